Context: an optimization exercise on an open-source flow, tuned for small area. The choices shown serve that exercise and are no tape-out recipe. RTL that was checked went through simulation tests only; none was proved equivalent to the original. The runs stand in the order in which they began. Some may have run side by side, so a run need not build on the results above it, and the first need not be the original design. Not every run is shown, and edits may drop behaviour that the tests do not exercise. Function not checked in runs 2 to 6 and 10: the RTL went through the layout flow alone. No activity file was given, so power comes from the tool's default toggle rates.

==> design.v <==
package idct_pkg;
  localparam int DEF_BITS  = 25;
  localparam int DEF_SHIFT = 13;
  localparam int INT_W     = DEF_BITS + 10;
  localparam int C39 = 39;
  localparam int C36 = 36;
  localparam int C15 = 15;
  localparam int C35 = 35;
  localparam int C2  = 2;
  localparam int C8  = 8;
  localparam int C30 = 30;
  localparam int C16 = 16;
  localparam int C6  = 6;
  localparam int C19 = 19;
  localparam int C14 = 14;
  localparam int NORM_MUL   = 43;
  localparam int NORM_SHIFT = 19;
  function automatic logic signed [63:0] saturate(input logic signed [63:0] v, input int bits);
    logic signed [63:0] hi;
    logic signed [63:0] lo;
    hi = (64'sd1 <<< (bits - 1)) - 64'sd1;
    lo = -(64'sd1 <<< (bits - 1));
    if (v > hi)      saturate = hi;
    else if (v < lo) saturate = lo;
    else             saturate = v;
  endfunction
endpackage
import idct_pkg::*;
module idct8_core
#(
  parameter int BITS  = DEF_BITS,
  parameter int SHIFT = DEF_SHIFT
) (
  input  logic [8*BITS-1:0] coef,
  output logic [8*BITS-1:0] x
);
  localparam int IW = BITS + 10;
  localparam logic signed [63:0] SAT_HI = (64'sd1 <<< (BITS - 1)) - 64'sd1;
  localparam logic signed [63:0] SAT_LO = -(64'sd1 <<< (BITS - 1));
  logic signed [IW-1:0] xc0, xc1, xc2, xc3, xc4, xc5, xc6, xc7;
  logic signed [IW-1:0] w0, w1, w2, w3, w4, w5, w6, w7;
  logic signed [IW-1:0] b0, b1, b2, b3, b4, b5, b6, b7;
  logic signed [IW-1:0] a0, a1, a2, a3, a4, a5, a6, a7;
  logic signed [IW-1:0] r  [0:7];
  logic signed [63:0]   s  [0:7];
  logic signed [63:0]   t  [0:7];
  assign xc0 = $signed(coef[0*BITS +: BITS]);
  assign xc1 = $signed(coef[1*BITS +: BITS]);
  assign xc2 = $signed(coef[2*BITS +: BITS]);
  assign xc3 = $signed(coef[3*BITS +: BITS]);
  assign xc4 = $signed(coef[4*BITS +: BITS]);
  assign xc5 = $signed(coef[5*BITS +: BITS]);
  assign xc6 = $signed(coef[6*BITS +: BITS]);
  assign xc7 = $signed(coef[7*BITS +: BITS]);
  localparam logic signed [IW-1:0] K39 = C39;
  localparam logic signed [IW-1:0] K36 = C36;
  localparam logic signed [IW-1:0] K15 = C15;
  localparam logic signed [IW-1:0] K35 = C35;
  localparam logic signed [IW-1:0] K2  = C2;
  localparam logic signed [IW-1:0] K8  = C8;
  localparam logic signed [IW-1:0] K30 = C30;
  localparam logic signed [IW-1:0] K16 = C16;
  localparam logic signed [IW-1:0] K6  = C6;
  localparam logic signed [IW-1:0] K19 = C19;
  localparam logic signed [IW-1:0] K14 = C14;
  assign w0 = K39 * xc0;
  assign w1 = K39 * xc4;
  assign w2 = K36 * xc2 - K15 * xc6;
  assign w3 = K15 * xc2 + K36 * xc6;
  assign w4 = K35 * xc1 - K14 * xc3 + K8  * xc5 - K6  * xc7;
  assign w5 = K19 * xc3 - K2  * xc1 + K30 * xc5 - K16 * xc7;
  assign w6 = K16 * xc1 + K30 * xc3 - K19 * xc5 - K2  * xc7;
  assign w7 = K6  * xc1 + K8  * xc3 + K14 * xc5 + K35 * xc7;
  assign b0 = w0 + w2;  assign b2 = w0 - w2;
  assign b4 = w1 + w3;  assign b6 = w3 - w1;
  assign b1 = w4 + w6;  assign b3 = w4 - w6;
  assign b5 = w5 + w7;  assign b7 = w7 - w5;
  assign a0 = b0 + b4;  assign a1 = b0 - b4;
  assign a2 = b2 + b6;  assign a3 = b2 - b6;
  assign a4 = b1 + b5;  assign a5 = b1 - b5;
  assign a6 = b3 + b7;  assign a7 = b3 - b7;
  assign r[0] = a0 + a4;  assign r[7] = a0 - a4;
  assign r[1] = a1 + a5;  assign r[6] = a1 - a5;
  assign r[2] = a2 + a6;  assign r[5] = a2 - a6;
  assign r[3] = a3 + a7;  assign r[4] = a3 - a7;
  for (genvar j = 0; j < 8; j++) begin : g_scale
    logic signed [63:0] rw;
    assign rw = r[j];
    assign s[j] = rw >>> SHIFT;
    assign t[j] = (s[j] > SAT_HI) ? SAT_HI : (s[j] < SAT_LO) ? SAT_LO : s[j];
    assign x[j*BITS +: BITS] = t[j][BITS-1:0];
  end
endmodule
import idct_pkg::*;
module idct8_serial
#(
  parameter int BITS  = DEF_BITS,
  parameter int SHIFT = DEF_SHIFT
) (
  input  logic                   clk,
  input  logic                   rst,
  input  logic                   in_valid,
  input  logic signed [BITS-1:0] in,
  output logic                   out_valid,
  output logic                   frame_start,
  output logic signed [BITS-1:0] O
);
  logic [2:0]             k;
  logic                   primed;
  logic signed [BITS-1:0] coef  [0:7];
  logic signed [BITS-1:0] obuf  [0:7];
  logic signed [BITS-1:0] xform [0:7];
  logic [8*BITS-1:0]      coef_flat;
  logic [8*BITS-1:0]      xform_flat;
  for (genvar i = 0; i < 8; i++) begin : g_flat
    assign coef_flat[i*BITS +: BITS] = coef[i];
    assign xform[i] = $signed(xform_flat[i*BITS +: BITS]);
  end
  idct8_core #(.BITS(BITS), .SHIFT(SHIFT)) u_core (
    .coef (coef_flat),
    .x    (xform_flat)
  );
  always_ff @(posedge clk) begin
    if (rst) begin
      k           <= '0;
      primed      <= 1'b0;
      out_valid   <= 1'b0;
      frame_start <= 1'b0;
      O           <= '0;
      for (int i = 0; i < 8; i++) begin
        coef[i] <= '0;
        obuf[i] <= '0;
      end
    end else if (in_valid) begin
      coef[k]     <= in;
      k           <= k + 3'd1;
      out_valid   <= primed;
      frame_start <= primed && (k == 3'd0);
      if (k == 3'd0) begin
        O <= xform[0];
        for (int i = 0; i < 8; i++) obuf[i] <= xform[i];
      end else begin
        O <= obuf[k];
      end
      if (k == 3'd7) primed <= 1'b1;
    end else begin
      out_valid   <= 1'b0;
      frame_start <= 1'b0;
    end
  end
endmodule
==> run.sh <==
#!/bin/bash
# synth_recipe.tcl (not shown) runs the flow's synth.tcl, then flattens the netlist and writes it again
# the make line also repeats each setting of config.mk as NAME=value (left out here)
make -C /OpenROAD-flow-scripts/flow DESIGN_CONFIG=/design/flow/config.mk WORK_HOME=/design/flow/orfs CLKGATE_MAP_FILE= SYNTH_SCRIPT=/design/flow/synth_recipe.tcl finish
==> config.mk <==
export PLATFORM = sky130hd
export DESIGN_NAME = idct8_serial
export DESIGN_NICKNAME = idct8_serial
export VERILOG_FILES = /design/flow/design.v
export SDC_FILE = /design/flow/constraint.sdc
export NUM_CORES = 4
export LEC_CHECK = 0
export CAP_MARGIN = 20
export CORE_MARGIN = 2
export CORE_UTILIZATION = 40
export SLEW_MARGIN = 20
==> constraint.sdc <==
create_clock -name core_clock -period 15.0 [get_ports {clk}]
set_input_delay 3.0000 -clock core_clock [delete_from_list [all_inputs] [get_ports {clk}]]
set_output_delay 3.0000 -clock core_clock [all_outputs]
set_load 0.01 [all_outputs]
==> impl_metrics.sql, run 1 <==
INSERT INTO impl_metrics (metric_group, metric, value, unit) VALUES
('global_route', 'globalRouteMet3Util', '0.0173', ''),
('die', 'die-area', '255000', 'um^2'),
('sta', 'timing.clock.skew', '0.0262', 'ns'),
('global_route', 'grt_max_degree', '85', ''),
('drt', 'detail_route.first_pass.iterations', '8', ''),
('synthesis', 'yosys-mux-area-fraction', '0.00456', ''),
('synthesis', 'synth_enable_flop_cells', '200', ''),
('synthesis', 'synth_comb_area_leader', 'adder cells', ''),
('placement', 'place_congestion', '0.981', ''),
('run_status', 'outcome', 'no timing/DRC/antenna violations', ''),
('die', 'std_cell_rows', '183', ''),
('clock_tree', 'cts-root-to-sink-buffers', '3', ''),
('drt', 'via_density', '5.38', ''),
('sta', 'max_transition_margin', '0.199', ''),
('finish', 'final_layout_size_suffix_gt1_frac', '0.0359', ''),
('global_route', 'globalRoute.busiestLayer', 'met2', ''),
('clock_tree', 'cts.hold.buffers_added', '0', ''),
('sta', 'worst-slew-pin-transition', '1.20', 'ns'),
('finish', 'layout-area-overhead-vs-synth', '7.18', '%'),
('synthesis', 'synthesized_instance_count', '12800', ''),
('worst_setup_path', 'r2r_path_end', 'obuf[6][24]', ''),
('sta', 'final-max-slew-violation-count', '0', ''),
('synthesis', 'distinct_cell_type_count_after_synthesis', '98', ''),
('sta', 'finalHoldWorstSlack', '0.452', 'ns'),
('synthesis', 'synth_top_cell_area_share', '0.245', ''),
('worst_setup_path', 'crit_path_start_kind', 'flop', ''),
('worst_setup_path', 'timing.critical_path.slowest_cell_delay', '0.65', 'ns'),
('worst_setup_path', 'cell_with_the_largest_stage_delay_on_the_worst_path', 'sky130_fd_sc_hd__xnor2_1', ''),
('sta', 'hold_violations', '0', ''),
('drt', 'drc_errors', '0', ''),
('clock_tree', 'clkSlewWorstSetupHoldPaths', '0.06', 'ns'),
('drt', 'drt_iter0_markers', '6079', ''),
('drt', 'detailroute.via_count', '87000', ''),
('die', 'die_x', '505', 'um'),
('worst_setup_path', 'worst_setup_end_kind', 'flop', ''),
('drt', 'routed_wirelength', '334000', 'um'),
('synthesis', 'synth-async-reset-ratio', '0', ''),
('synthesis', 'avgSynthCellArea', '7.87', 'um^2'),
('synthesis', 'yosysMostFrequentCell', 'sky130_fd_sc_hd__inv_1', ''),
('worst_setup_path', 'endpoint', 'obuf[6][24]', ''),
('finish', 'final-seq-area', '9810', 'um^2'),
('synthesis', 'mappedNetlistArea', '100000', 'um^2'),
('worst_hold_path', 'hold_path_class', 'flop to flop', ''),
('run', 'cap_viol_max_count', '0', ''),
('synthesis', 'postSynth.topFlopCell', 'sky130_fd_sc_hd__edfxtp_1', ''),
('worst_setup_path', 'crit_path_max_fanout', '8', ''),
('global_route', 'global_route.overflow_total', '0', ''),
('clock_tree', 'cts_inserted_buffers', '57', ''),
('die', 'placeableCoreArea', '249000', 'um^2'),
('die', 'pin_count', '55', ''),
('drt', 'routed_wire_length_per_instance', '20.7', 'um'),
('worst_setup_path', 'critical_path.most_common_cell', 'sky130_fd_sc_hd__a21oi_1', ''),
('synthesis', 'synthTopCellsByCount', 'sky130_fd_sc_hd__inv_1 (2369), sky130_fd_sc_hd__ha_1 (1964), sky130_fd_sc_hd__a21oi_1 (1054), sky130_fd_sc_hd__nor2_1 (1015), sky130_fd_sc_hd__xnor2_1 (913)', ''),
('clock_tree', 'cts_sinks', '390', ''),
('synthesis', 'ys.warnings.count', '7', ''),
('finish', 'fin_nets', '15400', ''),
('worst_setup_path', 'required', '15.62', 'ns'),
('placement', 'port-buffer-count', '54', ''),
('worst_setup_path', 'r2r_setup_slack', '0.89', 'ns'),
('finish', 'multiInputGateArea', '80700', 'um^2'),
('global_route', 'antenna_found_initial', '21', ''),
('synthesis', 'netlist_top_cells_area', 'sky130_fd_sc_hd__ha_1 (24%), sky130_fd_sc_hd__fa_1 (11%), sky130_fd_sc_hd__inv_1 (8.9%), sky130_fd_sc_hd__xnor2_1 (8.0%), sky130_fd_sc_hd__edfxtp_1 (6.0%)', ''),
('die', 'die-height', '505', 'um'),
('clock_tree', 'cts-root-buf', 'sky130_fd_sc_hd__clkbuf_16', ''),
('synthesis', 'synth-simple-area-share', '0.133', ''),
('placement', 'hpwlAfterDp', '289000', 'um'),
('sta', 'fin_crit_sh', '0.941', ''),
('synthesis', 'synth_area_leader_cell', 'sky130_fd_sc_hd__ha_1', ''),
('worst_setup_path', 'worst-endpoint-arrival', '14.73', 'ns'),
('clock_tree', 'cts.htree.levels', '2', ''),
('global_route', 'gr-usage-met2', '0.438', '');
[logic make-up (layout without fill, tap and decap cells)]
group | Yosys count | after routing
mux | 43 | 43
compound gates | 3086 | 3086
fa+ha+maj | 2529 | 2529
simple gates | 2794 | 2794
flops | 390 | 390
xor+xnor | 1269 | 1269
buf+inv | 2654 | 2741
other cells | 0 | 5
[flip-flops by register name, summed over array words and instances (netlist names)]
name         count
coef           200
obuf           161
primed           1
frame_start      1
k                3
out_valid        1
O               23
[stage by stage]
step           setup WS, ns  area (um^2)  instances  utilization
2_1_floorplan          2.65       100000      12800            -
3_3_place_gp          0.649       106000      16100        0.424
3_5_place_dp          0.625       106000      16100        0.424
4_1_cts               0.542       108000      16200        0.432
5_1_grt             0.00592       108000      16200        0.432
6_report              0.886       108000      16200        0.432
[timing repair]
action	in CTS	in global routing
setup buffers	0	2
resized for setup	0	15
setup endpoints to repair	0	41
[final cells by class]
type	instances	share of cell area
Sequential cell	390	0.0912
Clock buffer	70	0.0142
Tap cell	3330	0.0387
Timing Repair Buffer	267	0.0200
Antenna cell	5	0.000116
Multi-Input combinational cell	9721	0.750
Clock inverter	34	0.00312
Inverter	2370	0.0827
[placed cells by master (no fill, tap or decap), types with 50 or more instances in the layout]
cell type,netlist,layout
sky130_fd_sc_hd__o31ai_1,53,51
sky130_fd_sc_hd__or3_1,83,83
sky130_fd_sc_hd__a21boi_0,63,63
sky130_fd_sc_hd__clkbuf_16,0,58
sky130_fd_sc_hd__buf_4,2,212
sky130_fd_sc_hd__xnor2_1,913,912
sky130_fd_sc_hd__ha_1,1964,1964
sky130_fd_sc_hd__dfxtp_1,190,190
sky130_fd_sc_hd__o21a_1,131,131
sky130_fd_sc_hd__nand4_1,50,50
sky130_fd_sc_hd__o21bai_1,258,257
sky130_fd_sc_hd__nor3_1,219,218
sky130_fd_sc_hd__nor2_1,1015,1011
sky130_fd_sc_hd__nand2_1,479,479
sky130_fd_sc_hd__nor2b_1,157,157
sky130_fd_sc_hd__and3_1,65,65
sky130_fd_sc_hd__a31oi_1,84,84
sky130_fd_sc_hd__a21oi_1,1054,1052
sky130_fd_sc_hd__or2_2,52,52
sky130_fd_sc_hd__edfxtp_1,200,200
sky130_fd_sc_hd__xor2_1,351,348
sky130_fd_sc_hd__a21o_1,307,307
sky130_fd_sc_hd__nand3_1,159,159
sky130_fd_sc_hd__and2_1,244,243
sky130_fd_sc_hd__o21ai_0,532,531
sky130_fd_sc_hd__fa_1,565,565
sky130_fd_sc_hd__a211oi_1,159,157
sky130_fd_sc_hd__inv_1,2369,2369
sky130_fd_sc_hd__nand2b_1,165,165
sky130_fd_sc_hd__clkdlybuf4s50_1,0,52
[worst max-delay path, delay by kind of cell, from the launching register on]
family / cells / cell delay [ns]
flops: 1 / 0.52
buf+inv: 3 / 0.36
simple gates: 11 / 1.92
fa+ha+maj: 10 / 3.70
compound gates: 25 / 5.54
xor+xnor: 7 / 1.94
[worst min-delay path by stage]
| stage | slack [ns] | depth (start not counted) | start | endpoint |
|---|---|---|---|---|
| 6_report | 0.45 | 2 | obuf[2][8] | obuf[2][8] |
| 5_1_grt | 0.46 | 2 | obuf[1][13] | obuf[1][13] |
| 4_1_cts | 0.45 | 2 | obuf[2][14] | obuf[2][14] |
| 3_5_place_dp | 0.44 | 1 | obuf[6][23] | obuf[6][23] |
| 3_3_place_gp | 0.43 | 1 | obuf[6][23] | obuf[6][23] |
| 2_1_floorplan | 0.42 | 1 | obuf[6][23] | obuf[6][23] |
[routing by layer]
layer,part of all wire,routed length [um],up-vias
met5,0,0,-
met4,0.031,10400,0
met3,0.046,15400,401
met2,0.47,156000,2012
met1,0.46,152000,41900
li1,-,-,42800
Power of run 1 is not shown: default switching activity piles up to over one toggle a cycle in this logic, so the estimate is an artifact.
==> run 2: changes to the inputs <==
==> design.v (replaced) <==
package idct_pkg;
  localparam int DEF_BITS  = 25;
  localparam int DEF_SHIFT = 13;
  localparam int INT_W     = DEF_BITS + 10;
  localparam int C39 = 39;
  localparam int C36 = 36;
  localparam int C15 = 15;
  localparam int C35 = 35;
  localparam int C2  = 2;
  localparam int C8  = 8;
  localparam int C30 = 30;
  localparam int C16 = 16;
  localparam int C6  = 6;
  localparam int C19 = 19;
  localparam int C14 = 14;
  localparam int NORM_MUL   = 43;
  localparam int NORM_SHIFT = 19;
  function automatic logic signed [63:0] saturate(input logic signed [63:0] v, input int bits);
    logic signed [63:0] hi;
    logic signed [63:0] lo;
    hi = (64'sd1 <<< (bits - 1)) - 64'sd1;
    lo = -(64'sd1 <<< (bits - 1));
    if (v > hi)      saturate = hi;
    else if (v < lo) saturate = lo;
    else             saturate = v;
  endfunction
endpackage
module idct8_core (
  input  logic [8*25-1:0] coef,
  output logic [8*21-1:0] x
);
  wire signed [24:0] c0 = coef[0*25 +: 25];
  wire signed [24:0] c1 = coef[1*25 +: 25];
  wire signed [24:0] c2 = coef[2*25 +: 25];
  wire signed [24:0] c3 = coef[3*25 +: 25];
  wire signed [24:0] c4 = coef[4*25 +: 25];
  wire signed [24:0] c5 = coef[5*25 +: 25];
  wire signed [24:0] c6 = coef[6*25 +: 25];
  wire signed [24:0] c7 = coef[7*25 +: 25];
  wire [25:0] u2;
  rca #(26) i_u2 (.a({{1{c0[24]}}, c0}), .b({{1{c4[24]}}, c4}), .ci(1'b0), .s(u2));
  wire signed [25:0] t1 = u2;
  wire [25:0] u4;
  rca #(26) i_u4 (.a({{1{c0[24]}}, c0}), .b(~({{1{c4[24]}}, c4})), .ci(1'b1), .s(u4));
  wire signed [25:0] t3 = u4;
  wire [25:0] u6;
  rca #(26) i_u6 (.a({{1{c2[24]}}, c2}), .b({{1{c6[24]}}, c6}), .ci(1'b0), .s(u6));
  wire signed [25:0] t5 = u6;
  wire [25:0] u8;
  rca #(26) i_u8 (.a({{1{c2[24]}}, c2}), .b(~({{1{c6[24]}}, c6})), .ci(1'b1), .s(u8));
  wire signed [25:0] t7 = u8;
  wire signed [23:0] h10 = t1[25:2];
  wire [26:0] u11;
  rca #(27) i_u11 (.a({{3{h10[23]}}, h10}), .b({{1{t1[25]}}, t1}), .ci(1'b0), .s(u11));
  wire signed [28:0] t9 = {u11, t1[1:0]};
  wire signed [31:0] e13 = {t9, 3'b0};
  wire [31:0] u14;
  rca #(32) i_u14 (.a(e13), .b(~({{6{t1[25]}}, t1})), .ci(1'b1), .s(u14));
  wire signed [31:0] t12 = u14;
  wire signed [23:0] h16 = t3[25:2];
  wire [26:0] u17;
  rca #(27) i_u17 (.a({{3{h16[23]}}, h16}), .b({{1{t3[25]}}, t3}), .ci(1'b0), .s(u17));
  wire signed [28:0] t15 = {u17, t3[1:0]};
  wire signed [31:0] e19 = {t15, 3'b0};
  wire [31:0] u20;
  rca #(32) i_u20 (.a(e19), .b(~({{6{t3[25]}}, t3})), .ci(1'b1), .s(u20));
  wire signed [31:0] t18 = u20;
  wire signed [22:0] h22 = t5[25:3];
  wire [26:0] u23;
  rca #(27) i_u23 (.a({{4{h22[22]}}, h22}), .b({{1{t5[25]}}, t5}), .ci(1'b0), .s(u23));
  wire signed [29:0] t21 = {u23, t5[2:0]};
  wire signed [22:0] h25 = t7[25:3];
  wire [26:0] u26;
  rca #(27) i_u26 (.a({{4{h25[22]}}, h25}), .b({{1{t7[25]}}, t7}), .ci(1'b0), .s(u26));
  wire signed [29:0] t24 = {u26, t7[2:0]};
  wire signed [29:0] e28 = {t7, 4'b0};
  wire [30:0] u29;
  rca #(31) i_u29 (.a({{1{e28[29]}}, e28}), .b(~({{5{t7[25]}}, t7})), .ci(1'b1), .s(u29));
  wire signed [30:0] t27 = u29;
  wire signed [29:0] e31 = {t5, 4'b0};
  wire [30:0] u32;
  rca #(31) i_u32 (.a({{1{e31[29]}}, e31}), .b(~({{5{t5[25]}}, t5})), .ci(1'b1), .s(u32));
  wire signed [30:0] t30 = u32;
  wire signed [28:0] h34 = t27[30:2];
  wire [29:0] u35;
  rca #(30) i_u35 (.a({{1{h34[28]}}, h34}), .b(t21), .ci(1'b0), .s(u35));
  wire signed [31:0] t33 = {u35, t27[1:0]};
  wire signed [31:0] e37 = {t24, 2'b0};
  wire [31:0] u38;
  rca #(32) i_u38 (.a(e37), .b(~({{1{t30[30]}}, t30})), .ci(1'b1), .s(u38));
  wire signed [31:0] t36 = u38;
  wire [32:0] u40;
  rca #(33) i_u40 (.a({{1{t12[31]}}, t12}), .b({{1{t33[31]}}, t33}), .ci(1'b0), .s(u40));
  wire signed [32:0] t39 = u40;
  wire [32:0] u42;
  rca #(33) i_u42 (.a({{1{t12[31]}}, t12}), .b(~({{1{t33[31]}}, t33})), .ci(1'b1), .s(u42));
  wire signed [32:0] t41 = u42;
  wire [32:0] u44;
  rca #(33) i_u44 (.a({{1{t18[31]}}, t18}), .b({{1{t36[31]}}, t36}), .ci(1'b0), .s(u44));
  wire signed [32:0] t43 = u44;
  wire [32:0] u46;
  rca #(33) i_u46 (.a({{1{t18[31]}}, t18}), .b(~({{1{t36[31]}}, t36})), .ci(1'b1), .s(u46));
  wire signed [32:0] t45 = u46;
  wire signed [23:0] h48 = c1[24:1];
  wire [25:0] u49;
  rca #(26) i_u49 (.a({{2{h48[23]}}, h48}), .b({{1{c1[24]}}, c1}), .ci(1'b0), .s(u49));
  wire signed [26:0] t47 = {u49, c1[0:0]};
  wire signed [23:0] h51 = t47[26:3];
  wire [25:0] u52;
  rca #(26) i_u52 (.a({{2{h51[23]}}, h51}), .b({{1{c1[24]}}, c1}), .ci(1'b0), .s(u52));
  wire signed [28:0] t50 = {u52, t47[2:0]};
  wire signed [23:0] h54 = t47[26:3];
  wire [26:0] u55;
  rca #(27) i_u55 (.a({{3{h54[23]}}, h54}), .b(t47), .ci(1'b0), .s(u55));
  wire signed [29:0] t53 = {u55, t47[2:0]};
  wire signed [30:0] e57 = {t47, 4'b0};
  wire [30:0] u58;
  rca #(31) i_u58 (.a(e57), .b(~({{6{c1[24]}}, c1})), .ci(1'b1), .s(u58));
  wire signed [30:0] t56 = u58;
  wire signed [26:0] h60 = t50[28:2];
  wire [28:0] u61;
  rca #(29) i_u61 (.a({{2{h60[26]}}, h60}), .b(t50), .ci(1'b0), .s(u61));
  wire signed [30:0] t59 = {u61, t50[1:0]};
  wire signed [23:0] h63 = c3[24:1];
  wire [25:0] u64;
  rca #(26) i_u64 (.a({{2{h63[23]}}, h63}), .b({{1{c3[24]}}, c3}), .ci(1'b0), .s(u64));
  wire signed [26:0] t62 = {u64, c3[0:0]};
  wire signed [23:0] h66 = t62[26:3];
  wire [25:0] u67;
  rca #(26) i_u67 (.a({{2{h66[23]}}, h66}), .b({{1{c3[24]}}, c3}), .ci(1'b0), .s(u67));
  wire signed [28:0] t65 = {u67, t62[2:0]};
  wire signed [19:0] h69 = c3[24:5];
  wire [25:0] u70;
  rca #(26) i_u70 (.a({{6{h69[19]}}, h69}), .b({{1{c3[24]}}, c3}), .ci(1'b0), .s(u70));
  wire signed [30:0] t68 = {u70, c3[4:0]};
  wire signed [23:0] h72 = t65[28:5];
  wire [25:0] u73;
  rca #(26) i_u73 (.a({{2{h72[23]}}, h72}), .b({{1{c3[24]}}, c3}), .ci(1'b0), .s(u73));
  wire signed [30:0] t71 = {u73, t65[4:0]};
  wire signed [26:0] h75 = t65[28:2];
  wire [28:0] u76;
  rca #(29) i_u76 (.a({{2{h75[26]}}, h75}), .b(t65), .ci(1'b0), .s(u76));
  wire signed [30:0] t74 = {u76, t65[1:0]};
  wire signed [23:0] h78 = c5[24:1];
  wire [25:0] u79;
  rca #(26) i_u79 (.a({{2{h78[23]}}, h78}), .b({{1{c5[24]}}, c5}), .ci(1'b0), .s(u79));
  wire signed [26:0] t77 = {u79, c5[0:0]};
  wire signed [23:0] h81 = t77[26:3];
  wire [25:0] u82;
  rca #(26) i_u82 (.a({{2{h81[23]}}, h81}), .b({{1{c5[24]}}, c5}), .ci(1'b0), .s(u82));
  wire signed [28:0] t80 = {u82, t77[2:0]};
  wire signed [19:0] h84 = c5[24:5];
  wire [25:0] u85;
  rca #(26) i_u85 (.a({{6{h84[19]}}, h84}), .b({{1{c5[24]}}, c5}), .ci(1'b0), .s(u85));
  wire signed [30:0] t83 = {u85, c5[4:0]};
  wire signed [23:0] h87 = t80[28:5];
  wire [25:0] u88;
  rca #(26) i_u88 (.a({{2{h87[23]}}, h87}), .b({{1{c5[24]}}, c5}), .ci(1'b0), .s(u88));
  wire signed [30:0] t86 = {u88, t80[4:0]};
  wire signed [26:0] h90 = t80[28:2];
  wire [28:0] u91;
  rca #(29) i_u91 (.a({{2{h90[26]}}, h90}), .b(t80), .ci(1'b0), .s(u91));
  wire signed [30:0] t89 = {u91, t80[1:0]};
  wire signed [23:0] h93 = c7[24:1];
  wire [25:0] u94;
  rca #(26) i_u94 (.a({{2{h93[23]}}, h93}), .b({{1{c7[24]}}, c7}), .ci(1'b0), .s(u94));
  wire signed [26:0] t92 = {u94, c7[0:0]};
  wire signed [23:0] h96 = t92[26:3];
  wire [25:0] u97;
  rca #(26) i_u97 (.a({{2{h96[23]}}, h96}), .b({{1{c7[24]}}, c7}), .ci(1'b0), .s(u97));
  wire signed [28:0] t95 = {u97, t92[2:0]};
  wire signed [23:0] h99 = t92[26:3];
  wire [26:0] u100;
  rca #(27) i_u100 (.a({{3{h99[23]}}, h99}), .b(t92), .ci(1'b0), .s(u100));
  wire signed [29:0] t98 = {u100, t92[2:0]};
  wire signed [30:0] e102 = {t92, 4'b0};
  wire [30:0] u103;
  rca #(31) i_u103 (.a(e102), .b(~({{6{c7[24]}}, c7})), .ci(1'b1), .s(u103));
  wire signed [30:0] t101 = u103;
  wire signed [26:0] h105 = t95[28:2];
  wire [28:0] u106;
  rca #(29) i_u106 (.a({{2{h105[26]}}, h105}), .b(t95), .ci(1'b0), .s(u106));
  wire signed [30:0] t104 = {u106, t95[1:0]};
  wire [31:0] u108;
  rca #(32) i_u108 (.a({{1{t59[30]}}, t59}), .b({{1{t71[30]}}, t71}), .ci(1'b0), .s(u108));
  wire signed [31:0] t107 = u108;
  wire [30:0] u110;
  rca #(31) i_u110 (.a(t83), .b({{2{t95[28]}}, t95}), .ci(1'b0), .s(u110));
  wire signed [30:0] t109 = u110;
  wire [32:0] u112;
  rca #(33) i_u112 (.a({{1{t107[31]}}, t107}), .b({{2{t109[30]}}, t109}), .ci(1'b0), .s(u112));
  wire signed [32:0] t111 = u112;
  wire [31:0] u114;
  rca #(32) i_u114 (.a({{3{t65[28]}}, t65}), .b({{1{t89[30]}}, t89}), .ci(1'b0), .s(u114));
  wire signed [31:0] t113 = u114;
  wire [31:0] u116;
  rca #(32) i_u116 (.a(t113), .b({{2{t98[29]}}, t98}), .ci(1'b0), .s(u116));
  wire signed [31:0] t115 = u116;
  wire [32:0] u118;
  rca #(33) i_u118 (.a({{2{t56[30]}}, t56}), .b(~({{1{t115[31]}}, t115})), .ci(1'b1), .s(u118));
  wire signed [32:0] t117 = u118;
  wire [30:0] u120;
  rca #(31) i_u120 (.a({{1{t53[29]}}, t53}), .b({{2{t80[28]}}, t80}), .ci(1'b0), .s(u120));
  wire signed [30:0] t119 = u120;
  wire [31:0] u122;
  rca #(32) i_u122 (.a({{1{t119[30]}}, t119}), .b({{1{t101[30]}}, t101}), .ci(1'b0), .s(u122));
  wire signed [31:0] t121 = u122;
  wire [32:0] u124;
  rca #(33) i_u124 (.a({{1{t121[31]}}, t121}), .b(~({{2{t74[30]}}, t74})), .ci(1'b1), .s(u124));
  wire signed [32:0] t123 = u124;
  wire [30:0] u126;
  rca #(31) i_u126 (.a({{2{t50[28]}}, t50}), .b(t86), .ci(1'b0), .s(u126));
  wire signed [30:0] t125 = u126;
  wire [31:0] u128;
  rca #(32) i_u128 (.a({{1{t68[30]}}, t68}), .b({{1{t104[30]}}, t104}), .ci(1'b0), .s(u128));
  wire signed [31:0] t127 = u128;
  wire [32:0] u130;
  rca #(33) i_u130 (.a({{2{t125[30]}}, t125}), .b(~({{1{t127[31]}}, t127})), .ci(1'b1), .s(u130));
  wire signed [32:0] t129 = u130;
  wire [33:0] u132;
  rca #(34) i_u132 (.a({{1{t39[32]}}, t39}), .b({{1{t111[32]}}, t111}), .ci(1'b0), .s(u132));
  wire signed [33:0] t131 = u132;
  wire [33:0] u134;
  rca #(34) i_u134 (.a({{1{t39[32]}}, t39}), .b(~({{1{t111[32]}}, t111})), .ci(1'b1), .s(u134));
  wire signed [33:0] t133 = u134;
  wire [33:0] u136;
  rca #(34) i_u136 (.a({{1{t43[32]}}, t43}), .b({{1{t117[32]}}, t117}), .ci(1'b0), .s(u136));
  wire signed [33:0] t135 = u136;
  wire [33:0] u138;
  rca #(34) i_u138 (.a({{1{t43[32]}}, t43}), .b(~({{1{t117[32]}}, t117})), .ci(1'b1), .s(u138));
  wire signed [33:0] t137 = u138;
  wire [33:0] u140;
  rca #(34) i_u140 (.a({{1{t45[32]}}, t45}), .b({{1{t123[32]}}, t123}), .ci(1'b0), .s(u140));
  wire signed [33:0] t139 = u140;
  wire [33:0] u142;
  rca #(34) i_u142 (.a({{1{t45[32]}}, t45}), .b(~({{1{t123[32]}}, t123})), .ci(1'b1), .s(u142));
  wire signed [33:0] t141 = u142;
  wire [33:0] u144;
  rca #(34) i_u144 (.a({{1{t41[32]}}, t41}), .b({{1{t129[32]}}, t129}), .ci(1'b0), .s(u144));
  wire signed [33:0] t143 = u144;
  wire [33:0] u146;
  rca #(34) i_u146 (.a({{1{t41[32]}}, t41}), .b(~({{1{t129[32]}}, t129})), .ci(1'b1), .s(u146));
  wire signed [33:0] t145 = u146;
  assign x[0*21 +: 21] = t131[33:13];
  assign x[1*21 +: 21] = t135[33:13];
  assign x[2*21 +: 21] = t139[33:13];
  assign x[3*21 +: 21] = t143[33:13];
  assign x[4*21 +: 21] = t145[33:13];
  assign x[5*21 +: 21] = t141[33:13];
  assign x[6*21 +: 21] = t137[33:13];
  assign x[7*21 +: 21] = t133[33:13];
endmodule
module rca #(parameter int W = 8) (
  input  logic [W-1:0] a,
  input  logic [W-1:0] b,
  input  logic         ci,
  output logic [W-1:0] s
);
  logic [W:0] c;
  assign c[0] = ci;
  for (genvar i = 0; i < W; i++) begin : g_fa
    assign s[i]   = a[i] ^ b[i] ^ c[i];
    assign c[i+1] = (a[i] & b[i]) | (c[i] & (a[i] ^ b[i]));
  end
endmodule
module idct8_serial (
  input  logic        clk,
  input  logic        rst,
  input  logic        in_valid,
  input  logic [24:0] in,
  output logic        out_valid,
  output logic        frame_start,
  output logic [24:0] O
);
  logic [2:0]   k;
  logic         primed;
  logic [24:0]  slot [0:7];
  logic [20:0]  o_q;
  logic [199:0] coef_flat;
  logic [167:0] x_flat;
  for (genvar i = 0; i < 8; i++) begin : g_flat
    assign coef_flat[i*25 +: 25] = slot[i];
  end
  idct8_core u_core (.coef(coef_flat), .x(x_flat));
  always_ff @(posedge clk) begin
    if (rst) begin
      k           <= '0;
      primed      <= 1'b0;
      out_valid   <= 1'b0;
      frame_start <= 1'b0;
    end else if (in_valid) begin
      k           <= k + 3'd1;
      out_valid   <= primed;
      frame_start <= primed && (k == 3'd0);
      if (k == 3'd7) primed <= 1'b1;
    end else begin
      out_valid   <= 1'b0;
      frame_start <= 1'b0;
    end
  end
  always_ff @(posedge clk) begin
    if (in_valid) begin
      slot[k] <= in;
      if (k == 3'd0) begin
        o_q <= x_flat[20:0];
        for (int i = 1; i < 8; i++) slot[i][20:0] <= x_flat[i*21 +: 21];
      end else begin
        o_q <= slot[k][20:0];
      end
    end
  end
  assign O = {{4{o_q[20]}}, o_q};
endmodule
==> run 2 against run 1 <==
Against the previous run:
- now fails the layout checks on setup timing
- die area shrank 52%
- final area decreased by 46%
- final cell count shrank 62%
==> impl_metrics.sql, run 2 <==
INSERT INTO impl_metrics (metric_group, metric, value, unit) VALUES
('finish', 'final-seq-area', '6820', 'um^2'),
('global_route', 'grt_max_degree', '69', ''),
('synthesis', 'netlist_top_cells_area', 'sky130_fd_sc_hd__fa_1 (61%), sky130_fd_sc_hd__edfxtp_1 (14%), sky130_fd_sc_hd__inv_1 (11%), sky130_fd_sc_hd__ha_1 (4.2%), sky130_fd_sc_hd__a22o_1 (1.2%)', ''),
('clock_tree', 'cts_inserted_buffers', '30', ''),
('finish', 'layout_commonest_cell', 'sky130_fd_sc_hd__inv_1', ''),
('synthesis', 'synthesized_instance_count', '3846', ''),
('worst_setup_path', 'timing_worst_setup_path_type', 'flop to flop', ''),
('drt', 'drc_errors', '0', ''),
('finish', 'layout-area-overhead-vs-synth', '20.1', '%'),
('sta', 'finalHoldWorstSlack', '0.470', 'ns'),
('synthesis', 'yosysMostFrequentCell', 'sky130_fd_sc_hd__fa_1', ''),
('drt', 'dr_wl_met2', '75500', 'um'),
('worst_setup_path', 'worst_setup_end_kind', 'flop', ''),
('worst_setup_path', 'crit_path_max_fanout', '4', ''),
('synthesis', 'seq_area_frac_synth', '0.142', ''),
('placement', 'placedCellCount', '6034', ''),
('finish', 'fin_nets', '6142', ''),
('synthesis', 'postSynthNetCount', '5514', ''),
('clock_tree', 'clock_tree_from_tritoncts', 'built', ''),
('placement', 'dp_slack', '-1.09', 'ns'),
('global_route', 'grt_first_pass_wirelength', '216000', 'um'),
('sta', 'worst_slack', '-0.923', 'ns'),
('drt', 'ant_nets', '0', ''),
('placement', 'port-buffer-count', '54', ''),
('clock_tree', 'clkSlewWorstSetupHoldPaths', '0.07', 'ns'),
('run_status', 'checks_that_blocked_layout_checks', 'setup timing', ''),
('synthesis', 'synth_top_cell_area_share', '0.615', ''),
('clock_tree', 'cts-root-buf', 'sky130_fd_sc_hd__clkbuf_16', ''),
('finish', 'multiInputGateArea', '37500', 'um^2'),
('synthesis', 'synth-async-reset-ratio', '0', ''),
('global_route', 'global_route.overflow_total', '0', ''),
('sta', 'setup_viol_count_final', '31', ''),
('finish', 'final_layout_size_suffix_gt1_frac', '0.327', ''),
('sta', 'finalCriticalPeriod', '15.92', 'ns'),
('sta', 'timing.fmax', '0.0628', 'GHz'),
('worst_hold_path', 'hold_path_class', 'flop to flop', ''),
('synthesis', 'ys.warnings.count', '1', ''),
('finish', 'top_register', 'slot', ''),
('die', 'std_cell_rows', '127', ''),
('sta', 'grt_setup_unrepaired', 'yes', ''),
('synthesis', 'synth_enable_flop_cells', '221', ''),
('clock_tree', 'cts-root-to-sink-buffers', '3', ''),
('die', 'pin_count', '55', ''),
('synthesis', 'distinct_cell_type_count_after_synthesis', '48', ''),
('placement', 'hpwlAfterDp', '135000', 'um'),
('worst_setup_path', 'worst-endpoint-arrival', '16.31', 'ns'),
('drt', 'detail_route.first_pass.iterations', '7', ''),
('die', 'die_x', '351', 'um'),
('synthesis', 'synthTopCellsByCount', 'sky130_fd_sc_hd__fa_1 (1478), sky130_fd_sc_hd__inv_1 (1451), sky130_fd_sc_hd__edfxtp_1 (221), sky130_fd_sc_hd__ha_1 (162), sky130_fd_sc_hd__a22o_1 (65)', ''),
('worst_setup_path', 'crit_path_start_kind', 'flop', ''),
('finish', 'finish.cell_count_without_fillers', '6113', ''),
('synthesis', 'mappedNetlistArea', '48100', 'um^2'),
('sta', 'hold_violations', '0', ''),
('clock_tree', 'insertion_delay', '0.63', 'ns'),
('finish', 'post_route_core_utilization', '0.483', ''),
('die', 'start_util', '0.402', ''),
('run_status', 'outcome', 'complete, but fails checks', ''),
('finish', 'final.fill_count', '10600', ''),
('worst_setup_path', 'worstPathBufferInverterCount', '4', ''),
('sta', 'timing.clock.skew', '0.0211', 'ns'),
('worst_setup_path', 'cell_with_the_largest_stage_delay_on_the_worst_path', 'sky130_fd_sc_hd__fa_2', ''),
('synthesis', 'synth_seq_cells', '230', ''),
('run', 'cap_viol_max_count', '0', ''),
('synthesis', 'synth_area_leader_cell', 'sky130_fd_sc_hd__fa_1', ''),
('finish', 'largest_register_ffs', '200', ''),
('worst_setup_path', 'critPathTopFamily', 'adder cells', ''),
('clock_tree', 'cts.htree.levels', '1', ''),
('drt', 'via_density', '4.70', ''),
('die', 'die-area', '123000', 'um^2'),
('worst_setup_path', 'required', '15.38', 'ns'),
('global_route', 'antenna_found_initial', '7', ''),
('drt', 'drt_iter0_markers', '1614', ''),
('drt', 'highest_layer', 'met5', ''),
('finish', 'reg.largest.list', 'slot (200), o_q (21), k (3)', ''),
('synthesis', 'postSynth.topFlopCell', 'sky130_fd_sc_hd__edfxtp_1', ''),
('synthesis', 'avgSynthCellArea', '12.5', 'um^2'),
('drt', 'wire_length_on_met3', '6130', 'um'),
('drt', 'routedLengthMet1', '53600', 'um'),
('drt', 'routed_wirelength', '143000', 'um'),
('die', 'die-height', '351', 'um'),
('sta', 'fin_crit_sh', '1.06', ''),
('clock_tree', 'cts_sinks', '230', ''),
('die', 'placeableCoreArea', '120000', 'um^2'),
('sta', 'max_transition_margin', '0.289', ''),
('finish', 'highest_count_cells_in_the_layout_ignoring_fill_and_taps', 'sky130_fd_sc_hd__inv_1 (1375), sky130_fd_sc_hd__fa_1 (831), sky130_fd_sc_hd__fa_2 (647)', ''),
('worst_setup_path', 'critical_path.most_common_cell', 'sky130_fd_sc_hd__fa_2', ''),
('drt', 'routed_wire_length_per_instance', '23.5', 'um'),
('global_route', 'first_global_vias', '33200', ''),
('drt', 'detailroute.via_count', '28700', ''),
('sta', 'worst-slew-pin-transition', '1.06', 'ns'),
('worst_setup_path', 'timing.critical_path.slowest_cell_delay', '0.60', 'ns'),
('global_route', 'grtUsageTotal', '0.246', ''),
('placement', 'place_congestion', '0.970', ''),
('sta', 'final-max-slew-violation-count', '0', '');
==> run 2: cells by family (layout without fill, tap and decap cells) <==
family                     after synthesis  count (layout)  share of synthesized area
DFF                                    230             230                      0.142
and+or+nand+nor                        136             136                     0.0134
muxes                                   65              65                     0.0264
AOI/OAI and AO/OA                      253             253                     0.0391
other                                    0               3                          0
adders and majority gates             1640            1640                      0.657
xor gates and xnor gates                18              18                    0.00327
buffers and inverters                 1504            2156                      0.119
==> run 2: worst paths after layout <==
path	startpoint	cells past startpoint	to	slack, ns
setup reg to reg	slot[5][1]	47	slot[1][19]	-0.92
hold / removal	primed	2	out_valid	0.47
hold reg to reg	primed	2	out_valid	0.47
setup / recovery	slot[5][1]	47	slot[1][19]	-0.92
==> run 2: cell type report <==
cell class | instances | area share
multi-input combinational | 2112 | 0.649
clock inverter | 18 | 0.00286
clock buffer | 38 | 0.0135
antenna | 3 | 0.000130
inverter | 1451 | 0.0942
sequential | 230 | 0.118
timing repair buffer | 649 | 0.0873
tap | 1612 | 0.0349
==> run 2: per-layer routing <==
layer,vias up,global-route usage
met2,749,0.443
met1,15400,0.297
met3,261,0.0276
met4,8,0.108
li1,12300,-
met5,-,0
==> run 2: timing repair <==
action,CTS,global route
hold buffers,0,0
gates resized for setup,167,106
pin swaps,73,91
setup buffers,8,12
endpoints found under the setup margin,37,40
==> run 2: worst register-to-register path: cells and delay by family, from the launching register on <==
| kind | cells | cell delay, ns |
|---|---|---|
| buffers and inverters | 4 | 0.17 |
| AOI/OAI and AO/OA | 3 | 0.44 |
| and+or+nand+nor | 2 | 0.37 |
| adders and majority gates | 38 | 14.31 |
| DFF | 1 | 0.40 |
==> run 2: per-stage QoR <==
stage / area, um^2 / TNS, ns
finish: 57800 / -14.47
global route: 57800 / -25.51
CTS: 57400 / -15.54
detailed placement: 56000 / -23.62
global placement: 56000 / -17.73
floorplan: 49400 / -5.78
Power of run 2 is left out for the same reason.
==> run 3: changes to the inputs <==
==> design.v (replaced) <==
package idct_pkg;
  localparam int DEF_BITS  = 25;
  localparam int DEF_SHIFT = 13;
  localparam int INT_W     = DEF_BITS + 10;
  localparam int C39 = 39;
  localparam int C36 = 36;
  localparam int C15 = 15;
  localparam int C35 = 35;
  localparam int C2  = 2;
  localparam int C8  = 8;
  localparam int C30 = 30;
  localparam int C16 = 16;
  localparam int C6  = 6;
  localparam int C19 = 19;
  localparam int C14 = 14;
  localparam int NORM_MUL   = 43;
  localparam int NORM_SHIFT = 19;
  function automatic logic signed [63:0] saturate(input logic signed [63:0] v, input int bits);
    logic signed [63:0] hi;
    logic signed [63:0] lo;
    hi = (64'sd1 <<< (bits - 1)) - 64'sd1;
    lo = -(64'sd1 <<< (bits - 1));
    if (v > hi)      saturate = hi;
    else if (v < lo) saturate = lo;
    else             saturate = v;
  endfunction
endpackage
module rca #(parameter int W = 8) (
  input  logic [W-1:0] a,
  input  logic [W-1:0] b,
  input  logic         ci,
  output logic [W-1:0] s,
  output logic         co
);
  logic [W:0] c;
  assign c[0] = ci;
  for (genvar i = 0; i < W; i++) begin : g_fa
    assign s[i]   = a[i] ^ b[i] ^ c[i];
    assign c[i+1] = (a[i] & b[i]) | (c[i] & (a[i] ^ b[i]));
  end
  assign co = c[W];
endmodule
module idct8_serial (
  input  logic        clk,
  input  logic        rst,
  input  logic        in_valid,
  input  logic [24:0] in,
  output logic        out_valid,
  output logic        frame_start,
  output logic [24:0] O
);
  logic [2:0]  k;
  logic        primed;
  logic        pend;           
  logic [2:0]  kb;             
  logic [17:0] xh;             
  logic [12:0] accp_a [0:3], accq_a [0:3], sump_a [0:3], sumq_a [0:3];
  logic [20:0] accp_b [0:3], accq_b [0:3], sump_b [0:3], sumq_b [0:3];
  logic [3:0]  cp, cq, cp_q, cq_q;
  logic [20:0] obuf [1:7];
  logic [20:0] o_q;
  logic [12:0] m3_a; logic m3_c, m3_cq;
  logic [13:0] m3_b;
  logic [12:0] m9_a; logic m9_c, m9_cq;
  logic [15:0] m9_b;
  logic [12:0] m11_a; logic m11_c, m11_cq;
  logic [15:0] m11_b;
  logic [12:0] m27_a; logic m27_c, m27_cq;
  logic [16:0] m27_b;
  logic [12:0] m33_a; logic m33_c, m33_cq;
  logic [17:0] m33_b;
  logic [12:0] m39_a; logic m39_c, m39_cq;
  logic [17:0] m39_b;
  logic [12:0] m43_a; logic m43_c, m43_cq;
  logic [17:0] m43_b;
  logic [12:0] m47_a; logic m47_c, m47_cq;
  logic [17:0] m47_b;
  logic [12:0] m51_a; logic m51_c, m51_cq;
  logic [17:0] m51_b;
  logic [12:0] m21_a; logic m21_c, m21_cq;
  logic [16:0] m21_b;
  logic [12:0] m55_a; logic m55_c, m55_cq;
  logic [17:0] m55_b;
  logic [12:0] m3_lq;
  logic [12:0] m9_lq;
  wire [12:0] p11_a = m11_a;
  wire [20:0] p11_b = {m11_b[15], m11_b[15], m11_b[15], m11_b[15], m11_b[15], m11_b[15], m11_b[14], m11_b[13], m11_b[12], m11_b[11], m11_b[10], m11_b[9], m11_b[8], m11_b[7], m11_b[6], m11_b[5], m11_b[4], m11_b[3], m11_b[2], m11_b[1], m11_b[0]};
  wire [12:0] p27_a = m27_a;
  wire [20:0] p27_b = {m27_b[16], m27_b[16], m27_b[16], m27_b[16], m27_b[16], m27_b[15], m27_b[14], m27_b[13], m27_b[12], m27_b[11], m27_b[10], m27_b[9], m27_b[8], m27_b[7], m27_b[6], m27_b[5], m27_b[4], m27_b[3], m27_b[2], m27_b[1], m27_b[0]};
  wire [12:0] p33_a = m33_a;
  wire [20:0] p33_b = {m33_b[17], m33_b[17], m33_b[17], m33_b[17], m33_b[16], m33_b[15], m33_b[14], m33_b[13], m33_b[12], m33_b[11], m33_b[10], m33_b[9], m33_b[8], m33_b[7], m33_b[6], m33_b[5], m33_b[4], m33_b[3], m33_b[2], m33_b[1], m33_b[0]};
  wire [12:0] p39_a = m39_a;
  wire [20:0] p39_b = {m39_b[17], m39_b[17], m39_b[17], m39_b[17], m39_b[16], m39_b[15], m39_b[14], m39_b[13], m39_b[12], m39_b[11], m39_b[10], m39_b[9], m39_b[8], m39_b[7], m39_b[6], m39_b[5], m39_b[4], m39_b[3], m39_b[2], m39_b[1], m39_b[0]};
  wire [12:0] p43_a = m43_a;
  wire [20:0] p43_b = {m43_b[17], m43_b[17], m43_b[17], m43_b[17], m43_b[16], m43_b[15], m43_b[14], m43_b[13], m43_b[12], m43_b[11], m43_b[10], m43_b[9], m43_b[8], m43_b[7], m43_b[6], m43_b[5], m43_b[4], m43_b[3], m43_b[2], m43_b[1], m43_b[0]};
  wire [12:0] p47_a = m47_a;
  wire [20:0] p47_b = {m47_b[17], m47_b[17], m47_b[17], m47_b[17], m47_b[16], m47_b[15], m47_b[14], m47_b[13], m47_b[12], m47_b[11], m47_b[10], m47_b[9], m47_b[8], m47_b[7], m47_b[6], m47_b[5], m47_b[4], m47_b[3], m47_b[2], m47_b[1], m47_b[0]};
  wire [12:0] p51_a = m51_a;
  wire [20:0] p51_b = {m51_b[17], m51_b[17], m51_b[17], m51_b[17], m51_b[16], m51_b[15], m51_b[14], m51_b[13], m51_b[12], m51_b[11], m51_b[10], m51_b[9], m51_b[8], m51_b[7], m51_b[6], m51_b[5], m51_b[4], m51_b[3], m51_b[2], m51_b[1], m51_b[0]};
  wire [12:0] p21_a = m21_a;
  wire [20:0] p21_b = {m21_b[16], m21_b[16], m21_b[16], m21_b[16], m21_b[16], m21_b[15], m21_b[14], m21_b[13], m21_b[12], m21_b[11], m21_b[10], m21_b[9], m21_b[8], m21_b[7], m21_b[6], m21_b[5], m21_b[4], m21_b[3], m21_b[2], m21_b[1], m21_b[0]};
  wire [12:0] p55_a = m55_a;
  wire [20:0] p55_b = {m55_b[17], m55_b[17], m55_b[17], m55_b[17], m55_b[16], m55_b[15], m55_b[14], m55_b[13], m55_b[12], m55_b[11], m55_b[10], m55_b[9], m55_b[8], m55_b[7], m55_b[6], m55_b[5], m55_b[4], m55_b[3], m55_b[2], m55_b[1], m55_b[0]};
  rca #(13) i_m3_a (.a({in[12], in[11], in[10], in[9], in[8], in[7], in[6], in[5], in[4], in[3], in[2], in[1], in[0]}), .b({in[11], in[10], in[9], in[8], in[7], in[6], in[5], in[4], in[3], in[2], in[1], in[0], 1'b0}), .ci(1'b0), .s(m3_a), .co(m3_c));
  rca #(13) i_m9_a (.a({in[9], in[8], in[7], in[6], in[5], in[4], in[3], in[2], in[1], in[0], 1'b0, 1'b0, 1'b0}), .b({in[12], in[11], in[10], in[9], in[8], in[7], in[6], in[5], in[4], in[3], in[2], in[1], in[0]}), .ci(1'b0), .s(m9_a), .co(m9_c));
  rca #(13) i_m11_a (.a({in[9], in[8], in[7], in[6], in[5], in[4], in[3], in[2], in[1], in[0], 1'b0, 1'b0, 1'b0}), .b({m3_a[12], m3_a[11], m3_a[10], m3_a[9], m3_a[8], m3_a[7], m3_a[6], m3_a[5], m3_a[4], m3_a[3], m3_a[2], m3_a[1], m3_a[0]}), .ci(1'b0), .s(m11_a), .co(m11_c));
  rca #(13) i_m27_a (.a({m3_a[9], m3_a[8], m3_a[7], m3_a[6], m3_a[5], m3_a[4], m3_a[3], m3_a[2], m3_a[1], m3_a[0], 1'b0, 1'b0, 1'b0}), .b({m3_a[12], m3_a[11], m3_a[10], m3_a[9], m3_a[8], m3_a[7], m3_a[6], m3_a[5], m3_a[4], m3_a[3], m3_a[2], m3_a[1], m3_a[0]}), .ci(1'b0), .s(m27_a), .co(m27_c));
  rca #(13) i_m33_a (.a({in[7], in[6], in[5], in[4], in[3], in[2], in[1], in[0], 1'b0, 1'b0, 1'b0, 1'b0, 1'b0}), .b({in[12], in[11], in[10], in[9], in[8], in[7], in[6], in[5], in[4], in[3], in[2], in[1], in[0]}), .ci(1'b0), .s(m33_a), .co(m33_c));
  rca #(13) i_m39_a (.a({m9_a[10], m9_a[9], m9_a[8], m9_a[7], m9_a[6], m9_a[5], m9_a[4], m9_a[3], m9_a[2], m9_a[1], m9_a[0], 1'b0, 1'b0}), .b({m3_a[12], m3_a[11], m3_a[10], m3_a[9], m3_a[8], m3_a[7], m3_a[6], m3_a[5], m3_a[4], m3_a[3], m3_a[2], m3_a[1], m3_a[0]}), .ci(1'b0), .s(m39_a), .co(m39_c));
  rca #(13) i_m43_a (.a({in[7], in[6], in[5], in[4], in[3], in[2], in[1], in[0], 1'b0, 1'b0, 1'b0, 1'b0, 1'b0}), .b({m11_a[12], m11_a[11], m11_a[10], m11_a[9], m11_a[8], m11_a[7], m11_a[6], m11_a[5], m11_a[4], m11_a[3], m11_a[2], m11_a[1], m11_a[0]}), .ci(1'b0), .s(m43_a), .co(m43_c));
  rca #(13) i_m47_a (.a({m3_a[8], m3_a[7], m3_a[6], m3_a[5], m3_a[4], m3_a[3], m3_a[2], m3_a[1], m3_a[0], 1'b0, 1'b0, 1'b0, 1'b0}), .b({~in[12], ~in[11], ~in[10], ~in[9], ~in[8], ~in[7], ~in[6], ~in[5], ~in[4], ~in[3], ~in[2], ~in[1], ~in[0]}), .ci(1'b1), .s(m47_a), .co(m47_c));
  rca #(13) i_m51_a (.a({m3_a[8], m3_a[7], m3_a[6], m3_a[5], m3_a[4], m3_a[3], m3_a[2], m3_a[1], m3_a[0], 1'b0, 1'b0, 1'b0, 1'b0}), .b({m3_a[12], m3_a[11], m3_a[10], m3_a[9], m3_a[8], m3_a[7], m3_a[6], m3_a[5], m3_a[4], m3_a[3], m3_a[2], m3_a[1], m3_a[0]}), .ci(1'b0), .s(m51_a), .co(m51_c));
  rca #(13) i_m21_a (.a({m3_a[9], m3_a[8], m3_a[7], m3_a[6], m3_a[5], m3_a[4], m3_a[3], m3_a[2], m3_a[1], m3_a[0], 1'b0, 1'b0, 1'b0}), .b({~m3_a[12], ~m3_a[11], ~m3_a[10], ~m3_a[9], ~m3_a[8], ~m3_a[7], ~m3_a[6], ~m3_a[5], ~m3_a[4], ~m3_a[3], ~m3_a[2], ~m3_a[1], ~m3_a[0]}), .ci(1'b1), .s(m21_a), .co(m21_c));
  rca #(13) i_m55_a (.a({in[6], in[5], in[4], in[3], in[2], in[1], in[0], 1'b0, 1'b0, 1'b0, 1'b0, 1'b0, 1'b0}), .b({~m9_a[12], ~m9_a[11], ~m9_a[10], ~m9_a[9], ~m9_a[8], ~m9_a[7], ~m9_a[6], ~m9_a[5], ~m9_a[4], ~m9_a[3], ~m9_a[2], ~m9_a[1], ~m9_a[0]}), .ci(1'b1), .s(m55_a), .co(m55_c));
  rca #(14) i_m3_b (.a({xh[17], xh[17], xh[17], xh[16], xh[15], xh[14], xh[13], xh[12], xh[11], xh[10], xh[9], xh[8], xh[7], xh[6]}), .b({xh[17], xh[17], xh[16], xh[15], xh[14], xh[13], xh[12], xh[11], xh[10], xh[9], xh[8], xh[7], xh[6], xh[5]}), .ci(m3_cq), .s(m3_b), .co());
  rca #(16) i_m9_b (.a({xh[17], xh[17], xh[16], xh[15], xh[14], xh[13], xh[12], xh[11], xh[10], xh[9], xh[8], xh[7], xh[6], xh[5], xh[4], xh[3]}), .b({xh[17], xh[17], xh[17], xh[17], xh[17], xh[16], xh[15], xh[14], xh[13], xh[12], xh[11], xh[10], xh[9], xh[8], xh[7], xh[6]}), .ci(m9_cq), .s(m9_b), .co());
  rca #(16) i_m11_b (.a({xh[17], xh[17], xh[16], xh[15], xh[14], xh[13], xh[12], xh[11], xh[10], xh[9], xh[8], xh[7], xh[6], xh[5], xh[4], xh[3]}), .b({m3_b[13], m3_b[13], m3_b[13], m3_b[12], m3_b[11], m3_b[10], m3_b[9], m3_b[8], m3_b[7], m3_b[6], m3_b[5], m3_b[4], m3_b[3], m3_b[2], m3_b[1], m3_b[0]}), .ci(m11_cq), .s(m11_b), .co());
  rca #(17) i_m27_b (.a({m3_b[13], m3_b[12], m3_b[11], m3_b[10], m3_b[9], m3_b[8], m3_b[7], m3_b[6], m3_b[5], m3_b[4], m3_b[3], m3_b[2], m3_b[1], m3_b[0], m3_lq[12], m3_lq[11], m3_lq[10]}), .b({m3_b[13], m3_b[13], m3_b[13], m3_b[13], m3_b[12], m3_b[11], m3_b[10], m3_b[9], m3_b[8], m3_b[7], m3_b[6], m3_b[5], m3_b[4], m3_b[3], m3_b[2], m3_b[1], m3_b[0]}), .ci(m27_cq), .s(m27_b), .co());
  rca #(18) i_m33_b (.a({xh[17], xh[17], xh[16], xh[15], xh[14], xh[13], xh[12], xh[11], xh[10], xh[9], xh[8], xh[7], xh[6], xh[5], xh[4], xh[3], xh[2], xh[1]}), .b({xh[17], xh[17], xh[17], xh[17], xh[17], xh[17], xh[17], xh[16], xh[15], xh[14], xh[13], xh[12], xh[11], xh[10], xh[9], xh[8], xh[7], xh[6]}), .ci(m33_cq), .s(m33_b), .co());
  rca #(18) i_m39_b (.a({m9_b[15], m9_b[14], m9_b[13], m9_b[12], m9_b[11], m9_b[10], m9_b[9], m9_b[8], m9_b[7], m9_b[6], m9_b[5], m9_b[4], m9_b[3], m9_b[2], m9_b[1], m9_b[0], m9_lq[12], m9_lq[11]}), .b({m3_b[13], m3_b[13], m3_b[13], m3_b[13], m3_b[13], m3_b[12], m3_b[11], m3_b[10], m3_b[9], m3_b[8], m3_b[7], m3_b[6], m3_b[5], m3_b[4], m3_b[3], m3_b[2], m3_b[1], m3_b[0]}), .ci(m39_cq), .s(m39_b), .co());
  rca #(18) i_m43_b (.a({xh[17], xh[17], xh[16], xh[15], xh[14], xh[13], xh[12], xh[11], xh[10], xh[9], xh[8], xh[7], xh[6], xh[5], xh[4], xh[3], xh[2], xh[1]}), .b({m11_b[15], m11_b[15], m11_b[15], m11_b[14], m11_b[13], m11_b[12], m11_b[11], m11_b[10], m11_b[9], m11_b[8], m11_b[7], m11_b[6], m11_b[5], m11_b[4], m11_b[3], m11_b[2], m11_b[1], m11_b[0]}), .ci(m43_cq), .s(m43_b), .co());
  rca #(18) i_m47_b (.a({m3_b[13], m3_b[12], m3_b[11], m3_b[10], m3_b[9], m3_b[8], m3_b[7], m3_b[6], m3_b[5], m3_b[4], m3_b[3], m3_b[2], m3_b[1], m3_b[0], m3_lq[12], m3_lq[11], m3_lq[10], m3_lq[9]}), .b({~xh[17], ~xh[17], ~xh[17], ~xh[17], ~xh[17], ~xh[17], ~xh[17], ~xh[16], ~xh[15], ~xh[14], ~xh[13], ~xh[12], ~xh[11], ~xh[10], ~xh[9], ~xh[8], ~xh[7], ~xh[6]}), .ci(m47_cq), .s(m47_b), .co());
  rca #(18) i_m51_b (.a({m3_b[13], m3_b[12], m3_b[11], m3_b[10], m3_b[9], m3_b[8], m3_b[7], m3_b[6], m3_b[5], m3_b[4], m3_b[3], m3_b[2], m3_b[1], m3_b[0], m3_lq[12], m3_lq[11], m3_lq[10], m3_lq[9]}), .b({m3_b[13], m3_b[13], m3_b[13], m3_b[13], m3_b[13], m3_b[12], m3_b[11], m3_b[10], m3_b[9], m3_b[8], m3_b[7], m3_b[6], m3_b[5], m3_b[4], m3_b[3], m3_b[2], m3_b[1], m3_b[0]}), .ci(m51_cq), .s(m51_b), .co());
  rca #(17) i_m21_b (.a({m3_b[13], m3_b[12], m3_b[11], m3_b[10], m3_b[9], m3_b[8], m3_b[7], m3_b[6], m3_b[5], m3_b[4], m3_b[3], m3_b[2], m3_b[1], m3_b[0], m3_lq[12], m3_lq[11], m3_lq[10]}), .b({~m3_b[13], ~m3_b[13], ~m3_b[13], ~m3_b[13], ~m3_b[12], ~m3_b[11], ~m3_b[10], ~m3_b[9], ~m3_b[8], ~m3_b[7], ~m3_b[6], ~m3_b[5], ~m3_b[4], ~m3_b[3], ~m3_b[2], ~m3_b[1], ~m3_b[0]}), .ci(m21_cq), .s(m21_b), .co());
  rca #(18) i_m55_b (.a({xh[17], xh[16], xh[15], xh[14], xh[13], xh[12], xh[11], xh[10], xh[9], xh[8], xh[7], xh[6], xh[5], xh[4], xh[3], xh[2], xh[1], xh[0]}), .b({~m9_b[15], ~m9_b[15], ~m9_b[15], ~m9_b[14], ~m9_b[13], ~m9_b[12], ~m9_b[11], ~m9_b[10], ~m9_b[9], ~m9_b[8], ~m9_b[7], ~m9_b[6], ~m9_b[5], ~m9_b[4], ~m9_b[3], ~m9_b[2], ~m9_b[1], ~m9_b[0]}), .ci(m55_cq), .s(m55_b), .co());
  logic [12:0] ma0; logic naP0, naQ0;
  logic [20:0] mb0; logic nbP0, nbQ0;
  always_comb begin
    ma0 = '0; naP0 = 1'b0; naQ0 = 1'b0;
    if (in_valid) case (k)
      3'd0: begin ma0 = p39_a; naP0 = 1'b0; naQ0 = 1'b0; end
      3'd1: begin ma0 = p55_a; naP0 = 1'b0; naQ0 = 1'b1; end
      3'd2: begin ma0 = p51_a; naP0 = 1'b0; naQ0 = 1'b0; end
      3'd3: begin ma0 = p43_a; naP0 = 1'b0; naQ0 = 1'b1; end
      3'd4: begin ma0 = p39_a; naP0 = 1'b0; naQ0 = 1'b0; end
      3'd5: begin ma0 = p33_a; naP0 = 1'b0; naQ0 = 1'b1; end
      3'd6: begin ma0 = p21_a; naP0 = 1'b0; naQ0 = 1'b0; end
      3'd7: begin ma0 = p11_a; naP0 = 1'b0; naQ0 = 1'b1; end
    endcase
  end
  always_comb begin
    mb0 = '0; nbP0 = 1'b0; nbQ0 = 1'b0;
    if (pend) case (kb)
      3'd0: begin mb0 = p39_b; nbP0 = 1'b0; nbQ0 = 1'b0; end
      3'd1: begin mb0 = p55_b; nbP0 = 1'b0; nbQ0 = 1'b1; end
      3'd2: begin mb0 = p51_b; nbP0 = 1'b0; nbQ0 = 1'b0; end
      3'd3: begin mb0 = p43_b; nbP0 = 1'b0; nbQ0 = 1'b1; end
      3'd4: begin mb0 = p39_b; nbP0 = 1'b0; nbQ0 = 1'b0; end
      3'd5: begin mb0 = p33_b; nbP0 = 1'b0; nbQ0 = 1'b1; end
      3'd6: begin mb0 = p21_b; nbP0 = 1'b0; nbQ0 = 1'b0; end
      3'd7: begin mb0 = p11_b; nbP0 = 1'b0; nbQ0 = 1'b1; end
    endcase
  end
  logic [12:0] ma1; logic naP1, naQ1;
  logic [20:0] mb1; logic nbP1, nbQ1;
  always_comb begin
    ma1 = '0; naP1 = 1'b0; naQ1 = 1'b0;
    if (in_valid) case (k)
      3'd0: begin ma1 = p39_a; naP1 = 1'b0; naQ1 = 1'b0; end
      3'd1: begin ma1 = p47_a; naP1 = 1'b0; naQ1 = 1'b1; end
      3'd2: begin ma1 = p21_a; naP1 = 1'b0; naQ1 = 1'b0; end
      3'd3: begin ma1 = p11_a; naP1 = 1'b1; naQ1 = 1'b0; end
      3'd4: begin ma1 = p39_a; naP1 = 1'b1; naQ1 = 1'b1; end
      3'd5: begin ma1 = p55_a; naP1 = 1'b1; naQ1 = 1'b0; end
      3'd6: begin ma1 = p51_a; naP1 = 1'b1; naQ1 = 1'b1; end
      3'd7: begin ma1 = p27_a; naP1 = 1'b1; naQ1 = 1'b0; end
    endcase
  end
  always_comb begin
    mb1 = '0; nbP1 = 1'b0; nbQ1 = 1'b0;
    if (pend) case (kb)
      3'd0: begin mb1 = p39_b; nbP1 = 1'b0; nbQ1 = 1'b0; end
      3'd1: begin mb1 = p47_b; nbP1 = 1'b0; nbQ1 = 1'b1; end
      3'd2: begin mb1 = p21_b; nbP1 = 1'b0; nbQ1 = 1'b0; end
      3'd3: begin mb1 = p11_b; nbP1 = 1'b1; nbQ1 = 1'b0; end
      3'd4: begin mb1 = p39_b; nbP1 = 1'b1; nbQ1 = 1'b1; end
      3'd5: begin mb1 = p55_b; nbP1 = 1'b1; nbQ1 = 1'b0; end
      3'd6: begin mb1 = p51_b; nbP1 = 1'b1; nbQ1 = 1'b1; end
      3'd7: begin mb1 = p27_b; nbP1 = 1'b1; nbQ1 = 1'b0; end
    endcase
  end
  logic [12:0] ma2; logic naP2, naQ2;
  logic [20:0] mb2; logic nbP2, nbQ2;
  always_comb begin
    ma2 = '0; naP2 = 1'b0; naQ2 = 1'b0;
    if (in_valid) case (k)
      3'd0: begin ma2 = p39_a; naP2 = 1'b0; naQ2 = 1'b0; end
      3'd1: begin ma2 = p27_a; naP2 = 1'b0; naQ2 = 1'b1; end
      3'd2: begin ma2 = p21_a; naP2 = 1'b1; naQ2 = 1'b1; end
      3'd3: begin ma2 = p55_a; naP2 = 1'b1; naQ2 = 1'b0; end
      3'd4: begin ma2 = p39_a; naP2 = 1'b1; naQ2 = 1'b1; end
      3'd5: begin ma2 = p11_a; naP2 = 1'b0; naQ2 = 1'b1; end
      3'd6: begin ma2 = p51_a; naP2 = 1'b0; naQ2 = 1'b0; end
      3'd7: begin ma2 = p47_a; naP2 = 1'b0; naQ2 = 1'b1; end
    endcase
  end
  always_comb begin
    mb2 = '0; nbP2 = 1'b0; nbQ2 = 1'b0;
    if (pend) case (kb)
      3'd0: begin mb2 = p39_b; nbP2 = 1'b0; nbQ2 = 1'b0; end
      3'd1: begin mb2 = p27_b; nbP2 = 1'b0; nbQ2 = 1'b1; end
      3'd2: begin mb2 = p21_b; nbP2 = 1'b1; nbQ2 = 1'b1; end
      3'd3: begin mb2 = p55_b; nbP2 = 1'b1; nbQ2 = 1'b0; end
      3'd4: begin mb2 = p39_b; nbP2 = 1'b1; nbQ2 = 1'b1; end
      3'd5: begin mb2 = p11_b; nbP2 = 1'b0; nbQ2 = 1'b1; end
      3'd6: begin mb2 = p51_b; nbP2 = 1'b0; nbQ2 = 1'b0; end
      3'd7: begin mb2 = p47_b; nbP2 = 1'b0; nbQ2 = 1'b1; end
    endcase
  end
  logic [12:0] ma3; logic naP3, naQ3;
  logic [20:0] mb3; logic nbP3, nbQ3;
  always_comb begin
    ma3 = '0; naP3 = 1'b0; naQ3 = 1'b0;
    if (in_valid) case (k)
      3'd0: begin ma3 = p39_a; naP3 = 1'b0; naQ3 = 1'b0; end
      3'd1: begin ma3 = p11_a; naP3 = 1'b0; naQ3 = 1'b1; end
      3'd2: begin ma3 = p51_a; naP3 = 1'b1; naQ3 = 1'b1; end
      3'd3: begin ma3 = p33_a; naP3 = 1'b1; naQ3 = 1'b0; end
      3'd4: begin ma3 = p39_a; naP3 = 1'b0; naQ3 = 1'b0; end
      3'd5: begin ma3 = p43_a; naP3 = 1'b0; naQ3 = 1'b1; end
      3'd6: begin ma3 = p21_a; naP3 = 1'b1; naQ3 = 1'b1; end
      3'd7: begin ma3 = p55_a; naP3 = 1'b1; naQ3 = 1'b0; end
    endcase
  end
  always_comb begin
    mb3 = '0; nbP3 = 1'b0; nbQ3 = 1'b0;
    if (pend) case (kb)
      3'd0: begin mb3 = p39_b; nbP3 = 1'b0; nbQ3 = 1'b0; end
      3'd1: begin mb3 = p11_b; nbP3 = 1'b0; nbQ3 = 1'b1; end
      3'd2: begin mb3 = p51_b; nbP3 = 1'b1; nbQ3 = 1'b1; end
      3'd3: begin mb3 = p33_b; nbP3 = 1'b1; nbQ3 = 1'b0; end
      3'd4: begin mb3 = p39_b; nbP3 = 1'b0; nbQ3 = 1'b0; end
      3'd5: begin mb3 = p43_b; nbP3 = 1'b0; nbQ3 = 1'b1; end
      3'd6: begin mb3 = p21_b; nbP3 = 1'b1; nbQ3 = 1'b1; end
      3'd7: begin mb3 = p55_b; nbP3 = 1'b1; nbQ3 = 1'b0; end
    endcase
  end
  logic [12:0] maj [0:3];
  logic [20:0] mbj [0:3];
  logic naPj [0:3], naQj [0:3], nbPj [0:3], nbQj [0:3];
  assign maj[0] = ma0; assign mbj[0] = mb0; assign naPj[0] = naP0; assign naQj[0] = naQ0; assign nbPj[0] = nbP0; assign nbQj[0] = nbQ0;
  assign maj[1] = ma1; assign mbj[1] = mb1; assign naPj[1] = naP1; assign naQj[1] = naQ1; assign nbPj[1] = nbP1; assign nbQj[1] = nbQ1;
  assign maj[2] = ma2; assign mbj[2] = mb2; assign naPj[2] = naP2; assign naQj[2] = naQ2; assign nbPj[2] = nbP2; assign nbQj[2] = nbQ2;
  assign maj[3] = ma3; assign mbj[3] = mb3; assign naPj[3] = naP3; assign naQj[3] = naQ3; assign nbPj[3] = nbP3; assign nbQj[3] = nbQ3;
  wire first_a = in_valid && (k == 3'd0);
  wire first_b = pend && (kb == 3'd0);
  for (genvar j = 0; j < 4; j++) begin : g_acc
    rca #(13) i_pa (.a(first_a ? 13'd0 : accp_a[j]), .b(maj[j] ^ {13{naPj[j]}}), .ci(naPj[j]), .s(sump_a[j]), .co(cp[j]));
    rca #(13) i_qa (.a(first_a ? 13'd0 : accq_a[j]), .b(maj[j] ^ {13{naQj[j]}}), .ci(naQj[j]), .s(sumq_a[j]), .co(cq[j]));
    rca #(21) i_pb (.a(first_b ? 21'd0 : accp_b[j]), .b(mbj[j] ^ {21{nbPj[j]}}), .ci(cp_q[j]), .s(sump_b[j]), .co());
    rca #(21) i_qb (.a(first_b ? 21'd0 : accq_b[j]), .b(mbj[j] ^ {21{nbQj[j]}}), .ci(cq_q[j]), .s(sumq_b[j]), .co());
  end
  always_ff @(posedge clk) begin
    if (rst) begin
      k           <= '0;
      primed      <= 1'b0;
      out_valid   <= 1'b0;
      frame_start <= 1'b0;
    end else if (in_valid) begin
      k           <= k + 3'd1;
      out_valid   <= primed;
      frame_start <= primed && (k == 3'd0);
      if (k == 3'd7) primed <= 1'b1;
    end else begin
      out_valid   <= 1'b0;
      frame_start <= 1'b0;
    end
  end
  always_ff @(posedge clk) begin
    pend <= in_valid;
    kb   <= k;
    xh   <= in[24:7];
    m3_cq <= m3_c;
    m9_cq <= m9_c;
    m11_cq <= m11_c;
    m27_cq <= m27_c;
    m33_cq <= m33_c;
    m39_cq <= m39_c;
    m43_cq <= m43_c;
    m47_cq <= m47_c;
    m51_cq <= m51_c;
    m21_cq <= m21_c;
    m55_cq <= m55_c;
    m3_lq[9] <= m3_a[9];
    m3_lq[10] <= m3_a[10];
    m3_lq[11] <= m3_a[11];
    m3_lq[12] <= m3_a[12];
    m9_lq[11] <= m9_a[11];
    m9_lq[12] <= m9_a[12];
    cp_q <= cp;
    cq_q <= cq;
    for (int j = 0; j < 4; j++) begin
      accp_a[j] <= sump_a[j];
      accq_a[j] <= sumq_a[j];
      accp_b[j] <= sump_b[j];
      accq_b[j] <= sumq_b[j];
    end
    if (in_valid) begin
      if (k == 3'd0) begin
        o_q     <= sump_b[0];
        obuf[7] <= sumq_b[0];
        for (int j = 1; j < 4; j++) begin
          obuf[j]     <= sump_b[j];
          obuf[7 - j] <= sumq_b[j];
        end
      end else begin
        o_q <= obuf[k];
      end
    end
  end
  assign O = {{4{o_q[20]}}, o_q};
endmodule
==> run 3 against run 2 <==
Against the previous run:
- the run now finishes clean
- sequential share of layout area up 18 points
- routed wire length down 31%
- critical path depth down 15
- critical path type unchanged
- largest cell class unchanged
==> impl_metrics.sql, run 3 <==
INSERT INTO impl_metrics (metric_group, metric, value, unit) VALUES
('run_status', 'outcome', 'no timing/DRC/antenna violations', ''),
('drt', 'wire_length_on_met3', '8980', 'um'),
('power_and_ir_drop', 'finalPower', '7.40', 'mW'),
('synthesis', 'synthTopCellsByCount', 'sky130_fd_sc_hd__fa_1 (524), sky130_fd_sc_hd__inv_1 (393), sky130_fd_sc_hd__nand2_1 (350), sky130_fd_sc_hd__dfxtp_1 (325), sky130_fd_sc_hd__edfxtp_1 (168)', ''),
('power_and_ir_drop', 'switching_share', '0.399', ''),
('placement', 'place_congestion', '0.939', ''),
('clock_tree', 'cts-root-buf', 'sky130_fd_sc_hd__clkbuf_16', ''),
('worst_setup_path', 'crit_path_max_fanout', '7', ''),
('synthesis', 'synth_area_leader_cell', 'sky130_fd_sc_hd__fa_1', ''),
('synthesis', 'synth_top_cell_area_share', '0.300', ''),
('global_route', 'grtUsageTotal', '0.226', ''),
('synthesis', 'ys.warnings.count', '48', ''),
('finish', 'post_route_core_utilization', '0.442', ''),
('power_and_ir_drop', 'reported_leakage_power', '15.1', 'nW'),
('clock_tree', 'cts.hold.buffers_added', '0', ''),
('drt', 'routed_wirelength', '98200', 'um'),
('power_and_ir_drop', 'clock_network_fraction_of_total_power', '0.195', ''),
('finish', 'top_register', 'obuf', ''),
('clock_tree', 'clkSlewWorstSetupHoldPaths', '0.06', 'ns'),
('drt', 'via_density', '5.37', ''),
('clock_tree', 'cts_sinks', '493', ''),
('worst_setup_path', 'required', '15.35', 'ns'),
('drt', 'dr_wl_met2', '43500', 'um'),
('die', 'die-height', '300', 'um'),
('die', 'std_cell_rows', '108', ''),
('run', 'cap_viol_max_count', '0', ''),
('placement', 'hpwlAfterDp', '72300', 'um'),
('drt', 'ant_nets', '0', ''),
('sta', 'finalCriticalPeriod', '13.72', 'ns'),
('global_route', 'grt_max_degree', '85', ''),
('clock_tree', 'clock_tree_from_tritoncts', 'built', ''),
('global_route', 'grt_first_pass_wirelength', '154000', 'um'),
('drt', 'highest_layer', 'met4', ''),
('sta', 'final-max-slew-violation-count', '0', ''),
('finish', 'layout-area-overhead-vs-synth', '9.57', '%'),
('die', 'start_util', '0.404', ''),
('synthesis', 'synthesized_instance_count', '3190', ''),
('worst_setup_path', 'crit_path_start_kind', 'flop', ''),
('finish', 'largest_register_ffs', '147', ''),
('synthesis', 'yosysMostFrequentCell', 'sky130_fd_sc_hd__fa_1', ''),
('synthesis', 'avgSynthCellArea', '11.0', 'um^2'),
('worst_hold_path', 'hold_path_class', 'flop to flop', ''),
('drt', 'detail_route.first_pass.iterations', '13', ''),
('die', 'die-area', '89900', 'um^2'),
('synthesis', 'synth-async-reset-ratio', '0', ''),
('placement', 'port-buffer-count', '54', ''),
('sta', 'hold_violations', '0', ''),
('clock_tree', 'insertion_delay', '0.65', 'ns'),
('sta', 'fin_setup_tns', '0', 'ns'),
('sta', 'timing.fmax', '0.0729', 'GHz'),
('finish', 'highest_count_cells_in_the_layout_ignoring_fill_and_taps', 'sky130_fd_sc_hd__fa_1 (524), sky130_fd_sc_hd__inv_1 (392), sky130_fd_sc_hd__nand2_1 (348)', ''),
('sta', 'setup_viol_count_final', '0', ''),
('drt', 'routed_wire_length_per_instance', '22.6', 'um'),
('synthesis', 'synth_enable_flop_cells', '168', ''),
('drt', 'routedLengthMet1', '43000', 'um'),
('synthesis', 'synth_seq_cells', '493', ''),
('drt', 'drc_errors', '0', ''),
('synthesis', 'mappedNetlistArea', '35000', 'um^2'),
('sta', 'max_transition_margin', '0.345', ''),
('clock_tree', 'cts-resized-gates', '0', ''),
('synthesis', 'postSynthNetCount', '3763', ''),
('clock_tree', 'cts_inserted_buffers', '57', ''),
('die', 'placeableCoreArea', '86800', 'um^2'),
('finish', 'reg.largest.list', 'obuf (147), accp_b (84), accq_b (84)', ''),
('power_and_ir_drop', 'internal-power', '4.45', 'mW'),
('synthesis', 'netlist_top_cells_area', 'sky130_fd_sc_hd__fa_1 (30%), sky130_fd_sc_hd__dfxtp_1 (19%), sky130_fd_sc_hd__edfxtp_1 (14%), sky130_fd_sc_hd__inv_1 (4.2%), sky130_fd_sc_hd__nand2_1 (3.8%)', ''),
('drt', 'drt_iter0_markers', '2468', ''),
('drt', 'detailroute.via_count', '23400', ''),
('clock_tree', 'post_cts_buffers', '0', ''),
('worst_setup_path', 'worst-endpoint-arrival', '14.06', 'ns'),
('finish', 'fin_nets', '3718', ''),
('die', 'pin_count', '55', ''),
('synthesis', 'seq_area_frac_synth', '0.330', ''),
('power_and_ir_drop', 'net_switching_power_of_the_design', '2.95', 'mW'),
('clock_tree', 'cts.htree.levels', '2', ''),
('placement', 'placedCellCount', '4241', ''),
('finish', 'layout_commonest_cell', 'sky130_fd_sc_hd__fa_1', ''),
('power_and_ir_drop', 'power.share.sequential', '0.318', ''),
('finish', 'antenna_cells_inserted', '0', ''),
('sta', 'timing.clock.skew', '0.0301', 'ns'),
('power_and_ir_drop', 'power-per-cell-area', '193', 'nW/um^2'),
('clock_tree', 'cts-root-to-sink-buffers', '3', ''),
('power_and_ir_drop', 'p_comb_frac', '0.487', ''),
('global_route', 'antenna_found_initial', '0', ''),
('worst_setup_path', 'cell_with_the_largest_stage_delay_on_the_worst_path', 'sky130_fd_sc_hd__fa_1', ''),
('sta', 'grt_setup_unrepaired', 'no', ''),
('worst_setup_path', 'timing_worst_setup_path_type', 'flop to flop', ''),
('worst_setup_path', 'critical_path.most_common_cell', 'sky130_fd_sc_hd__fa_1', ''),
('finish', 'final_layout_size_suffix_gt1_frac', '0.0883', ''),
('synthesis', 'distinct_cell_type_count_after_synthesis', '87', ''),
('sta', 'worst-slew-pin-transition', '0.978', 'ns'),
('power_and_ir_drop', 'vdd_ir_drop_max', '0.0881', 'mV'),
('synthesis', 'postSynth.topFlopCell', 'sky130_fd_sc_hd__dfxtp_1', ''),
('finish', 'finish.cell_count_without_fillers', '4349', ''),
('worst_setup_path', 'timing.critical_path.slowest_cell_delay', '0.72', 'ns'),
('worst_setup_path', 'worst_setup_end_kind', 'flop', ''),
('die', 'die_x', '300', 'um'),
('global_route', 'global_route.overflow_total', '0', ''),
('sta', 'fin_crit_sh', '0.915', ''),
('global_route', 'first_global_vias', '24600', '');
run 3: cell count changes after synthesis, sizes merged, moves of 88 or more:
cell / before / now
a21oi: 28 / 126
and2: 1 / 108
buf: 30 / 118
dfxtp: 9 / 325
fa: 1478 / 524
ha: 162 / 21
inv: 1451 / 397
mux2i: 3 / 97
nand2: 58 / 353
run 3: cells by family after synthesis:
logic type                 Yosys count  share of synthesized area
AOI/OAI and AO/OA                  558                      0.121
xor gates and xnor gates           124                     0.0312
adders and majority gates          545                      0.307
buffers and inverters              607                     0.0718
DFF                                493                      0.330
muxes                              135                     0.0401
and+or+nand+nor                    728                     0.0987
run 3: stage by stage:
step                setup slack (ns)  hold slack [ns]  cell area (um^2)
floorplan                       2.19            0.352             35000
global placement                1.33            0.436             36400
detailed placement              1.29            0.447             36400
CTS                             1.21            0.455             38400
global route                   0.707            0.481             38400
finish                          1.28            0.454             38400
run 3: path summary, 6_finish.rpt:
| path | slack [ns] | startpoint | endpoint | cells past startpoint |
|---|---|---|---|---|
| worst max-delay path | 1.28 | xh[6] | obuf[1][20] | 32 |
| worst max register to register | 1.28 | xh[6] | obuf[1][20] | 32 |
| worst min-delay path | 0.45 | accq_a[3][0] | accq_a[3][0] | 1 |
| worst min register to register | 0.45 | accq_a[3][0] | accq_a[3][0] | 1 |
run 3: critical path: cells and delay by family (launching register included):
| family | cells | cell delay, ns |
|---|---|---|
| muxes | 1 | 0.18 |
| and+or+nand+nor | 2 | 0.39 |
| buffers and inverters | 2 | 0.51 |
| DFF | 1 | 0.67 |
| xor gates and xnor gates | 1 | 0.16 |
| adders and majority gates | 22 | 10.60 |
| AOI/OAI and AO/OA | 4 | 0.88 |
run 3: power groups by stage:
stage          clock [mW]  sequential (mW)  combinational, mW
6_report             1.44             2.36               3.60
5_1_grt              1.53             2.41               4.12
4_1_cts              1.48             2.36               3.61
3_5_place_dp            0             2.38               3.59
3_3_place_gp            0             2.37               3.51
2_1_floorplan           0             2.32               2.56
run 3: layer usage:
layer,GRT usage,up-vias
met2,0.339,935
met1,0.321,11800
met4,0.0681,0
li1,-,10500
met5,0,-
met3,0.0620,165
run 3: area by class of cell:
cell class	count	area [um^2]
clock buffer	80	1630
clock inverter	28	308
fill	8114	48400
inverter	398	1500
multi-input combinational	2090	21000
sequential	493	11600
tap	1155	1450
timing repair buffer	105	921
==> run 4: changes to the inputs <==
--- a/config.mk
+++ b/config.mk
@@ -6,6 +6,7 @@
 export NUM_CORES = 4
 export LEC_CHECK = 0
+export ABC_AREA = 1
 export CAP_MARGIN = 20
 export CORE_MARGIN = 2
-export CORE_UTILIZATION = 40
+export CORE_UTILIZATION = 70
 export SLEW_MARGIN = 20
==> run 4 against run 3 <==
Against the previous run:
- total power rose by 5.8%
- die area fell by 42%
- maximum frequency fell by 1.9%
- count of clock-buffer cells in the layout fell by 18
- synthesized area fell by 0.11%
- clock skew rose by 0.028 ns
- via count rose by 23%
- worst setup slack got worse by 0.26 ns
- global-route usage rose by 22 points
- register-to-register slack got worse by 0.26 ns
- largest power group unchanged
- flip-flop and latch count did not move
==> impl_metrics.sql, run 4 <==
INSERT INTO impl_metrics (metric_group, metric, value, unit) VALUES
('run_status', 'outcome', 'no timing/DRC/antenna violations', ''),
('worst_setup_path', 'timing.critical_path.slowest_cell_delay', '0.72', 'ns'),
('die', 'die-area', '51800', 'um^2'),
('synthesis', 'synth_top_cell_area_share', '0.300', ''),
('power_and_ir_drop', 'power-per-cell-area', '208', 'nW/um^2'),
('synthesis', 'synth_enable_flop_cells', '168', ''),
('die', 'die-height', '228', 'um'),
('finish', 'finish.cell_count_without_fillers', '4652', ''),
('synthesis', 'distinct_cell_type_count_after_synthesis', '46', ''),
('sta', 'fin_crit_sh', '0.932', ''),
('sta', 'max_transition_margin', '0.205', ''),
('placement', 'placedCellCount', '4551', ''),
('finish', 'reg.largest.list', 'obuf (147), accp_b (84), accq_b (84)', ''),
('finish', 'final_layout_size_suffix_gt1_frac', '0.0424', ''),
('synthesis', 'postSynth.topFlopCell', 'sky130_fd_sc_hd__dfxtp_1', ''),
('finish', 'final.fill_count', '3129', ''),
('die', 'placeableCoreArea', '49200', 'um^2'),
('finish', 'multiInputGateArea', '20100', 'um^2'),
('finish', 'finalInstanceArea', '37600', 'um^2'),
('finish', 'fin_nets', '4515', ''),
('clock_tree', 'cts-root-to-sink-buffers', '3', ''),
('worst_setup_path', 'crit_path_start_kind', 'flop', ''),
('clock_tree', 'cts-root-buf', 'sky130_fd_sc_hd__clkbuf_16', ''),
('clock_tree', 'cts_inserted_buffers', '51', ''),
('synthesis', 'netlist_top_cells_area', 'sky130_fd_sc_hd__fa_1 (30%), sky130_fd_sc_hd__dfxtp_1 (19%), sky130_fd_sc_hd__edfxtp_1 (14%), sky130_fd_sc_hd__nand2_1 (12%), sky130_fd_sc_hd__inv_1 (7.1%)', ''),
('drt', 'routed_wirelength', '111000', 'um'),
('finish', 'final-seq-area', '11600', 'um^2'),
('worst_setup_path', 'critical_path.most_common_cell', 'sky130_fd_sc_hd__fa_1', ''),
('placement', 'port-buffer-count', '54', ''),
('sta', 'finalHoldWorstSlack', '0.358', 'ns'),
('synthesis', 'ys.warnings.count', '48', ''),
('sta', 'worst_slack', '1.02', 'ns'),
('power_and_ir_drop', 'vdd_ir_drop_max', '0.129', 'mV'),
('synthesis', 'synth_seq_cells', '493', ''),
('placement', 'place_congestion', '0.973', ''),
('finish', 'layout-area-overhead-vs-synth', '7.57', '%'),
('global_route', 'antenna_found_initial', '7', ''),
('clock_tree', 'insertion_delay', '0.65', 'ns'),
('placement', 'hpwlAfterDp', '80900', 'um'),
('clock_tree', 'clkSlewWorstSetupHoldPaths', '0.07', 'ns'),
('synthesis', 'synth_area_leader_cell', 'sky130_fd_sc_hd__fa_1', ''),
('global_route', 'grtUsageTotal', '0.443', ''),
('synthesis', 'postSynthNetCount', '4537', ''),
('drt', 'drc_errors', '0', ''),
('synthesis', 'synth-async-reset-ratio', '0', ''),
('worst_setup_path', 'required', '15.39', 'ns'),
('worst_setup_path', 'worstPathBufferInverterCount', '5', ''),
('clock_tree', 'cts.hold.buffers_added', '0', ''),
('sta', 'timing.fmax', '0.0715', 'GHz'),
('worst_setup_path', 'worst-endpoint-arrival', '14.37', 'ns'),
('sta', 'setup_viol_count_final', '0', ''),
('global_route', 'grt_first_pass_wirelength', '168000', 'um'),
('drt', 'via_density', '6.17', ''),
('run', 'cap_viol_max_count', '0', ''),
('worst_setup_path', 'timing_worst_setup_path_type', 'flop to flop', ''),
('clock_tree', 'post_cts_buffers', '0', ''),
('die', 'die_x', '228', 'um'),
('clock_tree', 'cts_sinks', '493', ''),
('finish', 'top_register', 'obuf', ''),
('die', 'pin_count', '55', ''),
('clock_tree', 'clock_tree_from_tritoncts', 'built', ''),
('synthesis', 'synthTopCellsByCount', 'sky130_fd_sc_hd__nand2_1 (1101), sky130_fd_sc_hd__inv_1 (660), sky130_fd_sc_hd__fa_1 (524), sky130_fd_sc_hd__dfxtp_1 (325), sky130_fd_sc_hd__nor2_1 (254)', ''),
('drt', 'detailroute.via_count', '28700', ''),
('sta', 'timing.clock.skew', '0.0578', 'ns'),
('worst_setup_path', 'cell_with_the_largest_stage_delay_on_the_worst_path', 'sky130_fd_sc_hd__fa_1', ''),
('finish', 'largest_register_ffs', '147', ''),
('sta', 'grt_setup_unrepaired', 'no', ''),
('drt', 'ant_nets', '0', ''),
('sta', 'fin_setup_tns', '0', 'ns'),
('synthesis', 'avgSynthCellArea', '8.82', 'um^2'),
('finish', 'highest_count_cells_in_the_layout_ignoring_fill_and_taps', 'sky130_fd_sc_hd__nand2_1 (1099), sky130_fd_sc_hd__inv_1 (660), sky130_fd_sc_hd__fa_1 (524)', ''),
('clock_tree', 'cts.htree.levels', '2', ''),
('sta', 'final-max-slew-violation-count', '0', ''),
('die', 'std_cell_rows', '81', ''),
('global_route', 'global_route.overflow_total', '0', ''),
('drt', 'detail_route.first_pass.iterations', '10', ''),
('drt', 'drt_iter0_markers', '4645', ''),
('die', 'start_util', '0.711', ''),
('worst_hold_path', 'hold_path_class', 'flop to flop', ''),
('global_route', 'first_global_vias', '29200', ''),
('synthesis', 'mappedNetlistArea', '35000', 'um^2'),
('worst_setup_path', 'crit_path_max_fanout', '7', ''),
('clock_tree', 'cts-resized-gates', '0', ''),
('sta', 'finalCriticalPeriod', '13.98', 'ns'),
('synthesis', 'synthesized_instance_count', '3964', ''),
('global_route', 'grt_max_degree', '79', ''),
('power_and_ir_drop', 'reported_leakage_power', '18.0', 'nW'),
('placement', 'dpl-instance-area', '35800', 'um^2'),
('sta', 'hold_violations', '0', ''),
('synthesis', 'yosysMostFrequentCell', 'sky130_fd_sc_hd__nand2_1', ''),
('sta', 'worst-slew-pin-transition', '1.19', 'ns'),
('drt', 'routed_wire_length_per_instance', '23.9', 'um'),
('placement', 'dp_slack', '1.23', 'ns'),
('synthesis', 'seq_area_frac_synth', '0.330', ''),
('worst_setup_path', 'critPathTopFamily', 'adder cells', ''),
('finish', 'layout_commonest_cell', 'sky130_fd_sc_hd__nand2_1', ''),
('worst_setup_path', 'worst_setup_end_kind', 'flop', '');
## run 4: changes by cell type in the layout (fill, tap and decap cells not counted), sizes merged, moves of 62 or more
cell and change:
nand4 +62, nand3 +178, inv +279, and2 -108, xnor2 -66, nor2 +174, nand2 +750, mux2i -97
## run 4: final timing paths
| path | startpoint | end | slack [ns] | cells after the start |
|---|---|---|---|---|
| hold / removal | k[1] | kb[1] | 0.36 | 0 |
| setup / recovery | xh[6] | o_q[20] | 1.02 | 37 |
| hold reg to reg | k[1] | kb[1] | 0.36 | 0 |
| setup reg to reg | xh[6] | o_q[20] | 1.02 | 37 |
## run 4: cells by family after synthesis
logic type / after synthesis / share of synthesized area
simple gates: 1658 / 0.194
buf+inv: 842 / 0.0962
fa+ha+maj: 545 / 0.307
flops: 493 / 0.330
compound gates: 376 / 0.0594
xor+xnor: 50 / 0.0125
## run 4: cell type report
| class | count | area share |
|---|---|---|
| Tap cell | 664 | 0.0221 |
| Multi-Input combinational cell | 2629 | 0.534 |
| Timing Repair Buffer | 85 | 0.0205 |
| Clock inverter | 34 | 0.0115 |
| Clock buffer | 62 | 0.0361 |
| Inverter | 682 | 0.0681 |
| Sequential cell | 493 | 0.307 |
| Antenna cell | 3 | 0.000200 |
## run 4: power by group
group,switching [mW],internal [mW]
sequential,0.210,2.19
clock,0.601,0.764
combinational,2.67,1.40
total,3.48,4.35
## run 4: routing by layer
layer	routed length, um	track usage	vias to the layer above
met5	99	0	-
met4	4110	0.143	8
met3	19300	0.191	431
met2	46700	0.631	2467
met1	41000	0.618	13700
li1	-	-	12100
## run 4: per-stage QoR
step | util | power (mW)
floorplan | - | 4.91
global placement | 0.728 | 5.90
detailed placement | 0.728 | 6.20
CTS | 0.765 | 7.66
global route | 0.765 | 8.32
finish | 0.765 | 7.83
## run 4: worst register-to-register path: cells and delay by family (launching register included)
| kind | cells | cell delay [ns] |
|---|---|---|
| flops | 1 | 0.65 |
| compound gates | 1 | 0.16 |
| fa+ha+maj | 23 | 11.48 |
| buf+inv | 5 | 0.72 |
| simple gates | 8 | 0.77 |
==> run 5: changes to the inputs <==
--- a/design.v
+++ b/design.v
@@ -62,10 +62,10 @@
   logic [12:0] m3_a; logic m3_c, m3_cq;
   logic [13:0] m3_b;
-  logic [12:0] m9_a; logic m9_c, m9_cq;
-  logic [15:0] m9_b;
   logic [12:0] m11_a; logic m11_c, m11_cq;
   logic [15:0] m11_b;
   logic [12:0] m27_a; logic m27_c, m27_cq;
   logic [16:0] m27_b;
+  logic [12:0] m51_a; logic m51_c, m51_cq;
+  logic [17:0] m51_b;
   logic [12:0] m33_a; logic m33_c, m33_cq;
   logic [17:0] m33_b;
@@ -76,6 +76,4 @@
   logic [12:0] m47_a; logic m47_c, m47_cq;
   logic [17:0] m47_b;
-  logic [12:0] m51_a; logic m51_c, m51_cq;
-  logic [17:0] m51_b;
   logic [12:0] m21_a; logic m21_c, m21_cq;
   logic [16:0] m21_b;
@@ -83,5 +81,4 @@
   logic [17:0] m55_b;
   logic [12:0] m3_lq;
-  logic [12:0] m9_lq;
   wire [12:0] p11_a = m11_a;
   wire [20:0] p11_b = {m11_b[15], m11_b[15], m11_b[15], m11_b[15], m11_b[15], m11_b[15], m11_b[14], m11_b[13], m11_b[12], m11_b[11], m11_b[10], m11_b[9], m11_b[8], m11_b[7], m11_b[6], m11_b[5], m11_b[4], m11_b[3], m11_b[2], m11_b[1], m11_b[0]};
@@ -103,25 +100,23 @@
   wire [20:0] p55_b = {m55_b[17], m55_b[17], m55_b[17], m55_b[17], m55_b[16], m55_b[15], m55_b[14], m55_b[13], m55_b[12], m55_b[11], m55_b[10], m55_b[9], m55_b[8], m55_b[7], m55_b[6], m55_b[5], m55_b[4], m55_b[3], m55_b[2], m55_b[1], m55_b[0]};
   rca #(13) i_m3_a (.a({in[12], in[11], in[10], in[9], in[8], in[7], in[6], in[5], in[4], in[3], in[2], in[1], in[0]}), .b({in[11], in[10], in[9], in[8], in[7], in[6], in[5], in[4], in[3], in[2], in[1], in[0], 1'b0}), .ci(1'b0), .s(m3_a), .co(m3_c));
-  rca #(13) i_m9_a (.a({in[9], in[8], in[7], in[6], in[5], in[4], in[3], in[2], in[1], in[0], 1'b0, 1'b0, 1'b0}), .b({in[12], in[11], in[10], in[9], in[8], in[7], in[6], in[5], in[4], in[3], in[2], in[1], in[0]}), .ci(1'b0), .s(m9_a), .co(m9_c));
   rca #(13) i_m11_a (.a({in[9], in[8], in[7], in[6], in[5], in[4], in[3], in[2], in[1], in[0], 1'b0, 1'b0, 1'b0}), .b({m3_a[12], m3_a[11], m3_a[10], m3_a[9], m3_a[8], m3_a[7], m3_a[6], m3_a[5], m3_a[4], m3_a[3], m3_a[2], m3_a[1], m3_a[0]}), .ci(1'b0), .s(m11_a), .co(m11_c));
   rca #(13) i_m27_a (.a({m3_a[9], m3_a[8], m3_a[7], m3_a[6], m3_a[5], m3_a[4], m3_a[3], m3_a[2], m3_a[1], m3_a[0], 1'b0, 1'b0, 1'b0}), .b({m3_a[12], m3_a[11], m3_a[10], m3_a[9], m3_a[8], m3_a[7], m3_a[6], m3_a[5], m3_a[4], m3_a[3], m3_a[2], m3_a[1], m3_a[0]}), .ci(1'b0), .s(m27_a), .co(m27_c));
+  rca #(13) i_m51_a (.a({m3_a[8], m3_a[7], m3_a[6], m3_a[5], m3_a[4], m3_a[3], m3_a[2], m3_a[1], m3_a[0], 1'b0, 1'b0, 1'b0, 1'b0}), .b({m3_a[12], m3_a[11], m3_a[10], m3_a[9], m3_a[8], m3_a[7], m3_a[6], m3_a[5], m3_a[4], m3_a[3], m3_a[2], m3_a[1], m3_a[0]}), .ci(1'b0), .s(m51_a), .co(m51_c));
   rca #(13) i_m33_a (.a({in[7], in[6], in[5], in[4], in[3], in[2], in[1], in[0], 1'b0, 1'b0, 1'b0, 1'b0, 1'b0}), .b({in[12], in[11], in[10], in[9], in[8], in[7], in[6], in[5], in[4], in[3], in[2], in[1], in[0]}), .ci(1'b0), .s(m33_a), .co(m33_c));
-  rca #(13) i_m39_a (.a({m9_a[10], m9_a[9], m9_a[8], m9_a[7], m9_a[6], m9_a[5], m9_a[4], m9_a[3], m9_a[2], m9_a[1], m9_a[0], 1'b0, 1'b0}), .b({m3_a[12], m3_a[11], m3_a[10], m3_a[9], m3_a[8], m3_a[7], m3_a[6], m3_a[5], m3_a[4], m3_a[3], m3_a[2], m3_a[1], m3_a[0]}), .ci(1'b0), .s(m39_a), .co(m39_c));
+  rca #(13) i_m39_a (.a({m27_a[12], m27_a[11], m27_a[10], m27_a[9], m27_a[8], m27_a[7], m27_a[6], m27_a[5], m27_a[4], m27_a[3], m27_a[2], m27_a[1], m27_a[0]}), .b({m3_a[10], m3_a[9], m3_a[8], m3_a[7], m3_a[6], m3_a[5], m3_a[4], m3_a[3], m3_a[2], m3_a[1], m3_a[0], 1'b0, 1'b0}), .ci(1'b0), .s(m39_a), .co(m39_c));
   rca #(13) i_m43_a (.a({in[7], in[6], in[5], in[4], in[3], in[2], in[1], in[0], 1'b0, 1'b0, 1'b0, 1'b0, 1'b0}), .b({m11_a[12], m11_a[11], m11_a[10], m11_a[9], m11_a[8], m11_a[7], m11_a[6], m11_a[5], m11_a[4], m11_a[3], m11_a[2], m11_a[1], m11_a[0]}), .ci(1'b0), .s(m43_a), .co(m43_c));
   rca #(13) i_m47_a (.a({m3_a[8], m3_a[7], m3_a[6], m3_a[5], m3_a[4], m3_a[3], m3_a[2], m3_a[1], m3_a[0], 1'b0, 1'b0, 1'b0, 1'b0}), .b({~in[12], ~in[11], ~in[10], ~in[9], ~in[8], ~in[7], ~in[6], ~in[5], ~in[4], ~in[3], ~in[2], ~in[1], ~in[0]}), .ci(1'b1), .s(m47_a), .co(m47_c));
-  rca #(13) i_m51_a (.a({m3_a[8], m3_a[7], m3_a[6], m3_a[5], m3_a[4], m3_a[3], m3_a[2], m3_a[1], m3_a[0], 1'b0, 1'b0, 1'b0, 1'b0}), .b({m3_a[12], m3_a[11], m3_a[10], m3_a[9], m3_a[8], m3_a[7], m3_a[6], m3_a[5], m3_a[4], m3_a[3], m3_a[2], m3_a[1], m3_a[0]}), .ci(1'b0), .s(m51_a), .co(m51_c));
   rca #(13) i_m21_a (.a({m3_a[9], m3_a[8], m3_a[7], m3_a[6], m3_a[5], m3_a[4], m3_a[3], m3_a[2], m3_a[1], m3_a[0], 1'b0, 1'b0, 1'b0}), .b({~m3_a[12], ~m3_a[11], ~m3_a[10], ~m3_a[9], ~m3_a[8], ~m3_a[7], ~m3_a[6], ~m3_a[5], ~m3_a[4], ~m3_a[3], ~m3_a[2], ~m3_a[1], ~m3_a[0]}), .ci(1'b1), .s(m21_a), .co(m21_c));
-  rca #(13) i_m55_a (.a({in[6], in[5], in[4], in[3], in[2], in[1], in[0], 1'b0, 1'b0, 1'b0, 1'b0, 1'b0, 1'b0}), .b({~m9_a[12], ~m9_a[11], ~m9_a[10], ~m9_a[9], ~m9_a[8], ~m9_a[7], ~m9_a[6], ~m9_a[5], ~m9_a[4], ~m9_a[3], ~m9_a[2], ~m9_a[1], ~m9_a[0]}), .ci(1'b1), .s(m55_a), .co(m55_c));
+  rca #(13) i_m55_a (.a({m51_a[12], m51_a[11], m51_a[10], m51_a[9], m51_a[8], m51_a[7], m51_a[6], m51_a[5], m51_a[4], m51_a[3], m51_a[2], m51_a[1], m51_a[0]}), .b({in[10], in[9], in[8], in[7], in[6], in[5], in[4], in[3], in[2], in[1], in[0], 1'b0, 1'b0}), .ci(1'b0), .s(m55_a), .co(m55_c));
   rca #(14) i_m3_b (.a({xh[17], xh[17], xh[17], xh[16], xh[15], xh[14], xh[13], xh[12], xh[11], xh[10], xh[9], xh[8], xh[7], xh[6]}), .b({xh[17], xh[17], xh[16], xh[15], xh[14], xh[13], xh[12], xh[11], xh[10], xh[9], xh[8], xh[7], xh[6], xh[5]}), .ci(m3_cq), .s(m3_b), .co());
-  rca #(16) i_m9_b (.a({xh[17], xh[17], xh[16], xh[15], xh[14], xh[13], xh[12], xh[11], xh[10], xh[9], xh[8], xh[7], xh[6], xh[5], xh[4], xh[3]}), .b({xh[17], xh[17], xh[17], xh[17], xh[17], xh[16], xh[15], xh[14], xh[13], xh[12], xh[11], xh[10], xh[9], xh[8], xh[7], xh[6]}), .ci(m9_cq), .s(m9_b), .co());
   rca #(16) i_m11_b (.a({xh[17], xh[17], xh[16], xh[15], xh[14], xh[13], xh[12], xh[11], xh[10], xh[9], xh[8], xh[7], xh[6], xh[5], xh[4], xh[3]}), .b({m3_b[13], m3_b[13], m3_b[13], m3_b[12], m3_b[11], m3_b[10], m3_b[9], m3_b[8], m3_b[7], m3_b[6], m3_b[5], m3_b[4], m3_b[3], m3_b[2], m3_b[1], m3_b[0]}), .ci(m11_cq), .s(m11_b), .co());
   rca #(17) i_m27_b (.a({m3_b[13], m3_b[12], m3_b[11], m3_b[10], m3_b[9], m3_b[8], m3_b[7], m3_b[6], m3_b[5], m3_b[4], m3_b[3], m3_b[2], m3_b[1], m3_b[0], m3_lq[12], m3_lq[11], m3_lq[10]}), .b({m3_b[13], m3_b[13], m3_b[13], m3_b[13], m3_b[12], m3_b[11], m3_b[10], m3_b[9], m3_b[8], m3_b[7], m3_b[6], m3_b[5], m3_b[4], m3_b[3], m3_b[2], m3_b[1], m3_b[0]}), .ci(m27_cq), .s(m27_b), .co());
+  rca #(18) i_m51_b (.a({m3_b[13], m3_b[12], m3_b[11], m3_b[10], m3_b[9], m3_b[8], m3_b[7], m3_b[6], m3_b[5], m3_b[4], m3_b[3], m3_b[2], m3_b[1], m3_b[0], m3_lq[12], m3_lq[11], m3_lq[10], m3_lq[9]}), .b({m3_b[13], m3_b[13], m3_b[13], m3_b[13], m3_b[13], m3_b[12], m3_b[11], m3_b[10], m3_b[9], m3_b[8], m3_b[7], m3_b[6], m3_b[5], m3_b[4], m3_b[3], m3_b[2], m3_b[1], m3_b[0]}), .ci(m51_cq), .s(m51_b), .co());
   rca #(18) i_m33_b (.a({xh[17], xh[17], xh[16], xh[15], xh[14], xh[13], xh[12], xh[11], xh[10], xh[9], xh[8], xh[7], xh[6], xh[5], xh[4], xh[3], xh[2], xh[1]}), .b({xh[17], xh[17], xh[17], xh[17], xh[17], xh[17], xh[17], xh[16], xh[15], xh[14], xh[13], xh[12], xh[11], xh[10], xh[9], xh[8], xh[7], xh[6]}), .ci(m33_cq), .s(m33_b), .co());
-  rca #(18) i_m39_b (.a({m9_b[15], m9_b[14], m9_b[13], m9_b[12], m9_b[11], m9_b[10], m9_b[9], m9_b[8], m9_b[7], m9_b[6], m9_b[5], m9_b[4], m9_b[3], m9_b[2], m9_b[1], m9_b[0], m9_lq[12], m9_lq[11]}), .b({m3_b[13], m3_b[13], m3_b[13], m3_b[13], m3_b[13], m3_b[12], m3_b[11], m3_b[10], m3_b[9], m3_b[8], m3_b[7], m3_b[6], m3_b[5], m3_b[4], m3_b[3], m3_b[2], m3_b[1], m3_b[0]}), .ci(m39_cq), .s(m39_b), .co());
+  rca #(18) i_m39_b (.a({m27_b[16], m27_b[16], m27_b[15], m27_b[14], m27_b[13], m27_b[12], m27_b[11], m27_b[10], m27_b[9], m27_b[8], m27_b[7], m27_b[6], m27_b[5], m27_b[4], m27_b[3], m27_b[2], m27_b[1], m27_b[0]}), .b({m3_b[13], m3_b[13], m3_b[13], m3_b[12], m3_b[11], m3_b[10], m3_b[9], m3_b[8], m3_b[7], m3_b[6], m3_b[5], m3_b[4], m3_b[3], m3_b[2], m3_b[1], m3_b[0], m3_lq[12], m3_lq[11]}), .ci(m39_cq), .s(m39_b), .co());
   rca #(18) i_m43_b (.a({xh[17], xh[17], xh[16], xh[15], xh[14], xh[13], xh[12], xh[11], xh[10], xh[9], xh[8], xh[7], xh[6], xh[5], xh[4], xh[3], xh[2], xh[1]}), .b({m11_b[15], m11_b[15], m11_b[15], m11_b[14], m11_b[13], m11_b[12], m11_b[11], m11_b[10], m11_b[9], m11_b[8], m11_b[7], m11_b[6], m11_b[5], m11_b[4], m11_b[3], m11_b[2], m11_b[1], m11_b[0]}), .ci(m43_cq), .s(m43_b), .co());
   rca #(18) i_m47_b (.a({m3_b[13], m3_b[12], m3_b[11], m3_b[10], m3_b[9], m3_b[8], m3_b[7], m3_b[6], m3_b[5], m3_b[4], m3_b[3], m3_b[2], m3_b[1], m3_b[0], m3_lq[12], m3_lq[11], m3_lq[10], m3_lq[9]}), .b({~xh[17], ~xh[17], ~xh[17], ~xh[17], ~xh[17], ~xh[17], ~xh[17], ~xh[16], ~xh[15], ~xh[14], ~xh[13], ~xh[12], ~xh[11], ~xh[10], ~xh[9], ~xh[8], ~xh[7], ~xh[6]}), .ci(m47_cq), .s(m47_b), .co());
-  rca #(18) i_m51_b (.a({m3_b[13], m3_b[12], m3_b[11], m3_b[10], m3_b[9], m3_b[8], m3_b[7], m3_b[6], m3_b[5], m3_b[4], m3_b[3], m3_b[2], m3_b[1], m3_b[0], m3_lq[12], m3_lq[11], m3_lq[10], m3_lq[9]}), .b({m3_b[13], m3_b[13], m3_b[13], m3_b[13], m3_b[13], m3_b[12], m3_b[11], m3_b[10], m3_b[9], m3_b[8], m3_b[7], m3_b[6], m3_b[5], m3_b[4], m3_b[3], m3_b[2], m3_b[1], m3_b[0]}), .ci(m51_cq), .s(m51_b), .co());
   rca #(17) i_m21_b (.a({m3_b[13], m3_b[12], m3_b[11], m3_b[10], m3_b[9], m3_b[8], m3_b[7], m3_b[6], m3_b[5], m3_b[4], m3_b[3], m3_b[2], m3_b[1], m3_b[0], m3_lq[12], m3_lq[11], m3_lq[10]}), .b({~m3_b[13], ~m3_b[13], ~m3_b[13], ~m3_b[13], ~m3_b[12], ~m3_b[11], ~m3_b[10], ~m3_b[9], ~m3_b[8], ~m3_b[7], ~m3_b[6], ~m3_b[5], ~m3_b[4], ~m3_b[3], ~m3_b[2], ~m3_b[1], ~m3_b[0]}), .ci(m21_cq), .s(m21_b), .co());
-  rca #(18) i_m55_b (.a({xh[17], xh[16], xh[15], xh[14], xh[13], xh[12], xh[11], xh[10], xh[9], xh[8], xh[7], xh[6], xh[5], xh[4], xh[3], xh[2], xh[1], xh[0]}), .b({~m9_b[15], ~m9_b[15], ~m9_b[15], ~m9_b[14], ~m9_b[13], ~m9_b[12], ~m9_b[11], ~m9_b[10], ~m9_b[9], ~m9_b[8], ~m9_b[7], ~m9_b[6], ~m9_b[5], ~m9_b[4], ~m9_b[3], ~m9_b[2], ~m9_b[1], ~m9_b[0]}), .ci(m55_cq), .s(m55_b), .co());
+  rca #(18) i_m55_b (.a({m51_b[17], m51_b[16], m51_b[15], m51_b[14], m51_b[13], m51_b[12], m51_b[11], m51_b[10], m51_b[9], m51_b[8], m51_b[7], m51_b[6], m51_b[5], m51_b[4], m51_b[3], m51_b[2], m51_b[1], m51_b[0]}), .b({xh[17], xh[17], xh[17], xh[17], xh[17], xh[16], xh[15], xh[14], xh[13], xh[12], xh[11], xh[10], xh[9], xh[8], xh[7], xh[6], xh[5], xh[4]}), .ci(m55_cq), .s(m55_b), .co());
   logic [12:0] ma0; logic naP0, naQ0;
   logic [20:0] mb0; logic nbP0, nbQ0;
@@ -272,12 +267,11 @@
     xh   <= in[24:7];
     m3_cq <= m3_c;
-    m9_cq <= m9_c;
     m11_cq <= m11_c;
     m27_cq <= m27_c;
+    m51_cq <= m51_c;
     m33_cq <= m33_c;
     m39_cq <= m39_c;
     m43_cq <= m43_c;
     m47_cq <= m47_c;
-    m51_cq <= m51_c;
     m21_cq <= m21_c;
     m55_cq <= m55_c;
@@ -286,6 +280,4 @@
     m3_lq[11] <= m3_a[11];
     m3_lq[12] <= m3_a[12];
-    m9_lq[11] <= m9_a[11];
-    m9_lq[12] <= m9_a[12];
     cp_q <= cp;
     cq_q <= cq;
--- a/config.mk
+++ b/config.mk
@@ -6,7 +6,9 @@
 export NUM_CORES = 4
 export LEC_CHECK = 0
-export ABC_AREA = 1
 export CAP_MARGIN = 20
 export CORE_MARGIN = 2
-export CORE_UTILIZATION = 70
+export CORE_UTILIZATION = 55
+export CTS_BUF_LIST = sky130_fd_sc_hd__clkbuf_8
+export CTS_CLUSTER_DIAMETER = 60
+export CTS_CLUSTER_SIZE = 16
 export SLEW_MARGIN = 20
==> run 5 against run 4 <==
Against the previous run:
- hold slack better by 0.070 ns
- maximum frequency increased by 2.1%
- clock power fell by 31%
- combinational power grew 24%
- via count fell by 17%
- routed wire length fell by 8.7%
- worst setup slack improved by 0.29 ns
- synthesized cell count decreased by 20%
- final cell count fell by 15%
- synthesized area fell by 3.0%
- largest power group unchanged
- highest routed layer is now met4
==> impl_metrics.sql, run 5 <==
INSERT INTO impl_metrics (metric_group, metric, value, unit) VALUES
('synthesis', 'distinct_cell_type_count_after_synthesis', '71', ''),
('finish', 'final_layout_size_suffix_gt1_frac', '0.0711', ''),
('finish', 'reg.largest.list', 'obuf (147), accp_b (84), accq_b (84)', ''),
('clock_tree', 'clock_tree_from_tritoncts', 'built', ''),
('power_and_ir_drop', 'power-per-cell-area', '234', 'nW/um^2'),
('sta', 'finalCriticalPeriod', '13.69', 'ns'),
('placement', 'place_congestion', '0.946', ''),
('worst_hold_path', 'hold_path_class', 'flop to flop', ''),
('drt', 'routedLengthMet1', '40200', 'um'),
('finish', 'highest_count_cells_in_the_layout_ignoring_fill_and_taps', 'sky130_fd_sc_hd__fa_1 (503), sky130_fd_sc_hd__nand2_1 (448), sky130_fd_sc_hd__inv_1 (387)', ''),
('drt', 'ant_nets', '0', ''),
('drt', 'routed_wire_length_per_instance', '25.6', 'um'),
('sta', 'timing.clock.skew', '0.0717', 'ns'),
('die', 'placeableCoreArea', '61400', 'um^2'),
('worst_setup_path', 'critPathTopFamily', 'adder cells', ''),
('finish', 'layout-area-overhead-vs-synth', '6.34', '%'),
('sta', 'setup_viol_count_final', '0', ''),
('sta', 'grt_setup_unrepaired', 'no', ''),
('drt', 'drt_iter0_markers', '2272', ''),
('synthesis', 'synth_seq_cells', '489', ''),
('clock_tree', 'cts.hold.buffers_added', '0', ''),
('sta', 'timing.fmax', '0.0731', 'GHz'),
('clock_tree', 'cts-root-buf', 'sky130_fd_sc_hd__clkbuf_8', ''),
('drt', 'highest_layer', 'met4', ''),
('synthesis', 'synth_area_leader_cell', 'sky130_fd_sc_hd__fa_1', ''),
('sta', 'worst-slew-pin-transition', '1.05', 'ns'),
('power_and_ir_drop', 'vdd_ir_drop_max', '0.120', 'mV'),
('worst_setup_path', 'required', '15.44', 'ns'),
('global_route', 'grt_max_degree', '78', ''),
('sta', 'final-max-slew-violation-count', '0', ''),
('clock_tree', 'cts-root-to-sink-buffers', '3', ''),
('die', 'start_util', '0.552', ''),
('synthesis', 'mappedNetlistArea', '33900', 'um^2'),
('synthesis', 'seq_area_frac_synth', '0.338', ''),
('synthesis', 'avgSynthCellArea', '10.6', 'um^2'),
('sta', 'fin_setup_tns', '0', 'ns'),
('worst_setup_path', 'timing_worst_setup_path_type', 'flop to flop', ''),
('drt', 'routed_wirelength', '102000', 'um'),
('global_route', 'antenna_found_initial', '2', ''),
('worst_setup_path', 'worst-endpoint-arrival', '14.13', 'ns'),
('synthesis', 'ys.warnings.count', '48', ''),
('synthesis', 'postSynthNetCount', '3736', ''),
('finish', 'top_register', 'obuf', ''),
('worst_setup_path', 'crit_path_start_kind', 'flop', ''),
('worst_setup_path', 'cell_with_the_largest_stage_delay_on_the_worst_path', 'sky130_fd_sc_hd__fa_1', ''),
('synthesis', 'synth_enable_flop_cells', '168', ''),
('drt', 'via_density', '5.97', ''),
('die', 'die_x', '252', 'um'),
('sta', 'max_transition_margin', '0.299', ''),
('die', 'pin_count', '55', ''),
('die', 'std_cell_rows', '91', ''),
('power_and_ir_drop', 'finalPower', '8.45', 'mW'),
('run_status', 'outcome', 'no timing/DRC/antenna violations', ''),
('worst_setup_path', 'worstPathBufferInverterCount', '3', ''),
('global_route', 'global_route.overflow_total', '0', ''),
('worst_setup_path', 'timing.critical_path.slowest_cell_delay', '0.60', 'ns'),
('finish', 'layout_commonest_cell', 'sky130_fd_sc_hd__fa_1', ''),
('synthesis', 'yosysMostFrequentCell', 'sky130_fd_sc_hd__fa_1', ''),
('global_route', 'grtUsageTotal', '0.328', ''),
('clock_tree', 'cts_sinks', '489', ''),
('drt', 'detail_route.first_pass.iterations', '9', ''),
('drt', 'detailroute.via_count', '23700', ''),
('worst_setup_path', 'worst_setup_end_kind', 'flop', ''),
('sta', 'hold_violations', '0', ''),
('clock_tree', 'clkSlewWorstSetupHoldPaths', '0.10', 'ns'),
('synthesis', 'synth-async-reset-ratio', '0', ''),
('finish', 'fin_nets', '3687', ''),
('finish', 'largest_register_ffs', '147', ''),
('drt', 'drc_errors', '0', ''),
('synthesis', 'synth_top_cell_area_share', '0.297', ''),
('global_route', 'first_global_vias', '24900', ''),
('clock_tree', 'insertion_delay', '0.72', 'ns'),
('die', 'die-area', '63600', 'um^2'),
('drt', 'dr_wl_met2', '48900', 'um'),
('run', 'cap_viol_max_count', '0', ''),
('global_route', 'grt_first_pass_wirelength', '155000', 'um'),
('clock_tree', 'cts_inserted_buffers', '48', ''),
('placement', 'port-buffer-count', '54', ''),
('power_and_ir_drop', 'reported_leakage_power', '14.4', 'nW'),
('synthesis', 'netlist_top_cells_area', 'sky130_fd_sc_hd__fa_1 (30%), sky130_fd_sc_hd__dfxtp_1 (19%), sky130_fd_sc_hd__edfxtp_1 (15%), sky130_fd_sc_hd__nand2_1 (5.0%), sky130_fd_sc_hd__inv_1 (4.2%)', ''),
('synthesis', 'synthTopCellsByCount', 'sky130_fd_sc_hd__fa_1 (503), sky130_fd_sc_hd__nand2_1 (450), sky130_fd_sc_hd__inv_1 (376), sky130_fd_sc_hd__dfxtp_1 (321), sky130_fd_sc_hd__a21oi_1 (180)', ''),
('die', 'die-height', '252', 'um'),
('clock_tree', 'post_cts_buffers', '0', ''),
('drt', 'wire_length_on_met3', '7060', 'um'),
('worst_setup_path', 'critical_path.most_common_cell', 'sky130_fd_sc_hd__fa_1', ''),
('placement', 'hpwlAfterDp', '73700', 'um'),
('synthesis', 'postSynth.topFlopCell', 'sky130_fd_sc_hd__dfxtp_1', ''),
('synthesis', 'synthesized_instance_count', '3187', ''),
('worst_setup_path', 'crit_path_max_fanout', '7', ''),
('sta', 'fin_crit_sh', '0.912', ''),
('clock_tree', 'cts-resized-gates', '0', ''),
('clock_tree', 'cts.htree.levels', '2', '');
## run 5: cell families (layout without fill, tap and decap cells)
| logic type | after synthesis | after routing | synth area share |
|---|---|---|---|
| xor gates and xnor gates | 120 | 120 | 0.0314 |
| AOI/OAI and AO/OA | 620 | 620 | 0.125 |
| DFF | 489 | 489 | 0.338 |
| adders and majority gates | 521 | 521 | 0.304 |
| and+or+nand+nor | 713 | 713 | 0.0904 |
| other | 0 | 2 | 0 |
| buffers and inverters | 586 | 577 | 0.0693 |
| muxes | 138 | 138 | 0.0423 |
## run 5: layout make-up
class | count | area (um^2)
antenna | 2 | 5.00
fill | 5216 | 25300
clock inverter | 40 | 387
tap | 790 | 988
inverter | 379 | 1430
timing repair buffer | 108 | 943
clock buffer | 50 | 688
multi-input combinational | 2112 | 20100
sequential | 489 | 11500
## run 5: where the power goes
part / total [mW] / leakage (nW) / switching, mW / internal [mW]
combinational: 5.04 / 9.56 / 3.04 / 2.00
clock: 0.939 / 0.571 / 0.548 / 0.391
sequential: 2.47 / 4.31 / 0.218 / 2.25
## run 5: worst paths after layout
kind / start / end / slack [ns] / cells past startpoint
max reg2reg: xh[6] / obuf[6][20] / 1.31 / 33
min: k[1] / kb[1] / 0.43 / 0
min reg2reg: k[1] / kb[1] / 0.43 / 0
max: xh[6] / obuf[6][20] / 1.31 / 33
## run 5: routing by layer
layer  track usage  up-vias
li1              -    10400
met1         0.423    12000
met2         0.546     1076
met3        0.0528      252
met4         0.155        0
met5             0        -
## run 5: per-stage QoR
step	cell area [um^2]	util	hold WS (ns)	setup WS, ns	cells
final	36100	0.587	0.427	1.31	3970
after global routing	36100	0.587	0.449	0.803	3970
after CTS	36000	0.587	0.429	1.31	3968
after detailed placement	35000	0.570	0.410	1.36	3878
after global placement	35000	0.570	0.400	1.52	3878
after floorplan	33900	-	0.352	2.41	3187
==> run 6: changes to the inputs <==
--- a/config.mk
+++ b/config.mk
@@ -9,6 +9,6 @@
 export CORE_MARGIN = 2
 export CORE_UTILIZATION = 55
-export CTS_BUF_LIST = sky130_fd_sc_hd__clkbuf_8
-export CTS_CLUSTER_DIAMETER = 60
-export CTS_CLUSTER_SIZE = 16
+export CTS_BUF_LIST = sky130_fd_sc_hd__clkbuf_16
+export CTS_CLUSTER_DIAMETER = 80
+export CTS_CLUSTER_SIZE = 30
 export SLEW_MARGIN = 20
==> run 6 against run 5 <==
Against the previous run:
- critical path type unchanged
- synthesized area stayed put
- non-clock buffer count stayed put
- largest cell class unchanged
- sequential power hardly changed
- register-to-register slack worse by 0.02 ns
- highest routed layer unchanged
- hold slack better by 0.011 ns
==> impl_metrics.sql, run 6 <==
INSERT INTO impl_metrics (metric_group, metric, value, unit) VALUES
('worst_setup_path', 'timing_worst_setup_path_type', 'flop to flop', ''),
('placement', 'dpl-instance-area', '35000', 'um^2'),
('power_and_ir_drop', 'power-per-cell-area', '236', 'nW/um^2'),
('worst_setup_path', 'crit_path_start_kind', 'flop', ''),
('worst_setup_path', 'worst-endpoint-arrival', '14.08', 'ns'),
('worst_setup_path', 'worst_setup_end_kind', 'flop', ''),
('sta', 'timing.clock.skew', '0.0393', 'ns'),
('finish', 'reg.largest.list', 'obuf (147), accp_b (84), accq_b (84)', ''),
('drt', 'routed_wirelength', '101000', 'um'),
('clock_tree', 'post_cts_buffers', '0', ''),
('finish', 'layout-area-overhead-vs-synth', '6.58', '%'),
('placement', 'placedCellCount', '3878', ''),
('drt', 'drc_errors', '0', ''),
('placement', 'port-buffer-count', '54', ''),
('finish', 'layout_commonest_cell', 'sky130_fd_sc_hd__fa_1', ''),
('die', 'placeableCoreArea', '61400', 'um^2'),
('worst_setup_path', 'r2r_setup_slack', '1.30', 'ns'),
('clock_tree', 'cts_inserted_buffers', '30', ''),
('worst_setup_path', 'crit_path_max_fanout', '7', ''),
('worst_hold_path', 'min_path_cells', '0', ''),
('synthesis', 'synth_seq_cells', '489', ''),
('drt', 'ant_nets', '0', ''),
('sta', 'timing.fmax', '0.0730', 'GHz'),
('drt', 'routed_wire_length_per_instance', '25.7', 'um'),
('clock_tree', 'insertion_delay', '0.64', 'ns'),
('synthesis', 'seq_area_frac_synth', '0.338', ''),
('sta', 'grt_setup_unrepaired', 'no', ''),
('finish', 'top_register', 'obuf', ''),
('clock_tree', 'cts-root-buf', 'sky130_fd_sc_hd__clkbuf_16', ''),
('die', 'pin_count', '55', ''),
('synthesis', 'postSynthNetCount', '3736', ''),
('drt', 'via_density', '6.01', ''),
('clock_tree', 'clock_tree_from_tritoncts', 'built', ''),
('global_route', 'global_route.overflow_total', '0', ''),
('die', 'die-area', '63600', 'um^2'),
('synthesis', 'ys.warnings.count', '48', ''),
('sta', 'setup_viol_count_final', '0', ''),
('die', 'die-height', '252', 'um'),
('synthesis', 'synth-async-reset-ratio', '0', ''),
('drt', 'drt_iter0_markers', '2152', ''),
('synthesis', 'yosysMostFrequentCell', 'sky130_fd_sc_hd__fa_1', ''),
('global_route', 'antenna_found_initial', '2', ''),
('worst_setup_path', 'critical_path.most_common_cell', 'sky130_fd_sc_hd__fa_1', ''),
('finish', 'final_layout_size_suffix_gt1_frac', '0.0642', ''),
('synthesis', 'synth_top_cell_area_share', '0.297', ''),
('sta', 'finalCriticalPeriod', '13.70', 'ns'),
('die', 'start_util', '0.552', ''),
('placement', 'hpwlAfterDp', '73700', 'um'),
('sta', 'hold_violations', '0', ''),
('finish', 'fin_nets', '3669', ''),
('sta', 'final-max-slew-violation-count', '0', ''),
('placement', 'place_congestion', '0.946', ''),
('finish', 'final.fill_count', '5202', ''),
('synthesis', 'synth_enable_flop_cells', '168', ''),
('clock_tree', 'cts.htree.levels', '1', ''),
('power_and_ir_drop', 'finalPower', '8.52', 'mW'),
('finish', 'highest_count_cells_in_the_layout_ignoring_fill_and_taps', 'sky130_fd_sc_hd__fa_1 (503), sky130_fd_sc_hd__nand2_1 (448), sky130_fd_sc_hd__inv_1 (376)', ''),
('synthesis', 'synthTopCellsByCount', 'sky130_fd_sc_hd__fa_1 (503), sky130_fd_sc_hd__nand2_1 (450), sky130_fd_sc_hd__inv_1 (376), sky130_fd_sc_hd__dfxtp_1 (321), sky130_fd_sc_hd__a21oi_1 (180)', ''),
('sta', 'worst-slew-pin-transition', '1.06', 'ns'),
('clock_tree', 'clkSlewWorstSetupHoldPaths', '0.10', 'ns'),
('sta', 'max_transition_margin', '0.296', ''),
('clock_tree', 'cts_sinks', '489', ''),
('synthesis', 'distinct_cell_type_count_after_synthesis', '71', ''),
('synthesis', 'avgSynthCellArea', '10.6', 'um^2'),
('run_status', 'outcome', 'no timing/DRC/antenna violations', ''),
('synthesis', 'synthesized_instance_count', '3187', ''),
('worst_setup_path', 'timing.critical_path.slowest_cell_delay', '0.60', 'ns'),
('worst_setup_path', 'cell_with_the_largest_stage_delay_on_the_worst_path', 'sky130_fd_sc_hd__fa_1', ''),
('synthesis', 'postSynth.topFlopCell', 'sky130_fd_sc_hd__dfxtp_1', ''),
('worst_setup_path', 'required', '15.38', 'ns'),
('worst_setup_path', 'worst_r2r_startpoint', 'xh[6]', ''),
('global_route', 'grtUsageTotal', '0.325', ''),
('die', 'std_cell_rows', '91', ''),
('finish', 'finalInstanceArea', '36100', 'um^2'),
('power_and_ir_drop', 'vdd_ir_drop_max', '0.129', 'mV'),
('synthesis', 'mappedNetlistArea', '33900', 'um^2'),
('drt', 'detailroute.via_count', '23700', ''),
('worst_setup_path', 'r2r_path_end', 'obuf[6][20]', ''),
('worst_hold_path', 'min_delay_worst_endpoint', 'kb[1]', ''),
('finish', 'largest_register_ffs', '147', ''),
('worst_setup_path', 'reg2reg_depth', '33', ''),
('drt', 'detail_route.first_pass.iterations', '9', ''),
('worst_hold_path', 'min-delay-start', 'k[1]', ''),
('finish', 'antenna_cells_inserted', '0', ''),
('synthesis', 'netlist_top_cells_area', 'sky130_fd_sc_hd__fa_1 (30%), sky130_fd_sc_hd__dfxtp_1 (19%), sky130_fd_sc_hd__edfxtp_1 (15%), sky130_fd_sc_hd__nand2_1 (5.0%), sky130_fd_sc_hd__inv_1 (4.2%)', ''),
('finish', 'post_route_core_utilization', '0.589', ''),
('worst_hold_path', 'hold_path_class', 'flop to flop', ''),
('global_route', 'first_global_vias', '24700', ''),
('clock_tree', 'cts-root-to-sink-buffers', '3', ''),
('synthesis', 'synth_area_leader_cell', 'sky130_fd_sc_hd__fa_1', ''),
('clock_tree', 'cts.hold.buffers_added', '0', ''),
('power_and_ir_drop', 'reported_leakage_power', '14.4', 'nW'),
('sta', 'fin_crit_sh', '0.914', ''),
('global_route', 'grt_max_degree', '78', ''),
('clock_tree', 'cts-resized-gates', '0', ''),
('finish', 'finish.cell_count_without_fillers', '3934', ''),
('sta', 'fin_setup_tns', '0', 'ns'),
('die', 'die_x', '252', 'um'),
('run', 'cap_viol_max_count', '0', ''),
('global_route', 'grt_first_pass_wirelength', '154000', 'um');
run 6: cell counts after synthesis:
No cell type changed its count.
run 6: worst max-delay path, delay by kind of cell (launching register included):
family	cells	cell delay [ns]
XOR/XNOR	2	0.32
AO/OA/AOI/OAI	4	0.74
flip-flops	1	0.57
buffers and inverters	3	0.68
AND/OR/NAND/NOR	1	0.16
multiplexers	1	0.17
adder cells (fa/ha/maj)	22	10.79
run 6: cells by family after synthesis:
kind of cell / count (synthesis) / share of synthesized area
AO/OA/AOI/OAI: 620 / 0.125
XOR/XNOR: 120 / 0.0314
adder cells (fa/ha/maj): 521 / 0.304
buffers and inverters: 586 / 0.0693
flip-flops: 489 / 0.338
multiplexers: 138 / 0.0423
AND/OR/NAND/NOR: 713 / 0.0904
run 6: cell type report:
cell class / instances / area (um^2) / area share
multi-input cells: 2112 / 20100 / 0.557
flip-flops and latches: 489 / 11500 / 0.318
inverters: 379 / 1430 / 0.0395
well taps: 790 / 988 / 0.0274
repair buffers: 108 / 943 / 0.0261
clock buffers: 31 / 776 / 0.0215
clock inverters: 25 / 387 / 0.0107
run 6: power by group:
group / internal, mW / leakage [nW] / switching [mW]
Combinational: 2.01 / 9.56 / 3.04
Clock: 0.439 / 0.554 / 0.562
Sequential: 2.25 / 4.31 / 0.217
run 6: worst max path at each step:
stage / start / to / slack, ns / depth (start not counted)
5_1_grt: xh[6] / obuf[6][20] / 0.76 / 33
3_5_place_dp: xh[6] / obuf[6][20] / 1.36 / 33
2_1_floorplan: xh[6] / obuf[1][20] / 2.41 / 32
3_3_place_gp: xh[7] / obuf[6][20] / 1.52 / 33
4_1_cts: xh[6] / obuf[6][20] / 1.29 / 33
6_report: xh[6] / obuf[6][20] / 1.30 / 33
run 6: through the flow:
step / worst slack [ns] / hold WS, ns
2_1_floorplan: 2.41 / 0.352
6_report: 1.30 / 0.438
5_1_grt: 0.762 / 0.463
3_3_place_gp: 1.52 / 0.400
3_5_place_dp: 1.36 / 0.410
4_1_cts: 1.29 / 0.441
run 6: metal layers:
metal	GRT usage	up-vias	part of all wire	wire length, um
li1	-	10400	-	-
met1	0.424	12000	0.40	40300
met2	0.547	1020	0.49	49100
met3	0.0428	229	0.063	6330
met4	0.146	0	0.052	5230
met5	0	-	0	0
==> run 7: changes to the inputs <==
--- a/design.v
+++ b/design.v
@@ -288,17 +288,24 @@
       accq_b[j] <= sumq_b[j];
     end
-    if (in_valid) begin
-      if (k == 3'd0) begin
-        o_q     <= sump_b[0];
-        obuf[7] <= sumq_b[0];
-        for (int j = 1; j < 4; j++) begin
-          obuf[j]     <= sump_b[j];
-          obuf[7 - j] <= sumq_b[j];
-        end
-      end else begin
-        o_q <= obuf[k];
+    if (in_valid && k == 3'd0) begin
+      obuf[7] <= sumq_b[0];
+      for (int j = 1; j < 4; j++) begin
+        obuf[j]     <= sump_b[j];
+        obuf[7 - j] <= sumq_b[j];
       end
     end
   end
+  always_comb begin
+    case (k)
+      3'd1:    o_q = accp_b[0];
+      3'd2:    o_q = obuf[1];
+      3'd3:    o_q = obuf[2];
+      3'd4:    o_q = obuf[3];
+      3'd5:    o_q = obuf[4];
+      3'd6:    o_q = obuf[5];
+      3'd7:    o_q = obuf[6];
+      default: o_q = obuf[7];
+    endcase
+  end
   assign O = {{4{o_q[20]}}, o_q};
 endmodule
==> run 7 against run 6 <==
Against the previous run:
- count of clock-buffer cells in the layout fell by 1
- still clean on timing, DRC and antenna
- via count shrank 3.3%
- clock skew grew 0.017 ns
- critical path depth did not move
==> impl_metrics.sql, run 7 <==
INSERT INTO impl_metrics (metric_group, metric, value, unit) VALUES
('synthesis', 'yosysMostFrequentCell', 'sky130_fd_sc_hd__fa_1', ''),
('placement', 'dp_slack', '1.12', 'ns'),
('die', 'placeableCoreArea', '60500', 'um^2'),
('drt', 'drc_errors', '0', ''),
('finish', 'layout-area-overhead-vs-synth', '6.10', '%'),
('sta', 'grt_setup_unrepaired', 'no', ''),
('clock_tree', 'cts_sinks', '468', ''),
('die', 'pin_count', '55', ''),
('sta', 'timing.clock.skew', '0.0566', 'ns'),
('sta', 'timing.fmax', '0.0727', 'GHz'),
('clock_tree', 'cts-resized-gates', '0', ''),
('synthesis', 'mappedNetlistArea', '33700', 'um^2'),
('synthesis', 'synth_area_leader_cell', 'sky130_fd_sc_hd__fa_1', ''),
('worst_setup_path', 'crit_path_start_kind', 'flop', ''),
('finish', 'finalInstanceArea', '35800', 'um^2'),
('synthesis', 'synth_compound_gate_area_share', '0.121', ''),
('finish', 'fin_nets', '3670', ''),
('clock_tree', 'cts.hold.buffers_added', '0', ''),
('sta', 'max_transition_margin', '0.287', ''),
('clock_tree', 'post_cts_buffers', '0', ''),
('finish', 'largest_register_ffs', '147', ''),
('worst_setup_path', 'required', '15.39', 'ns'),
('synthesis', 'synth_top_cell_area_share', '0.298', ''),
('synthesis', 'seq_area_frac_synth', '0.322', ''),
('clock_tree', 'cts-root-buf', 'sky130_fd_sc_hd__clkbuf_16', ''),
('finish', 'highest_count_cells_in_the_layout_ignoring_fill_and_taps', 'sky130_fd_sc_hd__fa_1 (502), sky130_fd_sc_hd__inv_1 (403), sky130_fd_sc_hd__nand2_1 (402)', ''),
('sta', 'fin_crit_sh', '0.917', ''),
('synthesis', 'netlist_top_cells_area', 'sky130_fd_sc_hd__fa_1 (30%), sky130_fd_sc_hd__dfxtp_1 (19%), sky130_fd_sc_hd__edfxtp_1 (13%), sky130_fd_sc_hd__nand2_1 (4.5%), sky130_fd_sc_hd__inv_1 (4.5%)', ''),
('synthesis', 'yosys-mux-area-fraction', '0.0506', ''),
('die', 'std_cell_rows', '90', ''),
('sta', 'worst-slew-pin-transition', '1.07', 'ns'),
('global_route', 'first_global_vias', '24700', ''),
('synthesis', 'synth-async-reset-ratio', '0', ''),
('clock_tree', 'cts_inserted_buffers', '30', ''),
('worst_setup_path', 'critical_path.most_common_cell', 'sky130_fd_sc_hd__fa_1', ''),
('power_and_ir_drop', 'power-per-cell-area', '232', 'nW/um^2'),
('drt', 'detailroute.via_count', '22900', ''),
('synthesis', 'distinct_cell_type_count_after_synthesis', '74', ''),
('sta', 'fin_setup_tns', '0', 'ns'),
('synthesis', 'synth_comb_area_leader', 'adder cells', ''),
('run_status', 'outcome', 'no timing/DRC/antenna violations', ''),
('synthesis', 'synth_enable_flop_cells', '147', ''),
('drt', 'routed_wirelength', '94200', 'um'),
('drt', 'routed_wire_length_per_instance', '24.0', 'um'),
('clock_tree', 'clock_tree_from_tritoncts', 'built', ''),
('die', 'start_util', '0.557', ''),
('sta', 'final-max-slew-violation-count', '0', ''),
('global_route', 'global_route.overflow_total', '0', ''),
('drt', 'ant_nets', '0', ''),
('sta', 'setup_viol_count_final', '0', ''),
('drt', 'via_density', '5.83', ''),
('finish', 'top_register', 'obuf', ''),
('placement', 'hpwlAfterDp', '71500', 'um'),
('global_route', 'grt_first_pass_wirelength', '147000', 'um'),
('sta', 'hold_violations', '0', ''),
('synthesis', 'ys.warnings.count', '27', ''),
('synthesis', 'synthTopCellsByCount', 'sky130_fd_sc_hd__fa_1 (502), sky130_fd_sc_hd__nand2_1 (404), sky130_fd_sc_hd__inv_1 (401), sky130_fd_sc_hd__dfxtp_1 (321), sky130_fd_sc_hd__edfxtp_1 (147)', ''),
('sta', 'worst_slack', '1.24', 'ns'),
('worst_setup_path', 'worst-endpoint-arrival', '14.15', 'ns'),
('finish', 'final_layout_size_suffix_gt1_frac', '0.0655', ''),
('placement', 'port-buffer-count', '54', ''),
('run', 'cap_viol_max_count', '0', ''),
('synthesis', 'synthesized_instance_count', '3201', ''),
('placement', 'dpl-instance-area', '34600', 'um^2'),
('synthesis', 'synth_seq_cells', '468', ''),
('worst_setup_path', 'worst_setup_end_kind', 'flop', ''),
('global_route', 'grtUsageTotal', '0.308', ''),
('global_route', 'antenna_found_initial', '0', ''),
('clock_tree', 'clkSlewWorstSetupHoldPaths', '0.10', 'ns'),
('die', 'die-area', '63300', 'um^2'),
('worst_setup_path', 'timing.critical_path.slowest_cell_delay', '0.96', 'ns'),
('clock_tree', 'cts-root-to-sink-buffers', '3', ''),
('finish', 'antenna_cells_inserted', '0', ''),
('synthesis', 'synth-xor-area-share', '0.0270', ''),
('global_route', 'grt_max_degree', '81', ''),
('placement', 'place_congestion', '0.966', ''),
('power_and_ir_drop', 'vdd_ir_drop_max', '0.126', 'mV'),
('worst_setup_path', 'crit_path_max_fanout', '10', ''),
('finish', 'finish.cell_count_without_fillers', '3926', ''),
('synthesis', 'postSynthNetCount', '3751', ''),
('finish', 'reg.largest.list', 'obuf (147), accp_b (84), accq_b (84)', ''),
('placement', 'placedCellCount', '3870', ''),
('synthesis', 'synth-simple-area-share', '0.0999', ''),
('sta', 'finalCriticalPeriod', '13.76', 'ns'),
('synthesis', 'yosys.area_share.adder', '0.306', ''),
('clock_tree', 'insertion_delay', '0.67', 'ns'),
('worst_hold_path', 'hold_path_class', 'flop to flop', ''),
('worst_setup_path', 'timing_worst_setup_path_type', 'flop to flop', ''),
('power_and_ir_drop', 'reported_leakage_power', '14.4', 'nW'),
('drt', 'detail_route.first_pass.iterations', '10', ''),
('drt', 'drt_iter0_markers', '1960', ''),
('die', 'die_x', '252', 'um'),
('die', 'die-height', '252', 'um'),
('finish', 'layout_commonest_cell', 'sky130_fd_sc_hd__fa_1', ''),
('synthesis', 'avgSynthCellArea', '10.5', 'um^2'),
('clock_tree', 'cts.htree.levels', '1', ''),
('synthesis', 'postSynth.topFlopCell', 'sky130_fd_sc_hd__dfxtp_1', ''),
('worst_setup_path', 'cell_with_the_largest_stage_delay_on_the_worst_path', 'sky130_fd_sc_hd__fa_1', '');
## run 7: final cells by class
cell class                 instances  area [um^2]
fill                            5142        24700
multi-input combinational       2119        20400
sequential                       468        10900
inverter                         404         1520
tap                              782          978
timing repair buffer              97          858
clock buffer                      30          751
clock inverter                    26          382
## run 7: per-stage QoR
stage	hold slack, ns	util	power, mW
finish	0.425	0.591	8.28
global route	0.447	0.591	9.09
CTS	0.422	0.591	8.36
detailed placement	0.400	0.573	7.37
global placement	0.397	0.573	7.19
floorplan	0.371	-	5.84
## run 7: metal layers
metal	GRT usage	vias up	part of all wire
li1	-	10400	-
met1	0.353	11600	0.37
met2	0.558	686	0.52
met3	0.0321	211	0.041
met4	0.184	0	0.070
met5	0	-	0
## run 7: worst max-delay path: cells and delay by family, from the launching register on
kind,cells,cell delay [ns]
flops,1,0.63
xor+xnor,3,0.50
compound gates,3,0.58
simple gates,2,0.48
fa+ha+maj,23,10.95
mux,1,0.18
buf+inv,1,0.22
## run 7: kinds of logic after synthesis
family,count (synthesis)
compound gates,578
flops,468
fa+ha+maj,522
mux,163
buf+inv,614
xor+xnor,102
simple gates,754
## run 7: power breakdown
| group | switching [mW] | internal [mW] |
|---|---|---|
| combinational | 3.03 | 1.96 |
| sequential | 0.198 | 2.14 |
| clock | 0.535 | 0.427 |
| total | 3.76 | 4.52 |
## run 7: worst paths after layout
| path | startpoint | slack [ns] | cells after the start | end |
|---|---|---|---|---|
| setup reg to reg | xh[6] | 1.24 | 33 | obuf[6][20] |
| hold reg to reg | k[1] | 0.42 | 0 | kb[1] |
| setup / recovery | xh[6] | 1.24 | 33 | obuf[6][20] |
| hold / removal | k[1] | 0.42 | 0 | kb[1] |
==> run 8: changes to the inputs <==
==> flow/run.sh (new file) <==
#!/bin/bash
# Layout flow: the standard ORFS flow (standard.sh, unchanged synthesis),
# with two changes to the cells the layout steps insert:
#  - port buffers are sky130_fd_sc_hd__buf_1 (every port still gets one)
#  - clock tree synthesis uses clkbuf_8 clusters and adds no dummy loads
# make's full output goes to standard.log; ORFS keeps each step's log under orfs/logs.
set -euo pipefail
cat >> config.mk <<'EOT'
export BUFFER_PORTS_ARGS = -buffer_cell sky130_fd_sc_hd__buf_1
export CTS_ARGS = -sink_clustering_enable -repair_clock_nets -dont_use_dummy_load -buf_list sky130_fd_sc_hd__clkbuf_8 -sink_clustering_size 16 -sink_clustering_max_diameter 60
EOT
bash standard.sh > standard.log 2>&1
==> standard.sh (new file) <==
#!/bin/bash
# synth_recipe.tcl (not shown) runs the flow's synth.tcl, then flattens the netlist and writes it again
# the make line also repeats each setting of config.mk as NAME=value (left out here)
make -C /OpenROAD-flow-scripts/flow DESIGN_CONFIG=/design/flow/config.mk WORK_HOME=/design/flow/orfs CLKGATE_MAP_FILE= SYNTH_SCRIPT=/design/flow/synth_recipe.tcl "${@:-finish}"
==> config.mk (replaced) <==
export PLATFORM = sky130hd
export DESIGN_NAME = idct8_serial
export DESIGN_NICKNAME = idct8_serial
export VERILOG_FILES = /design/flow/design.v
export SDC_FILE = /design/flow/constraint.sdc
export NUM_CORES = 4
export LEC_CHECK = 0
export ABC_AREA = 1
export CAP_MARGIN = 10
export CORE_MARGIN = 2
export CORE_UTILIZATION = 55
export SLEW_MARGIN = 10
export BUFFER_PORTS_ARGS = -buffer_cell sky130_fd_sc_hd__buf_1
export CTS_ARGS = -sink_clustering_enable -repair_clock_nets -dont_use_dummy_load -buf_list sky130_fd_sc_hd__clkbuf_8 -sink_clustering_size 16 -sink_clustering_max_diameter 60
removed: run.sh
==> run 8 against run 7 <==
Against the previous run:
- still clean
- via count increased by 12%
- die area shrank 0.46%
- register-to-register slack gained 0.22 ns
- sequential power is essentially flat
- worst setup slack improved by 0.22 ns
- largest cell class unchanged
- largest power group unchanged
- highest routed layer is now met5
==> impl_metrics.sql, run 8 <==
INSERT INTO impl_metrics (metric_group, metric, value, unit) VALUES
('clock_tree', 'cts_inserted_buffers', '44', ''),
('sta', 'max_transition_margin', '0.230', ''),
('global_route', 'grt_max_degree', '79', ''),
('worst_setup_path', 'timing.critical_path.slowest_cell_delay', '0.70', 'ns'),
('synthesis', 'distinct_cell_type_count_after_synthesis', '47', ''),
('sta', 'final-max-slew-violation-count', '0', ''),
('worst_setup_path', 'worst-endpoint-arrival', '13.99', 'ns'),
('clock_tree', 'clock_tree_from_tritoncts', 'built', ''),
('drt', 'drt_iter0_markers', '2911', ''),
('synthesis', 'synthTopCellsByCount', 'sky130_fd_sc_hd__nand2_1 (986), sky130_fd_sc_hd__inv_1 (581), sky130_fd_sc_hd__fa_1 (502), sky130_fd_sc_hd__dfxtp_1 (321), sky130_fd_sc_hd__nor2_1 (275)', ''),
('drt', 'drc_errors', '0', ''),
('sta', 'hold_violations', '0', ''),
('die', 'pin_count', '55', ''),
('power_and_ir_drop', 'reported_leakage_power', '16.0', 'nW'),
('placement', 'place_congestion', '0.925', ''),
('finish', 'fin_nets', '4306', ''),
('global_route', 'grtUsageTotal', '0.346', ''),
('synthesis', 'synth_enable_flop_cells', '147', ''),
('power_and_ir_drop', 'power-per-cell-area', '229', 'nW/um^2'),
('clock_tree', 'cts.hold.buffers_added', '0', ''),
('sta', 'finalCriticalPeriod', '13.54', 'ns'),
('finish', 'final_layout_size_suffix_gt1_frac', '0.0413', ''),
('run', 'cap_viol_max_count', '0', ''),
('synthesis', 'ys.warnings.count', '27', ''),
('drt', 'ant_nets', '0', ''),
('finish', 'final.fill_count', '5347', ''),
('sta', 'timing.clock.skew', '0.154', 'ns'),
('sta', 'setup_viol_count_final', '0', ''),
('worst_hold_path', 'hold_path_class', 'flop to flop', ''),
('die', 'die_x', '251', 'um'),
('sta', 'grt_setup_unrepaired', 'no', ''),
('drt', 'via_density', '5.64', ''),
('drt', 'detailroute.via_count', '25600', ''),
('synthesis', 'yosysMostFrequentCell', 'sky130_fd_sc_hd__nand2_1', ''),
('sta', 'worst-slew-pin-transition', '1.15', 'ns'),
('finish', 'largest_register_ffs', '147', ''),
('drt', 'routed_wirelength', '106000', 'um'),
('die', 'die-area', '63000', 'um^2'),
('finish', 'multiInputGateArea', '19600', 'um^2'),
('power_and_ir_drop', 'vdd_ir_drop_max', '0.131', 'mV'),
('die', 'die-height', '251', 'um'),
('clock_tree', 'insertion_delay', '0.70', 'ns'),
('die', 'start_util', '0.556', ''),
('finish', 'top_register', 'obuf', ''),
('clock_tree', 'cts-root-buf', 'sky130_fd_sc_hd__clkbuf_8', ''),
('synthesis', 'avgSynthCellArea', '8.88', 'um^2'),
('sta', 'fin_crit_sh', '0.902', ''),
('clock_tree', 'cts.htree.levels', '2', ''),
('synthesis', 'postSynth.topFlopCell', 'sky130_fd_sc_hd__dfxtp_1', ''),
('drt', 'routed_wire_length_per_instance', '23.4', 'um'),
('clock_tree', 'cts-resized-gates', '0', ''),
('worst_setup_path', 'worst_setup_end_kind', 'flop', ''),
('worst_setup_path', 'crit_path_start_kind', 'flop', ''),
('synthesis', 'postSynthNetCount', '4326', ''),
('finish', 'highest_count_cells_in_the_layout_ignoring_fill_and_taps', 'sky130_fd_sc_hd__nand2_1 (986), sky130_fd_sc_hd__inv_1 (580), sky130_fd_sc_hd__fa_1 (502)', ''),
('placement', 'hpwlAfterDp', '81400', 'um'),
('global_route', 'antenna_found_initial', '2', ''),
('synthesis', 'synth_area_leader_cell', 'sky130_fd_sc_hd__fa_1', ''),
('worst_setup_path', 'timing_worst_setup_path_type', 'flop to flop', ''),
('sta', 'fin_setup_tns', '0', 'ns'),
('worst_setup_path', 'required', '15.46', 'ns'),
('finish', 'reg.largest.list', 'obuf (147), accp_b (84), accq_b (84)', ''),
('clock_tree', 'cts_sinks', '468', ''),
('worst_setup_path', 'crit_path_max_fanout', '6', ''),
('sta', 'timing.fmax', '0.0739', 'GHz'),
('global_route', 'global_route.overflow_total', '0', ''),
('die', 'placeableCoreArea', '60400', 'um^2'),
('worst_setup_path', 'cell_with_the_largest_stage_delay_on_the_worst_path', 'sky130_fd_sc_hd__fa_1', ''),
('global_route', 'grt_first_pass_wirelength', '161000', 'um'),
('synthesis', 'mappedNetlistArea', '33500', 'um^2'),
('global_route', 'first_global_vias', '25500', ''),
('finish', 'layout-area-overhead-vs-synth', '3.78', '%'),
('synthesis', 'synth-async-reset-ratio', '0', ''),
('finish', 'layout_commonest_cell', 'sky130_fd_sc_hd__nand2_1', ''),
('drt', 'detail_route.first_pass.iterations', '8', ''),
('clock_tree', 'post_cts_buffers', '0', ''),
('placement', 'port-buffer-count', '54', ''),
('run_status', 'outcome', 'no timing/DRC/antenna violations', ''),
('synthesis', 'seq_area_frac_synth', '0.323', ''),
('power_and_ir_drop', 'finalPower', '7.96', 'mW'),
('clock_tree', 'cts-root-to-sink-buffers', '3', ''),
('clock_tree', 'clkSlewWorstSetupHoldPaths', '0.10', 'ns'),
('synthesis', 'netlist_top_cells_area', 'sky130_fd_sc_hd__fa_1 (30%), sky130_fd_sc_hd__dfxtp_1 (19%), sky130_fd_sc_hd__edfxtp_1 (13%), sky130_fd_sc_hd__nand2_1 (11%), sky130_fd_sc_hd__inv_1 (6.5%)', ''),
('synthesis', 'synthesized_instance_count', '3776', ''),
('synthesis', 'synth_seq_cells', '468', ''),
('finish', 'final-seq-area', '10800', 'um^2'),
('synthesis', 'synth_top_cell_area_share', '0.300', ''),
('worst_setup_path', 'critical_path.most_common_cell', 'sky130_fd_sc_hd__fa_1', ''),
('die', 'std_cell_rows', '90', '');
==> run 8: worst max-delay path: cells and delay by family (launching register included) <==
family          cells  cell delay [ns]
flops               1             0.33
fa+ha+maj          23            11.20
buf+inv             6             0.73
xor+xnor            1             0.23
simple gates        6             0.51
compound gates      2             0.40
==> run 8: cell type report <==
| type | count | share of cell area |
|---|---|---|
| Antenna cell | 1 | 0.0000719 |
| Clock buffer | 44 | 0.0174 |
| Inverter | 605 | 0.0655 |
| Multi-Input combinational cell | 2547 | 0.564 |
| Sequential cell | 468 | 0.311 |
| Tap cell | 782 | 0.0281 |
| Timing Repair Buffer | 90 | 0.0136 |
==> run 8: per-stage QoR <==
step	hold slack [ns]	std cells	utilization	setup WS [ns]	instance area (um^2)
2_1_floorplan	0.356	3776	-	1.68	33500
3_3_place_gp	0.380	4492	0.567	1.60	34200
3_5_place_dp	0.384	4492	0.567	1.47	34200
4_1_cts	0.410	4536	0.577	1.53	34800
5_1_grt	0.437	4537	0.577	0.981	34800
6_report	0.416	4537	0.577	1.46	34800
==> run 8: path summary, 6_finish.rpt <==
check                           slack, ns  startpoint          end  cells after the start
worst max-delay path                 1.46       xh[6]  obuf[2][20]                     38
worst min-delay path                 0.42        k[1]        kb[1]                      0
worst max register to register       1.46       xh[6]  obuf[2][20]                     38
worst min register to register       0.42        k[1]        kb[1]                      0
==> run 8: routing by layer <==
layer	wire (um)	global-route usage	vias to the layer above
met5	159	0.0170	-
met2	44800	0.504	1220
met3	12700	0.116	145
met4	2440	0.0808	4
li1	-	-	11600
met1	45800	0.502	12600
==> run 8: power by group <==
part	internal, mW	switching, mW
registers	2.15	0.189
logic	1.69	3.24
clock network	0.261	0.428
total	4.10	3.86
==> run 8: cells by family (layout without fill, tap and decap cells) <==
family                     after synthesis  count (layout)  synth area share
buffers and inverters                  761             739            0.0927
other                                    0               1                 0
DFF                                    468             468             0.323
adders and majority gates              522             522             0.307
xor gates and xnor gates                42              42            0.0110
and+or+nand+nor                       1544            1544             0.191
AOI/OAI and AO/OA                      439             439            0.0751
==> run 9: changes to the inputs <==
--- a/config.mk
+++ b/config.mk
@@ -6,9 +6,8 @@
 export NUM_CORES = 4
 export LEC_CHECK = 0
-export ABC_AREA = 1
-export CAP_MARGIN = 10
+export CAP_MARGIN = 20
 export CORE_MARGIN = 2
 export CORE_UTILIZATION = 55
-export SLEW_MARGIN = 10
+export SLEW_MARGIN = 20
 export BUFFER_PORTS_ARGS = -buffer_cell sky130_fd_sc_hd__buf_1
 export CTS_ARGS = -sink_clustering_enable -repair_clock_nets -dont_use_dummy_load -buf_list sky130_fd_sc_hd__clkbuf_8 -sink_clustering_size 16 -sink_clustering_max_diameter 60
==> run 9 against run 8 <==
Against the previous run:
- still clean on timing, DRC and antenna
- clock skew shrank 0.066 ns
- via count decreased by 10%
- count of clock-buffer cells in the layout did not move
- hold slack better by 0.015 ns
- critical path depth decreased by 5
- first-iteration DRC count is 36% lower
- critical path type unchanged
==> impl_metrics.sql, run 9 <==
INSERT INTO impl_metrics (metric_group, metric, value, unit) VALUES
('finish', 'final_layout_size_suffix_gt1_frac', '0.0641', ''),
('worst_setup_path', 'crit_path_max_fanout', '10', ''),
('worst_setup_path', 'critical_path.most_common_cell', 'sky130_fd_sc_hd__fa_1', ''),
('clock_tree', 'clock_tree_from_tritoncts', 'built', ''),
('power_and_ir_drop', 'power-per-cell-area', '227', 'nW/um^2'),
('clock_tree', 'cts-resized-gates', '0', ''),
('worst_setup_path', 'r2r_path_end', 'obuf[2][20]', ''),
('power_and_ir_drop', 'finalPower', '7.92', 'mW'),
('synthesis', 'synthTopCellsByCount', 'sky130_fd_sc_hd__fa_1 (502), sky130_fd_sc_hd__nand2_1 (404), sky130_fd_sc_hd__inv_1 (401), sky130_fd_sc_hd__dfxtp_1 (321), sky130_fd_sc_hd__edfxtp_1 (147)', ''),
('drt', 'via_density', '5.87', ''),
('drt', 'detail_route.first_pass.iterations', '7', ''),
('worst_setup_path', 'r2r_setup_slack', '1.29', 'ns'),
('worst_hold_path', 'min_path_cells', '0', ''),
('worst_setup_path', 'crit_path_start_kind', 'flop', ''),
('drt', 'highest_layer', 'met4', ''),
('global_route', 'first_global_vias', '25000', ''),
('global_route', 'global_route.overflow_total', '0', ''),
('sta', 'fin_setup_tns', '0', 'ns'),
('finish', 'layout-area-overhead-vs-synth', '3.62', '%'),
('synthesis', 'seq_area_frac_synth', '0.322', ''),
('worst_hold_path', 'hold_path_class', 'flop to flop', ''),
('finish', 'largest_register_ffs', '147', ''),
('finish', 'reg.largest.list', 'obuf (147), accp_b (84), accq_b (84)', ''),
('worst_setup_path', 'worst-endpoint-arrival', '14.08', 'ns'),
('drt', 'drc_errors', '0', ''),
('worst_setup_path', 'timing.critical_path.slowest_cell_delay', '0.96', 'ns'),
('worst_hold_path', 'min_delay_worst_endpoint', 'kb[1]', ''),
('global_route', 'grt_max_degree', '99', ''),
('clock_tree', 'insertion_delay', '0.68', 'ns'),
('synthesis', 'postSynthNetCount', '3751', ''),
('worst_setup_path', 'required', '15.37', 'ns'),
('worst_setup_path', 'timing_worst_setup_path_type', 'flop to flop', ''),
('drt', 'routed_wire_length_per_instance', '24.0', 'um'),
('synthesis', 'mappedNetlistArea', '33700', 'um^2'),
('drt', 'drt_iter0_markers', '1854', ''),
('placement', 'place_congestion', '0.988', ''),
('run', 'cap_viol_max_count', '0', ''),
('synthesis', 'postSynth.topFlopCell', 'sky130_fd_sc_hd__dfxtp_1', ''),
('clock_tree', 'cts-root-buf', 'sky130_fd_sc_hd__clkbuf_8', ''),
('drt', 'wire_length_on_met3', '3900', 'um'),
('clock_tree', 'cts.htree.levels', '2', ''),
('finish', 'top_register', 'obuf', ''),
('drt', 'dr_wl_met2', '49200', 'um'),
('synthesis', 'avgSynthCellArea', '10.5', 'um^2'),
('clock_tree', 'cts.hold.buffers_added', '0', ''),
('clock_tree', 'clkSlewWorstSetupHoldPaths', '0.10', 'ns'),
('clock_tree', 'cts-root-to-sink-buffers', '3', ''),
('finish', 'fin_nets', '3687', ''),
('power_and_ir_drop', 'reported_leakage_power', '14.1', 'nW'),
('worst_setup_path', 'worst_r2r_startpoint', 'xh[6]', ''),
('die', 'die-height', '252', 'um'),
('global_route', 'grtUsageTotal', '0.311', ''),
('die', 'placeableCoreArea', '60500', 'um^2'),
('placement', 'port-buffer-count', '54', ''),
('synthesis', 'synth_top_cell_area_share', '0.298', ''),
('sta', 'finalCriticalPeriod', '13.71', 'ns'),
('drt', 'ant_nets', '0', ''),
('worst_setup_path', 'reg2reg_depth', '33', ''),
('sta', 'fin_crit_sh', '0.914', ''),
('global_route', 'grt_first_pass_wirelength', '148000', 'um'),
('drt', 'routed_wirelength', '94100', 'um'),
('synthesis', 'distinct_cell_type_count_after_synthesis', '74', ''),
('finish', 'highest_count_cells_in_the_layout_ignoring_fill_and_taps', 'sky130_fd_sc_hd__fa_1 (502), sky130_fd_sc_hd__nand2_1 (402), sky130_fd_sc_hd__inv_1 (399)', ''),
('clock_tree', 'cts_sinks', '468', ''),
('synthesis', 'synth_enable_flop_cells', '147', ''),
('global_route', 'antenna_found_initial', '0', ''),
('finish', 'finish.cell_count_without_fillers', '3917', ''),
('die', 'die-area', '63300', 'um^2'),
('sta', 'timing.clock.skew', '0.0885', 'ns'),
('worst_setup_path', 'worst_setup_end_kind', 'flop', ''),
('placement', 'placedCellCount', '3873', ''),
('sta', 'grt_setup_unrepaired', 'no', ''),
('placement', 'hpwlAfterDp', '71400', 'um'),
('worst_hold_path', 'min-delay-start', 'k[1]', ''),
('drt', 'detailroute.via_count', '23000', ''),
('run_status', 'outcome', 'no timing/DRC/antenna violations', ''),
('synthesis', 'synth_seq_cells', '468', ''),
('clock_tree', 'cts_inserted_buffers', '44', ''),
('synthesis', 'ys.warnings.count', '27', ''),
('die', 'die_x', '252', 'um'),
('synthesis', 'synth-async-reset-ratio', '0', ''),
('synthesis', 'yosysMostFrequentCell', 'sky130_fd_sc_hd__fa_1', ''),
('clock_tree', 'post_cts_buffers', '0', ''),
('worst_setup_path', 'cell_with_the_largest_stage_delay_on_the_worst_path', 'sky130_fd_sc_hd__fa_1', ''),
('drt', 'routedLengthMet1', '34300', 'um'),
('sta', 'final-max-slew-violation-count', '0', ''),
('finish', 'antenna_cells_inserted', '0', ''),
('sta', 'worst-slew-pin-transition', '1.06', 'ns'),
('sta', 'timing.fmax', '0.0729', 'GHz'),
('finish', 'layout_commonest_cell', 'sky130_fd_sc_hd__fa_1', ''),
('synthesis', 'synthesized_instance_count', '3201', ''),
('sta', 'hold_violations', '0', ''),
('die', 'start_util', '0.557', ''),
('synthesis', 'synth_area_leader_cell', 'sky130_fd_sc_hd__fa_1', ''),
('synthesis', 'netlist_top_cells_area', 'sky130_fd_sc_hd__fa_1 (30%), sky130_fd_sc_hd__dfxtp_1 (19%), sky130_fd_sc_hd__edfxtp_1 (13%), sky130_fd_sc_hd__nand2_1 (4.5%), sky130_fd_sc_hd__inv_1 (4.5%)', ''),
('die', 'std_cell_rows', '90', ''),
('die', 'pin_count', '55', ''),
('sta', 'max_transition_margin', '0.293', ''),
('sta', 'setup_viol_count_final', '0', ''),
('power_and_ir_drop', 'vdd_ir_drop_max', '0.110', 'mV');
-- run 9: cell type report --
cell class                      instances  area, um^2
Multi-Input combinational cell       2119       20400
Sequential cell                       468       10900
Fill cell                            5228       25600
Clock buffer                           44         606
Tap cell                              782         978
Timing Repair Buffer                  100         549
Inverter                              404        1520
-- run 9: metal layers --
metal / global-route usage / vias up
met1: 0.357 / 11700
met4: 0.184 / 0
met2: 0.559 / 725
li1: - / 10400
met5: 0 / -
met3: 0.0341 / 238
-- run 9: worst max path at each step --
stage                     startpoint           to  slack [ns]
after global routing           xh[6]  obuf[2][20]        0.57
final                          xh[6]  obuf[2][20]        1.29
after global placement         xh[6]  obuf[1][20]        1.31
after detailed placement       xh[6]  obuf[2][20]        1.19
after CTS                      xh[6]  obuf[2][20]        1.23
after floorplan                xh[6]  obuf[2][20]        2.08
-- run 9: critical path: cells and delay by family (launching register included) --
kind / cells / cell delay, ns
AOI/OAI and AO/OA: 3 / 0.58
xor gates and xnor gates: 3 / 0.47
adders and majority gates: 23 / 11.02
buffers and inverters: 1 / 0.22
DFF: 1 / 0.62
muxes: 1 / 0.16
and+or+nand+nor: 2 / 0.42
-- run 9: kinds of logic (layout without fill, tap and decap cells) --
group           after synthesis  in the layout  share of synthesized area
simple gates                754            754                     0.0999
buf+inv                     614            548                     0.0744
compound gates              578            578                      0.121
fa+ha+maj                   522            522                      0.306
flops                       468            468                      0.322
mux                         163            163                     0.0506
xor+xnor                    102            102                     0.0270
-- run 9: power by group --
part	switching (mW)	internal (mW)	leakage, nW
Sequential	0.202	2.14	4.10
Combinational	3.00	1.90	9.66
Clock	0.419	0.260	0.316
Total	3.62	4.30	14.1
-- run 9: metrics by stage --
stage	hold WS, ns	setup WS, ns	util	area [um^2]
6_report	0.431	1.29	0.577	34900
5_1_grt	0.442	0.574	0.577	34900
4_1_cts	0.419	1.23	0.577	34900
3_5_place_dp	0.406	1.19	0.567	34300
3_3_place_gp	0.398	1.31	0.567	34300
2_1_floorplan	0.371	2.08	-	33700
==> run 10: changes to the inputs <==
==> design.v (replaced) <==
package idct_pkg;
  localparam int DEF_BITS  = 25;
  localparam int DEF_SHIFT = 13;
  localparam int INT_W     = DEF_BITS + 10;
  localparam int C39 = 39;
  localparam int C36 = 36;
  localparam int C15 = 15;
  localparam int C35 = 35;
  localparam int C2  = 2;
  localparam int C8  = 8;
  localparam int C30 = 30;
  localparam int C16 = 16;
  localparam int C6  = 6;
  localparam int C19 = 19;
  localparam int C14 = 14;
  localparam int NORM_MUL   = 43;
  localparam int NORM_SHIFT = 19;
  function automatic logic signed [63:0] saturate(input logic signed [63:0] v, input int bits);
    logic signed [63:0] hi;
    logic signed [63:0] lo;
    hi = (64'sd1 <<< (bits - 1)) - 64'sd1;
    lo = -(64'sd1 <<< (bits - 1));
    if (v > hi)      saturate = hi;
    else if (v < lo) saturate = lo;
    else             saturate = v;
  endfunction
endpackage
module rca #(parameter int W = 8) (
  input  logic [W-1:0] a,
  input  logic [W-1:0] b,
  input  logic         ci,
  output logic [W-1:0] s,
  output logic         co
);
  logic [W:0] c;
  assign c[0] = ci;
  for (genvar i = 0; i < W; i++) begin : g_fa
    assign s[i]   = a[i] ^ b[i] ^ c[i];
    assign c[i+1] = (a[i] & b[i]) | (c[i] & (a[i] ^ b[i]));
  end
  assign co = c[W];
endmodule
module idct8_serial (
  input  logic        clk,
  input  logic        rst,
  input  logic        in_valid,
  input  logic [24:0] in,
  output logic        out_valid,
  output logic        frame_start,
  output logic [24:0] O
);
  logic [2:0]  k;
  logic        primed;
  logic        pend;           
  logic [2:0]  kb;             
  logic [17:0] xh;             
  logic [12:0] accp_a [0:3], accq_a [0:3], sump_a [0:3], sumq_a [0:3];
  logic [20:0] accp_b [0:3], accq_b [0:3], sump_b [0:3], sumq_b [0:3];
  logic [3:0]  cp, cq, cp_q, cq_q;
  logic [20:0] obuf [1:7];
  logic [20:0] o_q;
  logic [12:0] m7_a; logic m7_c, m7_cq;
  logic [14:0] m7_b;
  logic [12:0] m9_a; logic m9_c, m9_cq;
  logic [15:0] m9_b;
  logic [12:0] m11_a; logic m11_c, m11_cq;
  logic [15:0] m11_b;
  wire [12:0] d32_a = {in[7], in[6], in[5], in[4], in[3], in[2], in[1], in[0], 1'b0, 1'b0, 1'b0, 1'b0, 1'b0};
  wire [17:0] d32_b = {xh[17], xh[17], xh[16], xh[15], xh[14], xh[13], xh[12], xh[11], xh[10], xh[9], xh[8], xh[7], xh[6], xh[5], xh[4], xh[3], xh[2], xh[1]};
  wire [12:0] d44_a = {m11_a[10], m11_a[9], m11_a[8], m11_a[7], m11_a[6], m11_a[5], m11_a[4], m11_a[3], m11_a[2], m11_a[1], m11_a[0], 1'b0, 1'b0};
  wire [17:0] d44_b = {m11_b[15], m11_b[14], m11_b[13], m11_b[12], m11_b[11], m11_b[10], m11_b[9], m11_b[8], m11_b[7], m11_b[6], m11_b[5], m11_b[4], m11_b[3], m11_b[2], m11_b[1], m11_b[0], m11_lq[12], m11_lq[11]};
  wire [12:0] d22_a = {m11_a[11], m11_a[10], m11_a[9], m11_a[8], m11_a[7], m11_a[6], m11_a[5], m11_a[4], m11_a[3], m11_a[2], m11_a[1], m11_a[0], 1'b0};
  wire [17:0] d22_b = {m11_b[15], m11_b[15], m11_b[14], m11_b[13], m11_b[12], m11_b[11], m11_b[10], m11_b[9], m11_b[8], m11_b[7], m11_b[6], m11_b[5], m11_b[4], m11_b[3], m11_b[2], m11_b[1], m11_b[0], m11_lq[12]};
  wire [12:0] d14_a = {m7_a[11], m7_a[10], m7_a[9], m7_a[8], m7_a[7], m7_a[6], m7_a[5], m7_a[4], m7_a[3], m7_a[2], m7_a[1], m7_a[0], 1'b0};
  wire [17:0] d14_b = {m7_b[14], m7_b[14], m7_b[14], m7_b[13], m7_b[12], m7_b[11], m7_b[10], m7_b[9], m7_b[8], m7_b[7], m7_b[6], m7_b[5], m7_b[4], m7_b[3], m7_b[2], m7_b[1], m7_b[0], m7_lq[12]};
  wire [12:0] d0_a = {1'b0, 1'b0, 1'b0, 1'b0, 1'b0, 1'b0, 1'b0, 1'b0, 1'b0, 1'b0, 1'b0, 1'b0, 1'b0};
  wire [17:0] d0_b = {1'b0, 1'b0, 1'b0, 1'b0, 1'b0, 1'b0, 1'b0, 1'b0, 1'b0, 1'b0, 1'b0, 1'b0, 1'b0, 1'b0, 1'b0, 1'b0, 1'b0, 1'b0};
  wire [12:0] d36_a = {m9_a[10], m9_a[9], m9_a[8], m9_a[7], m9_a[6], m9_a[5], m9_a[4], m9_a[3], m9_a[2], m9_a[1], m9_a[0], 1'b0, 1'b0};
  wire [17:0] d36_b = {m9_b[15], m9_b[14], m9_b[13], m9_b[12], m9_b[11], m9_b[10], m9_b[9], m9_b[8], m9_b[7], m9_b[6], m9_b[5], m9_b[4], m9_b[3], m9_b[2], m9_b[1], m9_b[0], m9_lq[12], m9_lq[11]};
  wire [12:0] d16_a = {in[8], in[7], in[6], in[5], in[4], in[3], in[2], in[1], in[0], 1'b0, 1'b0, 1'b0, 1'b0};
  wire [17:0] d16_b = {xh[17], xh[17], xh[17], xh[16], xh[15], xh[14], xh[13], xh[12], xh[11], xh[10], xh[9], xh[8], xh[7], xh[6], xh[5], xh[4], xh[3], xh[2]};
  wire [12:0] u11_a = {m11_a[12], m11_a[11], m11_a[10], m11_a[9], m11_a[8], m11_a[7], m11_a[6], m11_a[5], m11_a[4], m11_a[3], m11_a[2], m11_a[1], m11_a[0]};
  wire [17:0] u11_b = {m11_b[15], m11_b[15], m11_b[15], m11_b[14], m11_b[13], m11_b[12], m11_b[11], m11_b[10], m11_b[9], m11_b[8], m11_b[7], m11_b[6], m11_b[5], m11_b[4], m11_b[3], m11_b[2], m11_b[1], m11_b[0]};
  wire [12:0] ue_a = {m7_a[12], m7_a[11], m7_a[10], m7_a[9], m7_a[8], m7_a[7], m7_a[6], m7_a[5], m7_a[4], m7_a[3], m7_a[2], m7_a[1], m7_a[0]};
  wire [17:0] ue_b = {m7_b[14], m7_b[14], m7_b[14], m7_b[14], m7_b[13], m7_b[12], m7_b[11], m7_b[10], m7_b[9], m7_b[8], m7_b[7], m7_b[6], m7_b[5], m7_b[4], m7_b[3], m7_b[2], m7_b[1], m7_b[0]};
  logic [12:0] m11_lq;
  logic [12:0] m7_lq;
  logic [12:0] m9_lq;
  rca #(13) i_m7_a (.a({in[9], in[8], in[7], in[6], in[5], in[4], in[3], in[2], in[1], in[0], 1'b0, 1'b0, 1'b0}), .b({~in[12], ~in[11], ~in[10], ~in[9], ~in[8], ~in[7], ~in[6], ~in[5], ~in[4], ~in[3], ~in[2], ~in[1], ~in[0]}), .ci(1'b1), .s(m7_a), .co(m7_c));
  rca #(13) i_m9_a (.a({in[9], in[8], in[7], in[6], in[5], in[4], in[3], in[2], in[1], in[0], 1'b0, 1'b0, 1'b0}), .b({in[12], in[11], in[10], in[9], in[8], in[7], in[6], in[5], in[4], in[3], in[2], in[1], in[0]}), .ci(1'b0), .s(m9_a), .co(m9_c));
  rca #(13) i_m11_a (.a({m7_a[12], m7_a[11], m7_a[10], m7_a[9], m7_a[8], m7_a[7], m7_a[6], m7_a[5], m7_a[4], m7_a[3], m7_a[2], m7_a[1], m7_a[0]}), .b({in[10], in[9], in[8], in[7], in[6], in[5], in[4], in[3], in[2], in[1], in[0], 1'b0, 1'b0}), .ci(1'b0), .s(m11_a), .co(m11_c));
  rca #(15) i_m7_b (.a({xh[17], xh[16], xh[15], xh[14], xh[13], xh[12], xh[11], xh[10], xh[9], xh[8], xh[7], xh[6], xh[5], xh[4], xh[3]}), .b({~xh[17], ~xh[17], ~xh[17], ~xh[17], ~xh[16], ~xh[15], ~xh[14], ~xh[13], ~xh[12], ~xh[11], ~xh[10], ~xh[9], ~xh[8], ~xh[7], ~xh[6]}), .ci(m7_cq), .s(m7_b), .co());
  rca #(16) i_m9_b (.a({xh[17], xh[17], xh[16], xh[15], xh[14], xh[13], xh[12], xh[11], xh[10], xh[9], xh[8], xh[7], xh[6], xh[5], xh[4], xh[3]}), .b({xh[17], xh[17], xh[17], xh[17], xh[17], xh[16], xh[15], xh[14], xh[13], xh[12], xh[11], xh[10], xh[9], xh[8], xh[7], xh[6]}), .ci(m9_cq), .s(m9_b), .co());
  rca #(16) i_m11_b (.a({m7_b[14], m7_b[14], m7_b[13], m7_b[12], m7_b[11], m7_b[10], m7_b[9], m7_b[8], m7_b[7], m7_b[6], m7_b[5], m7_b[4], m7_b[3], m7_b[2], m7_b[1], m7_b[0]}), .b({xh[17], xh[17], xh[17], xh[16], xh[15], xh[14], xh[13], xh[12], xh[11], xh[10], xh[9], xh[8], xh[7], xh[6], xh[5], xh[4]}), .ci(m11_cq), .s(m11_b), .co());
  wire [12:0] ua = !in_valid ? '0 : k[0] ? u11_a : ue_a;
  wire [17:0] ub = !pend ? '0 : kb[0] ? u11_b : ue_b;
  logic [12:0] va0; logic naP0, naQ0;
  logic [17:0] vb0; logic nbP0, nbQ0;
  always_comb begin
    va0 = '0; naP0 = 1'b0; naQ0 = 1'b0;
    if (in_valid) case (k)
      3'd0: begin va0 = d32_a; naP0 = 1'b0; naQ0 = 1'b0; end
      3'd1: begin va0 = d44_a; naP0 = 1'b0; naQ0 = 1'b1; end
      3'd2: begin va0 = d44_a; naP0 = 1'b0; naQ0 = 1'b0; end
      3'd3: begin va0 = d32_a; naP0 = 1'b0; naQ0 = 1'b1; end
      3'd4: begin va0 = d32_a; naP0 = 1'b0; naQ0 = 1'b0; end
      3'd5: begin va0 = d22_a; naP0 = 1'b0; naQ0 = 1'b1; end
      3'd6: begin va0 = d14_a; naP0 = 1'b0; naQ0 = 1'b0; end
      3'd7: begin va0 = d0_a; naP0 = 1'b0; naQ0 = 1'b1; end
    endcase
  end
  always_comb begin
    vb0 = '0; nbP0 = 1'b0; nbQ0 = 1'b0;
    if (pend) case (kb)
      3'd0: begin vb0 = d32_b; nbP0 = 1'b0; nbQ0 = 1'b0; end
      3'd1: begin vb0 = d44_b; nbP0 = 1'b0; nbQ0 = 1'b1; end
      3'd2: begin vb0 = d44_b; nbP0 = 1'b0; nbQ0 = 1'b0; end
      3'd3: begin vb0 = d32_b; nbP0 = 1'b0; nbQ0 = 1'b1; end
      3'd4: begin vb0 = d32_b; nbP0 = 1'b0; nbQ0 = 1'b0; end
      3'd5: begin vb0 = d22_b; nbP0 = 1'b0; nbQ0 = 1'b1; end
      3'd6: begin vb0 = d14_b; nbP0 = 1'b0; nbQ0 = 1'b0; end
      3'd7: begin vb0 = d0_b; nbP0 = 1'b0; nbQ0 = 1'b1; end
    endcase
  end
  logic [12:0] ma0; logic [17:0] mh0; logic cm0, cm0_q;
  rca #(13) i_pp0_a (.a(ua), .b(va0), .ci(1'b0), .s(ma0), .co(cm0));
  rca #(18) i_pp0_b (.a(ub), .b(vb0), .ci(cm0_q), .s(mh0), .co());
  wire [20:0] mb0 = {{3{mh0[17]}}, mh0};
  logic [12:0] va1; logic naP1, naQ1;
  logic [17:0] vb1; logic nbP1, nbQ1;
  always_comb begin
    va1 = '0; naP1 = 1'b0; naQ1 = 1'b0;
    if (in_valid) case (k)
      3'd0: begin va1 = d32_a; naP1 = 1'b0; naQ1 = 1'b0; end
      3'd1: begin va1 = d36_a; naP1 = 1'b0; naQ1 = 1'b1; end
      3'd2: begin va1 = d14_a; naP1 = 1'b0; naQ1 = 1'b0; end
      3'd3: begin va1 = d0_a; naP1 = 1'b1; naQ1 = 1'b0; end
      3'd4: begin va1 = d32_a; naP1 = 1'b1; naQ1 = 1'b1; end
      3'd5: begin va1 = d44_a; naP1 = 1'b1; naQ1 = 1'b0; end
      3'd6: begin va1 = d44_a; naP1 = 1'b1; naQ1 = 1'b1; end
      3'd7: begin va1 = d16_a; naP1 = 1'b1; naQ1 = 1'b0; end
    endcase
  end
  always_comb begin
    vb1 = '0; nbP1 = 1'b0; nbQ1 = 1'b0;
    if (pend) case (kb)
      3'd0: begin vb1 = d32_b; nbP1 = 1'b0; nbQ1 = 1'b0; end
      3'd1: begin vb1 = d36_b; nbP1 = 1'b0; nbQ1 = 1'b1; end
      3'd2: begin vb1 = d14_b; nbP1 = 1'b0; nbQ1 = 1'b0; end
      3'd3: begin vb1 = d0_b; nbP1 = 1'b1; nbQ1 = 1'b0; end
      3'd4: begin vb1 = d32_b; nbP1 = 1'b1; nbQ1 = 1'b1; end
      3'd5: begin vb1 = d44_b; nbP1 = 1'b1; nbQ1 = 1'b0; end
      3'd6: begin vb1 = d44_b; nbP1 = 1'b1; nbQ1 = 1'b1; end
      3'd7: begin vb1 = d16_b; nbP1 = 1'b1; nbQ1 = 1'b0; end
    endcase
  end
  logic [12:0] ma1; logic [17:0] mh1; logic cm1, cm1_q;
  rca #(13) i_pp1_a (.a(ua), .b(va1), .ci(1'b0), .s(ma1), .co(cm1));
  rca #(18) i_pp1_b (.a(ub), .b(vb1), .ci(cm1_q), .s(mh1), .co());
  wire [20:0] mb1 = {{3{mh1[17]}}, mh1};
  logic [12:0] va2; logic naP2, naQ2;
  logic [17:0] vb2; logic nbP2, nbQ2;
  always_comb begin
    va2 = '0; naP2 = 1'b0; naQ2 = 1'b0;
    if (in_valid) case (k)
      3'd0: begin va2 = d32_a; naP2 = 1'b0; naQ2 = 1'b0; end
      3'd1: begin va2 = d16_a; naP2 = 1'b0; naQ2 = 1'b1; end
      3'd2: begin va2 = d14_a; naP2 = 1'b1; naQ2 = 1'b1; end
      3'd3: begin va2 = d44_a; naP2 = 1'b1; naQ2 = 1'b0; end
      3'd4: begin va2 = d32_a; naP2 = 1'b1; naQ2 = 1'b1; end
      3'd5: begin va2 = d0_a; naP2 = 1'b0; naQ2 = 1'b1; end
      3'd6: begin va2 = d44_a; naP2 = 1'b0; naQ2 = 1'b0; end
      3'd7: begin va2 = d36_a; naP2 = 1'b0; naQ2 = 1'b1; end
    endcase
  end
  always_comb begin
    vb2 = '0; nbP2 = 1'b0; nbQ2 = 1'b0;
    if (pend) case (kb)
      3'd0: begin vb2 = d32_b; nbP2 = 1'b0; nbQ2 = 1'b0; end
      3'd1: begin vb2 = d16_b; nbP2 = 1'b0; nbQ2 = 1'b1; end
      3'd2: begin vb2 = d14_b; nbP2 = 1'b1; nbQ2 = 1'b1; end
      3'd3: begin vb2 = d44_b; nbP2 = 1'b1; nbQ2 = 1'b0; end
      3'd4: begin vb2 = d32_b; nbP2 = 1'b1; nbQ2 = 1'b1; end
      3'd5: begin vb2 = d0_b; nbP2 = 1'b0; nbQ2 = 1'b1; end
      3'd6: begin vb2 = d44_b; nbP2 = 1'b0; nbQ2 = 1'b0; end
      3'd7: begin vb2 = d36_b; nbP2 = 1'b0; nbQ2 = 1'b1; end
    endcase
  end
  logic [12:0] ma2; logic [17:0] mh2; logic cm2, cm2_q;
  rca #(13) i_pp2_a (.a(ua), .b(va2), .ci(1'b0), .s(ma2), .co(cm2));
  rca #(18) i_pp2_b (.a(ub), .b(vb2), .ci(cm2_q), .s(mh2), .co());
  wire [20:0] mb2 = {{3{mh2[17]}}, mh2};
  logic [12:0] va3; logic naP3, naQ3;
  logic [17:0] vb3; logic nbP3, nbQ3;
  always_comb begin
    va3 = '0; naP3 = 1'b0; naQ3 = 1'b0;
    if (in_valid) case (k)
      3'd0: begin va3 = d32_a; naP3 = 1'b0; naQ3 = 1'b0; end
      3'd1: begin va3 = d0_a; naP3 = 1'b0; naQ3 = 1'b1; end
      3'd2: begin va3 = d44_a; naP3 = 1'b1; naQ3 = 1'b1; end
      3'd3: begin va3 = d22_a; naP3 = 1'b1; naQ3 = 1'b0; end
      3'd4: begin va3 = d32_a; naP3 = 1'b0; naQ3 = 1'b0; end
      3'd5: begin va3 = d32_a; naP3 = 1'b0; naQ3 = 1'b1; end
      3'd6: begin va3 = d14_a; naP3 = 1'b1; naQ3 = 1'b1; end
      3'd7: begin va3 = d44_a; naP3 = 1'b1; naQ3 = 1'b0; end
    endcase
  end
  always_comb begin
    vb3 = '0; nbP3 = 1'b0; nbQ3 = 1'b0;
    if (pend) case (kb)
      3'd0: begin vb3 = d32_b; nbP3 = 1'b0; nbQ3 = 1'b0; end
      3'd1: begin vb3 = d0_b; nbP3 = 1'b0; nbQ3 = 1'b1; end
      3'd2: begin vb3 = d44_b; nbP3 = 1'b1; nbQ3 = 1'b1; end
      3'd3: begin vb3 = d22_b; nbP3 = 1'b1; nbQ3 = 1'b0; end
      3'd4: begin vb3 = d32_b; nbP3 = 1'b0; nbQ3 = 1'b0; end
      3'd5: begin vb3 = d32_b; nbP3 = 1'b0; nbQ3 = 1'b1; end
      3'd6: begin vb3 = d14_b; nbP3 = 1'b1; nbQ3 = 1'b1; end
      3'd7: begin vb3 = d44_b; nbP3 = 1'b1; nbQ3 = 1'b0; end
    endcase
  end
  logic [12:0] ma3; logic [17:0] mh3; logic cm3, cm3_q;
  rca #(13) i_pp3_a (.a(ua), .b(va3), .ci(1'b0), .s(ma3), .co(cm3));
  rca #(18) i_pp3_b (.a(ub), .b(vb3), .ci(cm3_q), .s(mh3), .co());
  wire [20:0] mb3 = {{3{mh3[17]}}, mh3};
  logic [12:0] maj [0:3];
  logic [20:0] mbj [0:3];
  logic naPj [0:3], naQj [0:3], nbPj [0:3], nbQj [0:3];
  assign maj[0] = ma0; assign mbj[0] = mb0; assign naPj[0] = naP0; assign naQj[0] = naQ0; assign nbPj[0] = nbP0; assign nbQj[0] = nbQ0;
  assign maj[1] = ma1; assign mbj[1] = mb1; assign naPj[1] = naP1; assign naQj[1] = naQ1; assign nbPj[1] = nbP1; assign nbQj[1] = nbQ1;
  assign maj[2] = ma2; assign mbj[2] = mb2; assign naPj[2] = naP2; assign naQj[2] = naQ2; assign nbPj[2] = nbP2; assign nbQj[2] = nbQ2;
  assign maj[3] = ma3; assign mbj[3] = mb3; assign naPj[3] = naP3; assign naQj[3] = naQ3; assign nbPj[3] = nbP3; assign nbQj[3] = nbQ3;
  wire first_a = in_valid && (k == 3'd0);
  wire first_b = pend && (kb == 3'd0);
  for (genvar j = 0; j < 4; j++) begin : g_acc
    rca #(13) i_pa (.a(first_a ? 13'd0 : accp_a[j]), .b(maj[j] ^ {13{naPj[j]}}), .ci(naPj[j]), .s(sump_a[j]), .co(cp[j]));
    rca #(13) i_qa (.a(first_a ? 13'd0 : accq_a[j]), .b(maj[j] ^ {13{naQj[j]}}), .ci(naQj[j]), .s(sumq_a[j]), .co(cq[j]));
    rca #(21) i_pb (.a(first_b ? 21'd0 : accp_b[j]), .b(mbj[j] ^ {21{nbPj[j]}}), .ci(cp_q[j]), .s(sump_b[j]), .co());
    rca #(21) i_qb (.a(first_b ? 21'd0 : accq_b[j]), .b(mbj[j] ^ {21{nbQj[j]}}), .ci(cq_q[j]), .s(sumq_b[j]), .co());
  end
  always_ff @(posedge clk) begin
    if (rst) begin
      k           <= '0;
      primed      <= 1'b0;
      out_valid   <= 1'b0;
      frame_start <= 1'b0;
    end else if (in_valid) begin
      k           <= k + 3'd1;
      out_valid   <= primed;
      frame_start <= primed && (k == 3'd0);
      if (k == 3'd7) primed <= 1'b1;
    end else begin
      out_valid   <= 1'b0;
      frame_start <= 1'b0;
    end
  end
  always_ff @(posedge clk) begin
    pend <= in_valid;
    kb   <= k;
    xh   <= in[24:7];
    m7_cq <= m7_c;
    m9_cq <= m9_c;
    m11_cq <= m11_c;
    cm0_q <= cm0;
    cm1_q <= cm1;
    cm2_q <= cm2;
    cm3_q <= cm3;
    m11_lq[11] <= m11_a[11];
    m11_lq[12] <= m11_a[12];
    m7_lq[12] <= m7_a[12];
    m9_lq[11] <= m9_a[11];
    m9_lq[12] <= m9_a[12];
    cp_q <= cp;
    cq_q <= cq;
    for (int j = 0; j < 4; j++) begin
      accp_a[j] <= sump_a[j];
      accq_a[j] <= sumq_a[j];
      accp_b[j] <= sump_b[j];
      accq_b[j] <= sumq_b[j];
    end
    if (in_valid && k == 3'd0) begin
      obuf[7] <= sumq_b[0];
      for (int j = 1; j < 4; j++) begin
        obuf[j]     <= sump_b[j];
        obuf[7 - j] <= sumq_b[j];
      end
    end
  end
  always_comb begin
    case (k)
      3'd1:    o_q = accp_b[0];
      3'd2:    o_q = obuf[1];
      3'd3:    o_q = obuf[2];
      3'd4:    o_q = obuf[3];
      3'd5:    o_q = obuf[4];
      3'd6:    o_q = obuf[5];
      3'd7:    o_q = obuf[6];
      default: o_q = obuf[7];
    endcase
  end
  assign O = {{4{o_q[20]}}, o_q};
endmodule
--- a/config.mk
+++ b/config.mk
@@ -6,4 +6,5 @@
 export NUM_CORES = 4
 export LEC_CHECK = 0
+export ABC_AREA = 1
 export CAP_MARGIN = 20
 export CORE_MARGIN = 2
==> run 10 against run 9 <==
Against the previous run:
- final area decreased by 11%
- total power decreased by 18%
- synthesized area decreased by 11%
- die area decreased by 11%
- sequential share of layout area increased by 3.5 points
- largest cell class unchanged
- highest routed layer is now met5
==> impl_metrics.sql, run 10 <==
INSERT INTO impl_metrics (metric_group, metric, value, unit) VALUES
('run_status', 'outcome', 'no timing/DRC/antenna violations', ''),
('synthesis', 'postSynth.topFlopCell', 'sky130_fd_sc_hd__dfxtp_1', ''),
('finish', 'highest_count_cells_in_the_layout_ignoring_fill_and_taps', 'sky130_fd_sc_hd__nand2_1 (596), sky130_fd_sc_hd__inv_1 (484), sky130_fd_sc_hd__fa_1 (440)', ''),
('sta', 'fin_crit_sh', '0.886', ''),
('synthesis', 'mappedNetlistArea', '29800', 'um^2'),
('finish', 'layout_commonest_cell', 'sky130_fd_sc_hd__nand2_1', ''),
('die', 'die_x', '237', 'um'),
('die', 'die-height', '237', 'um'),
('sta', 'final-max-slew-violation-count', '0', ''),
('worst_setup_path', 'critical_path.most_common_cell', 'sky130_fd_sc_hd__fa_1', ''),
('sta', 'setup_viol_count_final', '0', ''),
('finish', 'reg.largest.list', 'obuf (147), accp_b (84), accq_b (84)', ''),
('worst_setup_path', 'worst-endpoint-arrival', '13.70', 'ns'),
('drt', 'via_density', '5.55', ''),
('worst_setup_path', 'crit_path_start_kind', 'flop', ''),
('clock_tree', 'cts-resized-gates', '0', ''),
('drt', 'routed_wirelength', '79900', 'um'),
('global_route', 'gr-usage-met2', '0.520', ''),
('sta', 'worst-slew-pin-transition', '1.09', 'ns'),
('global_route', 'global_route.usage.met1', '0.372', ''),
('placement', 'port-buffer-count', '54', ''),
('sta', 'timing.fmax', '0.0753', 'GHz'),
('synthesis', 'postSynthNetCount', '3363', ''),
('worst_hold_path', 'hold_path_class', 'flop to flop', ''),
('drt', 'detailroute.via_count', '19900', ''),
('global_route', 'first_global_vias', '21200', ''),
('die', 'pin_count', '55', ''),
('synthesis', 'synth_enable_flop_cells', '147', ''),
('finish', 'layout-area-overhead-vs-synth', '4.54', '%'),
('synthesis', 'synthTopCellsByCount', 'sky130_fd_sc_hd__nand2_1 (596), sky130_fd_sc_hd__inv_1 (484), sky130_fd_sc_hd__fa_1 (440), sky130_fd_sc_hd__dfxtp_1 (319), sky130_fd_sc_hd__edfxtp_1 (147)', ''),
('die', 'die-area', '56100', 'um^2'),
('synthesis', 'yosysMostFrequentCell', 'sky130_fd_sc_hd__nand2_1', ''),
('global_route', 'antenna_found_initial', '1', ''),
('finish', 'antenna_cells_inserted', '0', ''),
('worst_setup_path', 'required', '15.41', 'ns'),
('worst_setup_path', 'crit_path_max_fanout', '6', ''),
('synthesis', 'seq_area_frac_synth', '0.362', ''),
('clock_tree', 'cts.htree.levels', '2', ''),
('sta', 'timing.clock.skew', '0.0691', 'ns'),
('synthesis', 'synth_seq_cells', '466', ''),
('global_route', 'globalRoute.busiestLayer', 'met2', ''),
('sta', 'grt_setup_unrepaired', 'no', ''),
('synthesis', 'netlist_top_cells_area', 'sky130_fd_sc_hd__fa_1 (30%), sky130_fd_sc_hd__dfxtp_1 (21%), sky130_fd_sc_hd__edfxtp_1 (15%), sky130_fd_sc_hd__nand2_1 (7.5%), sky130_fd_sc_hd__inv_1 (6.1%)', ''),
('power_and_ir_drop', 'vdd_ir_drop_max', '0.118', 'mV'),
('drt', 'drt_iter0_markers', '1652', ''),
('global_route', 'grtUsageTotal', '0.299', ''),
('clock_tree', 'cts.hold.buffers_added', '0', ''),
('clock_tree', 'post_cts_buffers', '0', ''),
('die', 'start_util', '0.556', ''),
('synthesis', 'synthesized_instance_count', '2881', ''),
('sta', 'hold_violations', '0', ''),
('clock_tree', 'cts-root-buf', 'sky130_fd_sc_hd__clkbuf_8', ''),
('power_and_ir_drop', 'power-per-cell-area', '209', 'nW/um^2'),
('clock_tree', 'clock_tree_from_tritoncts', 'built', ''),
('sta', 'max_transition_margin', '0.275', ''),
('clock_tree', 'cts_inserted_buffers', '44', ''),
('clock_tree', 'cts-root-to-sink-buffers', '3', ''),
('power_and_ir_drop', 'reported_leakage_power', '13.4', 'nW'),
('synthesis', 'ys.warnings.count', '27', ''),
('drt', 'ant_nets', '0', ''),
('die', 'placeableCoreArea', '53700', 'um^2'),
('drt', 'routed_wire_length_per_instance', '22.3', 'um'),
('finish', 'post_route_core_utilization', '0.581', ''),
('finish', 'largest_register_ffs', '147', ''),
('synthesis', 'avgSynthCellArea', '10.4', 'um^2'),
('worst_setup_path', 'cell_with_the_largest_stage_delay_on_the_worst_path', 'sky130_fd_sc_hd__fa_1', ''),
('global_route', 'grt_first_pass_wirelength', '126000', 'um'),
('run', 'cap_viol_max_count', '0', ''),
('drt', 'detail_route.first_pass.iterations', '5', ''),
('worst_setup_path', 'timing_worst_setup_path_type', 'flop to flop', ''),
('clock_tree', 'clkSlewWorstSetupHoldPaths', '0.10', 'ns'),
('clock_tree', 'cts_sinks', '466', ''),
('clock_tree', 'insertion_delay', '0.67', 'ns'),
('placement', 'place_congestion', '0.938', ''),
('drt', 'drc_errors', '0', ''),
('global_route', 'grt_max_degree', '97', ''),
('synthesis', 'synth-async-reset-ratio', '0', ''),
('synthesis', 'synth_area_leader_cell', 'sky130_fd_sc_hd__fa_1', ''),
('worst_setup_path', 'timing.critical_path.slowest_cell_delay', '0.62', 'ns'),
('global_route', 'globalRouteMet3Util', '0.0347', ''),
('synthesis', 'synth_top_cell_area_share', '0.295', ''),
('die', 'std_cell_rows', '85', ''),
('worst_setup_path', 'worst_setup_end_kind', 'flop', ''),
('sta', 'fin_setup_tns', '0', 'ns'),
('placement', 'hpwlAfterDp', '59800', 'um'),
('finish', 'top_register', 'obuf', ''),
('global_route', 'global_route.overflow_total', '0', ''),
('finish', 'fin_nets', '3373', ''),
('sta', 'finalCriticalPeriod', '13.29', 'ns'),
('finish', 'final_layout_size_suffix_gt1_frac', '0.0512', ''),
('synthesis', 'distinct_cell_type_count_after_synthesis', '52', '');
==> run 10: cell count changes after synthesis, sizes merged, moves of 48 or more <==
cell,change
nor2,-84
buf,-58
mux2,-58
a222oi,-52
and2,-78
xor2,+103
nand2,+207
inv,+98
mux2i,-105
fa,-62
o21ai,-48
a21oi,-50
==> run 10: cell families after synthesis <==
| kind of cell | synth area share |
|---|---|
| xor gates and xnor gates | 0.0631 |
| and+or+nand+nor | 0.107 |
| adders and majority gates | 0.301 |
| buffers and inverters | 0.0839 |
| AOI/OAI and AO/OA | 0.0830 |
| DFF | 0.362 |
==> run 10: worst max-delay path, delay by kind of cell, from the launching register on <==
family | cells | cell delay [ns]
adders and majority gates | 23 | 11.21
DFF | 1 | 0.51
buffers and inverters | 5 | 0.47
AOI/OAI and AO/OA | 2 | 0.42
xor gates and xnor gates | 2 | 0.28
and+or+nand+nor | 2 | 0.14
==> run 10: power by group <==
group	leakage, nW	internal, mW	switching [mW]
combinational	9.03	1.31	2.13
clock	0.316	0.261	0.424
sequential	4.07	2.19	0.194
==> run 10: cell type report <==
cell class	instances	area, um^2
inverters	504	1900
multi-input cells	1789	16600
repair buffers	86	444
flip-flops and latches	466	10800
clock buffers	44	606
well taps	696	871
fillers	4625	22500
==> run 10: layer usage <==
layer  vias to the layer above  share of wire
met3                       182          0.051
met5                         -        0.00015
met1                     10000           0.39
met4                         2          0.056
li1                       9009              -
met2                       672           0.51
==> run 10: metrics by stage <==
| step | hold slack, ns | std cells | worst slack (ns) | cell area [um^2] | power (mW) |
|---|---|---|---|---|---|
| 3_3_place_gp | 0.392 | 3541 | 1.87 | 30600 | 5.74 |
| 6_report | 0.427 | 3585 | 1.71 | 31200 | 6.51 |
| 3_5_place_dp | 0.403 | 3541 | 1.76 | 30600 | 5.88 |
| 4_1_cts | 0.420 | 3585 | 1.71 | 31200 | 6.59 |
| 5_1_grt | 0.430 | 3585 | 1.11 | 31200 | 7.20 |
| 2_1_floorplan | 0.371 | 2881 | 2.63 | 29800 | 4.86 |
==> run 10: path summary, 6_finish.rpt <==
path / from / endpoint / slack (ns) / cells past startpoint
setup / recovery: xh[3] / obuf[7][20] / 1.71 / 34
hold / removal: k[1] / kb[1] / 0.43 / 0
setup reg to reg: xh[3] / obuf[7][20] / 1.71 / 34
hold reg to reg: k[1] / kb[1] / 0.43 / 0
==> run 11: changes to the inputs <==
--- a/design.v
+++ b/design.v
@@ -53,5 +53,4 @@
   logic        primed;
   logic        pend;           
-  logic [2:0]  kb;             
   logic [17:0] xh;             
   logic [12:0] accp_a [0:3], accq_a [0:3], sump_a [0:3], sumq_a [0:3];
@@ -94,5 +93,5 @@
   rca #(16) i_m11_b (.a({m7_b[14], m7_b[14], m7_b[13], m7_b[12], m7_b[11], m7_b[10], m7_b[9], m7_b[8], m7_b[7], m7_b[6], m7_b[5], m7_b[4], m7_b[3], m7_b[2], m7_b[1], m7_b[0]}), .b({xh[17], xh[17], xh[17], xh[16], xh[15], xh[14], xh[13], xh[12], xh[11], xh[10], xh[9], xh[8], xh[7], xh[6], xh[5], xh[4]}), .ci(m11_cq), .s(m11_b), .co());
   wire [12:0] ua = !in_valid ? '0 : k[0] ? u11_a : ue_a;
-  wire [17:0] ub = !pend ? '0 : kb[0] ? u11_b : ue_b;
+  wire [17:0] ub = !pend ? '0 : !k[0] ? u11_b : ue_b;
   logic [12:0] va0; logic naP0, naQ0;
   logic [17:0] vb0; logic nbP0, nbQ0;
@@ -112,13 +111,13 @@
   always_comb begin
     vb0 = '0; nbP0 = 1'b0; nbQ0 = 1'b0;
-    if (pend) case (kb)
-      3'd0: begin vb0 = d32_b; nbP0 = 1'b0; nbQ0 = 1'b0; end
-      3'd1: begin vb0 = d44_b; nbP0 = 1'b0; nbQ0 = 1'b1; end
-      3'd2: begin vb0 = d44_b; nbP0 = 1'b0; nbQ0 = 1'b0; end
-      3'd3: begin vb0 = d32_b; nbP0 = 1'b0; nbQ0 = 1'b1; end
-      3'd4: begin vb0 = d32_b; nbP0 = 1'b0; nbQ0 = 1'b0; end
-      3'd5: begin vb0 = d22_b; nbP0 = 1'b0; nbQ0 = 1'b1; end
-      3'd6: begin vb0 = d14_b; nbP0 = 1'b0; nbQ0 = 1'b0; end
-      3'd7: begin vb0 = d0_b; nbP0 = 1'b0; nbQ0 = 1'b1; end
+    if (pend) case (k)
+      3'd1: begin vb0 = d32_b; nbP0 = 1'b0; nbQ0 = 1'b0; end
+      3'd2: begin vb0 = d44_b; nbP0 = 1'b0; nbQ0 = 1'b1; end
+      3'd3: begin vb0 = d44_b; nbP0 = 1'b0; nbQ0 = 1'b0; end
+      3'd4: begin vb0 = d32_b; nbP0 = 1'b0; nbQ0 = 1'b1; end
+      3'd5: begin vb0 = d32_b; nbP0 = 1'b0; nbQ0 = 1'b0; end
+      3'd6: begin vb0 = d22_b; nbP0 = 1'b0; nbQ0 = 1'b1; end
+      3'd7: begin vb0 = d14_b; nbP0 = 1'b0; nbQ0 = 1'b0; end
+      3'd0: begin vb0 = d0_b; nbP0 = 1'b0; nbQ0 = 1'b1; end
     endcase
   end
@@ -144,13 +143,13 @@
   always_comb begin
     vb1 = '0; nbP1 = 1'b0; nbQ1 = 1'b0;
-    if (pend) case (kb)
-      3'd0: begin vb1 = d32_b; nbP1 = 1'b0; nbQ1 = 1'b0; end
-      3'd1: begin vb1 = d36_b; nbP1 = 1'b0; nbQ1 = 1'b1; end
-      3'd2: begin vb1 = d14_b; nbP1 = 1'b0; nbQ1 = 1'b0; end
-      3'd3: begin vb1 = d0_b; nbP1 = 1'b1; nbQ1 = 1'b0; end
-      3'd4: begin vb1 = d32_b; nbP1 = 1'b1; nbQ1 = 1'b1; end
-      3'd5: begin vb1 = d44_b; nbP1 = 1'b1; nbQ1 = 1'b0; end
-      3'd6: begin vb1 = d44_b; nbP1 = 1'b1; nbQ1 = 1'b1; end
-      3'd7: begin vb1 = d16_b; nbP1 = 1'b1; nbQ1 = 1'b0; end
+    if (pend) case (k)
+      3'd1: begin vb1 = d32_b; nbP1 = 1'b0; nbQ1 = 1'b0; end
+      3'd2: begin vb1 = d36_b; nbP1 = 1'b0; nbQ1 = 1'b1; end
+      3'd3: begin vb1 = d14_b; nbP1 = 1'b0; nbQ1 = 1'b0; end
+      3'd4: begin vb1 = d0_b; nbP1 = 1'b1; nbQ1 = 1'b0; end
+      3'd5: begin vb1 = d32_b; nbP1 = 1'b1; nbQ1 = 1'b1; end
+      3'd6: begin vb1 = d44_b; nbP1 = 1'b1; nbQ1 = 1'b0; end
+      3'd7: begin vb1 = d44_b; nbP1 = 1'b1; nbQ1 = 1'b1; end
+      3'd0: begin vb1 = d16_b; nbP1 = 1'b1; nbQ1 = 1'b0; end
     endcase
   end
@@ -176,13 +175,13 @@
   always_comb begin
     vb2 = '0; nbP2 = 1'b0; nbQ2 = 1'b0;
-    if (pend) case (kb)
-      3'd0: begin vb2 = d32_b; nbP2 = 1'b0; nbQ2 = 1'b0; end
-      3'd1: begin vb2 = d16_b; nbP2 = 1'b0; nbQ2 = 1'b1; end
-      3'd2: begin vb2 = d14_b; nbP2 = 1'b1; nbQ2 = 1'b1; end
-      3'd3: begin vb2 = d44_b; nbP2 = 1'b1; nbQ2 = 1'b0; end
-      3'd4: begin vb2 = d32_b; nbP2 = 1'b1; nbQ2 = 1'b1; end
-      3'd5: begin vb2 = d0_b; nbP2 = 1'b0; nbQ2 = 1'b1; end
-      3'd6: begin vb2 = d44_b; nbP2 = 1'b0; nbQ2 = 1'b0; end
-      3'd7: begin vb2 = d36_b; nbP2 = 1'b0; nbQ2 = 1'b1; end
+    if (pend) case (k)
+      3'd1: begin vb2 = d32_b; nbP2 = 1'b0; nbQ2 = 1'b0; end
+      3'd2: begin vb2 = d16_b; nbP2 = 1'b0; nbQ2 = 1'b1; end
+      3'd3: begin vb2 = d14_b; nbP2 = 1'b1; nbQ2 = 1'b1; end
+      3'd4: begin vb2 = d44_b; nbP2 = 1'b1; nbQ2 = 1'b0; end
+      3'd5: begin vb2 = d32_b; nbP2 = 1'b1; nbQ2 = 1'b1; end
+      3'd6: begin vb2 = d0_b; nbP2 = 1'b0; nbQ2 = 1'b1; end
+      3'd7: begin vb2 = d44_b; nbP2 = 1'b0; nbQ2 = 1'b0; end
+      3'd0: begin vb2 = d36_b; nbP2 = 1'b0; nbQ2 = 1'b1; end
     endcase
   end
@@ -208,13 +207,13 @@
   always_comb begin
     vb3 = '0; nbP3 = 1'b0; nbQ3 = 1'b0;
-    if (pend) case (kb)
-      3'd0: begin vb3 = d32_b; nbP3 = 1'b0; nbQ3 = 1'b0; end
-      3'd1: begin vb3 = d0_b; nbP3 = 1'b0; nbQ3 = 1'b1; end
-      3'd2: begin vb3 = d44_b; nbP3 = 1'b1; nbQ3 = 1'b1; end
-      3'd3: begin vb3 = d22_b; nbP3 = 1'b1; nbQ3 = 1'b0; end
-      3'd4: begin vb3 = d32_b; nbP3 = 1'b0; nbQ3 = 1'b0; end
-      3'd5: begin vb3 = d32_b; nbP3 = 1'b0; nbQ3 = 1'b1; end
-      3'd6: begin vb3 = d14_b; nbP3 = 1'b1; nbQ3 = 1'b1; end
-      3'd7: begin vb3 = d44_b; nbP3 = 1'b1; nbQ3 = 1'b0; end
+    if (pend) case (k)
+      3'd1: begin vb3 = d32_b; nbP3 = 1'b0; nbQ3 = 1'b0; end
+      3'd2: begin vb3 = d0_b; nbP3 = 1'b0; nbQ3 = 1'b1; end
+      3'd3: begin vb3 = d44_b; nbP3 = 1'b1; nbQ3 = 1'b1; end
+      3'd4: begin vb3 = d22_b; nbP3 = 1'b1; nbQ3 = 1'b0; end
+      3'd5: begin vb3 = d32_b; nbP3 = 1'b0; nbQ3 = 1'b0; end
+      3'd6: begin vb3 = d32_b; nbP3 = 1'b0; nbQ3 = 1'b1; end
+      3'd7: begin vb3 = d14_b; nbP3 = 1'b1; nbQ3 = 1'b1; end
+      3'd0: begin vb3 = d44_b; nbP3 = 1'b1; nbQ3 = 1'b0; end
     endcase
   end
@@ -231,5 +230,5 @@
   assign maj[3] = ma3; assign mbj[3] = mb3; assign naPj[3] = naP3; assign naQj[3] = naQ3; assign nbPj[3] = nbP3; assign nbQj[3] = nbQ3;
   wire first_a = in_valid && (k == 3'd0);
-  wire first_b = pend && (kb == 3'd0);
+  wire first_b = pend && (k == 3'd1);
   for (genvar j = 0; j < 4; j++) begin : g_acc
     rca #(13) i_pa (.a(first_a ? 13'd0 : accp_a[j]), .b(maj[j] ^ {13{naPj[j]}}), .ci(naPj[j]), .s(sump_a[j]), .co(cp[j]));
@@ -256,5 +255,4 @@
   always_ff @(posedge clk) begin
     pend <= in_valid;
-    kb   <= k;
     xh   <= in[24:7];
     m7_cq <= m7_c;
==> run 11 against run 10 <==
Against the previous run:
- still clean on timing, DRC and antenna
- routed wire length grew 1.4%
- flip-flop and latch count is 3 lower
- sequential share of layout area about the same
- non-clock buffer count up 4
- synthesized cell count decreased by 0.17%
- utilization shrank 0.20 points
- worst setup slack lost 0.16 ns
- total power increased by 8.4%
- maximum frequency is 1.2% lower
- clock skew increased by 0.023 ns
- count of clock-buffer cells in the layout up 1
- critical path depth grew 2
- critical path type unchanged
- largest power group unchanged
==> impl_metrics.sql, run 11 <==
INSERT INTO impl_metrics (metric_group, metric, value, unit) VALUES
('run_status', 'outcome', 'no timing/DRC/antenna violations', ''),
('synthesis', 'postSynth.topFlopCell', 'sky130_fd_sc_hd__dfxtp_1', ''),
('synthesis', 'seq_area_frac_synth', '0.362', ''),
('clock_tree', 'cts_sinks', '463', ''),
('die', 'start_util', '0.553', ''),
('synthesis', 'synth_area_leader_cell', 'sky130_fd_sc_hd__fa_1', ''),
('global_route', 'gr-usage-met2', '0.469', ''),
('clock_tree', 'cts-root-buf', 'sky130_fd_sc_hd__clkbuf_8', ''),
('global_route', 'grt_max_degree', '63', ''),
('power_and_ir_drop', 'reported_leakage_power', '13.5', 'nW'),
('worst_setup_path', 'worstPathBufferInverterCount', '5', ''),
('die', 'pin_count', '55', ''),
('finish', 'highest_count_cells_in_the_layout_ignoring_fill_and_taps', 'sky130_fd_sc_hd__nand2_1 (652), sky130_fd_sc_hd__inv_1 (452), sky130_fd_sc_hd__fa_1 (441)', ''),
('global_route', 'grtUsageTotal', '0.304', ''),
('synthesis', 'synthesized_instance_count', '2876', ''),
('placement', 'port-buffer-count', '54', ''),
('worst_setup_path', 'critPathTopFamily', 'adder cells', ''),
('sta', 'timing.fmax', '0.0744', 'GHz'),
('drt', 'detail_route.first_pass.iterations', '7', ''),
('placement', 'hpwlAfterDp', '59500', 'um'),
('worst_setup_path', 'worst_setup_end_kind', 'flop', ''),
('sta', 'finalHoldWorstSlack', '0.491', 'ns'),
('run', 'cap_viol_max_count', '0', ''),
('worst_setup_path', 'timing_worst_setup_path_type', 'flop to flop', ''),
('global_route', 'globalRoute.busiestLayer', 'met2', ''),
('die', 'die_x', '236', 'um'),
('synthesis', 'avgSynthCellArea', '10.3', 'um^2'),
('worst_setup_path', 'path_depth', '36', ''),
('global_route', 'globalRouteMet3Util', '0.0488', ''),
('sta', 'setup_viol_count_final', '0', ''),
('synthesis', 'synth_seq_cells', '463', ''),
('worst_setup_path', 'cell_with_the_largest_stage_delay_on_the_worst_path', 'sky130_fd_sc_hd__dfxtp_1', ''),
('clock_tree', 'insertion_delay', '0.67', 'ns'),
('worst_setup_path', 'crit_path_start_kind', 'flop', ''),
('global_route', 'global_route.usage.met1', '0.448', ''),
('sta', 'hold_violations', '0', ''),
('synthesis', 'synth-async-reset-ratio', '0', ''),
('finish', 'finalInstanceArea', '31000', 'um^2'),
('finish', 'layout_commonest_cell', 'sky130_fd_sc_hd__nand2_1', ''),
('sta', 'fin_crit_sh', '0.897', ''),
('global_route', 'grt_first_pass_wirelength', '128000', 'um'),
('drt', 'drc_errors', '0', ''),
('die', 'std_cell_rows', '85', ''),
('global_route', 'antenna_found_initial', '1', ''),
('worst_setup_path', 'required', '15.40', 'ns'),
('clock_tree', 'cts.hold.buffers_added', '0', ''),
('sta', 'fin_setup_tns', '0', 'ns'),
('worst_setup_path', 'worst-endpoint-arrival', '13.85', 'ns'),
('drt', 'via_density', '5.54', ''),
('finish', 'reg.largest.list', 'obuf (147), accp_b (84), accq_b (84)', ''),
('finish', 'final_layout_size_suffix_gt1_frac', '0.0489', ''),
('clock_tree', 'cts_inserted_buffers', '45', ''),
('power_and_ir_drop', 'vdd_ir_drop_max', '0.128', 'mV'),
('worst_hold_path', 'min_path_cells', '1', ''),
('finish', 'largest_register_ffs', '147', ''),
('placement', 'dp_slack', '1.56', 'ns'),
('synthesis', 'synth_enable_flop_cells', '147', ''),
('synthesis', 'synthTopCellsByCount', 'sky130_fd_sc_hd__nand2_1 (653), sky130_fd_sc_hd__inv_1 (453), sky130_fd_sc_hd__fa_1 (441), sky130_fd_sc_hd__dfxtp_1 (316), sky130_fd_sc_hd__edfxtp_1 (147)', ''),
('drt', 'routed_wirelength', '81000', 'um'),
('worst_setup_path', 'reg2reg_depth', '36', ''),
('die', 'die-height', '236', 'um'),
('sta', 'worst-slew-pin-transition', '1.09', 'ns'),
('drt', 'detailroute.via_count', '19800', ''),
('global_route', 'global_route.overflow_total', '0', ''),
('drt', 'routed_wire_length_per_instance', '22.6', 'um'),
('power_and_ir_drop', 'power-per-cell-area', '227', 'nW/um^2'),
('drt', 'ant_nets', '0', ''),
('synthesis', 'distinct_cell_type_count_after_synthesis', '46', ''),
('finish', 'top_register', 'obuf', ''),
('worst_setup_path', 'crit_path_max_fanout', '30', ''),
('synthesis', 'synth_top_cell_area_share', '0.298', ''),
('worst_hold_path', 'hold_path_class', 'flop to flop', ''),
('clock_tree', 'post_cts_buffers', '0', ''),
('synthesis', 'yosysMostFrequentCell', 'sky130_fd_sc_hd__nand2_1', ''),
('drt', 'drt_iter0_markers', '1592', ''),
('clock_tree', 'clkSlewWorstSetupHoldPaths', '0.09', 'ns'),
('global_route', 'first_global_vias', '21200', ''),
('finish', 'final.fill_count', '4673', ''),
('synthesis', 'netlist_top_cells_area', 'sky130_fd_sc_hd__fa_1 (30%), sky130_fd_sc_hd__dfxtp_1 (21%), sky130_fd_sc_hd__edfxtp_1 (15%), sky130_fd_sc_hd__nand2_1 (8.3%), sky130_fd_sc_hd__inv_1 (5.7%)', ''),
('synthesis', 'mappedNetlistArea', '29700', 'um^2'),
('sta', 'finalCriticalPeriod', '13.45', 'ns'),
('sta', 'worst_slack', '1.55', 'ns'),
('sta', 'final-max-slew-violation-count', '0', ''),
('finish', 'fin_nets', '3368', ''),
('die', 'die-area', '55800', 'um^2'),
('placement', 'dpl-instance-area', '30400', 'um^2'),
('synthesis', 'postSynthNetCount', '3359', ''),
('clock_tree', 'cts-root-to-sink-buffers', '3', ''),
('clock_tree', 'clock_tree_from_tritoncts', 'built', ''),
('clock_tree', 'cts-resized-gates', '0', ''),
('die', 'placeableCoreArea', '53600', 'um^2'),
('synthesis', 'ys.warnings.count', '27', ''),
('clock_tree', 'cts.htree.levels', '2', ''),
('placement', 'place_congestion', '0.904', ''),
('sta', 'timing.clock.skew', '0.0917', 'ns'),
('worst_setup_path', 'timing.critical_path.slowest_cell_delay', '0.72', 'ns'),
('sta', 'grt_setup_unrepaired', 'no', ''),
('finish', 'layout-area-overhead-vs-synth', '4.60', '%'),
('sta', 'max_transition_margin', '0.270', ''),
('worst_setup_path', 'critical_path.most_common_cell', 'sky130_fd_sc_hd__fa_1', '');
==> run 11: cell types whose count changed in the layout (fill, tap and decap cells not counted), moves of 8 or more <==
cell | before | now
sky130_fd_sc_hd__a211oi_1 | 11 | 19
sky130_fd_sc_hd__a21oi_1 | 76 | 84
sky130_fd_sc_hd__a221oi_2 | 10 | 0
sky130_fd_sc_hd__a22oi_1 | 33 | 25
sky130_fd_sc_hd__a32o_1 | 4 | 13
sky130_fd_sc_hd__inv_1 | 484 | 452
sky130_fd_sc_hd__nand2_1 | 596 | 652
sky130_fd_sc_hd__o2111ai_1 | 6 | 22
sky130_fd_sc_hd__o211ai_1 | 37 | 21
sky130_fd_sc_hd__o21ai_0 | 84 | 76
sky130_fd_sc_hd__xor2_1 | 145 | 136
==> run 11: worst paths after layout <==
check	from	endpoint	slack (ns)
max	k[0]	obuf[2][20]	1.55
min reg2reg	cp_q[0]	accp_b[0][0]	0.49
min	cp_q[0]	accp_b[0][0]	0.49
max reg2reg	k[0]	obuf[2][20]	1.55
==> run 11: stage by stage <==
step | total power, mW | utilization | cells
final | 7.06 | 0.579 | 3581
after global routing | 7.86 | 0.579 | 3581
after CTS | 7.15 | 0.579 | 3579
after detailed placement | 6.45 | 0.567 | 3534
after global placement | 6.26 | 0.567 | 3534
after floorplan | 5.30 | - | 2876
==> run 11: cell type report <==
| type | instances | area [um^2] | area share |
|---|---|---|---|
| antenna | 2 | 5.00 | 0.000161 |
| clock buffer | 45 | 619 | 0.0200 |
| inverter | 474 | 1780 | 0.0575 |
| multi-input combinational | 1811 | 16500 | 0.533 |
| sequential | 463 | 10700 | 0.346 |
| tap | 696 | 871 | 0.0281 |
| timing repair buffer | 90 | 474 | 0.0153 |
==> run 11: worst register-to-register path, delay by kind of cell (launching register included) <==
kind                       cells  cell delay [ns]
AOI/OAI and AO/OA              2             0.19
buffers and inverters          5             0.93
xor gates and xnor gates       2             0.40
DFF                            1             0.72
and+or+nand+nor                5             0.65
adders and majority gates     22            10.35
==> run 11: where the power goes <==
group,internal [mW],leakage (nW),switching [mW]
combinational,1.50,9.09,2.40
sequential,2.28,4.04,0.192
clock,0.267,0.324,0.417
total,4.04,13.5,3.01
==> run 11: kinds of logic (layout without fill, tap and decap cells) <==
logic type / after synthesis / count (layout) / share of synthesized area
XOR/XNOR: 212 / 212 / 0.0626
flip-flops: 463 / 463 / 0.362
adder cells (fa/ha/maj): 455 / 455 / 0.304
other: 0 / 2 / 0
AND/OR/NAND/NOR: 790 / 790 / 0.110
buffers and inverters: 602 / 609 / 0.0819
AO/OA/AOI/OAI: 354 / 354 / 0.0796
==> run 11: per-layer routing <==
layer  vias to the layer above  wire (um)
met1                     10100      36800
met3                       111       5630
li1                       8990          -
met5                         -          0
met2                       693      36500
met4                         0       2080
==> run 12: changes to the inputs <==
==> flow/run.sh (replaced) <==
#!/bin/bash
# Layout flow: the standard ORFS flow (standard.sh, unchanged synthesis),
# with two changes to the cells the layout steps insert:
#  - port buffers are sky130_fd_sc_hd__buf_1 (every port still gets one)
#  - clock tree synthesis uses clkbuf_4 clusters and adds no dummy loads
# make's full output goes to standard.log; ORFS keeps each step's log under orfs/logs.
set -euo pipefail
cat >> config.mk <<'EOT'
export BUFFER_PORTS_ARGS = -buffer_cell sky130_fd_sc_hd__buf_1
export CTS_ARGS = -sink_clustering_enable -repair_clock_nets -dont_use_dummy_load -buf_list sky130_fd_sc_hd__clkbuf_4 -sink_clustering_size 10 -sink_clustering_max_diameter 50
EOT
bash standard.sh > standard.log 2>&1
--- a/config.mk
+++ b/config.mk
@@ -12,3 +12,3 @@
 export SLEW_MARGIN = 20
 export BUFFER_PORTS_ARGS = -buffer_cell sky130_fd_sc_hd__buf_1
-export CTS_ARGS = -sink_clustering_enable -repair_clock_nets -dont_use_dummy_load -buf_list sky130_fd_sc_hd__clkbuf_8 -sink_clustering_size 16 -sink_clustering_max_diameter 60
+export CTS_ARGS = -sink_clustering_enable -repair_clock_nets -dont_use_dummy_load -buf_list sky130_fd_sc_hd__clkbuf_4 -sink_clustering_size 10 -sink_clustering_max_diameter 50
==> run 12 against run 11 <==
Against the previous run:
- still clean on timing, DRC and antenna
- largest power group unchanged
- routed wire length increased by 0.11%
- critical path depth unchanged
- register-to-register slack got worse by 0.02 ns
- sequential power about the same
- largest cell class unchanged
- critical endpoint unchanged
==> impl_metrics.sql, run 12 <==
INSERT INTO impl_metrics (metric_group, metric, value, unit) VALUES
('power_and_ir_drop', 'net_switching_power_of_the_design', '3.01', 'mW'),
('finish', 'largest_register_ffs', '147', ''),
('synthesis', 'netlist_top_cells_area', 'sky130_fd_sc_hd__fa_1 (30%), sky130_fd_sc_hd__dfxtp_1 (21%), sky130_fd_sc_hd__edfxtp_1 (15%), sky130_fd_sc_hd__nand2_1 (8.3%), sky130_fd_sc_hd__inv_1 (5.7%)', ''),
('global_route', 'antenna_found_initial', '1', ''),
('finish', 'top_register', 'obuf', ''),
('sta', 'max_transition_margin', '0.276', ''),
('global_route', 'grt_max_degree', '63', ''),
('synthesis', 'postSynth.topFlopCell', 'sky130_fd_sc_hd__dfxtp_1', ''),
('finish', 'finalInstanceArea', '30900', 'um^2'),
('clock_tree', 'cts_sinks', '463', ''),
('die', 'die-height', '236', 'um'),
('synthesis', 'distinct_cell_type_count_after_synthesis', '46', ''),
('finish', 'layout-area-overhead-vs-synth', '4.05', '%'),
('clock_tree', 'cts.htree.levels', '2', ''),
('synthesis', 'yosysMostFrequentCell', 'sky130_fd_sc_hd__nand2_1', ''),
('finish', 'final_layout_size_suffix_gt1_frac', '0.0542', ''),
('clock_tree', 'cts-root-buf', 'sky130_fd_sc_hd__clkbuf_4', ''),
('synthesis', 'avgSynthCellArea', '10.3', 'um^2'),
('worst_setup_path', 'cell_with_the_largest_stage_delay_on_the_worst_path', 'sky130_fd_sc_hd__dfxtp_1', ''),
('global_route', 'global_route.overflow_total', '0', ''),
('power_and_ir_drop', 'finalPower', '6.97', 'mW'),
('drt', 'ant_nets', '0', ''),
('sta', 'worst_slack', '1.53', 'ns'),
('clock_tree', 'insertion_delay', '0.89', 'ns'),
('placement', 'port-buffer-count', '54', ''),
('drt', 'detail_route.first_pass.iterations', '5', ''),
('die', 'die_x', '236', 'um'),
('die', 'pin_count', '55', ''),
('drt', 'routed_wire_length_per_instance', '22.5', 'um'),
('sta', 'worst-slew-pin-transition', '1.08', 'ns'),
('die', 'std_cell_rows', '85', ''),
('sta', 'finalCriticalPeriod', '13.47', 'ns'),
('power_and_ir_drop', 'p_comb_frac', '0.560', ''),
('die', 'start_util', '0.553', ''),
('worst_setup_path', 'crit_path_start_kind', 'flop', ''),
('finish', 'multiInputGateArea', '16500', 'um^2'),
('die', 'placeableCoreArea', '53600', 'um^2'),
('power_and_ir_drop', 'internal-power', '3.96', 'mW'),
('power_and_ir_drop', 'power-per-cell-area', '226', 'nW/um^2'),
('worst_setup_path', 'timing_worst_setup_path_type', 'flop to flop', ''),
('synthesis', 'postSynthNetCount', '3359', ''),
('finish', 'reg.largest.list', 'obuf (147), accp_b (84), accq_b (84)', ''),
('run', 'cap_viol_max_count', '0', ''),
('clock_tree', 'cts_inserted_buffers', '61', ''),
('global_route', 'grtUsageTotal', '0.305', ''),
('synthesis', 'mappedNetlistArea', '29700', 'um^2'),
('drt', 'drc_errors', '0', ''),
('clock_tree', 'clock_tree_from_tritoncts', 'built', ''),
('sta', 'timing.fmax', '0.0743', 'GHz'),
('worst_setup_path', 'crit_path_max_fanout', '30', ''),
('power_and_ir_drop', 'power.share.sequential', '0.354', ''),
('synthesis', 'ys.warnings.count', '27', ''),
('finish', 'fin_nets', '3384', ''),
('drt', 'via_density', '5.58', ''),
('sta', 'setup_viol_count_final', '0', ''),
('clock_tree', 'clkSlewWorstSetupHoldPaths', '0.11', 'ns'),
('drt', 'detailroute.via_count', '20100', ''),
('synthesis', 'seq_area_frac_synth', '0.362', ''),
('global_route', 'first_global_vias', '21300', ''),
('finish', 'final-seq-area', '10700', 'um^2'),
('power_and_ir_drop', 'clock_network_fraction_of_total_power', '0.086', ''),
('clock_tree', 'cts.hold.buffers_added', '0', ''),
('clock_tree', 'cts-resized-gates', '0', ''),
('power_and_ir_drop', 'reported_leakage_power', '13.4', 'nW'),
('worst_setup_path', 'timing.critical_path.slowest_cell_delay', '0.75', 'ns'),
('worst_setup_path', 'r2r_setup_slack', '1.53', 'ns'),
('sta', 'hold_violations', '0', ''),
('global_route', 'grt_first_pass_wirelength', '128000', 'um'),
('drt', 'routed_wirelength', '81100', 'um'),
('synthesis', 'synth_enable_flop_cells', '147', ''),
('worst_setup_path', 'worst_setup_end_kind', 'flop', ''),
('drt', 'drt_iter0_markers', '1453', ''),
('worst_setup_path', 'critical_path.most_common_cell', 'sky130_fd_sc_hd__fa_1', ''),
('run_status', 'outcome', 'no timing/DRC/antenna violations', ''),
('sta', 'final-max-slew-violation-count', '0', ''),
('placement', 'place_congestion', '0.904', ''),
('finish', 'final.fill_count', '4694', ''),
('synthesis', 'synthesized_instance_count', '2876', ''),
('clock_tree', 'post_cts_buffers', '0', ''),
('synthesis', 'synthTopCellsByCount', 'sky130_fd_sc_hd__nand2_1 (653), sky130_fd_sc_hd__inv_1 (453), sky130_fd_sc_hd__fa_1 (441), sky130_fd_sc_hd__dfxtp_1 (316), sky130_fd_sc_hd__edfxtp_1 (147)', ''),
('synthesis', 'synth-async-reset-ratio', '0', ''),
('die', 'die-area', '55800', 'um^2'),
('sta', 'timing.clock.skew', '0.0904', 'ns'),
('placement', 'hpwlAfterDp', '59500', 'um'),
('worst_setup_path', 'worst-endpoint-arrival', '14.08', 'ns'),
('finish', 'layout_commonest_cell', 'sky130_fd_sc_hd__nand2_1', ''),
('worst_hold_path', 'hold_path_class', 'flop to flop', ''),
('finish', 'highest_count_cells_in_the_layout_ignoring_fill_and_taps', 'sky130_fd_sc_hd__nand2_1 (652), sky130_fd_sc_hd__inv_1 (452), sky130_fd_sc_hd__fa_1 (441)', ''),
('sta', 'grt_setup_unrepaired', 'no', ''),
('sta', 'fin_setup_tns', '0', 'ns'),
('placement', 'dpl-instance-area', '30400', 'um^2'),
('synthesis', 'synth_top_cell_area_share', '0.298', ''),
('synthesis', 'synth_area_leader_cell', 'sky130_fd_sc_hd__fa_1', ''),
('placement', 'dp_slack', '1.56', 'ns'),
('power_and_ir_drop', 'vdd_ir_drop_max', '0.128', 'mV'),
('synthesis', 'synth_seq_cells', '463', ''),
('power_and_ir_drop', 'switching_share', '0.432', ''),
('sta', 'fin_crit_sh', '0.898', ''),
('clock_tree', 'cts-root-to-sink-buffers', '3', ''),
('worst_setup_path', 'required', '15.61', 'ns');
[run 12: layout make-up]
class	count	area share
multi-input combinational	1811	0.536
antenna	1	0.0000811
tap	696	0.0282
clock buffer	61	0.0148
timing repair buffer	90	0.0154
sequential	463	0.348
inverter	474	0.0578
[run 12: critical path, delay by kind of cell (launching register included)]
family	cells	cell delay, ns
buffers and inverters	5	0.92
flip-flops	1	0.75
XOR/XNOR	2	0.40
AO/OA/AOI/OAI	2	0.18
adder cells (fa/ha/maj)	22	10.32
AND/OR/NAND/NOR	5	0.63
[run 12: cells by family after synthesis]
kind of cell / after synthesis / synth area share
flops: 463 / 0.362
simple gates: 790 / 0.110
fa+ha+maj: 455 / 0.304
xor+xnor: 212 / 0.0626
buf+inv: 602 / 0.0819
compound gates: 354 / 0.0796
[run 12: final timing paths]
kind | startpoint | endpoint | depth (start not counted)
worst max-delay path | k[0] | obuf[2][20] | 36
worst min-delay path | accp_a[1][0] | accp_a[1][0] | 2
worst max register to register | k[0] | obuf[2][20] | 36
worst min register to register | accp_a[1][0] | accp_a[1][0] | 2
[run 12: power groups by stage]
stage / Combinational (mW) / Clock (mW) / Sequential [mW]
2_1_floorplan: 2.87 / 0 / 2.44
3_3_place_gp: 3.78 / 0 / 2.49
3_5_place_dp: 3.95 / 0 / 2.50
4_1_cts: 3.98 / 0.622 / 2.47
5_1_grt: 4.59 / 0.665 / 2.52
6_report: 3.91 / 0.600 / 2.47
[run 12: metal layers]
metal	track usage	part of all wire	vias to the layer above
met5	0	0	-
met4	0.0896	0.028	0
met3	0.0507	0.072	145
met2	0.468	0.45	729
met1	0.448	0.45	10100
li1	-	-	9053
[run 12: metrics by stage]
stage / std cells / util / hold slack [ns]
after floorplan: 2876 / - / 0.442
after global placement: 3534 / 0.567 / 0.505
after detailed placement: 3534 / 0.567 / 0.510
after CTS: 3595 / 0.576 / 0.530
after global routing: 3596 / 0.576 / 0.556
final: 3596 / 0.576 / 0.533
==> run 13: changes to the inputs <==
--- a/config.mk
+++ b/config.mk
@@ -7,8 +7,8 @@
 export LEC_CHECK = 0
 export ABC_AREA = 1
-export CAP_MARGIN = 20
+export CAP_MARGIN = 0
 export CORE_MARGIN = 2
 export CORE_UTILIZATION = 55
-export SLEW_MARGIN = 20
+export SLEW_MARGIN = 0
 export BUFFER_PORTS_ARGS = -buffer_cell sky130_fd_sc_hd__buf_1
 export CTS_ARGS = -sink_clustering_enable -repair_clock_nets -dont_use_dummy_load -buf_list sky130_fd_sc_hd__clkbuf_4 -sink_clustering_size 10 -sink_clustering_max_diameter 50
==> run 13 against run 12 <==
Against the previous run:
- count of clock-buffer cells in the layout unchanged
- clock power about the same
- die area is the same
- hold slack stayed put
- global-route usage unchanged
- highest routed layer unchanged
==> impl_metrics.sql, run 13 <==
INSERT INTO impl_metrics (metric_group, metric, value, unit) VALUES
('run_status', 'outcome', 'no timing/DRC/antenna violations', ''),
('power_and_ir_drop', 'vdd_ir_drop_max', '0.128', 'mV'),
('clock_tree', 'cts_inserted_buffers', '61', ''),
('worst_setup_path', 'cell_with_the_largest_stage_delay_on_the_worst_path', 'sky130_fd_sc_hd__dfxtp_1', ''),
('worst_hold_path', 'hold_path_class', 'flop to flop', ''),
('worst_setup_path', 'timing.critical_path.slowest_cell_delay', '0.75', 'ns'),
('worst_setup_path', 'worst-endpoint-arrival', '14.08', 'ns'),
('sta', 'timing.clock.skew', '0.0904', 'ns'),
('synthesis', 'mappedNetlistArea', '29700', 'um^2'),
('drt', 'via_density', '5.58', ''),
('sta', 'max_transition_margin', '0.276', ''),
('sta', 'grt_setup_unrepaired', 'no', ''),
('clock_tree', 'cts-resized-gates', '0', ''),
('clock_tree', 'clkSlewWorstSetupHoldPaths', '0.11', 'ns'),
('synthesis', 'synth_top_cell_area_share', '0.298', ''),
('worst_setup_path', 'timing_worst_setup_path_type', 'flop to flop', ''),
('worst_setup_path', 'worst_setup_path_startpoint', 'k[0]', ''),
('sta', 'setup_viol_count_final', '0', ''),
('synthesis', 'seq_area_frac_synth', '0.362', ''),
('global_route', 'first_global_vias', '21300', ''),
('worst_setup_path', 'required', '15.61', 'ns'),
('global_route', 'grt_first_pass_wirelength', '128000', 'um'),
('global_route', 'grtUsageTotal', '0.305', ''),
('synthesis', 'synth-async-reset-ratio', '0', ''),
('synthesis', 'distinct_cell_type_count_after_synthesis', '46', ''),
('drt', 'ant_nets', '0', ''),
('placement', 'port-buffer-count', '54', ''),
('drt', 'drc_errors', '0', ''),
('die', 'std_cell_rows', '85', ''),
('drt', 'detail_route.first_pass.iterations', '5', ''),
('worst_setup_path', 'crit_path_max_fanout', '30', ''),
('placement', 'place_congestion', '0.904', ''),
('synthesis', 'synthTopCellsByCount', 'sky130_fd_sc_hd__nand2_1 (653), sky130_fd_sc_hd__inv_1 (453), sky130_fd_sc_hd__fa_1 (441), sky130_fd_sc_hd__dfxtp_1 (316), sky130_fd_sc_hd__edfxtp_1 (147)', ''),
('drt', 'routed_wirelength', '81100', 'um'),
('synthesis', 'synth_area_leader_cell', 'sky130_fd_sc_hd__fa_1', ''),
('worst_setup_path', 'worst_setup_end_kind', 'flop', ''),
('placement', 'placedCellCount', '3534', ''),
('finish', 'largest_register_ffs', '147', ''),
('synthesis', 'postSynthNetCount', '3359', ''),
('sta', 'fin_crit_sh', '0.898', ''),
('die', 'die-area', '55800', 'um^2'),
('clock_tree', 'cts.hold.buffers_added', '0', ''),
('sta', 'hold_violations', '0', ''),
('worst_setup_path', 'crit_path_start_kind', 'flop', ''),
('worst_setup_path', 'r2r_setup_slack', '1.53', 'ns'),
('run', 'cap_viol_max_count', '0', ''),
('synthesis', 'synthesized_instance_count', '2876', ''),
('drt', 'drt_iter0_markers', '1453', ''),
('die', 'start_util', '0.553', ''),
('finish', 'top_register', 'obuf', ''),
('sta', 'finalCriticalPeriod', '13.47', 'ns'),
('synthesis', 'synth_enable_flop_cells', '147', ''),
('global_route', 'global_route.overflow_total', '0', ''),
('clock_tree', 'cts.htree.levels', '2', ''),
('clock_tree', 'cts_sinks', '463', ''),
('die', 'pin_count', '55', ''),
('placement', 'hpwlAfterDp', '59500', 'um'),
('sta', 'timing.fmax', '0.0743', 'GHz'),
('drt', 'routed_wire_length_per_instance', '22.5', 'um'),
('synthesis', 'netlist_top_cells_area', 'sky130_fd_sc_hd__fa_1 (30%), sky130_fd_sc_hd__dfxtp_1 (21%), sky130_fd_sc_hd__edfxtp_1 (15%), sky130_fd_sc_hd__nand2_1 (8.3%), sky130_fd_sc_hd__inv_1 (5.7%)', ''),
('global_route', 'grt_max_degree', '63', ''),
('synthesis', 'synth_seq_cells', '463', ''),
('power_and_ir_drop', 'power-per-cell-area', '226', 'nW/um^2'),
('worst_setup_path', 'reg2reg_depth', '36', ''),
('finish', 'highest_count_cells_in_the_layout_ignoring_fill_and_taps', 'sky130_fd_sc_hd__nand2_1 (652), sky130_fd_sc_hd__inv_1 (452), sky130_fd_sc_hd__fa_1 (441)', ''),
('die', 'placeableCoreArea', '53600', 'um^2'),
('die', 'die_x', '236', 'um'),
('die', 'die-height', '236', 'um'),
('finish', 'final_layout_size_suffix_gt1_frac', '0.0542', ''),
('finish', 'reg.largest.list', 'obuf (147), accp_b (84), accq_b (84)', ''),
('clock_tree', 'cts-root-buf', 'sky130_fd_sc_hd__clkbuf_4', ''),
('sta', 'worst-slew-pin-transition', '1.08', 'ns'),
('finish', 'finish.cell_count_without_fillers', '3596', ''),
('drt', 'detailroute.via_count', '20100', ''),
('power_and_ir_drop', 'finalPower', '6.97', 'mW'),
('worst_setup_path', 'critical_path.most_common_cell', 'sky130_fd_sc_hd__fa_1', ''),
('clock_tree', 'cts-root-to-sink-buffers', '3', ''),
('synthesis', 'yosysMostFrequentCell', 'sky130_fd_sc_hd__nand2_1', ''),
('clock_tree', 'clock_tree_from_tritoncts', 'built', ''),
('placement', 'dpl-instance-area', '30400', 'um^2'),
('clock_tree', 'post_cts_buffers', '0', ''),
('global_route', 'antenna_found_initial', '1', ''),
('clock_tree', 'insertion_delay', '0.89', 'ns'),
('synthesis', 'avgSynthCellArea', '10.3', 'um^2'),
('sta', 'final-max-slew-violation-count', '0', ''),
('worst_setup_path', 'worst_r2r_startpoint', 'k[0]', ''),
('finish', 'layout-area-overhead-vs-synth', '4.05', '%'),
('synthesis', 'postSynth.topFlopCell', 'sky130_fd_sc_hd__dfxtp_1', ''),
('worst_setup_path', 'r2r_path_end', 'obuf[2][20]', ''),
('finish', 'fin_nets', '3384', ''),
('synthesis', 'ys.warnings.count', '27', ''),
('sta', 'fin_setup_tns', '0', 'ns'),
('worst_setup_path', 'endpoint', 'obuf[2][20]', ''),
('power_and_ir_drop', 'reported_leakage_power', '13.4', 'nW'),
('finish', 'finalInstanceArea', '30900', 'um^2'),
('finish', 'layout_commonest_cell', 'sky130_fd_sc_hd__nand2_1', '');
==> run 13: cell counts after synthesis <==
No cell type changed its count.
==> run 13: per-stage QoR <==
| step | hold WS, ns | setup slack [ns] | util |
|---|---|---|---|
| 2_1_floorplan | 0.442 | 1.51 | - |
| 3_3_place_gp | 0.505 | 1.69 | 0.567 |
| 3_5_place_dp | 0.510 | 1.56 | 0.567 |
| 4_1_cts | 0.530 | 1.51 | 0.576 |
| 5_1_grt | 0.556 | 0.945 | 0.576 |
| 6_report | 0.533 | 1.53 | 0.576 |
==> run 13: kinds of logic (layout without fill, tap and decap cells) <==
logic type / after synthesis / count (layout) / share of synthesized area
and+or+nand+nor: 790 / 790 / 0.110
xor gates and xnor gates: 212 / 212 / 0.0626
AOI/OAI and AO/OA: 354 / 354 / 0.0796
buffers and inverters: 602 / 625 / 0.0819
adders and majority gates: 455 / 455 / 0.304
DFF: 463 / 463 / 0.362
other: 0 / 1 / 0
==> run 13: area by class of cell <==
| type | count | area (um^2) |
|---|---|---|
| clock buffer | 61 | 458 |
| fill | 4694 | 22700 |
| multi-input combinational | 1811 | 16500 |
| sequential | 463 | 10700 |
| antenna | 1 | 2.50 |
| timing repair buffer | 90 | 474 |
| tap | 696 | 871 |
| inverter | 474 | 1780 |
==> run 13: worst min-delay path by stage <==
| stage | from | endpoint | slack (ns) | cells past startpoint |
|---|---|---|---|---|
| after floorplan | primed | primed | 0.44 | 2 |
| after global placement | accp_a[2][0] | accp_a[2][0] | 0.50 | 2 |
| after detailed placement | accp_a[3][0] | accp_a[3][0] | 0.51 | 2 |
| after CTS | accp_a[1][0] | accp_a[1][0] | 0.53 | 2 |
| after global routing | cp_q[0] | accp_b[0][0] | 0.56 | 1 |
| final | accp_a[1][0] | accp_a[1][0] | 0.53 | 2 |
==> run 13: critical path: cells and delay by family, from the launching register on <==
kind / cells / cell delay, ns
flip-flops: 1 / 0.75
adder cells (fa/ha/maj): 22 / 10.32
XOR/XNOR: 2 / 0.40
AO/OA/AOI/OAI: 2 / 0.18
AND/OR/NAND/NOR: 5 / 0.63
buffers and inverters: 5 / 0.92
==> run 13: where the power goes <==
part	switching (mW)	internal [mW]	total [mW]	leakage, nW
registers	0.192	2.28	2.47	4.04
clock network	0.415	0.184	0.600	0.281
logic	2.41	1.50	3.91	9.09
==> run 13: routing by layer <==
metal	wire, um	share of wire	track usage
met5	0	0	0
met3	5820	0.072	0.0507
met2	36300	0.45	0.468
met1	36600	0.45	0.448
met4	2290	0.028	0.0896
==> run 14: changes to the inputs <==
--- a/config.mk
+++ b/config.mk
@@ -7,8 +7,8 @@
 export LEC_CHECK = 0
 export ABC_AREA = 1
-export CAP_MARGIN = 0
+export CAP_MARGIN = 20
 export CORE_MARGIN = 2
-export CORE_UTILIZATION = 55
-export SLEW_MARGIN = 0
+export CORE_UTILIZATION = 65
+export SLEW_MARGIN = 20
 export BUFFER_PORTS_ARGS = -buffer_cell sky130_fd_sc_hd__buf_1
 export CTS_ARGS = -sink_clustering_enable -repair_clock_nets -dont_use_dummy_load -buf_list sky130_fd_sc_hd__clkbuf_4 -sink_clustering_size 10 -sink_clustering_max_diameter 50
==> run 14 against run 13 <==
Against the previous run:
- combinational power is 2% higher
- clock power is 5.2% lower
- highest routed layer unchanged
- utilization is 10 points higher
- non-clock buffer count is 10 lower
- sequential power hardly changed
- still clean on timing, DRC and antenna
- clock skew is 0.027 ns lower
- die area is 15% lower
- via count is 0.59% higher
- final area is 0.78% lower
==> impl_metrics.sql, run 14 <==
INSERT INTO impl_metrics (metric_group, metric, value, unit) VALUES
('die', 'die-area', '47400', 'um^2'),
('synthesis', 'synth_seq_cells', '463', ''),
('finish', 'largest_register_ffs', '147', ''),
('synthesis', 'ys.warnings.count', '27', ''),
('drt', 'drc_errors', '0', ''),
('clock_tree', 'post_cts_buffers', '0', ''),
('sta', 'hold_violations', '0', ''),
('sta', 'timing.clock.skew', '0.0635', 'ns'),
('synthesis', 'synth-async-reset-ratio', '0', ''),
('clock_tree', 'clock_tree_from_tritoncts', 'built', ''),
('sta', 'final-max-slew-violation-count', '0', ''),
('synthesis', 'postSynthNetCount', '3359', ''),
('global_route', 'grtUsageTotal', '0.343', ''),
('synthesis', 'distinct_cell_type_count_after_synthesis', '46', ''),
('die', 'std_cell_rows', '78', ''),
('synthesis', 'synth_top_cell_area_share', '0.298', ''),
('global_route', 'antenna_found_initial', '2', ''),
('synthesis', 'synth_enable_flop_cells', '147', ''),
('clock_tree', 'cts_sinks', '463', ''),
('worst_setup_path', 'crit_path_start_kind', 'flop', ''),
('sta', 'grt_setup_unrepaired', 'no', ''),
('synthesis', 'avgSynthCellArea', '10.3', 'um^2'),
('placement', 'placedCellCount', '3428', ''),
('sta', 'fin_crit_sh', '0.903', ''),
('worst_setup_path', 'required', '15.57', 'ns'),
('finish', 'top_register', 'obuf', ''),
('drt', 'drt_iter0_markers', '2156', ''),
('worst_setup_path', 'worst_setup_end_kind', 'flop', ''),
('synthesis', 'synth_area_leader_cell', 'sky130_fd_sc_hd__fa_1', ''),
('finish', 'final_layout_size_suffix_gt1_frac', '0.0489', ''),
('power_and_ir_drop', 'power-per-cell-area', '229', 'nW/um^2'),
('power_and_ir_drop', 'p_comb_frac', '0.566', ''),
('placement', 'hpwlAfterDp', '57200', 'um'),
('die', 'start_util', '0.656', ''),
('power_and_ir_drop', 'reported_leakage_power', '13.3', 'nW'),
('sta', 'finalHoldWorstSlack', '0.489', 'ns'),
('finish', 'layout-area-overhead-vs-synth', '3.24', '%'),
('drt', 'detail_route.first_pass.iterations', '6', ''),
('worst_setup_path', 'cell_with_the_largest_stage_delay_on_the_worst_path', 'sky130_fd_sc_hd__fa_1', ''),
('drt', 'ant_nets', '0', ''),
('synthesis', 'seq_area_frac_synth', '0.362', ''),
('synthesis', 'yosysMostFrequentCell', 'sky130_fd_sc_hd__nand2_1', ''),
('power_and_ir_drop', 'vdd_ir_drop_max', '0.149', 'mV'),
('sta', 'worst-slew-pin-transition', '1.03', 'ns'),
('clock_tree', 'clkSlewWorstSetupHoldPaths', '0.11', 'ns'),
('drt', 'via_density', '5.79', ''),
('sta', 'finalCriticalPeriod', '13.55', 'ns'),
('die', 'die-height', '218', 'um'),
('die', 'die_x', '218', 'um'),
('finish', 'post_route_core_utilization', '0.678', ''),
('run_status', 'outcome', 'no timing/DRC/antenna violations', ''),
('synthesis', 'netlist_top_cells_area', 'sky130_fd_sc_hd__fa_1 (30%), sky130_fd_sc_hd__dfxtp_1 (21%), sky130_fd_sc_hd__edfxtp_1 (15%), sky130_fd_sc_hd__nand2_1 (8.3%), sky130_fd_sc_hd__inv_1 (5.7%)', ''),
('sta', 'fin_setup_tns', '0', 'ns'),
('run', 'cap_viol_max_count', '0', ''),
('worst_hold_path', 'hold_path_class', 'flop to flop', ''),
('clock_tree', 'cts-root-buf', 'sky130_fd_sc_hd__clkbuf_4', ''),
('power_and_ir_drop', 'internal-power', '3.96', 'mW'),
('power_and_ir_drop', 'net_switching_power_of_the_design', '3.06', 'mW'),
('finish', 'finish.cell_count_without_fillers', '3484', ''),
('global_route', 'grt_first_pass_wirelength', '123000', 'um'),
('clock_tree', 'cts.htree.levels', '2', ''),
('placement', 'place_congestion', '0.954', ''),
('worst_setup_path', 'timing.critical_path.slowest_cell_delay', '0.54', 'ns'),
('drt', 'detailroute.via_count', '20200', ''),
('finish', 'layout_commonest_cell', 'sky130_fd_sc_hd__nand2_1', ''),
('clock_tree', 'insertion_delay', '0.82', 'ns'),
('die', 'pin_count', '55', ''),
('global_route', 'grt_max_degree', '74', ''),
('global_route', 'first_global_vias', '21500', ''),
('power_and_ir_drop', 'clock_network_fraction_of_total_power', '0.081', ''),
('power_and_ir_drop', 'finalPower', '7.02', 'mW'),
('worst_setup_path', 'critical_path.most_common_cell', 'sky130_fd_sc_hd__fa_1', ''),
('synthesis', 'synthTopCellsByCount', 'sky130_fd_sc_hd__nand2_1 (653), sky130_fd_sc_hd__inv_1 (453), sky130_fd_sc_hd__fa_1 (441), sky130_fd_sc_hd__dfxtp_1 (316), sky130_fd_sc_hd__edfxtp_1 (147)', ''),
('clock_tree', 'cts-root-to-sink-buffers', '3', ''),
('clock_tree', 'cts-resized-gates', '0', ''),
('worst_setup_path', 'worst-endpoint-arrival', '14.12', 'ns'),
('synthesis', 'postSynth.topFlopCell', 'sky130_fd_sc_hd__dfxtp_1', ''),
('finish', 'reg.largest.list', 'obuf (147), accp_b (84), accq_b (84)', ''),
('clock_tree', 'cts_inserted_buffers', '55', ''),
('sta', 'max_transition_margin', '0.307', ''),
('worst_setup_path', 'timing_worst_setup_path_type', 'flop to flop', ''),
('finish', 'final.fill_count', '3518', ''),
('finish', 'highest_count_cells_in_the_layout_ignoring_fill_and_taps', 'sky130_fd_sc_hd__nand2_1 (652), sky130_fd_sc_hd__inv_1 (452), sky130_fd_sc_hd__fa_1 (441)', ''),
('worst_setup_path', 'crit_path_max_fanout', '30', ''),
('drt', 'routed_wirelength', '77000', 'um'),
('power_and_ir_drop', 'switching_share', '0.436', ''),
('synthesis', 'mappedNetlistArea', '29700', 'um^2'),
('sta', 'setup_viol_count_final', '0', ''),
('clock_tree', 'cts.hold.buffers_added', '0', ''),
('die', 'placeableCoreArea', '45200', 'um^2'),
('synthesis', 'synthesized_instance_count', '2876', ''),
('drt', 'routed_wire_length_per_instance', '22.1', 'um'),
('placement', 'port-buffer-count', '54', ''),
('sta', 'timing.fmax', '0.0738', 'GHz'),
('power_and_ir_drop', 'power.share.sequential', '0.353', ''),
('global_route', 'global_route.overflow_total', '0', ''),
('finish', 'fin_nets', '3368', '');
## run 14: routing by layer
metal,track usage,up-vias,wire [um]
met4,0.107,0,2370
met1,0.500,10000,33000
met3,0.0681,153,6890
met5,0,-,0
li1,-,9012,-
met2,0.523,973,34700
## run 14: final cells by class
cell class	count	area (um^2)	area share
well taps	600	751	0.0245
inverters	474	1780	0.0583
diodes	1	2.50	0.0000817
repair buffers	80	399	0.0130
flip-flops and latches	463	10700	0.351
clock buffers	55	413	0.0135
multi-input cells	1811	16500	0.540
## run 14: path summary, 6_finish.rpt
path | from | to | slack [ns] | cells after the start
min | primed | out_valid | 0.49 | 2
max | k[0] | obuf[7][20] | 1.45 | 36
min reg2reg | primed | out_valid | 0.49 | 2
max reg2reg | k[0] | obuf[7][20] | 1.45 | 36
## run 14: power by group through the flow
stage                     logic [mW]  clock network, mW  registers [mW]
final                           3.97              0.569            2.48
after global routing            4.60              0.628            2.53
after CTS                       4.01              0.582            2.48
after detailed placement        3.98                  0            2.50
after global placement          3.74                  0            2.49
after floorplan                 2.87                  0            2.44
## run 14: stage by stage
step                      instance area [um^2]  setup slack (ns)
after floorplan                          29700              1.51
after global placement                   30200              1.75
after detailed placement                 30200              1.41
final                                    30600              1.45
after global routing                     30600             0.889
after CTS                                30600              1.47
## run 14: logic make-up after synthesis
kind of cell             after synthesis  share of synthesized area
adder cells (fa/ha/maj)              455                      0.304
flip-flops                           463                      0.362
AND/OR/NAND/NOR                      790                      0.110
XOR/XNOR                             212                     0.0626
buffers and inverters                602                     0.0819
AO/OA/AOI/OAI                        354                     0.0796
## run 14: critical path, delay by kind of cell, from the launching register on
| family | cells | cell delay (ns) |
|---|---|---|
| flops | 1 | 0.46 |
| buf+inv | 6 | 1.22 |
| compound gates | 2 | 0.39 |
| fa+ha+maj | 22 | 10.15 |
| simple gates | 4 | 0.63 |
| xor+xnor | 2 | 0.48 |
==> run 15: changes to the inputs <==
--- a/config.mk
+++ b/config.mk
@@ -10,4 +10,5 @@
 export CORE_MARGIN = 2
 export CORE_UTILIZATION = 65
+export GPL_TIMING_DRIVEN = 0
 export SLEW_MARGIN = 20
 export BUFFER_PORTS_ARGS = -buffer_cell sky130_fd_sc_hd__buf_1
==> run 15 against run 14 <==
Against the previous run:
- still clean on timing, DRC and antenna
- worst setup slack got worse by 0.48 ns
- combinational power grew 2%
- sequential share of layout area is 0.63 points lower
- clock skew about the same
- non-clock buffer count increased by 107
- synthesized cell count unchanged
- critical path depth unchanged
- final cell count up 3.1%
- flip-flop and latch count unchanged
- count of clock-buffer cells in the layout down 1
- clock power shrank 1%
- die area stayed put
==> impl_metrics.sql, run 15 <==
INSERT INTO impl_metrics (metric_group, metric, value, unit) VALUES
('sta', 'fin_crit_sh', '0.935', ''),
('clock_tree', 'cts-root-buf', 'sky130_fd_sc_hd__clkbuf_4', ''),
('sta', 'setup_viol_count_final', '0', ''),
('finish', 'layout-area-overhead-vs-synth', '5.14', '%'),
('synthesis', 'ys.warnings.count', '27', ''),
('clock_tree', 'clkSlewWorstSetupHoldPaths', '0.10', 'ns'),
('worst_setup_path', 'timing.critical_path.slowest_cell_delay', '0.52', 'ns'),
('drt', 'drt_iter0_markers', '3110', ''),
('sta', 'grt_setup_unrepaired', 'no', ''),
('synthesis', 'mappedNetlistArea', '29700', 'um^2'),
('worst_setup_path', 'timing_worst_setup_path_type', 'flop to flop', ''),
('finish', 'reg.largest.list', 'obuf (147), accp_b (84), accq_b (84)', ''),
('run', 'cap_viol_max_count', '0', ''),
('global_route', 'global_route.overflow_total', '0', ''),
('finish', 'final.fill_count', '3402', ''),
('worst_setup_path', 'r2r_path_end', 'obuf[7][20]', ''),
('die', 'std_cell_rows', '78', ''),
('global_route', 'first_global_vias', '22400', ''),
('die', 'die-area', '47400', 'um^2'),
('finish', 'top_register', 'obuf', ''),
('sta', 'max_transition_margin', '0.209', ''),
('finish', 'fin_nets', '3474', ''),
('worst_setup_path', 'critical_path.most_common_cell', 'sky130_fd_sc_hd__fa_1', ''),
('clock_tree', 'cts_inserted_buffers', '54', ''),
('sta', 'finalCriticalPeriod', '14.03', 'ns'),
('worst_setup_path', 'cell_with_the_largest_stage_delay_on_the_worst_path', 'sky130_fd_sc_hd__fa_1', ''),
('global_route', 'antenna_found_initial', '4', ''),
('drt', 'routed_wirelength', '91200', 'um'),
('finish', 'final_layout_size_suffix_gt1_frac', '0.0609', ''),
('power_and_ir_drop', 'finalPower', '7.10', 'mW'),
('die', 'die_x', '218', 'um'),
('worst_setup_path', 'worst-endpoint-arrival', '14.59', 'ns'),
('clock_tree', 'clock_tree_from_tritoncts', 'built', ''),
('sta', 'timing.clock.skew', '0.0632', 'ns'),
('finish', 'highest_count_cells_in_the_layout_ignoring_fill_and_taps', 'sky130_fd_sc_hd__nand2_1 (653), sky130_fd_sc_hd__inv_1 (453), sky130_fd_sc_hd__fa_1 (441)', ''),
('sta', 'fin_setup_tns', '0', 'ns'),
('sta', 'worst-slew-pin-transition', '1.19', 'ns'),
('worst_setup_path', 'worst_setup_end_kind', 'flop', ''),
('global_route', 'grt_first_pass_wirelength', '137000', 'um'),
('clock_tree', 'cts-root-to-sink-buffers', '3', ''),
('die', 'placeableCoreArea', '45200', 'um^2'),
('sta', 'final-max-slew-violation-count', '0', ''),
('sta', 'timing.fmax', '0.0713', 'GHz'),
('die', 'pin_count', '55', ''),
('worst_hold_path', 'hold_path_class', 'flop to flop', ''),
('synthesis', 'netlist_top_cells_area', 'sky130_fd_sc_hd__fa_1 (30%), sky130_fd_sc_hd__dfxtp_1 (21%), sky130_fd_sc_hd__edfxtp_1 (15%), sky130_fd_sc_hd__nand2_1 (8.3%), sky130_fd_sc_hd__inv_1 (5.7%)', ''),
('placement', 'place_congestion', '1.01', ''),
('synthesis', 'seq_area_frac_synth', '0.362', ''),
('finish', 'multiInputGateArea', '16500', 'um^2'),
('clock_tree', 'cts_sinks', '463', ''),
('power_and_ir_drop', 'vdd_ir_drop_max', '0.158', 'mV'),
('worst_setup_path', 'worst_r2r_startpoint', 'k[0]', ''),
('worst_setup_path', 'worst_setup_path_startpoint', 'k[0]', ''),
('synthesis', 'avgSynthCellArea', '10.3', 'um^2'),
('global_route', 'grt_max_degree', '28', ''),
('drt', 'detailroute.via_count', '21700', ''),
('drt', 'detail_route.first_pass.iterations', '8', ''),
('finish', 'final-seq-area', '10700', 'um^2'),
('worst_setup_path', 'r2r_setup_slack', '0.97', 'ns'),
('synthesis', 'synth_top_cell_area_share', '0.298', ''),
('placement', 'port-buffer-count', '54', ''),
('sta', 'finalHoldWorstSlack', '0.485', 'ns'),
('run_status', 'outcome', 'no timing/DRC/antenna violations', ''),
('synthesis', 'synth-async-reset-ratio', '0', ''),
('synthesis', 'synthTopCellsByCount', 'sky130_fd_sc_hd__nand2_1 (653), sky130_fd_sc_hd__inv_1 (453), sky130_fd_sc_hd__fa_1 (441), sky130_fd_sc_hd__dfxtp_1 (316), sky130_fd_sc_hd__edfxtp_1 (147)', ''),
('synthesis', 'postSynthNetCount', '3359', ''),
('synthesis', 'synth_enable_flop_cells', '147', ''),
('worst_setup_path', 'crit_path_start_kind', 'flop', ''),
('finish', 'layout_commonest_cell', 'sky130_fd_sc_hd__nand2_1', ''),
('sta', 'hold_violations', '0', ''),
('synthesis', 'postSynth.topFlopCell', 'sky130_fd_sc_hd__dfxtp_1', ''),
('drt', 'via_density', '6.05', ''),
('finish', 'largest_register_ffs', '147', ''),
('placement', 'hpwlAfterDp', '70900', 'um'),
('die', 'start_util', '0.656', ''),
('drt', 'routed_wire_length_per_instance', '25.4', 'um'),
('synthesis', 'synth_seq_cells', '463', ''),
('clock_tree', 'insertion_delay', '0.83', 'ns'),
('synthesis', 'synth_area_leader_cell', 'sky130_fd_sc_hd__fa_1', ''),
('drt', 'drc_errors', '0', ''),
('global_route', 'grtUsageTotal', '0.400', ''),
('die', 'die-height', '218', 'um'),
('synthesis', 'synthesized_instance_count', '2876', ''),
('drt', 'ant_nets', '0', ''),
('power_and_ir_drop', 'power-per-cell-area', '228', 'nW/um^2'),
('clock_tree', 'post_cts_buffers', '0', ''),
('worst_setup_path', 'crit_path_max_fanout', '21', ''),
('synthesis', 'distinct_cell_type_count_after_synthesis', '46', ''),
('power_and_ir_drop', 'reported_leakage_power', '13.6', 'nW'),
('worst_setup_path', 'required', '15.56', 'ns'),
('worst_setup_path', 'reg2reg_depth', '36', ''),
('worst_setup_path', 'endpoint', 'obuf[7][20]', ''),
('clock_tree', 'cts.htree.levels', '2', ''),
('synthesis', 'yosysMostFrequentCell', 'sky130_fd_sc_hd__nand2_1', '');
[run 15: cell counts after synthesis]
Identical to the previous run, type by type.
[run 15: how the worst min path moves through the flow]
stage	from	end	slack (ns)	depth (start not counted)
floorplan	primed	primed	0.44	2
global placement	primed	primed	0.46	2
detailed placement	primed	primed	0.46	2
CTS	primed	out_valid	0.48	2
global route	primed	primed	0.52	2
finish	primed	primed	0.48	2
[run 15: cell families after synthesis]
| group | count (synthesis) | synth area share |
|---|---|---|
| xor gates and xnor gates | 212 | 0.0626 |
| buffers and inverters | 602 | 0.0819 |
| AOI/OAI and AO/OA | 354 | 0.0796 |
| DFF | 463 | 0.362 |
| and+or+nand+nor | 790 | 0.110 |
| adders and majority gates | 455 | 0.304 |
[run 15: report_power, final]
group          internal, mW  leakage (nW)  total (mW)  switching [mW]
Combinational          1.54          9.33        4.06            2.52
Clock                 0.165         0.248       0.563           0.398
Sequential             2.28          4.04        2.47           0.197
Total                  3.98          13.6        7.10            3.11
[run 15: final cells by class]
type / count / area share
Tap cell: 600 / 0.0241
Multi-Input combinational cell: 1811 / 0.529
Sequential cell: 463 / 0.344
Inverter: 474 / 0.0572
Buffer: 126 / 0.0205
Antenna cell: 3 / 0.000241
Timing Repair Buffer: 61 / 0.0114
Clock buffer: 54 / 0.0130
[run 15: critical path, delay by kind of cell (launching register included)]
kind                       cells  cell delay (ns)
adders and majority gates     22            10.39
DFF                            1             0.37
AOI/OAI and AO/OA              2             0.42
buffers and inverters          6             1.22
and+or+nand+nor                4             0.96
xor gates and xnor gates       2             0.43
[run 15: through the flow]
stage	area, um^2	std cells	util	setup WS (ns)
2_1_floorplan	29700	2876	-	1.51
3_3_place_gp	30600	3530	0.678	-2.95
3_5_place_dp	30800	3536	0.681	0.266
4_1_cts	31200	3590	0.690	0.291
5_1_grt	31200	3592	0.690	0.529
6_report	31200	3592	0.690	0.970
[run 15: layer usage]
| layer | vias up | global-route usage | part of all wire |
|---|---|---|---|
| li1 | 9228 | - | - |
| met1 | 10900 | 0.568 | 0.39 |
| met2 | 1335 | 0.599 | 0.44 |
| met3 | 235 | 0.109 | 0.12 |
| met4 | 2 | 0.140 | 0.039 |
| met5 | - | 0 | 0.00012 |
[run 15: repair_timing]
item                       in CTS  in global routing
hold buffers                    0                  0
gates resized for setup         0                  0
setup endpoints to repair       0                  2
==> run 16: changes to the inputs <==
--- a/config.mk
+++ b/config.mk
@@ -9,6 +9,5 @@
 export CAP_MARGIN = 20
 export CORE_MARGIN = 2
-export CORE_UTILIZATION = 65
-export GPL_TIMING_DRIVEN = 0
+export CORE_UTILIZATION = 72
 export SLEW_MARGIN = 20
 export BUFFER_PORTS_ARGS = -buffer_cell sky130_fd_sc_hd__buf_1
==> run 16 against run 15 <==
Against the previous run:
- count of clock-buffer cells in the layout increased by 1
- critical path depth did not move
- worst setup slack better by 0.55 ns
- sequential share of layout area grew 0.68 points
- combinational power down 2%
- still clean on timing, DRC and antenna
- non-clock buffer count is 105 lower
- register-to-register slack improved by 0.55 ns
- synthesized area unchanged
- routed wire length decreased by 16%
==> impl_metrics.sql, run 16 <==
INSERT INTO impl_metrics (metric_group, metric, value, unit) VALUES
('worst_setup_path', 'required', '15.59', 'ns'),
('die', 'die-area', '42800', 'um^2'),
('global_route', 'global_route.overflow_total', '0', ''),
('clock_tree', 'clock_tree_from_tritoncts', 'built', ''),
('worst_setup_path', 'r2r_setup_slack', '1.52', 'ns'),
('finish', 'final-seq-area', '10700', 'um^2'),
('power_and_ir_drop', 'power-per-cell-area', '230', 'nW/um^2'),
('placement', 'hpwlAfterDp', '56700', 'um'),
('drt', 'ant_nets', '0', ''),
('clock_tree', 'post_cts_buffers', '0', ''),
('worst_hold_path', 'min_path_cells', '2', ''),
('synthesis', 'synth_area_leader_cell', 'sky130_fd_sc_hd__fa_1', ''),
('synthesis', 'postSynth.topFlopCell', 'sky130_fd_sc_hd__dfxtp_1', ''),
('die', 'placeableCoreArea', '40700', 'um^2'),
('die', 'die_x', '207', 'um'),
('drt', 'detailroute.via_count', '20700', ''),
('drt', 'routed_wire_length_per_instance', '22.5', 'um'),
('finish', 'fin_nets', '3370', ''),
('die', 'std_cell_rows', '74', ''),
('synthesis', 'ys.warnings.count', '27', ''),
('global_route', 'first_global_vias', '21600', ''),
('synthesis', 'synth_comb_area_leader', 'adder cells', ''),
('synthesis', 'synthesized_instance_count', '2876', ''),
('worst_setup_path', 'cell_with_the_largest_stage_delay_on_the_worst_path', 'sky130_fd_sc_hd__dfxtp_1', ''),
('drt', 'via_density', '6.05', ''),
('synthesis', 'netlist_top_cells_area', 'sky130_fd_sc_hd__fa_1 (30%), sky130_fd_sc_hd__dfxtp_1 (21%), sky130_fd_sc_hd__edfxtp_1 (15%), sky130_fd_sc_hd__nand2_1 (8.3%), sky130_fd_sc_hd__inv_1 (5.7%)', ''),
('finish', 'largest_register_ffs', '147', ''),
('finish', 'reg.largest.list', 'obuf (147), accp_b (84), accq_b (84)', ''),
('clock_tree', 'cts_sinks', '463', ''),
('sta', 'finalHoldWorstSlack', '0.490', 'ns'),
('synthesis', 'postSynthNetCount', '3359', ''),
('finish', 'final_layout_size_suffix_gt1_frac', '0.0496', ''),
('synthesis', 'mappedNetlistArea', '29700', 'um^2'),
('synthesis', 'seq_area_frac_synth', '0.362', ''),
('die', 'die-height', '207', 'um'),
('sta', 'max_transition_margin', '0.268', ''),
('finish', 'top_register', 'obuf', ''),
('sta', 'worst_slack', '1.52', 'ns'),
('worst_hold_path', 'hold_path_class', 'flop to flop', ''),
('clock_tree', 'cts.hold.buffers_added', '0', ''),
('global_route', 'grtUsageTotal', '0.378', ''),
('clock_tree', 'clkSlewWorstSetupHoldPaths', '0.10', 'ns'),
('worst_setup_path', 'worst_r2r_startpoint', 'k[0]', ''),
('clock_tree', 'cts-root-buf', 'sky130_fd_sc_hd__clkbuf_4', ''),
('synthesis', 'synth_compound_gate_area_share', '0.0796', ''),
('worst_setup_path', 'critical_path.most_common_cell', 'sky130_fd_sc_hd__fa_1', ''),
('synthesis', 'synth_seq_cells', '463', ''),
('sta', 'fin_setup_tns', '0', 'ns'),
('finish', 'highest_count_cells_in_the_layout_ignoring_fill_and_taps', 'sky130_fd_sc_hd__nand2_1 (652), sky130_fd_sc_hd__inv_1 (452), sky130_fd_sc_hd__fa_1 (441)', ''),
('run', 'cap_viol_max_count', '0', ''),
('synthesis', 'avgSynthCellArea', '10.3', 'um^2'),
('synthesis', 'yosys-mux-area-fraction', '0', ''),
('die', 'start_util', '0.728', ''),
('drt', 'drt_iter0_markers', '2134', ''),
('sta', 'timing.fmax', '0.0742', 'GHz'),
('sta', 'grt_setup_unrepaired', 'no', ''),
('sta', 'hold_violations', '0', ''),
('synthesis', 'distinct_cell_type_count_after_synthesis', '46', ''),
('synthesis', 'synthTopCellsByCount', 'sky130_fd_sc_hd__nand2_1 (653), sky130_fd_sc_hd__inv_1 (453), sky130_fd_sc_hd__fa_1 (441), sky130_fd_sc_hd__dfxtp_1 (316), sky130_fd_sc_hd__edfxtp_1 (147)', ''),
('worst_setup_path', 'reg2reg_depth', '36', ''),
('worst_setup_path', 'timing.critical_path.slowest_cell_delay', '0.64', 'ns'),
('sta', 'finalCriticalPeriod', '13.48', 'ns'),
('global_route', 'grt_first_pass_wirelength', '121000', 'um'),
('sta', 'final-max-slew-violation-count', '0', ''),
('die', 'pin_count', '55', ''),
('worst_hold_path', 'min-delay-start', 'primed', ''),
('sta', 'timing.clock.skew', '0.0686', 'ns'),
('synthesis', 'yosysMostFrequentCell', 'sky130_fd_sc_hd__nand2_1', ''),
('worst_setup_path', 'worst-endpoint-arrival', '14.07', 'ns'),
('placement', 'place_congestion', '1.01', ''),
('sta', 'fin_crit_sh', '0.899', ''),
('drt', 'routed_wirelength', '77000', 'um'),
('finish', 'layout-area-overhead-vs-synth', '3.11', '%'),
('worst_hold_path', 'min_delay_worst_endpoint', 'primed', ''),
('clock_tree', 'cts-root-to-sink-buffers', '3', ''),
('worst_setup_path', 'worst_setup_end_kind', 'flop', ''),
('clock_tree', 'cts.htree.levels', '2', ''),
('sta', 'setup_viol_count_final', '0', ''),
('clock_tree', 'cts-resized-gates', '0', ''),
('worst_setup_path', 'timing_worst_setup_path_type', 'flop to flop', ''),
('worst_setup_path', 'crit_path_start_kind', 'flop', ''),
('run_status', 'outcome', 'no timing/DRC/antenna violations', ''),
('sta', 'worst-slew-pin-transition', '1.10', 'ns'),
('worst_setup_path', 'crit_path_max_fanout', '30', ''),
('placement', 'port-buffer-count', '54', ''),
('global_route', 'antenna_found_initial', '3', ''),
('global_route', 'grt_max_degree', '86', ''),
('drt', 'drc_errors', '0', ''),
('finish', 'layout_commonest_cell', 'sky130_fd_sc_hd__nand2_1', ''),
('synthesis', 'synth-async-reset-ratio', '0', ''),
('power_and_ir_drop', 'vdd_ir_drop_max', '0.148', 'mV'),
('worst_setup_path', 'worstPathBufferInverterCount', '6', ''),
('clock_tree', 'cts_inserted_buffers', '55', ''),
('synthesis', 'synth-xor-area-share', '0.0626', ''),
('drt', 'detail_route.first_pass.iterations', '7', ''),
('finish', 'final.fill_count', '2871', ''),
('synthesis', 'synth_top_cell_area_share', '0.298', ''),
('placement', 'dp_slack', '1.58', 'ns'),
('synthesis', 'synth-simple-area-share', '0.110', ''),
('synthesis', 'yosys.area_share.adder', '0.304', ''),
('worst_setup_path', 'critPathTopFamily', 'adder cells', ''),
('worst_setup_path', 'r2r_path_end', 'obuf[7][20]', ''),
('power_and_ir_drop', 'reported_leakage_power', '13.4', 'nW'),
('finish', 'multiInputGateArea', '16500', 'um^2'),
('synthesis', 'synth_enable_flop_cells', '147', ''),
('clock_tree', 'insertion_delay', '0.84', 'ns');
[run 16: cell count changes in the layout (fill, tap and decap cells not counted), sizes merged]
cell | previous run | this run
clkbuf | 101 | 56
buf | 140 | 81
[run 16: cell type report]
cell class              count  area share
inverters                 474      0.0583
well taps                 532      0.0218
repair buffers             82      0.0142
clock buffers              55      0.0135
diodes                      3    0.000245
flip-flops and latches    463       0.351
multi-input cells        1811       0.541
[run 16: where the power goes]
part	internal (mW)	total, mW	leakage, nW	switching [mW]
Clock	0.167	0.570	0.253	0.402
Sequential	2.28	2.48	4.04	0.207
Combinational	1.51	3.97	9.06	2.46
Total	3.95	7.02	13.4	3.07
[run 16: kinds of logic (layout without fill, tap and decap cells)]
group / Yosys count / in the layout
AO/OA/AOI/OAI: 354 / 354
XOR/XNOR: 212 / 212
adder cells (fa/ha/maj): 455 / 455
buffers and inverters: 602 / 611
flip-flops: 463 / 463
other: 0 / 3
AND/OR/NAND/NOR: 790 / 790
[run 16: worst max-delay path by stage]
stage,start,endpoint,slack [ns],depth (start not counted)
global route,k[0],obuf[7][20],1.0,36
CTS,k[0],obuf[5][20],1.59,36
detailed placement,k[0],obuf[7][20],1.58,36
floorplan,in_valid,accp_a[0][12],1.51,22
finish,k[0],obuf[7][20],1.52,36
global placement,k[0],obuf[5][20],1.67,36
[run 16: per-stage QoR]
step                total power, mW  instances   util  cell area, um^2
detailed placement             6.47       3361  0.740            30100
finish                         7.02       3420  0.751            30600
CTS                            7.04       3416  0.750            30600
global placement               6.16       3361  0.740            30100
global route                   7.72       3419  0.751            30600
floorplan                      5.30       2876      -            29700
[run 16: per-layer routing]
layer / wire length, um / share of wire / GRT usage
met3: 8780 / 0.11 / 0.0926
met1: 29700 / 0.39 / 0.527
met5: 25 / 0.00032 / 0
met4: 3730 / 0.048 / 0.158
met2: 34800 / 0.45 / 0.576
[run 16: worst register-to-register path, delay by kind of cell, from the launching register on]
family          cells  cell delay, ns
fa+ha+maj          22           10.30
buf+inv             6            0.90
simple gates        4            0.65
flops               1            0.64
xor+xnor            2            0.43
compound gates      2            0.38

==> afterwards: timing with drivers on the ports <==
In the flow no input, the clock included, has a driving cell. The finished layouts below were timed again as built, in two steps. Step 1 assumes that a clkbuf_16 drives the clock port and a buf_2 every other input. Step 2, shift: input delay + t, output delay - t, t = (earliest + latest rising clock arrival at the registers) / 2. This alone moves slack from input paths to output paths. a / b / c = ideal ports / drivers / drivers and shift; a / b = the first two.
run	t, ns	setup WS [ns]	worst data-port slew with drivers (ns)	pins driven straight from the clock port
run 1	0.823	0.886 / 0.886 / 0.886	0.08	1
run 2	0.692	-0.923 / -0.923 / -0.923	0.15	1
run 3	0.700	1.281 / 1.281 / 1.281	0.05	1
run 4	0.680	1.022 / 1.022 / 1.022	0.06	1
run 5	0.736	1.313 / 1.313 / 1.313	0.07	1
run 6	0.688	1.295 / 1.295 / 1.295	0.08	1
run 7	0.702	1.244 / 1.244 / 1.244	0.04	1
run 8	0.678	1.465 / 1.465 / 1.465	0.05	1
run 9	0.693	1.286 / 1.286 / 1.286	0.04	1
run 10	0.696	1.711 / 1.711 / 1.711	0.05	1
run 11	0.681	1.551 / 1.551 / 1.551	0.04	1
run 12	0.907	1.534 / 1.534 / 1.534	0.04	1
run 13	0.907	1.534 / 1.534 / 1.534	0.04	1
run 14	0.840	1.448 / 1.448 / 1.448	0.06	1
run 15	0.861	0.970 / 0.970 / 0.970	0.08	1
run 16	0.861	1.517 / 1.517 / 1.517	0.07	1
